This is an optimization exercise on Yosys and OpenROAD, whose aim is small area, a short achievable clock period and few clock cycles, not a production implementation.
RTL that was checked went through simulation tests only; none was proved equivalent to the original.
Order is by start time. A run may have started before the one above it ended, and the first run may already hold edits.
Some runs may be left out. An edit can pass the tests and still lose a function that they never use.
No functional check of the RTL was part of runs 2 and 3.

<file path="design/flow/design.v">
package fixed_pkg;
  localparam int N_DEF    = 32;
  localparam int FRAC     = N_DEF / 2;
  localparam int AXES_DEF = 3;
  typedef logic signed [N_DEF-1:0] fixed_t;
  typedef fixed_t [AXES_DEF-1:0]   vec_t;
  function automatic fixed_t fx_mul(input fixed_t x, input fixed_t y);
    logic               s;
    logic [N_DEF-1:0]   mx;
    logic [N_DEF-1:0]   my;
    logic [2*N_DEF-1:0] prod;
    logic [N_DEF-1:0]   r;
    s    = x[N_DEF-1] ^ y[N_DEF-1];
    mx   = x[N_DEF-1] ? (~x + 1'b1) : x;
    my   = y[N_DEF-1] ? (~y + 1'b1) : y;
    prod = {{N_DEF{1'b0}}, mx} * {{N_DEF{1'b0}}, my};
    r    = prod[FRAC +: N_DEF];
    fx_mul = s ? (~r + 1'b1) : r;
  endfunction
endpackage
module euler_axis
(
  input  logic   clk,
  input  logic   rst_n,
  input  logic   s1_en,
  input  logic   s2_en,
  input  fixed_pkg::fixed_t in_pos,
  input  fixed_pkg::fixed_t in_vel,
  input  fixed_pkg::fixed_t in_acc,
  input  fixed_pkg::fixed_t in_dt,
  output fixed_pkg::fixed_t out_pos,
  output fixed_pkg::fixed_t out_vel
);
  fixed_pkg::fixed_t s1_pos, s1_vel, s1_dt;
  fixed_pkg::fixed_t s2_pos, s2_vel;
  always_ff @(posedge clk or negedge rst_n) begin
    if (!rst_n) begin
      s1_pos <= '0;
      s1_vel <= '0;
      s1_dt  <= '0;
      s2_pos <= '0;
      s2_vel <= '0;
    end else begin
      if (s1_en) begin
        s1_pos <= in_pos;
        s1_vel <= in_vel + fixed_pkg::fx_mul(in_acc, in_dt);
        s1_dt  <= in_dt;
      end
      if (s2_en) begin
        s2_pos <= s1_pos + fixed_pkg::fx_mul(s1_vel, s1_dt);
        s2_vel <= s1_vel;
      end
    end
  end
  assign out_pos = s2_pos;
  assign out_vel = s2_vel;
endmodule
module euler_step
#(
  parameter int N    = fixed_pkg::N_DEF,
  parameter int AXES = fixed_pkg::AXES_DEF
) (
  input  logic              clk,
  input  logic              rst_n,
  input  logic              in_valid,
  output logic              in_ready,
  input  logic [N*AXES-1:0] in_pos,
  input  logic [N*AXES-1:0] in_vel,
  input  logic [N*AXES-1:0] in_acc,
  input  logic [N-1:0]      in_dt,
  output logic              out_valid,
  input  logic              out_ready,
  output logic [N*AXES-1:0] out_pos,
  output logic [N*AXES-1:0] out_vel,
  output logic [31:0]       step_cnt
);
  logic        s1_valid, s2_valid;
  logic        s1_load, s2_load;
  logic        s1_en, s2_en;
  logic [31:0] cnt_q;
  assign s2_load  = !s2_valid || out_ready;
  assign s1_load  = !s1_valid || s2_load;
  assign in_ready = s1_load;
  assign s1_en    = s1_load && in_valid;
  assign s2_en    = s2_load && s1_valid;
  always_ff @(posedge clk or negedge rst_n) begin
    if (!rst_n) begin
      s1_valid <= 1'b0;
      s2_valid <= 1'b0;
      cnt_q    <= '0;
    end else begin
      if (s1_load) s1_valid <= in_valid;
      if (s2_load) s2_valid <= s1_valid;
      if (s2_valid && out_ready) cnt_q <= cnt_q + 32'd1;
    end
  end
  assign out_valid = s2_valid;
  assign step_cnt  = cnt_q;
  for (genvar i = 0; i < AXES; i++) begin : g_axis
    euler_axis u_axis (
      .clk     (clk),
      .rst_n   (rst_n),
      .s1_en   (s1_en),
      .s2_en   (s2_en),
      .in_pos  (in_pos[i*N +: N]),
      .in_vel  (in_vel[i*N +: N]),
      .in_acc  (in_acc[i*N +: N]),
      .in_dt   (in_dt),
      .out_pos (out_pos[i*N +: N]),
      .out_vel (out_vel[i*N +: N])
    );
  end
endmodule
</file>
<file path="design/flow/run.sh">
#!/bin/bash
# synth_recipe.tcl (not shown) runs the flow's synth.tcl, then flattens the netlist and writes it again
# the make line also repeats each setting of config.mk as NAME=value (left out here)
make -C /OpenROAD-flow-scripts/flow DESIGN_CONFIG=/design/flow/config.mk WORK_HOME=/design/flow/orfs CLKGATE_MAP_FILE= SYNTH_SCRIPT=/design/flow/synth_recipe.tcl finish
</file>
<file path="design/flow/config.mk">
export PLATFORM = sky130hd
export DESIGN_NAME = euler_step
export DESIGN_NICKNAME = euler_step
export VERILOG_FILES = /design/flow/design.v
export SDC_FILE = /design/flow/constraint.sdc
export NUM_CORES = 4
export LEC_CHECK = 0
export CAP_MARGIN = 20
export CORE_MARGIN = 2
export CORE_UTILIZATION = 40
export SLEW_MARGIN = 20
</file>
<file path="design/flow/constraint.sdc">
create_clock -name core_clock -period 20.0 [get_ports {clk}]
set_input_delay 4.0000 -clock core_clock [delete_from_list [all_inputs] [get_ports {clk}]]
set_output_delay 4.0000 -clock core_clock [all_outputs]
set_load 0.01 [all_outputs]
</file>
==> run notes, run 1 <==
Die X=698.5 um; CP bufs+invs=7; max-cap viol count=0; # IOs=550; post-synthesis compound-gate area fraction=4.878%; Avg WL per Cell=24.48 um; worst skew pair latency=760 ps; CP Class=input pin to flop; height of the die=698.5 um; syn avg cell area=8.724 sq um; gpl congestion=0.9853; Tcrit/Tclk final=86.41%; RSZ-0062 raised after global routing=no; Avg Vias per Cell=5.350; hold path endpoint=g_axis[1].u_axis.s2_pos[8]; fraction of the mapped netlist area in adder cells=56.68%; R2R depth=49; I/O Buffers=549; Yosys cell types=107; area leader, netlist=fa_1; terminus of the critical flop-to-flop path=g_axis[2].u_axis.s2_pos[31]; worst rel slew slack=17.71%; H-tree Lvls=2; Pre-antenna DRT Iters=6; Final Setup Violations=0; Reg2Reg Setup Slack=4560 ps; initial antenna violation count=56; Hold Path Stages=2; Critical Path AT=17880 ps; startpoint types=input pin; Site Rows=255; Nets=28465; CTS tree=built; Crit path largest cell delay=770 ps; Longest Clk Path Bufs=3; vias in the first global route=161422; worst hold-check path type=flop to flop; Yosys warnings=2; Mapped Area=193000 sq um; Post-synth top cells=fa_1, inv_1, nand2_1; grt total ovfl=0; worst slew pin tran=1232 ps; hold buffers post-CTS=0; CP max FO=38; simple-gate portion of the synthesized area=14.92%; post-synthesis xor/xnor area fraction=5.543%; global-route usage over all layers=28.97%; max-slew violations=0; dpl cells=28574; outcome=no timing/DRC/antenna violations; clock-pin slew on the worst setup and hold paths=60 ps; Final Hold Fails=0; Yosys top cell area share=48.49%; Final Critical Period=17280 ps; starting density of the core=40.08%; Worst path most repeated cell=fa_1; mux cell area share after synthesis=0.9941%; DR DRC count=0; sequential share of the synthesized area=5.836%; first-pass GRT wire length=1045000 um; Layout area overhead=9.469%; pin count of the biggest net entering global routing=126; placed wire-length estimate=556300 um; Post-Synthesis Cells=22117; cts repair resizes=0; most common cell in the netlist=fa_1; EDFF count, synth=0; final wirelength=702400 um; largest family of logic cells by synthesized area=adder cells; clk sinks=450; Peak Freq=0.05787 GHz; HP Start=g_axis[1].u_axis.s2_pos[8]; setup TNS=0 ps; Synth area leaders=fa_1, inv_1, ha_1; Initial DRC Count=13047; Via Count=153533; Synth async-reset ratio=100.0%; layout cell share with drive strength beyond 1=5.071%; Seq cells post-synth=450; top_reg_cell synth=dfrtp_1; post-CTS setup buffer count=0; worst clock skew=47.32 ps; TritonCTS Buffers=51; Req. time, crit path=20590 ps; Core Area=481500 sq um; Worst path slowest cell=o31ai_1; nature of the critical path endpoint=flop; CP delay by family, top=adder cells; Die ar.=487900 sq um; fin cells=28697; reg2reg start=g_axis[2].u_axis.s1_dt[0]; clk root buf=clkbuf_16; Antenna Nets Post-Route=0; Worst path depth=47
-- placed cells by master, fill, tap and decap left out, drive strengths merged, types with 23 or more instances in the layout --
master,synthesis,routed
xnor2,746,746
o21a,54,54
o31ai,92,92
nand3,105,105
or4,47,47
a21oi,312,312
or2,28,28
a211oi,27,27
nand4,41,41
fa,4674,4674
xor2,464,464
nand2b,64,64
inv,4642,4651
o21ai,425,425
clkdlybuf4s50,0,545
mux2,157,157
ha,1263,1263
o41ai,46,46
or3,47,47
nor4,33,33
a31oi,50,50
o21bai,35,35
o211ai,23,23
nand2,3473,3473
buf,83,567
diode,0,26
a21o,166,166
and2,64,64
nor2,2987,2987
nor3,103,103
nor2b,48,48
clkbuf,995,63
and3,58,58
dfrtp,450,450
-- final cells by class --
| class | instances | area, sq um |
|---|---|---|
| clock buffers | 63 | 1371 |
| fillers | 47381 | 270200 |
| flip-flops and latches | 450 | 11270 |
| multi-input cells | 15946 | 162800 |
| clock inverters | 32 | 376.6 |
| repair buffers | 1112 | 9884 |
| well taps | 6425 | 8039 |
| inverters | 4643 | 17430 |
| diodes | 26 | 65.06 |
-- worst max path at each step --
stage	end	from	slack [ps]
2_1_floorplan	g_axis[2].u_axis.s1_vel[31]	in_dt[0]	4410
3_3_place_gp	g_axis[0].u_axis.s1_vel[31]	in_dt[3]	2000
3_5_place_dp	g_axis[0].u_axis.s1_vel[31]	in_dt[3]	1840
4_1_cts	g_axis[0].u_axis.s1_vel[31]	in_dt[3]	2650
5_1_grt	g_axis[0].u_axis.s1_vel[31]	in_dt[3]	1740
6_report	g_axis[0].u_axis.s1_vel[31]	in_dt[3]	2720
-- metrics by stage --
step / hold WS [ps] / util (%) / instance area (sq um) / setup slack [ps]
finish: 474.0 / 43.87 / 211200 / 2719
global route: 498.9 / 43.87 / 211200 / 1738
CTS: 478.8 / 43.84 / 211000 / 2648
detailed placement: 462.8 / 43.47 / 209300 / 1843
global placement: 460.3 / 43.44 / 209200 / 1999
floorplan: 471.1 / - / 193000 / 4406
-- layer usage --
metal | routed length [um] | GRT usage, % | vias up | part of all wire, %
li1 | - | - | 65215 | -
met1 | 258900 | 35.27 | 78975 | 37
met2 | 312200 | 45.33 | 7439 | 44
met3 | 76760 | 8.491 | 1858 | 11
met4 | 54340 | 17.85 | 46 | 7.7
met5 | 294 | 0 | - | 0.042
-- logic make-up (layout without fill, tap and decap cells) --
logic type               Yosys count  after routing
multiplexers                     172            172
AND/OR/NAND/NOR                 7180           7180
AO/OA/AOI/OAI                   1444           1444
adder cells (fa/ha/maj)         5937           5937
flip-flops                       450            450
XOR/XNOR                        1213           1213
other                              0             26
buffers and inverters           5721           5850
-- state kept, by name (all words and copies together), names as in the netlist --
| signal | flops |
|---|---|
| cnt_q | 32 |
| g_axis.u_axis.s1_dt | 32 |
| g_axis.u_axis.s1_pos | 96 |
| g_axis.u_axis.s1_vel | 96 |
| g_axis.u_axis.s2_pos | 96 |
| g_axis.u_axis.s2_vel | 96 |
| s1_valid | 1 |
| s2_valid | 1 |
-- worst register-to-register path: cells and delay by family (launching register included) --
family	cells	cell delay [ps]
AO/OA/AOI/OAI	15	5050
flip-flops	1	760
XOR/XNOR	3	660
AND/OR/NAND/NOR	11	2710
buffers and inverters	9	1820
adder cells (fa/ha/maj)	11	4260
Testbench counts, summed over its fixed seeds: cycles 4,112.
Power of run 1 is left out: the tool's default activity adds up to more than one toggle a clock period on the data nets, which glitch-free logic cannot reach.
## Run 2: large edit since run 1, in outline
design/flow/design.v: 113 -> 1577 lines; modules unchanged: 0
  euler_fa: new, 4 lines
  euler_booth_enc: new, 15 lines
  euler_mac: new, 1422 lines, shown in part
  euler_axis: edited, 37 -> 41 lines
  euler_step: edited, 56 -> 75 lines
==> module euler_fa as of run 2 <==
module euler_fa (input logic a, b, c, output logic s, co);
  assign s  = a ^ b ^ c;
  assign co = (a & b) | (a & c) | (b & c);
endmodule
==> module euler_booth_enc as of run 2 <==
module euler_booth_enc (
  input  logic [31:0] b,
  output logic [15:0] one,
  output logic [15:0] two,
  output logic [15:0] neg
);
  for (genvar k = 0; k < 16; k++) begin : g_dig
    wire b0 = b[2*k+1];
    wire b1 = b[2*k];
    wire bm = (k == 0) ? 1'b0 : b[(k == 0) ? 0 : 2*k-1];
    assign one[k] = b1 ^ bm;
    assign two[k] = (b0 & ~b1 & ~bm) | (~b0 & b1 & bm);
    assign neg[k] = b0;
  end
endmodule
==> module euler_mac as of run 2, first 33 of 1422 lines <==
module euler_mac (
  input  logic [31:0] a,
  input  logic [15:0] one,
  input  logic [15:0] two,
  input  logic [15:0] neg,
  input  logic [31:0] c,
  output logic [31:0] y
);
  wire rnd = a[31] ^ neg[15];
  wire pp0_0 = ((one[0] & a[0]) ^ neg[0]);
  wire pp0_1 = (((one[0] & a[1]) | (two[0] & a[0])) ^ neg[0]);
  wire pp0_2 = (((one[0] & a[2]) | (two[0] & a[1])) ^ neg[0]);
  wire pp0_3 = (((one[0] & a[3]) | (two[0] & a[2])) ^ neg[0]);
  wire pp0_4 = (((one[0] & a[4]) | (two[0] & a[3])) ^ neg[0]);
  wire pp0_5 = (((one[0] & a[5]) | (two[0] & a[4])) ^ neg[0]);
  wire pp0_6 = (((one[0] & a[6]) | (two[0] & a[5])) ^ neg[0]);
  wire pp0_7 = (((one[0] & a[7]) | (two[0] & a[6])) ^ neg[0]);
  wire pp0_8 = (((one[0] & a[8]) | (two[0] & a[7])) ^ neg[0]);
  wire pp0_9 = (((one[0] & a[9]) | (two[0] & a[8])) ^ neg[0]);
  wire pp0_10 = (((one[0] & a[10]) | (two[0] & a[9])) ^ neg[0]);
  wire pp0_11 = (((one[0] & a[11]) | (two[0] & a[10])) ^ neg[0]);
  wire pp0_12 = (((one[0] & a[12]) | (two[0] & a[11])) ^ neg[0]);
  wire pp0_13 = (((one[0] & a[13]) | (two[0] & a[12])) ^ neg[0]);
  wire pp0_14 = (((one[0] & a[14]) | (two[0] & a[13])) ^ neg[0]);
  wire pp0_15 = (((one[0] & a[15]) | (two[0] & a[14])) ^ neg[0]);
  wire pp0_16 = (((one[0] & a[16]) | (two[0] & a[15])) ^ neg[0]);
  wire pp0_17 = (((one[0] & a[17]) | (two[0] & a[16])) ^ neg[0]);
  wire pp0_18 = (((one[0] & a[18]) | (two[0] & a[17])) ^ neg[0]);
  wire pp0_19 = (((one[0] & a[19]) | (two[0] & a[18])) ^ neg[0]);
  wire pp0_20 = (((one[0] & a[20]) | (two[0] & a[19])) ^ neg[0]);
  wire pp0_21 = (((one[0] & a[21]) | (two[0] & a[20])) ^ neg[0]);
  wire pp0_22 = (((one[0] & a[22]) | (two[0] & a[21])) ^ neg[0]);
  wire pp0_23 = (((one[0] & a[23]) | (two[0] & a[22])) ^ neg[0]);
==> module euler_axis as of run 2 <==
module euler_axis (
  input  logic        clk,
  input  logic        go,         
  input  logic        push,       
  input  logic        out_load,   
  input  logic        from_skid,  
  input  logic [31:0] in_pos,
  input  logic [31:0] in_vel,
  input  logic [31:0] in_acc,
  input  logic [15:0] one0, two0, neg0,    
  input  logic [15:0] one1, two1, neg1,    
  output logic [31:0] out_pos,
  output logic [31:0] out_vel
);
  logic [31:0] s0_pos, s0_vel, s0_acc;
  logic [31:0] s1_pos, s1_vel;
  logic [31:0] sk_pos, sk_vel;
  logic [31:0] o_pos, o_vel;
  logic [31:0] v_new, p_new;
  euler_mac u_mac1 (.a(s0_acc), .one(one0), .two(two0), .neg(neg0), .c(s0_vel), .y(v_new));
  euler_mac u_mac2 (.a(s1_vel), .one(one1), .two(two1), .neg(neg1), .c(s1_pos), .y(p_new));
  always_ff @(posedge clk) begin
    if (go) begin
      s0_pos <= in_pos;
      s0_vel <= in_vel;
      s0_acc <= in_acc;
      s1_pos <= s0_pos;
      s1_vel <= v_new;
    end
    if (push) begin
      sk_pos <= p_new;
      sk_vel <= s1_vel;
    end
    if (out_load) begin
      o_pos <= from_skid ? sk_pos : p_new;
      o_vel <= from_skid ? sk_vel : s1_vel;
    end
  end
  assign out_pos = o_pos;
  assign out_vel = o_vel;
endmodule
==> module euler_step as of run 2 <==
module euler_step
#(
  parameter int N    = fixed_pkg::N_DEF,
  parameter int AXES = fixed_pkg::AXES_DEF
) (
  input  logic              clk,
  input  logic              rst_n,
  input  logic              in_valid,
  output logic              in_ready,
  input  logic [N*AXES-1:0] in_pos,
  input  logic [N*AXES-1:0] in_vel,
  input  logic [N*AXES-1:0] in_acc,
  input  logic [N-1:0]      in_dt,
  output logic              out_valid,
  input  logic              out_ready,
  output logic [N*AXES-1:0] out_pos,
  output logic [N*AXES-1:0] out_vel,
  output logic [31:0]       step_cnt
);
  logic        go_q;
  logic        s0_valid, s1_valid, o_valid, sk_valid;
  logic [31:0] cnt_q;
  logic [15:0] one_in, two_in, neg_in;
  logic [15:0] one0, two0, neg0, one1, two1, neg1;
  wire push     = go_q && s1_valid;
  wire pop      = o_valid && out_ready;
  wire out_load = !o_valid || out_ready;
  wire o_valid_d  = out_load ? (sk_valid || push) : 1'b1;
  wire sk_valid_d = out_load ? (sk_valid && push) : (sk_valid || push);
  euler_booth_enc u_enc (.b(in_dt), .one(one_in), .two(two_in), .neg(neg_in));
  always_ff @(posedge clk or negedge rst_n) begin
    if (!rst_n) begin
      go_q     <= 1'b1;
      s0_valid <= 1'b0;
      s1_valid <= 1'b0;
      o_valid  <= 1'b0;
      sk_valid <= 1'b0;
      cnt_q    <= '0;
    end else begin
      if (go_q) begin
        s0_valid <= in_valid;
        s1_valid <= s0_valid;
      end
      o_valid  <= o_valid_d;
      sk_valid <= sk_valid_d;
      go_q     <= !(o_valid_d && sk_valid_d);
      if (pop) cnt_q <= cnt_q + 32'd1;
    end
  end
  always_ff @(posedge clk) begin
    if (go_q) begin
      one0 <= one_in; two0 <= two_in; neg0 <= neg_in;
      one1 <= one0;   two1 <= two0;   neg1 <= neg0;
    end
  end
  assign in_ready  = go_q;
  assign out_valid = o_valid;
  assign step_cnt  = cnt_q;
  for (genvar i = 0; i < AXES; i++) begin : g_axis
    euler_axis u_axis (
      .clk       (clk),
      .go        (go_q),
      .push      (push),
      .out_load  (out_load),
      .from_skid (sk_valid),
      .in_pos    (in_pos[i*N +: N]),
      .in_vel    (in_vel[i*N +: N]),
      .in_acc    (in_acc[i*N +: N]),
      .one0 (one0), .two0 (two0), .neg0 (neg0),
      .one1 (one1), .two1 (two1), .neg1 (neg1),
      .out_pos   (out_pos[i*N +: N]),
      .out_vel   (out_vel[i*N +: N])
    );
  end
endmodule
removed: design/flow/run.sh
==> design/flow/flow/run.sh (new file) <==
#!/bin/bash
# Standard ORFS layout (standard.sh, unchanged synthesis), but with timing repair
# aimed at a tighter setup target: SETUP_SLACK_MARGIN asks repair_timing for that much
# slack at the design's own clock and constraints (constraint.sdc is not changed).
set -euo pipefail
MARGIN=$(cat flow/margin.txt)
bash standard.sh SETUP_SLACK_MARGIN=$MARGIN TNS_END_PERCENT=100 finish > run_make.log 2>&1
==> design/flow/flow/margin.txt (new file) <==
14
==> design/flow/standard.sh (new file) <==
#!/bin/bash
# synth_recipe.tcl (not shown) runs the flow's synth.tcl, then flattens the netlist and writes it again
# the make line also repeats each setting of config.mk as NAME=value (left out here)
make -C /OpenROAD-flow-scripts/flow DESIGN_CONFIG=/design/flow/config.mk WORK_HOME=/design/flow/orfs CLKGATE_MAP_FILE= SYNTH_SCRIPT=/design/flow/synth_recipe.tcl "${@:-finish}"
--- a/design/flow/config.mk
+++ b/design/flow/config.mk
@@ -9,3 +9,4 @@
 export CORE_MARGIN = 2
 export CORE_UTILIZATION = 40
 export SLEW_MARGIN = 20
+export SYNTH_HIERARCHICAL = 1
==> run notes, run 2 <==
clock-pin slew on the worst setup and hold paths=60 ps (about the same); TritonCTS Buffers=135 (+160%); height of the die=626.7 um (-10%); WL met3=115100 um (+50%); top_reg_cell synth=edfxtp_1; worst path cell trace=buf_12 -> xnor2_1 -> fa_1 -> fa_2 -> fa_2 -> fa_2 -> fa_2 -> fa_2 -> ha_4 -> and4_4 -> nand3_4 -> or3_4 -> a2111oi_4 -> a211oi_4 -> nand3_2 -> a31oi_2 -> xnor2_1; EDFF count, synth=960 (+960); Hold Path Stages=0 (-2); clk root buf=clkbuf_16; vias in the first global route=133249 (-17%); CP max FO=64 (+68%); # fillers=32954 (-30%); Pre-antenna DRT Iters=14 (+8); clk sinks=997 (+120%); worst clock skew=95.48 ps (+48.16 ps); CTS tree=built; worst hold-check path type=flop to flop; R2R depth=17 (-65%); # IOs=550 (unchanged); worst rel slew slack=25.89% (+8.2 points); most common library cell in the layout ignoring fill and taps=xnor2_1; Crit path largest cell delay=670 ps (-100 ps); post-layout util=50.88% (+7.0 points); Tcrit/Tclk final=33.82% (-53 points); RSZ-0062 raised after global routing=yes; Peak Freq=0.1478 GHz (+160%); Core Area=385700 sq um (-20%); Die X=626.7 um (-10%); Die ar.=392700 sq um (-20%); worst skew pair latency=930 ps (+170 ps); syn avg cell area=11.47 sq um (+31%); Yosys top cell area share=33.46% (-15 points); Longest Clk Path Bufs=4 (+1); global-route usage over all layers=37.52% (+8.6 points); initial antenna violation count=55 (-1.8%); area leader, netlist=fa_1; H-tree Lvls=4 (+2); met1 WL=256100 um (-1.1%); Synth async-reset ratio=3.711% (-96 points); gpl congestion=0.9220 (-6.4%); worst slew pin tran=1112 ps (-120.7 ps); HP Start=g_axis[0].u_axis.s0_pos[5]; Mapped Area=155100 sq um (-20%); Yosys warnings=8 (+6); Post-Synthesis Cells=13520 (-39%); CP delay by family, top=adder cells; Req. time, crit path=20650 ps (+60 ps); first-pass GRT wire length=1043000 um (-0.11%); grt total ovfl=0 (unchanged); Worst path most repeated cell=fa_2; Synth area leaders=fa_1, edfxtp_1, xnor2_1; Layout area overhead=26.54%; starting density of the core=40.21% (+0.13 points); commonest non-fill, non-tap cells in the layout=xnor2_1, a22oi_1, fa_1, edfxtp_1, fa_2; placed wire-length estimate=379700 um (-32%); setup TNS=0 ps (unchanged); Post-synth top cells=xnor2_1, a22oi_1, fa_1; Final Setup Violations=0 (unchanged); startpoint types=flop; DR DRC count=0 (unchanged); Seq cells post-synth=997 (+120%); Critical Path AT=7420 ps (-10460 ps); CP Class=flop to flop; reg2reg start=neg0[14]; pin count of the biggest net entering global routing=69 (-45%); Final Hold Fails=0 (unchanged); Critical Path Start=neg0[14]; Worst path slowest cell=fa_2; Initial DRC Count=20477 (+57%); outcome=no timing/DRC/antenna violations; Site Rows=228 (-11%); max-cap viol count=0 (unchanged); DR top layer=met5; I/O Buffers=549 (unchanged); Via Count=131742 (-14%); Antenna Nets Post-Route=0 (unchanged); Avg WL per Cell=39.54 um (+62%); Worst path depth=17 (-64%); final wirelength=764800 um (+8.9%); Yosys cell types=70 (-35%); Final Critical Period=6765 ps (-10520 ps); nature of the critical path endpoint=flop; Nets=17452 (-39%); routed length on met2=310000 um (-0.70%); Avg Vias per Cell=6.810 (+27%); sequential share of the synthesized area=19.19% (+13 points); most common cell in the netlist=xnor2_1; layout cell share with drive strength beyond 1=26.61% (+22 points); max-slew violations=0 (unchanged); CP bufs+invs=1 (-6)
[run 2: logic make-up (layout without fill, tap and decap cells)]
group / count (synthesis) / in the layout / share of synthesized area [%]
other cells: 6 / 93 / 0.01452
simple gates: 938 / 939 / 3.018
fa+ha+maj: 3097 / 3097 / 37.53
xor+xnor: 3034 / 3034 / 17.16
buf+inv: 1649 / 2210 / 4.396
mux: 195 / 195 / 1.852
compound gates: 3604 / 3604 / 16.84
flops: 997 / 997 / 19.19
[run 2: cell type report]
class / count / area, sq um / area share (%)
diodes: 39 / 97.59 / 0.04973
clock buffers: 165 / 3555 / 1.811
clock inverters: 71 / 798.3 / 0.4068
inverters: 65 / 252.7 / 0.1288
multi-input cells: 10923 / 129500 / 65.97
flip-flops and latches: 997 / 29760 / 15.17
well taps: 5175 / 6475 / 3.299
repair buffers: 1909 / 25850 / 13.17
[run 2: what timing repair did]
action                                  in CTS  in global routing
pin swaps                                  814                713
endpoints found under the hold margin        0                  0
resized for setup                         2130                710
setup buffers                              544                181
endpoints found under the setup margin     356                323
hold buffers                                 0                  0
cloned                                     227                 24
[run 2: per-stage QoR]
step / setup WS [ps] / hold slack, ps / cells / cell area (sq um)
6_report: 13240 / 395.7 / 19344 / 196200
5_1_grt: 13190 / 401.5 / 19320 / 196200
4_1_cts: 13440 / 396.6 / 19100 / 190800
3_5_place_dp: 11880 / 404.5 / 18093 / 165500
3_3_place_gp: 11960 / 401.8 / 18093 / 165500
2_1_floorplan: 12110 / 400.3 / 13568 / 158400
[run 2: path summary, 6_finish.rpt]
| check | endpoint | slack, ps |
|---|---|---|
| min in group asynchronous | s1_valid | 3520 |
| hold / removal | g_axis[0].u_axis.s1_pos[5] | 400 |
| max in group asynchronous | sk_valid | 16090 |
| setup / recovery | g_axis[0].u_axis.s1_vel[28] | 13240 |
| setup reg to reg | g_axis[0].u_axis.s1_vel[28] | 13240 |
| hold reg to reg | g_axis[0].u_axis.s1_pos[5] | 400 |
[run 2: layer usage]
layer  track usage, %  up-vias
li1                 -    49005
met1            44.15    66717
met2            53.70    12114
met3            16.00     3864
met4            29.22       42
met5           0.4815        -
[run 2: worst register-to-register path: stages, from the launching register on]
cell       delay (ps)
edfxtp_1          410
buf_12            200
xnor2_1           910
fa_1              500
fa_2              670
fa_2              490
fa_2              420
fa_2              570
fa_2              470
ha_4              320
and4_4            230
nand3_4            90
or3_4             400
a2111oi_4         390
a211oi_4           90
nand3_2           110
a31oi_2           100
xnor2_1           130
[run 2: modules after synthesis (local to each module, per instance)]
module / copies in the design / area, sq um / flip-flops and latches / cells inside
euler_step: 1 / 4631 / 133 / 239
euler_booth_enc: 1 / 544.3 / 0 / 78
euler_fa: 2592 / 20.02 / 0 / 1
euler_axis: 3 / 9726 / 288 / 359
euler_mac: 6 / 11470 / 0 / 1589
Power of run 2 is left out for the same reason.
## Run 3: large edit since run 2, in outline
design/flow/design.v: 1577 -> 3019 lines; modules unchanged: 3
  euler_mac_cs: new, 1426 lines, shown in part
  euler_axis: edited, 41 -> 55 lines
  euler_step: edited, 75 -> 77 lines
==> module euler_mac_cs as of run 3, first 35 of 1426 lines <==
module euler_mac_cs (
  input  logic [31:0] a,
  input  logic [15:0] one,
  input  logic [15:0] two,
  input  logic [15:0] neg,
  input  logic [31:0] c,
  output logic [31:0] hi0,
  output logic [31:0] hi1,
  output logic        cy
);
  wire rnd = a[31] ^ neg[15];
  wire pp0_0 = ((one[0] & a[0]) ^ neg[0]);
  wire pp0_1 = (((one[0] & a[1]) | (two[0] & a[0])) ^ neg[0]);
  wire pp0_2 = (((one[0] & a[2]) | (two[0] & a[1])) ^ neg[0]);
  wire pp0_3 = (((one[0] & a[3]) | (two[0] & a[2])) ^ neg[0]);
  wire pp0_4 = (((one[0] & a[4]) | (two[0] & a[3])) ^ neg[0]);
  wire pp0_5 = (((one[0] & a[5]) | (two[0] & a[4])) ^ neg[0]);
  wire pp0_6 = (((one[0] & a[6]) | (two[0] & a[5])) ^ neg[0]);
  wire pp0_7 = (((one[0] & a[7]) | (two[0] & a[6])) ^ neg[0]);
  wire pp0_8 = (((one[0] & a[8]) | (two[0] & a[7])) ^ neg[0]);
  wire pp0_9 = (((one[0] & a[9]) | (two[0] & a[8])) ^ neg[0]);
  wire pp0_10 = (((one[0] & a[10]) | (two[0] & a[9])) ^ neg[0]);
  wire pp0_11 = (((one[0] & a[11]) | (two[0] & a[10])) ^ neg[0]);
  wire pp0_12 = (((one[0] & a[12]) | (two[0] & a[11])) ^ neg[0]);
  wire pp0_13 = (((one[0] & a[13]) | (two[0] & a[12])) ^ neg[0]);
  wire pp0_14 = (((one[0] & a[14]) | (two[0] & a[13])) ^ neg[0]);
  wire pp0_15 = (((one[0] & a[15]) | (two[0] & a[14])) ^ neg[0]);
  wire pp0_16 = (((one[0] & a[16]) | (two[0] & a[15])) ^ neg[0]);
  wire pp0_17 = (((one[0] & a[17]) | (two[0] & a[16])) ^ neg[0]);
  wire pp0_18 = (((one[0] & a[18]) | (two[0] & a[17])) ^ neg[0]);
  wire pp0_19 = (((one[0] & a[19]) | (two[0] & a[18])) ^ neg[0]);
  wire pp0_20 = (((one[0] & a[20]) | (two[0] & a[19])) ^ neg[0]);
  wire pp0_21 = (((one[0] & a[21]) | (two[0] & a[20])) ^ neg[0]);
  wire pp0_22 = (((one[0] & a[22]) | (two[0] & a[21])) ^ neg[0]);
  wire pp0_23 = (((one[0] & a[23]) | (two[0] & a[22])) ^ neg[0]);
==> module euler_axis as of run 3 <==
module euler_axis (
  input  logic        clk,
  input  logic        go,         
  input  logic        push,       
  input  logic        out_load,   
  input  logic        from_skid,  
  input  logic [31:0] in_pos,
  input  logic [31:0] in_vel,
  input  logic [31:0] in_acc,
  input  logic [15:0] one0, two0, neg0,    
  input  logic [15:0] one1, two1, neg1,    
  output logic [31:0] out_pos,
  output logic [31:0] out_vel
);
  logic [31:0] s0_pos, s0_vel, s0_acc;
  logic [31:0] t1_pos, t1_v0, t1_v1;
  logic        t1_vc;
  logic [31:0] t2_vel, t2_p0, t2_p1;
  logic        t2_pc;
  logic [31:0] sk_pos, sk_vel;
  logic [31:0] o_pos, o_vel;
  logic [31:0] v0_new, v1_new, p0_new, p1_new;
  logic        vc_new, pc_new;
  euler_mac_cs u_mac1 (.a(s0_acc), .one(one0), .two(two0), .neg(neg0), .c(s0_vel),
                       .hi0(v0_new), .hi1(v1_new), .cy(vc_new));
  wire [31:0] v_new = t1_v0 + t1_v1 + {31'd0, t1_vc};
  euler_mac_cs u_mac2 (.a(v_new), .one(one1), .two(two1), .neg(neg1), .c(t1_pos),
                       .hi0(p0_new), .hi1(p1_new), .cy(pc_new));
  wire [31:0] p_new = t2_p0 + t2_p1 + {31'd0, t2_pc};
  always_ff @(posedge clk) begin
    if (go) begin
      s0_pos <= in_pos;
      s0_vel <= in_vel;
      s0_acc <= in_acc;
      t1_pos <= s0_pos;
      t1_v0  <= v0_new;
      t1_v1  <= v1_new;
      t1_vc  <= vc_new;
      t2_vel <= v_new;
      t2_p0  <= p0_new;
      t2_p1  <= p1_new;
      t2_pc  <= pc_new;
    end
    if (push) begin
      sk_pos <= p_new;
      sk_vel <= t2_vel;
    end
    if (out_load) begin
      o_pos <= from_skid ? sk_pos : p_new;
      o_vel <= from_skid ? sk_vel : t2_vel;
    end
  end
  assign out_pos = o_pos;
  assign out_vel = o_vel;
endmodule
==> module euler_step, changes in run 3 <==
@@ -18,11 +18,11 @@
   output logic [31:0]       step_cnt
 );
   logic        go_q;
-  logic        s0_valid, s1_valid, o_valid, sk_valid;
+  logic        s0_valid, t1_valid, t2_valid, o_valid, sk_valid;
   logic [31:0] cnt_q;
   logic [15:0] one_in, two_in, neg_in;
   logic [15:0] one0, two0, neg0, one1, two1, neg1;
-  wire push     = go_q && s1_valid;
+  wire push     = go_q && t2_valid;
   wire pop      = o_valid && out_ready;
   wire out_load = !o_valid || out_ready;
   wire o_valid_d  = out_load ? (sk_valid || push) : 1'b1;
@@ -32,14 +32,16 @@
     if (!rst_n) begin
       go_q     <= 1'b1;
       s0_valid <= 1'b0;
-      s1_valid <= 1'b0;
+      t1_valid <= 1'b0;
+      t2_valid <= 1'b0;
       o_valid  <= 1'b0;
       sk_valid <= 1'b0;
       cnt_q    <= '0;
     end else begin
       if (go_q) begin
         s0_valid <= in_valid;
-        s1_valid <= s0_valid;
+        t1_valid <= s0_valid;
+        t2_valid <= t1_valid;
       end
       o_valid  <= o_valid_d;
       sk_valid <= sk_valid_d;
==> design/flow/flow/margin.txt (replaced) <==
14.3
==> run notes, run 3 <==
top_reg_cell synth=edfxtp_1; TritonCTS Buffers=177 (+31%); vias in the first global route=125764 (-5.6%); first-pass GRT wire length=903600 um (-13%); final wirelength=629300 um (-18%); layout cell share with drive strength beyond 1=18.02% (-8.6 points); H-tree Lvls=4 (unchanged); Avg WL per Cell=33.35 um (-16%); Mapped Area=165200 sq um (+6.5%); DR DRC count=0 (unchanged); starting density of the core=40.09% (-0.12 points); Die ar.=418300 sq um (+6.5%); RSZ-0062 raised after global routing=yes; Final Hold Fails=0 (unchanged); Post-Synthesis Cells=13585 (+0.48%); clk sinks=1388 (+39%); commonest non-fill, non-tap cells in the layout=xnor2_1, a22oi_1, fa_1, edfxtp_1, fa_2; CP max FO=6 (-91%); # IOs=550 (unchanged); Hold Path Stages=0 (unchanged); hold path endpoint=g_axis[0].u_axis.t1_pos[29]; global-route usage over all layers=29.50% (-8.0 points); CP bufs+invs=5 (+4); R2R depth=22 (+5); I/O Buffers=549 (unchanged); Worst path most repeated cell=fa_2; Die X=646.7 um (+3.2%); terminus of the critical flop-to-flop path=g_axis[0].u_axis.t2_p1[18]; Seq cells post-synth=1388 (+39%); Worst path slowest cell=fa_2; Via Count=120313 (-8.7%); Pre-antenna DRT Iters=9 (-5); EDFF count, synth=1350 (+41%); worst path cell trace=fa_2 -> fa_2 -> a21o_1 -> a21oi_4 -> o211ai_1 -> buf_4 -> a21oi_4 -> nor4_4 -> o31ai_4 -> buf_6 -> buf_6 -> a21boi_4 -> buf_12 -> buf_16 -> a22oi_2 -> xnor2_2 -> fa_2 -> fa_2 -> fa_2 -> fa_2 -> fa_2 -> fa_2; syn avg cell area=12.16 sq um (+6.0%); clock-pin slew on the worst setup and hold paths=60 ps (about the same); Worst path depth=22 (+5); CP delay by family, top=adder cells; most common library cell in the layout ignoring fill and taps=xnor2_1; Site Rows=236 (+3.5%); Avg Vias per Cell=6.376 (-6.4%); placed wire-length estimate=372300 um (-2.0%); Longest Clk Path Bufs=4 (unchanged); worst slew pin tran=1229 ps (+117.1 ps); max-slew violations=0 (unchanged); Synth async-reset ratio=2.738% (-0.97 points); CTS tree=built; reg2reg start=g_axis[0].u_axis.t1_vc; # fillers=37335 (+13%); Yosys warnings=8 (unchanged); Reg2Reg Setup Slack=13270 ps (+40 ps); Core Area=412200 sq um (+6.9%); Antenna Nets Post-Route=0 (unchanged); worst skew pair latency=970 ps (+40 ps); CP Class=flop to flop; Req. time, crit path=20650 ps (about the same); Initial DRC Count=16769 (-18%); pin count of the biggest net entering global routing=112 (+62%); Yosys cell types=69 (-1.4%); Final Setup Violations=0 (unchanged); Post-synth top cells=xnor2_1, a22oi_1, fa_1; initial antenna violation count=37 (-33%); sequential share of the synthesized area=25.11% (+5.9 points); gpl congestion=0.8939 (-3.0%); most common cell in the netlist=xnor2_1; Yosys top cell area share=31.55% (-1.9 points); outcome=no timing/DRC/antenna violations; nature of the critical path endpoint=flop; Layout area overhead=14.01%; area leader, netlist=fa_1; hold buffers post-CTS=0 (unchanged); worst clock skew=87.31 ps (-8.167 ps); worst rel slew slack=18.08% (-7.8 points); clk root buf=clkbuf_16; HP Start=g_axis[0].u_axis.s0_pos[29]; grt total ovfl=0 (unchanged); Synth area leaders=fa_1, edfxtp_1, xnor2_1; height of the die=646.7 um (+3.2%); setup TNS=0 ps (unchanged); Peak Freq=0.1487 GHz (+0.57%); Nets=16653 (-4.6%); worst hold-check path type=flop to flop; startpoint types=flop; max-cap viol count=0 (unchanged); Tcrit/Tclk final=33.63% (-0.19 points); Final Critical Period=6726 ps (-38.50 ps); Critical Path AT=7380 ps (-40 ps); Crit path largest cell delay=590 ps (-80 ps)
run 3: changes by cell type in the layout (fill, tap and decap cells not counted), sizes merged, moves of 47 or more:
cell and change:
nand2 -129, bufbuf -130, dlygate4sd2 +180, o21ai -78, edfxtp +390, xor2 -47
buf -455, a21oi -135, nand4 -69, clkdlybuf4s50 -212
run 3: logic make-up after synthesis:
group                    synth area share [%]
buffers and inverters                   5.761
XOR/XNOR                                15.84
other                                 0.01363
AO/OA/AOI/OAI                           14.85
AND/OR/NAND/NOR                         1.877
multiplexers                            1.311
flip-flops                              25.11
adder cells (fa/ha/maj)                 35.23
run 3: stage by stage:
step | util, % | area, sq um | std cells | hold WS (ps) | worst slack, ps
floorplan | - | 168200 | 13633 | 400.3 | 9888
global placement | 42.45 | 175000 | 18156 | 400.9 | 12710
detailed placement | 42.45 | 175000 | 18156 | 404.5 | 12640
CTS | 45.11 | 186000 | 18748 | 402.2 | 13350
global route | 45.70 | 188400 | 18860 | 407.7 | 13100
finish | 45.70 | 188400 | 18870 | 394.7 | 13270
run 3: timing repair:
action                     CTS  global route
cloned                      43            15
pin swaps                  442           360
gates resized for setup    833           258
setup buffers              224            95
setup endpoints to repair  542           261
run 3: worst reg2reg max path, cell delays in order, from the launching register on:
cell	delay, ps
edfxtp_1	420
fa_2	420
fa_2	350
a21o_1	190
a21oi_4	130
o211ai_1	100
buf_4	180
a21oi_4	190
nor4_4	80
o31ai_4	320
buf_6	160
buf_6	90
a21boi_4	230
buf_12	160
buf_16	140
a22oi_2	100
xnor2_2	200
fa_2	520
fa_2	590
fa_2	450
fa_2	410
fa_2	560
fa_2	430
run 3: area by class of cell:
| cell class | count | area (sq um) | area share (%) |
|---|---|---|---|
| clock inverter | 120 | 1351 | 0.7173 |
| clock buffer | 205 | 4586 | 2.434 |
| antenna | 12 | 30.03 | 0.01594 |
| inverter | 57 | 217.7 | 0.1156 |
| tap | 5474 | 6849 | 3.635 |
| multi-input combinational | 10304 | 119700 | 63.55 |
| timing repair buffer | 1310 | 14130 | 7.499 |
| sequential | 1388 | 41500 | 22.03 |
run 3: Yosys stat by module (local to each module, per instance):
module	times used	cells
euler_axis	3	960
euler_fa	2592	1
euler_mac_cs	6	1300
euler_step	1	235
euler_booth_enc	1	78
run 3: routing by layer:
layer	vias up	global-route usage, %	part of all wire, %
li1	46940	-	-
met1	61955	38.21	38
met2	9269	43.47	43
met3	2099	11.25	14
met4	50	13.70	5.5
met5	-	0.4278	0.086
run 3: worst max path at each step:
| stage | start | end | slack, ps |
|---|---|---|---|
| floorplan | go_q | in_ready | 9890 |
| global placement | g_axis[0].u_axis.t1_vc | g_axis[0].u_axis.t2_p1[19] | 12710 |
| detailed placement | g_axis[0].u_axis.t1_vc | g_axis[0].u_axis.t2_p1[12] | 12640 |
| CTS | g_axis[0].u_axis.t1_v0[0] | g_axis[0].u_axis.t2_p1[15] | 13350 |
| global route | g_axis[0].u_axis.t1_vc | g_axis[0].u_axis.t2_p1[14] | 13100 |
| finish | g_axis[0].u_axis.t1_vc | g_axis[0].u_axis.t2_p1[18] | 13270 |
Power of run 3 is left out for the same reason.
--- run 4: outline of the changes from run 3 ---
design/flow/design.v: 3019 -> 4595 lines; modules unchanged: 4
  euler_mac_a: new, 1296 lines, shown in part
  euler_mac_b: new, 268 lines
  euler_axis: edited, 55 -> 61 lines
  euler_step: edited, 77 -> 83 lines
==> module euler_mac_a as of run 4, first 34 of 1296 lines <==
module euler_mac_a (
  input  logic [31:0] a,
  input  logic [15:0] one,
  input  logic [15:0] two,
  input  logic [15:0] neg,
  input  logic [31:0] c,
  output logic [129:0] x,
  output logic        cy
);
  wire rnd = a[31] ^ neg[15];
  wire pp0_0 = ((one[0] & a[0]) ^ neg[0]);
  wire pp0_1 = (((one[0] & a[1]) | (two[0] & a[0])) ^ neg[0]);
  wire pp0_2 = (((one[0] & a[2]) | (two[0] & a[1])) ^ neg[0]);
  wire pp0_3 = (((one[0] & a[3]) | (two[0] & a[2])) ^ neg[0]);
  wire pp0_4 = (((one[0] & a[4]) | (two[0] & a[3])) ^ neg[0]);
  wire pp0_5 = (((one[0] & a[5]) | (two[0] & a[4])) ^ neg[0]);
  wire pp0_6 = (((one[0] & a[6]) | (two[0] & a[5])) ^ neg[0]);
  wire pp0_7 = (((one[0] & a[7]) | (two[0] & a[6])) ^ neg[0]);
  wire pp0_8 = (((one[0] & a[8]) | (two[0] & a[7])) ^ neg[0]);
  wire pp0_9 = (((one[0] & a[9]) | (two[0] & a[8])) ^ neg[0]);
  wire pp0_10 = (((one[0] & a[10]) | (two[0] & a[9])) ^ neg[0]);
  wire pp0_11 = (((one[0] & a[11]) | (two[0] & a[10])) ^ neg[0]);
  wire pp0_12 = (((one[0] & a[12]) | (two[0] & a[11])) ^ neg[0]);
  wire pp0_13 = (((one[0] & a[13]) | (two[0] & a[12])) ^ neg[0]);
  wire pp0_14 = (((one[0] & a[14]) | (two[0] & a[13])) ^ neg[0]);
  wire pp0_15 = (((one[0] & a[15]) | (two[0] & a[14])) ^ neg[0]);
  wire pp0_16 = (((one[0] & a[16]) | (two[0] & a[15])) ^ neg[0]);
  wire pp0_17 = (((one[0] & a[17]) | (two[0] & a[16])) ^ neg[0]);
  wire pp0_18 = (((one[0] & a[18]) | (two[0] & a[17])) ^ neg[0]);
  wire pp0_19 = (((one[0] & a[19]) | (two[0] & a[18])) ^ neg[0]);
  wire pp0_20 = (((one[0] & a[20]) | (two[0] & a[19])) ^ neg[0]);
  wire pp0_21 = (((one[0] & a[21]) | (two[0] & a[20])) ^ neg[0]);
  wire pp0_22 = (((one[0] & a[22]) | (two[0] & a[21])) ^ neg[0]);
  wire pp0_23 = (((one[0] & a[23]) | (two[0] & a[22])) ^ neg[0]);
==> module euler_mac_b as of run 4 <==
module euler_mac_b (
  input  logic [129:0] x,
  input  logic        cy,
  output logic [31:0] y
);
  wire fc313 = x[0];
  wire fc314 = x[1];
  wire fs315 = x[2];
  wire fc315 = x[3];
  wire fc316 = x[4];
  wire fs317 = x[5];
  wire fc317 = x[6];
  wire fc318 = x[7];
  wire fs319 = x[8];
  wire fc319 = x[9];
  wire fc320 = x[10];
  wire fs321 = x[11];
  wire fc321 = x[12];
  wire fc322 = x[13];
  wire fs323 = x[14];
  wire fc323 = x[15];
  wire fc324 = x[16];
  wire fs325 = x[17];
  wire fc325 = x[18];
  wire fc326 = x[19];
  wire fs327 = x[20];
  wire fc327 = x[21];
  wire fc328 = x[22];
  wire fs329 = x[23];
  wire fc329 = x[24];
  wire fc330 = x[25];
  wire fs331 = x[26];
  wire fc331 = x[27];
  wire fc332 = x[28];
  wire fs333 = x[29];
  wire fc333 = x[30];
  wire fc334 = x[31];
  wire fs335 = x[32];
  wire fc335 = x[33];
  wire fc336 = x[34];
  wire fs337 = x[35];
  wire fc337 = x[36];
  wire fc338 = x[37];
  wire fs339 = x[38];
  wire fc339 = x[39];
  wire fc340 = x[40];
  wire fs341 = x[41];
  wire fc341 = x[42];
  wire fc342 = x[43];
  wire fs343 = x[44];
  wire fc343 = x[45];
  wire fc344 = x[46];
  wire fs345 = x[47];
  wire fc345 = x[48];
  wire fc346 = x[49];
  wire fs347 = x[50];
  wire fc347 = x[51];
  wire fc348 = x[52];
  wire fs349 = x[53];
  wire fc349 = x[54];
  wire fc350 = x[55];
  wire fs351 = x[56];
  wire fc351 = x[57];
  wire fc352 = x[58];
  wire fs353 = x[59];
  wire fc353 = x[60];
  wire fc354 = x[61];
  wire fs355 = x[62];
  wire fc355 = x[63];
  wire fc356 = x[64];
  wire fs357 = x[65];
  wire fc357 = x[66];
  wire fc358 = x[67];
  wire fs359 = x[68];
  wire fc359 = x[69];
  wire fc360 = x[70];
  wire fs361 = x[71];
  wire fc361 = x[72];
  wire fc362 = x[73];
  wire fs363 = x[74];
  wire fc363 = x[75];
  wire fc364 = x[76];
  wire fs365 = x[77];
  wire fc365 = x[78];
  wire fc366 = x[79];
  wire fs367 = x[80];
  wire fc367 = x[81];
  wire fc368 = x[82];
  wire fs369 = x[83];
  wire fc369 = x[84];
  wire fc370 = x[85];
  wire fs371 = x[86];
  wire fc371 = x[87];
  wire fc372 = x[88];
  wire fs373 = x[89];
  wire fc373 = x[90];
  wire fc374 = x[91];
  wire fs375 = x[92];
  wire fc375 = x[93];
  wire fc376 = x[94];
  wire fs377 = x[95];
  wire fc392 = x[96];
  wire fs316 = x[97];
  wire fs318 = x[98];
  wire fs320 = x[99];
  wire fs322 = x[100];
  wire fs324 = x[101];
  wire fs326 = x[102];
  wire fs328 = x[103];
  wire fs330 = x[104];
  wire fs332 = x[105];
  wire fs334 = x[106];
  wire fs336 = x[107];
  wire fs338 = x[108];
  wire fs340 = x[109];
  wire fs342 = x[110];
  wire fs344 = x[111];
  wire fs346 = x[112];
  wire fs348 = x[113];
  wire fs350 = x[114];
  wire fs352 = x[115];
  wire fs354 = x[116];
  wire fs356 = x[117];
  wire fs358 = x[118];
  wire fs360 = x[119];
  wire fs362 = x[120];
  wire fs364 = x[121];
  wire fs366 = x[122];
  wire fs368 = x[123];
  wire fs370 = x[124];
  wire fs372 = x[125];
  wire fs374 = x[126];
  wire fs376 = x[127];
  wire fs378 = x[128];
  wire fc440 = x[129];
  wire fs393, fc393;
  euler_fa u_fs393 (.a(fc313), .b(fc314), .c(fs315), .s(fs393), .co(fc393));
  wire fs394, fc394;
  euler_fa u_fs394 (.a(fc315), .b(fc316), .c(fs317), .s(fs394), .co(fc394));
  wire fs395, fc395;
  euler_fa u_fs395 (.a(fc317), .b(fc318), .c(fs319), .s(fs395), .co(fc395));
  wire fs396, fc396;
  euler_fa u_fs396 (.a(fc319), .b(fc320), .c(fs321), .s(fs396), .co(fc396));
  wire fs397, fc397;
  euler_fa u_fs397 (.a(fc321), .b(fc322), .c(fs323), .s(fs397), .co(fc397));
  wire fs398, fc398;
  euler_fa u_fs398 (.a(fc323), .b(fc324), .c(fs325), .s(fs398), .co(fc398));
  wire fs399, fc399;
  euler_fa u_fs399 (.a(fc325), .b(fc326), .c(fs327), .s(fs399), .co(fc399));
  wire fs400, fc400;
  euler_fa u_fs400 (.a(fc327), .b(fc328), .c(fs329), .s(fs400), .co(fc400));
  wire fs401, fc401;
  euler_fa u_fs401 (.a(fc329), .b(fc330), .c(fs331), .s(fs401), .co(fc401));
  wire fs402, fc402;
  euler_fa u_fs402 (.a(fc331), .b(fc332), .c(fs333), .s(fs402), .co(fc402));
  wire fs403, fc403;
  euler_fa u_fs403 (.a(fc333), .b(fc334), .c(fs335), .s(fs403), .co(fc403));
  wire fs404, fc404;
  euler_fa u_fs404 (.a(fc335), .b(fc336), .c(fs337), .s(fs404), .co(fc404));
  wire fs405, fc405;
  euler_fa u_fs405 (.a(fc337), .b(fc338), .c(fs339), .s(fs405), .co(fc405));
  wire fs406, fc406;
  euler_fa u_fs406 (.a(fc339), .b(fc340), .c(fs341), .s(fs406), .co(fc406));
  wire fs407, fc407;
  euler_fa u_fs407 (.a(fc341), .b(fc342), .c(fs343), .s(fs407), .co(fc407));
  wire fs408, fc408;
  euler_fa u_fs408 (.a(fc343), .b(fc344), .c(fs345), .s(fs408), .co(fc408));
  wire fs409, fc409;
  euler_fa u_fs409 (.a(fc345), .b(fc346), .c(fs347), .s(fs409), .co(fc409));
  wire fs410, fc410;
  euler_fa u_fs410 (.a(fc347), .b(fc348), .c(fs349), .s(fs410), .co(fc410));
  wire fs411, fc411;
  euler_fa u_fs411 (.a(fc349), .b(fc350), .c(fs351), .s(fs411), .co(fc411));
  wire fs412, fc412;
  euler_fa u_fs412 (.a(fc351), .b(fc352), .c(fs353), .s(fs412), .co(fc412));
  wire fs413, fc413;
  euler_fa u_fs413 (.a(fc353), .b(fc354), .c(fs355), .s(fs413), .co(fc413));
  wire fs414, fc414;
  euler_fa u_fs414 (.a(fc355), .b(fc356), .c(fs357), .s(fs414), .co(fc414));
  wire fs415, fc415;
  euler_fa u_fs415 (.a(fc357), .b(fc358), .c(fs359), .s(fs415), .co(fc415));
  wire fs416, fc416;
  euler_fa u_fs416 (.a(fc359), .b(fc360), .c(fs361), .s(fs416), .co(fc416));
  wire fs417, fc417;
  euler_fa u_fs417 (.a(fc361), .b(fc362), .c(fs363), .s(fs417), .co(fc417));
  wire fs418, fc418;
  euler_fa u_fs418 (.a(fc363), .b(fc364), .c(fs365), .s(fs418), .co(fc418));
  wire fs419, fc419;
  euler_fa u_fs419 (.a(fc365), .b(fc366), .c(fs367), .s(fs419), .co(fc419));
  wire fs420, fc420;
  euler_fa u_fs420 (.a(fc367), .b(fc368), .c(fs369), .s(fs420), .co(fc420));
  wire fs421, fc421;
  euler_fa u_fs421 (.a(fc369), .b(fc370), .c(fs371), .s(fs421), .co(fc421));
  wire fs422, fc422;
  euler_fa u_fs422 (.a(fc371), .b(fc372), .c(fs373), .s(fs422), .co(fc422));
  wire fs423, fc423;
  euler_fa u_fs423 (.a(fc373), .b(fc374), .c(fs375), .s(fs423), .co(fc423));
  wire fs424, fc424;
  euler_fa u_fs424 (.a(fc375), .b(fc376), .c(fs377), .s(fs424), .co(fc424));
  wire fs441, fc441;
  euler_fa u_fs441 (.a(fc392), .b(fs393), .c(fs316), .s(fs441), .co(fc441));
  wire fs442, fc442;
  euler_fa u_fs442 (.a(fc393), .b(fs394), .c(fs318), .s(fs442), .co(fc442));
  wire fs443, fc443;
  euler_fa u_fs443 (.a(fc394), .b(fs395), .c(fs320), .s(fs443), .co(fc443));
  wire fs444, fc444;
  euler_fa u_fs444 (.a(fc395), .b(fs396), .c(fs322), .s(fs444), .co(fc444));
  wire fs445, fc445;
  euler_fa u_fs445 (.a(fc396), .b(fs397), .c(fs324), .s(fs445), .co(fc445));
  wire fs446, fc446;
  euler_fa u_fs446 (.a(fc397), .b(fs398), .c(fs326), .s(fs446), .co(fc446));
  wire fs447, fc447;
  euler_fa u_fs447 (.a(fc398), .b(fs399), .c(fs328), .s(fs447), .co(fc447));
  wire fs448, fc448;
  euler_fa u_fs448 (.a(fc399), .b(fs400), .c(fs330), .s(fs448), .co(fc448));
  wire fs449, fc449;
  euler_fa u_fs449 (.a(fc400), .b(fs401), .c(fs332), .s(fs449), .co(fc449));
  wire fs450, fc450;
  euler_fa u_fs450 (.a(fc401), .b(fs402), .c(fs334), .s(fs450), .co(fc450));
  wire fs451, fc451;
  euler_fa u_fs451 (.a(fc402), .b(fs403), .c(fs336), .s(fs451), .co(fc451));
  wire fs452, fc452;
  euler_fa u_fs452 (.a(fc403), .b(fs404), .c(fs338), .s(fs452), .co(fc452));
  wire fs453, fc453;
  euler_fa u_fs453 (.a(fc404), .b(fs405), .c(fs340), .s(fs453), .co(fc453));
  wire fs454, fc454;
  euler_fa u_fs454 (.a(fc405), .b(fs406), .c(fs342), .s(fs454), .co(fc454));
  wire fs455, fc455;
  euler_fa u_fs455 (.a(fc406), .b(fs407), .c(fs344), .s(fs455), .co(fc455));
  wire fs456, fc456;
  euler_fa u_fs456 (.a(fc407), .b(fs408), .c(fs346), .s(fs456), .co(fc456));
  wire fs457, fc457;
  euler_fa u_fs457 (.a(fc408), .b(fs409), .c(fs348), .s(fs457), .co(fc457));
  wire fs458, fc458;
  euler_fa u_fs458 (.a(fc409), .b(fs410), .c(fs350), .s(fs458), .co(fc458));
  wire fs459, fc459;
  euler_fa u_fs459 (.a(fc410), .b(fs411), .c(fs352), .s(fs459), .co(fc459));
  wire fs460, fc460;
  euler_fa u_fs460 (.a(fc411), .b(fs412), .c(fs354), .s(fs460), .co(fc460));
  wire fs461, fc461;
  euler_fa u_fs461 (.a(fc412), .b(fs413), .c(fs356), .s(fs461), .co(fc461));
  wire fs462, fc462;
  euler_fa u_fs462 (.a(fc413), .b(fs414), .c(fs358), .s(fs462), .co(fc462));
  wire fs463, fc463;
  euler_fa u_fs463 (.a(fc414), .b(fs415), .c(fs360), .s(fs463), .co(fc463));
  wire fs464, fc464;
  euler_fa u_fs464 (.a(fc415), .b(fs416), .c(fs362), .s(fs464), .co(fc464));
  wire fs465, fc465;
  euler_fa u_fs465 (.a(fc416), .b(fs417), .c(fs364), .s(fs465), .co(fc465));
  wire fs466, fc466;
  euler_fa u_fs466 (.a(fc417), .b(fs418), .c(fs366), .s(fs466), .co(fc466));
  wire fs467, fc467;
  euler_fa u_fs467 (.a(fc418), .b(fs419), .c(fs368), .s(fs467), .co(fc467));
  wire fs468, fc468;
  euler_fa u_fs468 (.a(fc419), .b(fs420), .c(fs370), .s(fs468), .co(fc468));
  wire fs469, fc469;
  euler_fa u_fs469 (.a(fc420), .b(fs421), .c(fs372), .s(fs469), .co(fc469));
  wire fs470, fc470;
  euler_fa u_fs470 (.a(fc421), .b(fs422), .c(fs374), .s(fs470), .co(fc470));
  wire fs471, fc471;
  euler_fa u_fs471 (.a(fc422), .b(fs423), .c(fs376), .s(fs471), .co(fc471));
  wire fs472, fc472;
  euler_fa u_fs472 (.a(fc423), .b(fs424), .c(fs378), .s(fs472), .co(fc472));
  wire [31:0] h0 = {fc471, fc470, fc469, fc468, fc467, fc466, fc465, fc464, fc463, fc462, fc461, fc460, fc459, fc458, fc457, fc456, fc455, fc454, fc453, fc452, fc451, fc450, fc449, fc448, fc447, fc446, fc445, fc444, fc443, fc442, fc441, fc440};
  wire [31:0] h1 = {fs472, fs471, fs470, fs469, fs468, fs467, fs466, fs465, fs464, fs463, fs462, fs461, fs460, fs459, fs458, fs457, fs456, fs455, fs454, fs453, fs452, fs451, fs450, fs449, fs448, fs447, fs446, fs445, fs444, fs443, fs442, fs441};
  wire [32:0] s = {h0, 1'b1} + {h1, cy};
  assign y = s[32:1];
endmodule
==> module euler_axis as of run 4 <==
module euler_axis (
  input  logic        clk,
  input  logic        s0_load,    
  input  logic        go,         
  input  logic        push,       
  input  logic        out_load,   
  input  logic        from_skid,  
  input  logic [31:0] in_pos,
  input  logic [31:0] in_vel,
  input  logic [31:0] in_acc,
  input  logic [15:0] one0, two0, neg0,    
  input  logic [15:0] one1, two1, neg1,    
  output logic [31:0] out_pos,
  output logic [31:0] out_vel
);
  logic [31:0] s0_pos, s0_vel, s0_acc;
  logic [31:0] t1_pos, t1_v0, t1_v1;
  logic        t1_vc;
  logic [31:0] t2_vel;
  logic [129:0] t2_px;
  logic        t2_pc;
  logic [31:0] sk_pos, sk_vel;
  logic [31:0] o_pos, o_vel;
  logic [31:0] v0_new, v1_new;
  logic [129:0] px_new;
  logic        vc_new, pc_new;
  euler_mac_cs u_mac1 (.a(s0_acc), .one(one0), .two(two0), .neg(neg0), .c(s0_vel),
                       .hi0(v0_new), .hi1(v1_new), .cy(vc_new));
  wire [32:0] v_sum = {t1_v0, 1'b1} + {t1_v1, t1_vc};
  wire [31:0] v_new = v_sum[32:1];
  euler_mac_a u_mac2a (.a(v_new), .one(one1), .two(two1), .neg(neg1), .c(t1_pos),
                       .x(px_new), .cy(pc_new));
  logic [31:0] p_new;
  euler_mac_b u_mac2b (.x(t2_px), .cy(t2_pc), .y(p_new));
  always_ff @(posedge clk) begin
    if (s0_load) begin
      s0_pos <= in_pos;
      s0_vel <= in_vel;
      s0_acc <= in_acc;
    end
    if (go) begin
      t1_pos <= s0_pos;
      t1_v0  <= v0_new;
      t1_v1  <= v1_new;
      t1_vc  <= vc_new;
      t2_vel <= v_new;
      t2_px  <= px_new;
      t2_pc  <= pc_new;
    end
    if (push) begin
      sk_pos <= p_new;
      sk_vel <= t2_vel;
    end
    if (out_load) begin
      o_pos <= from_skid ? sk_pos : p_new;
      o_vel <= from_skid ? sk_vel : t2_vel;
    end
  end
  assign out_pos = o_pos;
  assign out_vel = o_vel;
endmodule
==> module euler_step as of run 4 <==
module euler_step
#(
  parameter int N    = fixed_pkg::N_DEF,
  parameter int AXES = fixed_pkg::AXES_DEF
) (
  input  logic              clk,
  input  logic              rst_n,
  input  logic              in_valid,
  output logic              in_ready,
  input  logic [N*AXES-1:0] in_pos,
  input  logic [N*AXES-1:0] in_vel,
  input  logic [N*AXES-1:0] in_acc,
  input  logic [N-1:0]      in_dt,
  output logic              out_valid,
  input  logic              out_ready,
  output logic [N*AXES-1:0] out_pos,
  output logic [N*AXES-1:0] out_vel,
  output logic [31:0]       step_cnt
);
  logic        go_q, rdy_q;
  logic        s0_valid, t1_valid, t2_valid, o_valid, sk_valid;
  logic [31:0] cnt_q;
  logic [15:0] one_in, two_in, neg_in;
  logic [15:0] one0, two0, neg0, one1, two1, neg1;
  wire s0_load  = go_q || !s0_valid;
  wire push     = go_q && t2_valid;
  wire pop      = o_valid && out_ready;
  wire out_load = !o_valid || out_ready;
  wire o_valid_d  = out_load ? (sk_valid || push) : 1'b1;
  wire sk_valid_d = out_load ? (sk_valid && push) : (sk_valid || push);
  euler_booth_enc u_enc (.b(in_dt), .one(one_in), .two(two_in), .neg(neg_in));
  always_ff @(posedge clk or negedge rst_n) begin
    if (!rst_n) begin
      go_q     <= 1'b0;
      rdy_q    <= 1'b0;
      s0_valid <= 1'b0;
      t1_valid <= 1'b0;
      t2_valid <= 1'b0;
      o_valid  <= 1'b0;
      sk_valid <= 1'b0;
      cnt_q    <= '0;
    end else begin
      if (s0_load) s0_valid <= in_valid;
      if (go_q) begin
        t1_valid <= s0_valid;
        t2_valid <= t1_valid;
      end
      o_valid  <= o_valid_d;
      sk_valid <= sk_valid_d;
      go_q     <= !(o_valid_d && sk_valid_d);
      rdy_q    <= !(o_valid_d && sk_valid_d) || !(s0_load ? in_valid : s0_valid);
      if (pop) cnt_q <= cnt_q + 32'd1;
    end
  end
  always_ff @(posedge clk) begin
    if (s0_load) begin
      one0 <= one_in; two0 <= two_in; neg0 <= neg_in;
    end
    if (go_q) begin
      one1 <= one0;   two1 <= two0;   neg1 <= neg0;
    end
  end
  assign in_ready  = rdy_q;
  assign out_valid = o_valid;
  assign step_cnt  = cnt_q;
  for (genvar i = 0; i < AXES; i++) begin : g_axis
    euler_axis u_axis (
      .clk       (clk),
      .s0_load   (s0_load),
      .go        (go_q),
      .push      (push),
      .out_load  (out_load),
      .from_skid (sk_valid),
      .in_pos    (in_pos[i*N +: N]),
      .in_vel    (in_vel[i*N +: N]),
      .in_acc    (in_acc[i*N +: N]),
      .one0 (one0), .two0 (two0), .neg0 (neg0),
      .one1 (one1), .two1 (two1), .neg1 (neg1),
      .out_pos   (out_pos[i*N +: N]),
      .out_vel   (out_vel[i*N +: N])
    );
  end
endmodule
==> design/flow/flow/margin.txt (replaced) <==
14.5
==> run notes, run 4 <==
outcome=no timing/DRC/antenna violations; max-slew violations=0 (unchanged); HP Start=g_axis[0].u_axis.s0_pos[6]; vias in the first global route=125810 (+0.037%); Avg Vias per Cell=6.224 (-2.4%); Core Area=431500 sq um (+4.7%); starting density of the core=40.23% (+0.15 points); RSZ-0062 raised after global routing=yes; Synth async-reset ratio=2.457% (-0.28 points); I/O Buffers=549 (unchanged); fin cells=19250 (+2.0%); # fillers=39096 (+4.7%); clk root buf=clkbuf_16; Final Setup Violations=0 (unchanged); post-layout util=44.21% (-1.5 points); dpl cells=18679 (+2.9%); max-cap viol count=0 (unchanged); Req. time, crit path=20680 ps (+30 ps); Synth area leaders=fa_1, edfxtp_1, xnor2_1; area occupied by multi-input gates=118000 sq um (-1.5%); Longest Clk Path Bufs=4 (unchanged); Layout area overhead=9.888%; Die X=662.8 um (+2.5%); Finished Cell Area=190800 sq um (+1.3%); # IOs=550 (unchanged); Yosys warnings=8 (unchanged); met1 Use GR=35.94% (-2.3 points); Avg WL per Cell=31.96 um (-4.1%); CP Class=flop to flop; CP max FO=45 (+39); startpoint types=flop; Worst path most repeated cell=fa_1; register area=47480 sq um (+14%); Pre-antenna DRT Iters=8 (-1); Final Hold Fails=0 (unchanged); top_reg_cell synth=edfxtp_1; nature of the critical path endpoint=flop; Die ar.=439300 sq um (+5.0%); DR DRC count=0 (unchanged); met3 Use GR=7.739% (-3.5 points); CTS tree=built; worst rel slew slack=18.99% (+0.90 points); Final Critical Period=5838 ps (-888.5 ps); first-pass GRT wire length=887600 um (-1.8%); Yosys top cell area share=29.96% (-1.6 points); Site Rows=241 (+2.1%); Critical Path AT=6510 ps (-870 ps); gpl congestion=0.9084 (+1.6%); placed wire-length estimate=387600 um (+4.1%); reg2reg start=one1[4]; Initial DRC Count=15385 (-8.3%); H-tree Lvls=4 (unchanged); layout cell share with drive strength beyond 1=13.80% (-4.2 points); largest register by flop count=g_axis.u_axis.t2_px; global-route usage over all layers=27.19% (-2.3 points); worst skew pair latency=970 ps (about the same); Mapped Area=173600 sq um (+5.1%); clk sinks=1587 (+14%); syn avg cell area=12.35 sq um (+1.5%); max FFs per register=390; final wirelength=615300 um (-2.2%); Area after DPL=180100 sq um (+2.9%); Hold Path Stages=0 (unchanged); Peak Freq=0.1713 GHz (+15%); gr busiest metal=met2; Yosys cell types=83 (+20%); grt total ovfl=0 (unchanged); Seq cells post-synth=1587 (+14%); Nets=16782 (+0.77%); Tcrit/Tclk final=29.19% (-4.4 points); commonest non-fill, non-tap cells in the layout=xnor2_1, a22oi_1, fa_1, edfxtp_1, ha_1; most common library cell in the layout ignoring fill and taps=xnor2_1; Post-synth top cells=xnor2_1, a22oi_1, fa_1; worst clock skew=89.01 ps (+1.696 ps); Crit path largest cell delay=770 ps (+180 ps); R2R depth=12 (-45%); Critical Path Start=one1[4]; hold path endpoint=g_axis[0].u_axis.t1_pos[6]; EDFF count, synth=1548 (+15%); Reg2Reg Setup Slack=14160 ps (+890 ps); Antenna Nets Post-Route=0 (unchanged); initial antenna violation count=37 (unchanged); worst slew pin tran=1215 ps (-13.55 ps); Via Count=119812 (-0.42%); met2 GRT Util=40.62% (-2.8 points); Post-Synthesis Cells=14057 (+3.5%); height of the die=662.8 um (+2.5%); worst hold-check path type=flop to flop; setup TNS=0 ps (unchanged); terminus of the critical flop-to-flop path=g_axis[1].u_axis.t2_pc; Worst path slowest cell=edfxtp_1; sequential share of the synthesized area=27.34% (+2.2 points); clock-pin slew on the worst setup and hold paths=60 ps (about the same); pin count of the biggest net entering global routing=149 (+33%); TritonCTS Buffers=194 (+9.6%); most common cell in the netlist=xnor2_1; area leader, netlist=fa_1; worst path cell trace=buf_4 -> buf_4 -> a22oi_1 -> xnor2_1 -> fa_1 -> fa_1 -> fa_1 -> fa_1 -> ha_1 -> and4_1 -> a221oi_2 -> o21ai_1
-- run 4: cell type report --
| type | instances | share of cell area, % |
|---|---|---|
| Antenna cell | 14 | 0.01836 |
| Inverter | 47 | 0.09444 |
| Multi-Input combinational cell | 10382 | 61.85 |
| Tap cell | 5710 | 3.745 |
| Clock buffer | 227 | 2.659 |
| Clock inverter | 128 | 0.7365 |
| Sequential cell | 1587 | 24.89 |
| Timing Repair Buffer | 1155 | 6.010 |
-- run 4: worst max-delay path, delay by kind of cell, from the launching register on --
| kind | cells | cell delay [ps] |
|---|---|---|
| XOR/XNOR | 1 | 190 |
| buffers and inverters | 2 | 1420 |
| AO/OA/AOI/OAI | 3 | 560 |
| adder cells (fa/ha/maj) | 5 | 2320 |
| flip-flops | 1 | 770 |
| AND/OR/NAND/NOR | 1 | 190 |
-- run 4: routing by layer --
layer | routed length, um | vias up | share of wire, %
li1 | - | 47837 | -
met1 | 239300 | 61945 | 39
met2 | 264000 | 8100 | 43
met3 | 72730 | 1900 | 12
met4 | 39100 | 30 | 6.4
met5 | 182 | - | 0.030
-- run 4: how the worst max path moves through the flow --
| stage | to | slack [ps] | depth (start not counted) |
|---|---|---|---|
| global route | g_axis[2].u_axis.t2_pc | 14010 | 17 |
| CTS | out_vel[77] | 14180 | 1 |
| detailed placement | g_axis[0].u_axis.t2_pc | 12870 | 19 |
| global placement | g_axis[0].u_axis.t2_pc | 12910 | 19 |
| finish | g_axis[1].u_axis.t2_pc | 14160 | 12 |
| floorplan | g_axis[0].u_axis.s0_acc[0] | 8980 | 1 |
-- run 4: per-stage QoR --
stage	hold slack, ps	setup WS (ps)
after detailed placement	404.5	12870
after CTS	404.1	14180
after global placement	404.1	12910
final	401.9	14160
after floorplan	400.3	8982
after global routing	406.8	14010
-- run 4: timing repair --
action                                  4_1_cts  5_1_grt
hold buffers                                  0        0
pin swaps                                   159      167
endpoints found under the setup margin      746      512
setup buffers                               129       39
gates resized for setup                    1302      346
hold endpoints to repair                      0        0
gates cloned                                 20       14
-- run 4: per-module statistics from Yosys (local to each module, per instance) --
| module | cells | times used | flip-flops and latches |
|---|---|---|---|
| euler_mac_a | 1366 | 3 | 0 |
| euler_booth_enc | 78 | 1 | 0 |
| euler_mac_b | 223 | 3 | 0 |
| euler_axis | 825 | 3 | 484 |
| euler_step | 245 | 1 | 135 |
| euler_mac_cs | 1300 | 3 | 0 |
| euler_fa | 1 | 2592 | 0 |
-- run 4: cells by family (layout without fill, tap and decap cells) --
group                      Yosys count  in the layout  share of synthesized area, %
muxes                              207            207                         1.338
xor gates and xnor gates          2989           2991                         15.08
other                                6             68                       0.01297
and+or+nand+nor                    662            663                         1.974
adders and majority gates         3091           3091                         33.51
AOI/OAI and AO/OA                 3376           3376                         14.37
buffers and inverters             2139           1557                         6.379
DFF                               1587           1587                         27.34
Testbench counts for the RTL of run 4, summed over its fixed seeds: cycles 4,128.
Power of run 4 is left out for the same reason.
==> run 5: changes to the inputs <==
==> design/flow/flow/margin.txt (replaced) <==
14.0
==> run notes, run 5 <==
outcome=no timing/DRC/antenna violations; Yosys warnings=8 (unchanged); Synth async-reset ratio=2.457% (unchanged); Final Hold Fails=0 (unchanged); DR DRC count=0 (unchanged); Finished Cell Area=188700 sq um (-1.1%); EDFF count, synth=1548 (unchanged); nature of the critical path endpoint=flop; syn avg cell area=12.35 sq um (unchanged); most common cell in the netlist=xnor2_1; Hold Path Stages=0 (unchanged); area occupied by multi-input gates=116900 sq um (-0.92%); CP Class=flop to flop; Final Setup Violations=0 (unchanged); Die ar.=439300 sq um (unchanged); # fillers=39301 (+0.52%); height of the die=662.8 um (unchanged); max-slew violations=0 (unchanged); Avg WL per Cell=31.74 um (-0.69%); setup TNS=0 ps (unchanged); Area after DPL=180100 sq um (unchanged); # IOs=550 (unchanged); pin count of the biggest net entering global routing=149 (unchanged); Layout area overhead=8.676%; Synth area leaders=fa_1, edfxtp_1, xnor2_1; commonest non-fill, non-tap cells in the layout=xnor2_1, a22oi_1, fa_1, edfxtp_1, clkdlybuf4s50_1; gpl congestion=0.9084 (unchanged); Antenna Nets Post-Route=0 (unchanged); largest register by flop count=g_axis.u_axis.t2_px; most common library cell in the layout ignoring fill and taps=xnor2_1; Post-Synthesis Cells=14057 (unchanged); R2R depth=12 (unchanged); Peak Freq=0.1674 GHz (-2.3%); Req. time, crit path=20650 ps (-30 ps); I/O Buffers=549 (unchanged); Reg2Reg Setup Slack=14030 ps (-130 ps); H-tree Lvls=4 (unchanged); register area=47480 sq um (unchanged); vias in the first global route=125181 (-0.50%); worst rel slew slack=19.25% (+0.26 points); Seq cells post-synth=1587 (unchanged); Hold Worst Slack=401.8 ps (-0.05200 ps); worst clock skew=90.49 ps (+1.487 ps); Core Area=431500 sq um (unchanged); layout cell share with drive strength beyond 1=9.545% (-4.3 points); Yosys cell types=83 (unchanged); hold buffers post-CTS=0 (unchanged); clock-pin slew on the worst setup and hold paths=60 ps (about the same); Critical Path Start=one0[7]; terminus of the critical flop-to-flop path=g_axis[1].u_axis.t1_vc; grt total ovfl=0 (unchanged); TritonCTS Buffers=194 (unchanged); Final Critical Period=5973 ps (+134.9 ps); global-route usage over all layers=26.87% (-0.32 points); hold path endpoint=g_axis[0].u_axis.t1_pos[6]; Yosys top cell area share=29.96% (unchanged); starting density of the core=40.23% (unchanged); startpoint types=flop; CP max FO=43 (-4.4%); area leader, netlist=fa_1; max FFs per register=390 (unchanged); HP Start=g_axis[0].u_axis.s0_pos[6]; final wirelength=607800 um (-1.2%); reg2reg start=one0[7]; clk sinks=1587 (unchanged); RSZ-0062 raised after global routing=yes; Post-synth top cells=xnor2_1, a22oi_1, fa_1; worst hold-check path type=flop to flop; Avg Vias per Cell=6.215 (-0.15%); worst skew pair latency=980 ps (about the same); Pre-antenna DRT Iters=10 (+2); Tcrit/Tclk final=29.86% (+0.67 points); Mapped Area=173600 sq um (unchanged); first-pass GRT wire length=878500 um (-1.0%); max-cap viol count=0 (unchanged); Site Rows=241 (unchanged); Longest Clk Path Bufs=4 (unchanged); Critical Path AT=6620 ps (+110 ps); Die X=662.8 um (unchanged); Initial DRC Count=14851 (-3.5%); placed wire-length estimate=387600 um (unchanged); sequential share of the synthesized area=27.34% (unchanged); initial antenna violation count=37 (unchanged); Via Count=119001 (-0.68%); worst slew pin tran=1211 ps (-3.904 ps); CTS tree=built; top_reg_cell synth=edfxtp_1; Nets=16677 (-0.63%); clk root buf=clkbuf_16
==> run 5: cell counts after synthesis <==
No cell type changed its count.
==> run 5: cell type report <==
| type | instances | share of cell area (%) |
|---|---|---|
| inverter | 47 | 0.09550 |
| antenna | 17 | 0.02255 |
| sequential | 1587 | 25.17 |
| clock buffer | 227 | 2.689 |
| clock inverter | 128 | 0.7447 |
| tap | 5710 | 3.787 |
| multi-input combinational | 10381 | 61.96 |
| timing repair buffer | 1051 | 5.536 |
==> run 5: kinds of logic (layout without fill, tap and decap cells) <==
family	after synthesis	after routing	synth area share, %
and+or+nand+nor	662	662	1.974
adders and majority gates	3091	3091	33.51
buffers and inverters	2139	1453	6.379
AOI/OAI and AO/OA	3376	3376	14.37
DFF	1587	1587	27.34
other	6	71	0.01297
muxes	207	207	1.338
xor gates and xnor gates	2989	2991	15.08
==> run 5: how the worst max path moves through the flow <==
| stage | end | cells after the start |
|---|---|---|
| finish | g_axis[1].u_axis.t1_vc | 12 |
| global route | g_axis[0].u_axis.t2_pc | 18 |
| CTS | g_axis[0].u_axis.t2_pc | 19 |
| detailed placement | g_axis[0].u_axis.t2_pc | 19 |
| global placement | g_axis[0].u_axis.t2_pc | 19 |
| floorplan | g_axis[0].u_axis.s0_acc[0] | 1 |
==> run 5: critical path, stage by stage, from the launching register on <==
cell      delay, ps
edfxtp_1        920
buf_6           540
buf_4           660
nand2_1         140
xnor2_1         170
fa_1            470
fa_1            510
fa_1            440
fa_1            500
ha_1            310
and4_1          220
nand4_1          90
o21ai_1         590
==> run 5: routing by layer <==
| metal | vias up | track usage, % | routed length, um |
|---|---|---|---|
| met5 | - | 0 | 183 |
| met4 | 28 | 13.77 | 35850 |
| met3 | 1753 | 7.494 | 70190 |
| met2 | 8079 | 40.31 | 263000 |
| met1 | 61526 | 35.56 | 238600 |
| li1 | 47615 | - | - |
==> run 5: metrics by stage <==
stage | utilization, % | setup WS, ps | instances
after floorplan | - | 8982 | 14105
after global placement | 41.74 | 12910 | 18677
after detailed placement | 41.74 | 12870 | 18679
after CTS | 43.36 | 13780 | 19057
after global routing | 43.72 | 13830 | 19134
final | 43.72 | 14030 | 19148
==> run 5: timing repair <==
action / in CTS / in global routing
gates cloned: 3 / 12
endpoints found under the setup margin: 223 / 240
hold endpoints to repair: 0 / 0
pin swaps: 14 / 52
resized for setup: 107 / 153
setup buffers: 20 / 62
==> run 5: Yosys stat by module, one instance, submodules excluded <==
| module | cell area, sq um | cells inside |
|---|---|---|
| euler_mac_cs | 9738 | 1300 |
| euler_mac_a | 10240 | 1366 |
| euler_booth_enc | 544.3 | 78 |
| euler_fa | 20.02 | 1 |
| euler_mac_b | 1683 | 223 |
| euler_axis | 17200 | 825 |
| euler_step | 4614 | 245 |
Power of run 5 is left out for the same reason.
==> run 6: changes to the inputs <==
--- a/design/flow/design.v
+++ b/design/flow/design.v
@@ -2891,7 +2891,7 @@
   input  logic [15:0] two,
   input  logic [15:0] neg,
   input  logic [31:0] c,
-  output logic [129:0] x,
+  output logic [96:0] x,
   output logic        cy
 );
   wire rnd = a[31] ^ neg[15];
@@ -4143,179 +4143,6 @@
   euler_fa u_fs391 (.a(fc309), .b(fc310), .c(fs311), .s(fs391), .co(fc391));
   wire fs392, fc392;
   euler_fa u_fs392 (.a(fc311), .b(fc312), .c(fs313), .s(fs392), .co(fc392));
-  wire hs425 = pp0_0 ^ neg[0];
-  wire hc425 = pp0_0 & neg[0];
-  wire hs426 = pp0_1 ^ rnd;
-  wire hc426 = pp0_1 & rnd;
-  wire fs427, fc427;
-  euler_fa u_fs427 (.a(hs379), .b(neg[1]), .c(rnd), .s(fs427), .co(fc427));
-  wire fs428, fc428;
-  euler_fa u_fs428 (.a(hc379), .b(hs380), .c(rnd), .s(fs428), .co(fc428));
-  wire fs429, fc429;
-  euler_fa u_fs429 (.a(hc380), .b(fs381), .c(rnd), .s(fs429), .co(fc429));
-  wire fs430, fc430;
-  euler_fa u_fs430 (.a(fc381), .b(fs382), .c(rnd), .s(fs430), .co(fc430));
-  wire fs431, fc431;
-  euler_fa u_fs431 (.a(fc382), .b(fs383), .c(rnd), .s(fs431), .co(fc431));
-  wire fs432, fc432;
-  euler_fa u_fs432 (.a(fc383), .b(fs384), .c(hs298), .s(fs432), .co(fc432));
-  wire fs433, fc433;
-  euler_fa u_fs433 (.a(fc384), .b(fs385), .c(fs300), .s(fs433), .co(fc433));
-  wire fs434, fc434;
-  euler_fa u_fs434 (.a(fc385), .b(fs386), .c(fs302), .s(fs434), .co(fc434));
-  wire fs435, fc435;
-  euler_fa u_fs435 (.a(fc386), .b(fs387), .c(fs304), .s(fs435), .co(fc435));
-  wire fs436, fc436;
-  euler_fa u_fs436 (.a(fc387), .b(fs388), .c(fs306), .s(fs436), .co(fc436));
-  wire fs437, fc437;
-  euler_fa u_fs437 (.a(fc388), .b(fs389), .c(fs308), .s(fs437), .co(fc437));
-  wire fs438, fc438;
-  euler_fa u_fs438 (.a(fc389), .b(fs390), .c(fs310), .s(fs438), .co(fc438));
-  wire fs439, fc439;
-  euler_fa u_fs439 (.a(fc390), .b(fs391), .c(fs312), .s(fs439), .co(fc439));
-  wire fs440, fc440;
-  euler_fa u_fs440 (.a(fc391), .b(fs392), .c(fs314), .s(fs440), .co(fc440));
-  wire [15:0] lo0 = {fc439, fc438, fc437, fc436, fc435, fc434, fc433, fc432, fc431, fc430, fc429, fc428, fc427, hc426, hc425, hs425};
-  wire [15:0] lo1 = {fs440, fs439, fs438, fs437, fs436, fs435, fs434, fs433, fs432, fs431, fs430, fs429, fs428, fs427, hs426, rnd};
-  wire [16:0] lo = {1'b0, lo0} + {1'b0, lo1};
-  assign cy = lo[16];
-  assign x = {fc440, fs378, fs376, fs374, fs372, fs370, fs368, fs366, fs364, fs362, fs360, fs358, fs356, fs354, fs352, fs350, fs348, fs346, fs344, fs342, fs340, fs338, fs336, fs334, fs332, fs330, fs328, fs326, fs324, fs322, fs320, fs318, fs316, fc392, fs377, fc376, fc375, fs375, fc374, fc373, fs373, fc372, fc371, fs371, fc370, fc369, fs369, fc368, fc367, fs367, fc366, fc365, fs365, fc364, fc363, fs363, fc362, fc361, fs361, fc360, fc359, fs359, fc358, fc357, fs357, fc356, fc355, fs355, fc354, fc353, fs353, fc352, fc351, fs351, fc350, fc349, fs349, fc348, fc347, fs347, fc346, fc345, fs345, fc344, fc343, fs343, fc342, fc341, fs341, fc340, fc339, fs339, fc338, fc337, fs337, fc336, fc335, fs335, fc334, fc333, fs333, fc332, fc331, fs331, fc330, fc329, fs329, fc328, fc327, fs327, fc326, fc325, fs325, fc324, fc323, fs323, fc322, fc321, fs321, fc320, fc319, fs319, fc318, fc317, fs317, fc316, fc315, fs315, fc314, fc313};
-endmodule
-module euler_mac_b (
-  input  logic [129:0] x,
-  input  logic        cy,
-  output logic [31:0] y
-);
-  wire fc313 = x[0];
-  wire fc314 = x[1];
-  wire fs315 = x[2];
-  wire fc315 = x[3];
-  wire fc316 = x[4];
-  wire fs317 = x[5];
-  wire fc317 = x[6];
-  wire fc318 = x[7];
-  wire fs319 = x[8];
-  wire fc319 = x[9];
-  wire fc320 = x[10];
-  wire fs321 = x[11];
-  wire fc321 = x[12];
-  wire fc322 = x[13];
-  wire fs323 = x[14];
-  wire fc323 = x[15];
-  wire fc324 = x[16];
-  wire fs325 = x[17];
-  wire fc325 = x[18];
-  wire fc326 = x[19];
-  wire fs327 = x[20];
-  wire fc327 = x[21];
-  wire fc328 = x[22];
-  wire fs329 = x[23];
-  wire fc329 = x[24];
-  wire fc330 = x[25];
-  wire fs331 = x[26];
-  wire fc331 = x[27];
-  wire fc332 = x[28];
-  wire fs333 = x[29];
-  wire fc333 = x[30];
-  wire fc334 = x[31];
-  wire fs335 = x[32];
-  wire fc335 = x[33];
-  wire fc336 = x[34];
-  wire fs337 = x[35];
-  wire fc337 = x[36];
-  wire fc338 = x[37];
-  wire fs339 = x[38];
-  wire fc339 = x[39];
-  wire fc340 = x[40];
-  wire fs341 = x[41];
-  wire fc341 = x[42];
-  wire fc342 = x[43];
-  wire fs343 = x[44];
-  wire fc343 = x[45];
-  wire fc344 = x[46];
-  wire fs345 = x[47];
-  wire fc345 = x[48];
-  wire fc346 = x[49];
-  wire fs347 = x[50];
-  wire fc347 = x[51];
-  wire fc348 = x[52];
-  wire fs349 = x[53];
-  wire fc349 = x[54];
-  wire fc350 = x[55];
-  wire fs351 = x[56];
-  wire fc351 = x[57];
-  wire fc352 = x[58];
-  wire fs353 = x[59];
-  wire fc353 = x[60];
-  wire fc354 = x[61];
-  wire fs355 = x[62];
-  wire fc355 = x[63];
-  wire fc356 = x[64];
-  wire fs357 = x[65];
-  wire fc357 = x[66];
-  wire fc358 = x[67];
-  wire fs359 = x[68];
-  wire fc359 = x[69];
-  wire fc360 = x[70];
-  wire fs361 = x[71];
-  wire fc361 = x[72];
-  wire fc362 = x[73];
-  wire fs363 = x[74];
-  wire fc363 = x[75];
-  wire fc364 = x[76];
-  wire fs365 = x[77];
-  wire fc365 = x[78];
-  wire fc366 = x[79];
-  wire fs367 = x[80];
-  wire fc367 = x[81];
-  wire fc368 = x[82];
-  wire fs369 = x[83];
-  wire fc369 = x[84];
-  wire fc370 = x[85];
-  wire fs371 = x[86];
-  wire fc371 = x[87];
-  wire fc372 = x[88];
-  wire fs373 = x[89];
-  wire fc373 = x[90];
-  wire fc374 = x[91];
-  wire fs375 = x[92];
-  wire fc375 = x[93];
-  wire fc376 = x[94];
-  wire fs377 = x[95];
-  wire fc392 = x[96];
-  wire fs316 = x[97];
-  wire fs318 = x[98];
-  wire fs320 = x[99];
-  wire fs322 = x[100];
-  wire fs324 = x[101];
-  wire fs326 = x[102];
-  wire fs328 = x[103];
-  wire fs330 = x[104];
-  wire fs332 = x[105];
-  wire fs334 = x[106];
-  wire fs336 = x[107];
-  wire fs338 = x[108];
-  wire fs340 = x[109];
-  wire fs342 = x[110];
-  wire fs344 = x[111];
-  wire fs346 = x[112];
-  wire fs348 = x[113];
-  wire fs350 = x[114];
-  wire fs352 = x[115];
-  wire fs354 = x[116];
-  wire fs356 = x[117];
-  wire fs358 = x[118];
-  wire fs360 = x[119];
-  wire fs362 = x[120];
-  wire fs364 = x[121];
-  wire fs366 = x[122];
-  wire fs368 = x[123];
-  wire fs370 = x[124];
-  wire fs372 = x[125];
-  wire fs374 = x[126];
-  wire fs376 = x[127];
-  wire fs378 = x[128];
-  wire fc440 = x[129];
   wire fs393, fc393;
   euler_fa u_fs393 (.a(fc313), .b(fc314), .c(fs315), .s(fs393), .co(fc393));
   wire fs394, fc394;
@@ -4380,6 +4207,146 @@
   euler_fa u_fs423 (.a(fc373), .b(fc374), .c(fs375), .s(fs423), .co(fc423));
   wire fs424, fc424;
   euler_fa u_fs424 (.a(fc375), .b(fc376), .c(fs377), .s(fs424), .co(fc424));
+  wire hs425 = pp0_0 ^ neg[0];
+  wire hc425 = pp0_0 & neg[0];
+  wire hs426 = pp0_1 ^ rnd;
+  wire hc426 = pp0_1 & rnd;
+  wire fs427, fc427;
+  euler_fa u_fs427 (.a(hs379), .b(neg[1]), .c(rnd), .s(fs427), .co(fc427));
+  wire fs428, fc428;
+  euler_fa u_fs428 (.a(hc379), .b(hs380), .c(rnd), .s(fs428), .co(fc428));
+  wire fs429, fc429;
+  euler_fa u_fs429 (.a(hc380), .b(fs381), .c(rnd), .s(fs429), .co(fc429));
+  wire fs430, fc430;
+  euler_fa u_fs430 (.a(fc381), .b(fs382), .c(rnd), .s(fs430), .co(fc430));
+  wire fs431, fc431;
+  euler_fa u_fs431 (.a(fc382), .b(fs383), .c(rnd), .s(fs431), .co(fc431));
+  wire fs432, fc432;
+  euler_fa u_fs432 (.a(fc383), .b(fs384), .c(hs298), .s(fs432), .co(fc432));
+  wire fs433, fc433;
+  euler_fa u_fs433 (.a(fc384), .b(fs385), .c(fs300), .s(fs433), .co(fc433));
+  wire fs434, fc434;
+  euler_fa u_fs434 (.a(fc385), .b(fs386), .c(fs302), .s(fs434), .co(fc434));
+  wire fs435, fc435;
+  euler_fa u_fs435 (.a(fc386), .b(fs387), .c(fs304), .s(fs435), .co(fc435));
+  wire fs436, fc436;
+  euler_fa u_fs436 (.a(fc387), .b(fs388), .c(fs306), .s(fs436), .co(fc436));
+  wire fs437, fc437;
+  euler_fa u_fs437 (.a(fc388), .b(fs389), .c(fs308), .s(fs437), .co(fc437));
+  wire fs438, fc438;
+  euler_fa u_fs438 (.a(fc389), .b(fs390), .c(fs310), .s(fs438), .co(fc438));
+  wire fs439, fc439;
+  euler_fa u_fs439 (.a(fc390), .b(fs391), .c(fs312), .s(fs439), .co(fc439));
+  wire fs440, fc440;
+  euler_fa u_fs440 (.a(fc391), .b(fs392), .c(fs314), .s(fs440), .co(fc440));
+  wire [15:0] lo0 = {fc439, fc438, fc437, fc436, fc435, fc434, fc433, fc432, fc431, fc430, fc429, fc428, fc427, hc426, hc425, hs425};
+  wire [15:0] lo1 = {fs440, fs439, fs438, fs437, fs436, fs435, fs434, fs433, fs432, fs431, fs430, fs429, fs428, fs427, hs426, rnd};
+  wire [16:0] lo = {1'b0, lo0} + {1'b0, lo1};
+  assign cy = lo[16];
+  assign x = {fc440, fs378, fs424, fc423, fs376, fs423, fc422, fs374, fs422, fc421, fs372, fs421, fc420, fs370, fs420, fc419, fs368, fs419, fc418, fs366, fs418, fc417, fs364, fs417, fc416, fs362, fs416, fc415, fs360, fs415, fc414, fs358, fs414, fc413, fs356, fs413, fc412, fs354, fs412, fc411, fs352, fs411, fc410, fs350, fs410, fc409, fs348, fs409, fc408, fs346, fs408, fc407, fs344, fs407, fc406, fs342, fs406, fc405, fs340, fs405, fc404, fs338, fs404, fc403, fs336, fs403, fc402, fs334, fs402, fc401, fs332, fs401, fc400, fs330, fs400, fc399, fs328, fs399, fc398, fs326, fs398, fc397, fs324, fs397, fc396, fs322, fs396, fc395, fs320, fs395, fc394, fs318, fs394, fc393, fs316, fs393, fc392};
+endmodule
+module euler_mac_b (
+  input  logic [96:0] x,
+  input  logic        cy,
+  output logic [31:0] y
+);
+  wire fc392 = x[0];
+  wire fs393 = x[1];
+  wire fs316 = x[2];
+  wire fc393 = x[3];
+  wire fs394 = x[4];
+  wire fs318 = x[5];
+  wire fc394 = x[6];
+  wire fs395 = x[7];
+  wire fs320 = x[8];
+  wire fc395 = x[9];
+  wire fs396 = x[10];
+  wire fs322 = x[11];
+  wire fc396 = x[12];
+  wire fs397 = x[13];
+  wire fs324 = x[14];
+  wire fc397 = x[15];
+  wire fs398 = x[16];
+  wire fs326 = x[17];
+  wire fc398 = x[18];
+  wire fs399 = x[19];
+  wire fs328 = x[20];
+  wire fc399 = x[21];
+  wire fs400 = x[22];
+  wire fs330 = x[23];
+  wire fc400 = x[24];
+  wire fs401 = x[25];
+  wire fs332 = x[26];
+  wire fc401 = x[27];
+  wire fs402 = x[28];
+  wire fs334 = x[29];
+  wire fc402 = x[30];
+  wire fs403 = x[31];
+  wire fs336 = x[32];
+  wire fc403 = x[33];
+  wire fs404 = x[34];
+  wire fs338 = x[35];
+  wire fc404 = x[36];
+  wire fs405 = x[37];
+  wire fs340 = x[38];
+  wire fc405 = x[39];
+  wire fs406 = x[40];
+  wire fs342 = x[41];
+  wire fc406 = x[42];
+  wire fs407 = x[43];
+  wire fs344 = x[44];
+  wire fc407 = x[45];
+  wire fs408 = x[46];
+  wire fs346 = x[47];
+  wire fc408 = x[48];
+  wire fs409 = x[49];
+  wire fs348 = x[50];
+  wire fc409 = x[51];
+  wire fs410 = x[52];
+  wire fs350 = x[53];
+  wire fc410 = x[54];
+  wire fs411 = x[55];
+  wire fs352 = x[56];
+  wire fc411 = x[57];
+  wire fs412 = x[58];
+  wire fs354 = x[59];
+  wire fc412 = x[60];
+  wire fs413 = x[61];
+  wire fs356 = x[62];
+  wire fc413 = x[63];
+  wire fs414 = x[64];
+  wire fs358 = x[65];
+  wire fc414 = x[66];
+  wire fs415 = x[67];
+  wire fs360 = x[68];
+  wire fc415 = x[69];
+  wire fs416 = x[70];
+  wire fs362 = x[71];
+  wire fc416 = x[72];
+  wire fs417 = x[73];
+  wire fs364 = x[74];
+  wire fc417 = x[75];
+  wire fs418 = x[76];
+  wire fs366 = x[77];
+  wire fc418 = x[78];
+  wire fs419 = x[79];
+  wire fs368 = x[80];
+  wire fc419 = x[81];
+  wire fs420 = x[82];
+  wire fs370 = x[83];
+  wire fc420 = x[84];
+  wire fs421 = x[85];
+  wire fs372 = x[86];
+  wire fc421 = x[87];
+  wire fs422 = x[88];
+  wire fs374 = x[89];
+  wire fc422 = x[90];
+  wire fs423 = x[91];
+  wire fs376 = x[92];
+  wire fc423 = x[93];
+  wire fs424 = x[94];
+  wire fs378 = x[95];
+  wire fc440 = x[96];
   wire fs441, fc441;
   euler_fa u_fs441 (.a(fc392), .b(fs393), .c(fs316), .s(fs441), .co(fc441));
   wire fs442, fc442;
@@ -4459,22 +4426,24 @@
   input  logic [31:0] in_pos,
   input  logic [31:0] in_vel,
   input  logic [31:0] in_acc,
-  input  logic [15:0] one0, two0, neg0,    
-  input  logic [15:0] one1, two1, neg1,    
+  input  logic [31:0] in_dt,
   output logic [31:0] out_pos,
   output logic [31:0] out_vel
 );
+  logic [15:0] one_in, two_in, neg_in;
+  logic [15:0] one0, two0, neg0, one1, two1, neg1;
   logic [31:0] s0_pos, s0_vel, s0_acc;
   logic [31:0] t1_pos, t1_v0, t1_v1;
   logic        t1_vc;
   logic [31:0] t2_vel;
-  logic [129:0] t2_px;
+  logic [96:0] t2_px;
   logic        t2_pc;
   logic [31:0] sk_pos, sk_vel;
   logic [31:0] o_pos, o_vel;
   logic [31:0] v0_new, v1_new;
-  logic [129:0] px_new;
+  logic [96:0] px_new;
   logic        vc_new, pc_new;
+  euler_booth_enc u_enc (.b(in_dt), .one(one_in), .two(two_in), .neg(neg_in));
   euler_mac_cs u_mac1 (.a(s0_acc), .one(one0), .two(two0), .neg(neg0), .c(s0_vel),
                        .hi0(v0_new), .hi1(v1_new), .cy(vc_new));
   wire [32:0] v_sum = {t1_v0, 1'b1} + {t1_v1, t1_vc};
@@ -4485,11 +4454,17 @@
   euler_mac_b u_mac2b (.x(t2_px), .cy(t2_pc), .y(p_new));
   always_ff @(posedge clk) begin
     if (s0_load) begin
+      one0   <= one_in;
+      two0   <= two_in;
+      neg0   <= neg_in;
       s0_pos <= in_pos;
       s0_vel <= in_vel;
       s0_acc <= in_acc;
     end
     if (go) begin
+      one1   <= one0;
+      two1   <= two0;
+      neg1   <= neg0;
       t1_pos <= s0_pos;
       t1_v0  <= v0_new;
       t1_v1  <= v1_new;
@@ -4532,15 +4507,12 @@
   logic        go_q, rdy_q;
   logic        s0_valid, t1_valid, t2_valid, o_valid, sk_valid;
   logic [31:0] cnt_q;
-  logic [15:0] one_in, two_in, neg_in;
-  logic [15:0] one0, two0, neg0, one1, two1, neg1;
   wire s0_load  = go_q || !s0_valid;
   wire push     = go_q && t2_valid;
   wire pop      = o_valid && out_ready;
   wire out_load = !o_valid || out_ready;
   wire o_valid_d  = out_load ? (sk_valid || push) : 1'b1;
   wire sk_valid_d = out_load ? (sk_valid && push) : (sk_valid || push);
-  euler_booth_enc u_enc (.b(in_dt), .one(one_in), .two(two_in), .neg(neg_in));
   always_ff @(posedge clk or negedge rst_n) begin
     if (!rst_n) begin
       go_q     <= 1'b0;
@@ -4564,14 +4536,6 @@
       if (pop) cnt_q <= cnt_q + 32'd1;
     end
   end
-  always_ff @(posedge clk) begin
-    if (s0_load) begin
-      one0 <= one_in; two0 <= two_in; neg0 <= neg_in;
-    end
-    if (go_q) begin
-      one1 <= one0;   two1 <= two0;   neg1 <= neg0;
-    end
-  end
   assign in_ready  = rdy_q;
   assign out_valid = o_valid;
   assign step_cnt  = cnt_q;
@@ -4586,8 +4550,7 @@
       .in_pos    (in_pos[i*N +: N]),
       .in_vel    (in_vel[i*N +: N]),
       .in_acc    (in_acc[i*N +: N]),
-      .one0 (one0), .two0 (two0), .neg0 (neg0),
-      .one1 (one1), .two1 (two1), .neg1 (neg1),
+      .in_dt     (in_dt),
       .out_pos   (out_pos[i*N +: N]),
       .out_vel   (out_vel[i*N +: N])
     );
==> design/flow/flow/margin.txt (replaced) <==
14.5
--- a/design/flow/config.mk
+++ b/design/flow/config.mk
@@ -5,8 +5,11 @@
 export SDC_FILE = /design/flow/constraint.sdc
 export NUM_CORES = 4
 export LEC_CHECK = 0
+export ABC_CLOCK_PERIOD_IN_PS = 5000
 export CAP_MARGIN = 20
 export CORE_MARGIN = 2
 export CORE_UTILIZATION = 40
+export CTS_CLUSTER_DIAMETER = 100
+export CTS_CLUSTER_SIZE = 30
 export SLEW_MARGIN = 20
 export SYNTH_HIERARCHICAL = 1
==> run notes, run 6 <==
Site Rows=244 (+1.2%); simple-gate portion of the synthesized area=2.175% (+0.20 points); Tcrit/Tclk final=29.82% (-0.046 points); I/O Buffers=549 (unchanged); Req. time, crit path=20670 ps (+20 ps); CP delay by family, top=adder cells; startpoint types=flop; Post-Synthesis Cells=14207 (+1.1%); Yosys top cell area share=29.43% (-0.53 points); Worst path slowest cell=fa_2; fraction of the mapped netlist area in adder cells=32.92% (-0.59 points); TritonCTS Buffers=90 (-54%); CP max FO=7 (-84%); starting density of the core=40.09% (-0.14 points); top_reg_cell synth=edfxtp_1; Yosys warnings=8 (unchanged); worst slew pin tran=1204 ps (-6.876 ps); placed wire-length estimate=392000 um (+1.1%); area leader, netlist=fa_1; vias in the first global route=124711 (-0.38%); gpl congestion=0.9318 (+2.6%); post-synthesis compound-gate area fraction=14.20% (-0.17 points); setup TNS=0 ps (unchanged); clk root buf=clkbuf_16; initial antenna violation count=52 (+41%); sequential share of the synthesized area=28.43% (+1.1 points); # IOs=550 (unchanged); mux cell area share after synthesis=1.315% (-0.024 points); Final Hold Fails=0 (unchanged); Antenna Nets Post-Route=0 (unchanged); Die X=668.7 um (+0.89%); worst path cell trace=buf_4 -> fa_2 -> a211o_1 -> a211oi_4 -> buf_4 -> nor3_4 -> o21a_4 -> o211a_1 -> a2111oi_4 -> buf_4 -> buf_8 -> buf_4 -> a22oi_1 -> xnor2_1 -> fa_2 -> fa_2 -> fa_2 -> fa_2 -> fa_2; worst hold-check path type=flop to flop; Yosys cell types=83 (unchanged); clock-pin slew on the worst setup and hold paths=110 ps (+50 ps); CTS tree=built; height of the die=668.7 um (+0.89%); max-cap viol count=0 (unchanged); outcome=no timing/DRC/antenna violations; global-route usage over all layers=26.01% (-0.86 points); post-synthesis xor/xnor area fraction=14.96% (-0.12 points); Via Count=120236 (+1.0%); Die ar.=447200 sq um (+1.8%); Initial DRC Count=14713 (-0.93%); Nets=17008 (+2.0%); max-slew violations=0 (unchanged); CP Class=flop to flop; pin count of the biggest net entering global routing=136 (-8.7%); nature of the critical path endpoint=flop; Seq cells post-synth=1680 (+5.9%); worst rel slew slack=19.45% (+0.21 points); Post-synth top cells=xnor2_1, a22oi_1, fa_1; Avg WL per Cell=30.50 um (-3.9%); largest family of logic cells by synthesized area=adder cells; grt total ovfl=0 (unchanged); Mapped Area=176700 sq um (+1.8%); Final Setup Violations=0 (unchanged); commonest non-fill, non-tap cells in the layout=xnor2_1, a22oi_1, fa_1, edfxtp_1, buf_4; final wirelength=596900 um (-1.8%); Core Area=440800 sq um (+2.2%); Layout area overhead=8.939%; worst clock skew=82.58 ps (-7.915 ps); most common cell in the netlist=xnor2_1; largest register by flop count=g_axis.u_axis.t2_px; max FFs per register=291 (-25%); Pre-antenna DRT Iters=8 (-2); Final Critical Period=5963 ps (-9.300 ps); Critical Path AT=6630 ps (about the same); first-pass GRT wire length=866000 um (-1.4%); clk sinks=1680 (+5.9%); Reg2Reg Setup Slack=14040 ps (about the same); Synth area leaders=fa_1, edfxtp_1, xnor2_1; Crit path largest cell delay=570 ps (-350 ps); CP bufs+invs=5 (+3); H-tree Lvls=3 (-1); DR DRC count=0 (unchanged); syn avg cell area=12.44 sq um (+0.73%); Longest Clk Path Bufs=4 (unchanged); Avg Vias per Cell=6.144 (-1.1%); EDFF count, synth=1641 (+6.0%); worst skew pair latency=940 ps (-40 ps); RSZ-0062 raised after global routing=yes; Peak Freq=0.1677 GHz (+0.16%); most common library cell in the layout ignoring fill and taps=xnor2_1; layout cell share with drive strength beyond 1=15.93% (+6.4 points); Worst path most repeated cell=fa_2; Synth async-reset ratio=2.321% (-0.14 points)
run 6: cell type report:
class	instances	area, sq um
Inverter	47	180.2
Sequential cell	1680	50270
Clock inverter	44	792.0
Antenna cell	21	52.55
Tap cell	5904	7387
Clock buffer	99	2328
Timing Repair Buffer	1271	11720
Multi-Input combinational cell	10503	119800
Fill cell	40340	248300
run 6: modules after synthesis (local to each module, per instance):
module	flip-flops and latches	times used	cell area, sq um	cells inside
euler_mac_a	0	3	9988	1333
euler_fa	0	2592	20.02	1
euler_booth_enc	0	3	544.3	78
euler_mac_cs	0	3	9738	1300
euler_step	39	1	1732	149
euler_mac_b	0	3	1683	223
euler_axis	547	3	19090	888
run 6: timing repair:
action | CTS | global route
cloned | 26 | 12
endpoints found under the setup margin | 548 | 378
pin swaps | 371 | 311
hold buffers | 0 | 0
setup buffers | 115 | 61
gates resized for setup | 1605 | 411
run 6: path summary, 6_finish.rpt:
path,startpoint,endpoint,cells after the start
max,g_axis[2].u_axis.t1_v1[0],g_axis[2].u_axis.t2_px[34],19
min,g_axis[2].u_axis.s0_pos[10],g_axis[2].u_axis.t1_pos[10],0
max reg2reg,g_axis[2].u_axis.t1_v1[0],g_axis[2].u_axis.t2_px[34],19
min reg2reg,g_axis[2].u_axis.s0_pos[10],g_axis[2].u_axis.t1_pos[10],0
max in group asynchronous,rst_n,sk_valid,1
min in group asynchronous,rst_n,cnt_q[31],1
run 6: stage by stage:
| step | cells | cell area, sq um | hold slack [ps] | worst slack [ps] | util [%] |
|---|---|---|---|---|---|
| global route | 19555 | 192500 | 413.3 | 13940 | 43.67 |
| CTS | 19475 | 190200 | 414.4 | 14140 | 43.15 |
| floorplan | 14255 | 176900 | 400.3 | 7829 | - |
| global placement | 19191 | 184000 | 402.6 | 12790 | 41.75 |
| finish | 19569 | 192500 | 417.7 | 14040 | 43.68 |
| detailed placement | 19191 | 184000 | 404.5 | 12780 | 41.75 |
run 6: kinds of logic (layout without fill, tap and decap cells):
logic type | Yosys count | in the layout
AND/OR/NAND/NOR | 724 | 726
AO/OA/AOI/OAI | 3406 | 3406
other | 6 | 75
XOR/XNOR | 3019 | 3019
flip-flops | 1680 | 1680
buffers and inverters | 2074 | 1461
adder cells (fa/ha/maj) | 3091 | 3091
multiplexers | 207 | 207
run 6: metal layers:
metal / track usage [%] / up-vias / part of all wire (%) / wire [um]
met5: 0.04341 / - / 0.054 / 322
met3: 6.360 / 1428 / 11 / 64000
met2: 38.45 / 7646 / 43 / 256700
li1: - / 48529 / - / -
met4: 12.73 / 56 / 5.8 / 34610
met1: 35.72 / 62577 / 40 / 241300
Testbench counts for the RTL of run 6, summed over its fixed seeds: cycles 4,128.
Power of run 6 is left out for the same reason.
==> run 7: changes to the inputs <==
--- a/design/flow/config.mk
+++ b/design/flow/config.mk
@@ -9,7 +9,5 @@
 export CAP_MARGIN = 20
 export CORE_MARGIN = 2
 export CORE_UTILIZATION = 40
-export CTS_CLUSTER_DIAMETER = 100
-export CTS_CLUSTER_SIZE = 30
 export SLEW_MARGIN = 20
 export SYNTH_HIERARCHICAL = 1
==> run notes, run 7 <==
R2R depth=15 (-4); Post-Synthesis Cells=14207 (unchanged); height of the die=668.7 um (unchanged); hold path endpoint=g_axis[1].u_axis.t1_pos[2]; Synth async-reset ratio=2.321% (unchanged); I/O Buffers=549 (unchanged); startpoint types=flop; most common cell in the netlist=xnor2_1; Site Rows=244 (unchanged); max-cap viol count=0 (unchanged); final wirelength=602900 um (+1.0%); dpl cells=19191 (unchanged); reg2reg start=g_axis[1].u_axis.t1_v0[7]; CP delay by family, top=adder cells; worst rel slew slack=20.81% (+1.4 points); commonest non-fill, non-tap cells in the layout=xnor2_1, a22oi_1, fa_1, edfxtp_1, buf_4; placed wire-length estimate=392000 um (unchanged); H-tree Lvls=4 (+1); CTS tree=built; CP Class=flop to flop; worst path cell trace=ha_1 -> a21oi_1 -> o21ai_1 -> a22o_1 -> o311a_4 -> or4_4 -> and4_4 -> buf_12 -> a22oi_2 -> xnor2_2 -> fa_2 -> fa_2 -> fa_2 -> fa_2 -> fa_2; worst clock skew=105.3 ps (+22.74 ps); Tcrit/Tclk final=29.78% (-0.037 points); HP Start=g_axis[1].u_axis.s0_pos[2]; top_reg_cell synth=edfxtp_1; first-pass GRT wire length=872900 um (+0.80%); fin cells=19801 (+1.2%); # fillers=40053 (-0.71%); Nets=17146 (+0.81%); Hold Worst Slack=369.7 ps (-47.99 ps); Critical Path Start=g_axis[1].u_axis.t1_v0[7]; Peak Freq=0.1679 GHz (+0.12%); layout cell share with drive strength beyond 1=17.36% (+1.4 points); EDFF count, synth=1641 (unchanged); pin count of the biggest net entering global routing=136 (unchanged); Die X=668.7 um (unchanged); CP bufs+invs=1 (-4); max-slew violations=0 (unchanged); Pre-antenna DRT Iters=7 (-1); Die ar.=447200 sq um (unchanged); Core Area=440800 sq um (unchanged); syn avg cell area=12.44 sq um (unchanged); Final Setup Violations=0 (unchanged); Post-synth top cells=xnor2_1, a22oi_1, fa_1; Seq cells post-synth=1680 (unchanged); Req. time, crit path=20630 ps (-40 ps); Crit path largest cell delay=630 ps (+60 ps); vias in the first global route=125687 (+0.78%); clk sinks=1680 (unchanged); worst hold-check path type=flop to flop; Final Critical Period=5956 ps (-7.300 ps); Via Count=121468 (+1.0%); Layout area overhead=11.15%; starting density of the core=40.09% (unchanged); outcome=no timing/DRC/antenna violations; TritonCTS Buffers=189 (+110%); Reg2Reg Setup Slack=14040 ps (about the same); gpl congestion=0.9318 (unchanged); post-layout util=44.56% (+0.89 points); area leader, netlist=fa_1; max FFs per register=291 (unchanged); nature of the critical path endpoint=flop; Critical Path AT=6580 ps (-50 ps); clock-pin slew on the worst setup and hold paths=60 ps (-50 ps); worst slew pin tran=1184 ps (-20.24 ps); Hold Path Stages=0 (unchanged); Worst path slowest cell=fa_2; clk root buf=clkbuf_16; Antenna Nets Post-Route=0 (unchanged); RSZ-0062 raised after global routing=yes; largest register by flop count=g_axis.u_axis.t2_px; Avg Vias per Cell=6.134 (-0.16%); Mapped Area=176700 sq um (unchanged); initial antenna violation count=47 (-9.6%); Yosys cell types=83 (unchanged); Initial DRC Count=15084 (+2.5%); # IOs=550 (unchanged); Worst path most repeated cell=fa_2; Longest Clk Path Bufs=4 (unchanged); Avg WL per Cell=30.45 um (-0.17%); global-route usage over all layers=26.23% (+0.22 points); Final Hold Fails=0 (unchanged); sequential share of the synthesized area=28.43% (unchanged); worst skew pair latency=950 ps (about the same); Yosys warnings=8 (unchanged); terminus of the critical flop-to-flop path=g_axis[1].u_axis.t2_px[52]; DR DRC count=0 (unchanged); most common library cell in the layout ignoring fill and taps=xnor2_1; Synth area leaders=fa_1, edfxtp_1, xnor2_1; setup TNS=0 ps (unchanged); Yosys top cell area share=29.43% (unchanged); CP max FO=6 (-1); grt total ovfl=0 (unchanged)
==> run 7: cell counts after synthesis <==
No cell type changed its count.
==> run 7: per-layer routing <==
layer / up-vias / routed length (um) / track usage [%]
li1: 48967 / - / -
met1: 63147 / 243300 / 35.98
met2: 7803 / 259100 / 38.65
met3: 1495 / 65790 / 6.631
met4: 56 / 34430 / 12.82
met5: - / 332 / 0
==> run 7: area by class of cell <==
| cell class | instances | area (sq um) | share of cell area [%] |
|---|---|---|---|
| Timing Repair Buffer | 1310 | 12220 | 6.221 |
| Inverter | 47 | 180.2 | 0.09171 |
| Tap cell | 5904 | 7387 | 3.760 |
| Clock buffer | 226 | 4910 | 2.499 |
| Antenna cell | 18 | 45.04 | 0.02293 |
| Sequential cell | 1680 | 50270 | 25.59 |
| Multi-Input combinational cell | 10503 | 120200 | 61.18 |
| Clock inverter | 113 | 1249 | 0.6356 |
==> run 7: how the worst max path moves through the flow <==
| stage | cells after the start | end |
|---|---|---|
| floorplan | 2 | s0_valid |
| global placement | 4 | g_axis[2].u_axis.o_vel[6] |
| detailed placement | 4 | g_axis[2].u_axis.o_vel[6] |
| CTS | 16 | g_axis[2].u_axis.t2_px[76] |
| global route | 20 | g_axis[2].u_axis.t2_pc |
| finish | 15 | g_axis[1].u_axis.t2_px[52] |
==> run 7: what timing repair did <==
action                                  in CTS  in global routing
endpoints found under the setup margin     549                384
pin swaps                                  363                399
hold buffers                                 0                  0
setup buffers                              122                 87
gates resized for setup                   1578                511
gates cloned                                27                 17
==> run 7: through the flow <==
stage | setup WS [ps] | area, sq um
after floorplan | 7829 | 176900
after global placement | 12790 | 184000
after detailed placement | 12780 | 184000
after CTS | 14130 | 193200
after global routing | 13940 | 196400
final | 14040 | 196500
==> run 7: cell families (layout without fill, tap and decap cells) <==
kind of cell    Yosys count  count (layout)  share of synthesized area (%)
compound gates         3406            3406                          14.20
xor+xnor               3019            3019                          14.96
fa+ha+maj              3091            3091                          32.92
buf+inv                2074            1696                          5.990
flops                  1680            1680                          28.43
mux                     207             207                          1.315
other cells               6              72                        0.01274
simple gates            724             726                          2.175
==> run 7: per-module statistics from Yosys (local to each module, per instance) <==
module	cells	times used	area, sq um
euler_fa	1	2592	20.02
euler_step	149	1	1732
euler_mac_cs	1300	3	9738
euler_mac_a	1333	3	9988
euler_mac_b	223	3	1683
euler_axis	888	3	19090
euler_booth_enc	78	3	544.3
Power of run 7 is left out for the same reason.
--- run 8: outline of the changes from run 7 ---
design/flow/design.v: 4558 -> 3020 lines; modules unchanged: 5
  euler_axis: edited, 69 -> 62 lines
  removed: euler_mac_a, euler_mac_b
==> module euler_axis as of run 8 <==
module euler_axis (
  input  logic        clk,
  input  logic        s0_load,    
  input  logic        go,         
  input  logic        push,       
  input  logic        out_load,   
  input  logic        from_skid,  
  input  logic [31:0] in_pos,
  input  logic [31:0] in_vel,
  input  logic [31:0] in_acc,
  input  logic [31:0] in_dt,
  output logic [31:0] out_pos,
  output logic [31:0] out_vel
);
  logic [15:0] one_in, two_in, neg_in;
  logic [15:0] one0, two0, neg0, one1, two1, neg1;
  logic [31:0] s0_pos, s0_vel, s0_acc;
  logic [31:0] t1_pos, t1_vel;
  logic [31:0] t2_vel, t2_p0, t2_p1;
  logic        t2_pc;
  logic [31:0] sk_pos, sk_vel;
  logic [31:0] o_pos, o_vel;
  logic [31:0] v_new, p0_new, p1_new;
  logic        pc_new;
  euler_booth_enc u_enc (.b(in_dt), .one(one_in), .two(two_in), .neg(neg_in));
  euler_mac    u_mac1 (.a(s0_acc), .one(one0), .two(two0), .neg(neg0), .c(s0_vel), .y(v_new));
  euler_mac_cs u_mac2 (.a(t1_vel), .one(one1), .two(two1), .neg(neg1), .c(t1_pos),
                       .hi0(p0_new), .hi1(p1_new), .cy(pc_new));
  wire [32:0] p_sum = {t2_p0, 1'b1} + {t2_p1, t2_pc};
  wire [31:0] p_new = p_sum[32:1];
  always_ff @(posedge clk) begin
    if (s0_load) begin
      one0   <= one_in;
      two0   <= two_in;
      neg0   <= neg_in;
      s0_pos <= in_pos;
      s0_vel <= in_vel;
      s0_acc <= in_acc;
    end
    if (go) begin
      one1   <= one0;
      two1   <= two0;
      neg1   <= neg0;
      t1_pos <= s0_pos;
      t1_vel <= v_new;
      t2_vel <= t1_vel;
      t2_p0  <= p0_new;
      t2_p1  <= p1_new;
      t2_pc  <= pc_new;
    end
    if (push) begin
      sk_pos <= p_new;
      sk_vel <= t2_vel;
    end
    if (out_load) begin
      o_pos <= from_skid ? sk_pos : p_new;
      o_vel <= from_skid ? sk_vel : t2_vel;
    end
  end
  assign out_pos = o_pos;
  assign out_vel = o_vel;
endmodule
==> run notes, run 8 <==
syn avg cell area=11.93 sq um (-4.1%); Tcrit/Tclk final=30.05% (+0.27 points); Peak Freq=0.1664 GHz (-0.90%); worst rel slew slack=22.23% (+1.4 points); Seq cells post-synth=1482 (-12%); register area=44330 sq um (-12%); Final Setup Violations=0 (unchanged); CP Class=flop to flop; worst skew pair latency=930 ps (-20 ps); Antenna Nets Post-Route=0 (unchanged); clock-pin slew on the worst setup and hold paths=60 ps (about the same); Post-synth top cells=xnor2_1, a22oi_1, fa_1; Critical Path AT=6680 ps (+100 ps); Final Hold Fails=0 (unchanged); Worst path most repeated cell=fa_1; Mapped Area=170800 sq um (-3.4%); TritonCTS Buffers=179 (-5.3%); most common library cell in the layout ignoring fill and taps=xnor2_1; DR DRC count=0 (unchanged); max-cap viol count=0 (unchanged); vias in the first global route=129461 (+3.0%); Via Count=124822 (+2.8%); Longest Clk Path Bufs=4 (unchanged); Synth area leaders=fa_1, edfxtp_1, xnor2_1; R2R depth=19 (+4); terminus of the critical flop-to-flop path=g_axis[2].u_axis.t1_vel[29]; RSZ-0062 raised after global routing=yes; Req. time, crit path=20670 ps (+40 ps); Final Critical Period=6010 ps (+54.30 ps); nature of the critical path endpoint=flop; Layout area overhead=15.02%; Yosys warnings=8 (unchanged); commonest non-fill, non-tap cells in the layout=xnor2_1, a22oi_1, fa_1, edfxtp_1, buf_4; Pre-antenna DRT Iters=8 (+1); H-tree Lvls=4 (unchanged); Reg2Reg Setup Slack=13990 ps (-50 ps); Critical Path Start=g_axis[2].u_axis.two0[4]; final wirelength=621000 um (+3.0%); area leader, netlist=fa_1; clk root buf=clkbuf_16; EDFF count, synth=1443 (-12%); Crit path largest cell delay=540 ps (-90 ps); worst path cell trace=buf_6 -> bufbuf_16 -> a22oi_2 -> xnor2_2 -> fa_1 -> fa_1 -> fa_2 -> fa_1 -> fa_1 -> fa_1 -> ha_4 -> nand4_1 -> nand2b_4 -> nor4_4 -> a21oi_2 -> buf_6 -> o41ai_4 -> a221oi_2 -> xnor2_1; height of the die=657.5 um (-1.7%); clk sinks=1482 (-12%); critical path endpoint=g_axis[2].u_axis.t1_vel[29]; Core Area=424300 sq um (-3.7%); gpl congestion=0.9362 (+0.47%); Site Rows=239 (-2.0%); placed wire-length estimate=390600 um (-0.37%); outcome=no timing/DRC/antenna violations; max-slew violations=0 (unchanged); area occupied by multi-input gates=123300 sq um (+2.6%); sequential share of the synthesized area=25.94% (-2.5 points); Initial DRC Count=15388 (+2.0%); first-pass GRT wire length=905300 um (+3.7%); global-route usage over all layers=28.07% (+1.8 points); most common cell in the netlist=xnor2_1; Worst path slowest cell=fa_1; layout cell share with drive strength beyond 1=18.24% (+0.88 points); CP max FO=4 (-2); # fillers=38045 (-5.0%); CTS tree=built; Yosys top cell area share=30.42% (+0.99 points); top_reg_cell synth=edfxtp_1; setup TNS=0 ps (unchanged); worst slew pin tran=1167 ps (-17.60 ps); grt total ovfl=0 (unchanged); Avg Vias per Cell=6.220 (+1.4%); startpoint types=flop; Die ar.=432200 sq um (-3.3%); Synth async-reset ratio=2.632% (+0.31 points); Yosys cell types=86 (+3.6%); worst clock skew=56.45 ps (-48.87 ps); Die X=657.5 um (-1.7%); pin count of the biggest net entering global routing=136 (unchanged); Avg WL per Cell=30.94 um (+1.6%); # IOs=550 (unchanged); worst hold-check path type=flop to flop; I/O Buffers=549 (unchanged); Post-Synthesis Cells=14318 (+0.78%); initial antenna violation count=66 (+40%); reg2reg start=g_axis[2].u_axis.two0[4]; starting density of the core=40.25% (+0.16 points); Nets=17642 (+2.9%)
==> run 8: Yosys stat by module (local to each module, per instance) <==
module | cell area (sq um) | cells inside
euler_axis | 17390 | 899
euler_booth_enc | 544.3 | 78
euler_fa | 20.02 | 1
euler_mac | 11380 | 1582
euler_mac_cs | 9738 | 1300
euler_step | 1732 | 149
==> run 8: how the worst min path moves through the flow <==
| stage | startpoint | to | slack [ps] | cells after the start |
|---|---|---|---|---|
| finish | g_axis[1].u_axis.s0_pos[16] | g_axis[1].u_axis.t1_pos[16] | 410 | 0 |
| global route | g_axis[1].u_axis.s0_pos[16] | g_axis[1].u_axis.t1_pos[16] | 410 | 0 |
| CTS | g_axis[1].u_axis.s0_pos[16] | g_axis[1].u_axis.t1_pos[16] | 370 | 0 |
| detailed placement | g_axis[1].u_axis.s0_pos[14] | g_axis[1].u_axis.t1_pos[14] | 400 | 0 |
| global placement | g_axis[0].u_axis.s0_pos[7] | g_axis[0].u_axis.t1_pos[7] | 400 | 0 |
| floorplan | g_axis[0].u_axis.s0_pos[0] | g_axis[0].u_axis.t1_pos[0] | 400 | 0 |
==> run 8: routing by layer <==
layer	wire (um)	vias up	track usage, %
met4	36290	30	14.00
met3	70210	1758	7.272
met2	275700	8344	42.84
met1	238500	64238	37.00
met5	303	-	0.1884
li1	-	50452	-
==> run 8: cell families after synthesis <==
kind of cell / share of synthesized area [%]
AO/OA/AOI/OAI: 15.44
adder cells (fa/ha/maj): 34.07
XOR/XNOR: 15.60
buffers and inverters: 4.943
flip-flops: 25.94
AND/OR/NAND/NOR: 3.082
multiplexers: 0.9076
other: 0.01318
==> run 8: critical path, delay by kind of cell, from the launching register on <==
kind / cells / cell delay, ps
AND/OR/NAND/NOR: 3 / 430
flip-flops: 1 / 420
XOR/XNOR: 2 / 290
buffers and inverters: 3 / 610
adder cells (fa/ha/maj): 7 / 3170
AO/OA/AOI/OAI: 4 / 860
==> run 8: layout make-up <==
class	count	share of cell area (%)
Multi-Input combinational cell	11013	62.76
Sequential cell	1482	22.56
Timing Repair Buffer	1489	7.943
Tap cell	5663	3.607
Clock buffer	209	2.342
Clock inverter	118	0.6216
Inverter	59	0.1146
Antenna cell	35	0.04458
==> run 8: repair_timing <==
| item | CTS | global route |
|---|---|---|
| gates resized for setup | 2204 | 438 |
| pin swaps | 393 | 393 |
| gates cloned | 68 | 7 |
| hold buffers | 0 | 0 |
| setup buffers | 301 | 81 |
| endpoints found under the setup margin | 366 | 167 |
==> run 8: metrics by stage <==
stage / cell area [sq um] / hold slack, ps / worst slack [ps] / util [%] / instances
2_1_floorplan: 171000 / 400.3 / 9164 / - / 14366
5_1_grt: 196400 / 408.0 / 13880 / 46.29 / 20055
3_3_place_gp: 179000 / 402.6 / 12850 / 42.20 / 19248
3_5_place_dp: 179000 / 404.5 / 12800 / 42.19 / 19248
6_report: 196500 / 407.3 / 13990 / 46.30 / 20068
4_1_cts: 193500 / 374.6 / 14080 / 45.61 / 19944
Testbench counts for the RTL of run 8, summed over its fixed seeds: cycles 4,128.
Power of run 8 is left out for the same reason.
==> run 9: changes to the inputs <==
--- a/design/flow/design.v
+++ b/design/flow/design.v
@@ -2903,18 +2903,12 @@
   logic [15:0] one0, two0, neg0, one1, two1, neg1;
   logic [31:0] s0_pos, s0_vel, s0_acc;
   logic [31:0] t1_pos, t1_vel;
-  logic [31:0] t2_vel, t2_p0, t2_p1;
-  logic        t2_pc;
   logic [31:0] sk_pos, sk_vel;
   logic [31:0] o_pos, o_vel;
-  logic [31:0] v_new, p0_new, p1_new;
-  logic        pc_new;
+  logic [31:0] v_new, p_new;
   euler_booth_enc u_enc (.b(in_dt), .one(one_in), .two(two_in), .neg(neg_in));
-  euler_mac    u_mac1 (.a(s0_acc), .one(one0), .two(two0), .neg(neg0), .c(s0_vel), .y(v_new));
-  euler_mac_cs u_mac2 (.a(t1_vel), .one(one1), .two(two1), .neg(neg1), .c(t1_pos),
-                       .hi0(p0_new), .hi1(p1_new), .cy(pc_new));
-  wire [32:0] p_sum = {t2_p0, 1'b1} + {t2_p1, t2_pc};
-  wire [31:0] p_new = p_sum[32:1];
+  euler_mac u_mac1 (.a(s0_acc), .one(one0), .two(two0), .neg(neg0), .c(s0_vel), .y(v_new));
+  euler_mac u_mac2 (.a(t1_vel), .one(one1), .two(two1), .neg(neg1), .c(t1_pos), .y(p_new));
   always_ff @(posedge clk) begin
     if (s0_load) begin
       one0   <= one_in;
@@ -2930,18 +2924,14 @@
       neg1   <= neg0;
       t1_pos <= s0_pos;
       t1_vel <= v_new;
-      t2_vel <= t1_vel;
-      t2_p0  <= p0_new;
-      t2_p1  <= p1_new;
-      t2_pc  <= pc_new;
     end
     if (push) begin
       sk_pos <= p_new;
-      sk_vel <= t2_vel;
+      sk_vel <= t1_vel;
     end
     if (out_load) begin
       o_pos <= from_skid ? sk_pos : p_new;
-      o_vel <= from_skid ? sk_vel : t2_vel;
+      o_vel <= from_skid ? sk_vel : t1_vel;
     end
   end
   assign out_pos = o_pos;
@@ -2967,10 +2957,10 @@
   output logic [31:0]       step_cnt
 );
   logic        go_q, rdy_q;
-  logic        s0_valid, t1_valid, t2_valid, o_valid, sk_valid;
+  logic        s0_valid, t1_valid, o_valid, sk_valid;
   logic [31:0] cnt_q;
   wire s0_load  = go_q || !s0_valid;
-  wire push     = go_q && t2_valid;
+  wire push     = go_q && t1_valid;
   wire pop      = o_valid && out_ready;
   wire out_load = !o_valid || out_ready;
   wire o_valid_d  = out_load ? (sk_valid || push) : 1'b1;
@@ -2981,7 +2971,6 @@
       rdy_q    <= 1'b0;
       s0_valid <= 1'b0;
       t1_valid <= 1'b0;
-      t2_valid <= 1'b0;
       o_valid  <= 1'b0;
       sk_valid <= 1'b0;
       cnt_q    <= '0;
@@ -2989,7 +2978,6 @@
       if (s0_load) s0_valid <= in_valid;
       if (go_q) begin
         t1_valid <= s0_valid;
-        t2_valid <= t1_valid;
       end
       o_valid  <= o_valid_d;
       sk_valid <= sk_valid_d;
==> run notes, run 9 <==
outcome=no timing/DRC/antenna violations; WL met3=86720 um (+24%); Pre-antenna DRT Iters=9 (+1); CTS tree=built; pin count of the biggest net entering global routing=101 (-26%); worst clock skew=98.96 ps (+42.51 ps); vias in the first global route=131510 (+1.6%); DR DRC count=0 (unchanged); Nets=17934 (+1.7%); Seq cells post-synth=1190 (-20%); commonest non-fill, non-tap cells in the layout=xnor2_1, a22oi_1, fa_1, edfxtp_1, fa_2; global-route usage over all layers=31.79% (+3.7 points); Critical Path AT=7130 ps (+450 ps); fin cells=20059 (-0.045%); Final Hold Fails=0 (unchanged); CP max FO=34 (+30); Layout area overhead=26.15%; max-cap viol count=0 (unchanged); clock-pin slew on the worst setup and hold paths=60 ps (about the same); hold buffers post-CTS=0 (unchanged); Finished Cell Area=204200 sq um (+4.0%); # IOs=550 (unchanged); Site Rows=233 (-2.5%); Yosys top cell area share=32.05% (+1.6 points); Core Area=402900 sq um (-5.1%); Synth area leaders=fa_1, edfxtp_1, xnor2_1; worst skew pair latency=970 ps (+40 ps); starting density of the core=40.18% (-0.070 points); Yosys cell types=65 (-24%); Avg WL per Cell=33.42 um (+8.0%); clk root buf=clkbuf_16; Longest Clk Path Bufs=4 (unchanged); met1 WL=261900 um (+9.8%); area leader, netlist=fa_1; initial antenna violation count=49 (-26%); max-slew violations=0 (unchanged); Final Critical Period=6501 ps (+490.1 ps); first-pass GRT wire length=954000 um (+5.4%); Peak Freq=0.1538 GHz (-7.5%); H-tree Lvls=4 (unchanged); Via Count=127868 (+2.4%); Mapped Area=161900 sq um (-5.2%); syn avg cell area=11.67 sq um (-2.2%); Avg Vias per Cell=6.375 (+2.5%); setup TNS=0 ps (unchanged); most common cell in the netlist=xnor2_1; Req. time, crit path=20630 ps (-40 ps); startpoint types=flop; final wirelength=670300 um (+7.9%); TritonCTS Buffers=155 (-13%); EDFF count, synth=1152 (-20%); gpl congestion=0.9656 (+3.1%); most common library cell in the layout ignoring fill and taps=xnor2_1; worst slew pin tran=1073 ps (-93.24 ps); Die ar.=409800 sq um (-5.2%); Post-synth top cells=xnor2_1, a22oi_1, fa_1; top_reg_cell synth=edfxtp_1; Final Setup Violations=0 (unchanged); layout cell share with drive strength beyond 1=32.59% (+14 points); I/O Buffers=549 (unchanged); dpl cells=18777 (-2.4%); Tcrit/Tclk final=32.50% (+2.5 points); worst rel slew slack=28.22% (+6.0 points); sequential share of the synthesized area=21.96% (-4.0 points); nature of the critical path endpoint=flop; grt total ovfl=0 (unchanged); DR top layer=met5; RSZ-0062 raised after global routing=yes; Die X=640.2 um (-2.6%); placed wire-length estimate=412000 um (+5.5%); Antenna Nets Post-Route=0 (unchanged); worst hold-check path type=flop to flop; height of the die=640.2 um (-2.6%); CP Class=flop to flop; Yosys warnings=8 (unchanged); routed length on met2=278100 um (+0.87%); Initial DRC Count=16606 (+7.9%); Area after DPL=176300 sq um (-1.6%); clk sinks=1190 (-20%); Post-Synthesis Cells=13872 (-3.1%); Synth async-reset ratio=3.193% (+0.56 points)
[run 9: cell types whose count changed in the layout (fill, tap and decap cells not counted), moves of 124 or more]
cell and delta:
edfxtp_1 -291, fa_2 +577, buf_12 +134, xnor2_1 -127
buf_6 +201, buf_4 +162, a22oi_2 +458, mux2_4 +183
a22oi_1 -461, fa_1 -580, mux2_2 -124
[run 9: critical path, stage by stage, from the launching register on]
cell       delay, ps
edfxtp_1         470
buf_12           210
a22oi_1          240
xnor2_1          170
fa_1             500
fa_1             540
fa_2             460
fa_2             360
fa_1             500
fa_1             540
ha_4             320
and4_4           250
nand3_4           90
or3_4            410
a2111oi_4        280
a211oi_4         110
nand3_2          110
a31oi_1          110
xnor2_1          150
mux2_4           270
[run 9: metal layers]
metal	vias up	GRT usage (%)
met3	1908	9.855
met5	-	0.1654
met1	66225	43.13
met2	9169	45.42
met4	32	16.58
li1	50534	-
[run 9: cells by family (layout without fill, tap and decap cells)]
group,after synthesis,count (layout),share of synthesized area [%]
simple gates,1006,1006,3.117
xor+xnor,3064,3064,16.60
mux,194,194,1.767
fa+ha+maj,3097,3097,35.96
flops,1190,1190,21.96
compound gates,3634,3634,16.23
other cells,6,76,0.01391
buf+inv,1681,2393,4.360
[run 9: layout make-up]
type | instances | area [sq um]
inverter | 65 | 247.7
sequential | 1190 | 35560
clock inverter | 95 | 1027
fill | 34657 | 198700
timing repair buffer | 2052 | 23450
clock buffer | 181 | 3996
antenna | 22 | 55.05
tap | 5405 | 6763
multi-input combinational | 11049 | 133100
[run 9: stage by stage]
stage | setup slack, ps | hold WS (ps) | util, %
floorplan | 11130 | 400.3 | -
global placement | 12910 | 401.7 | 43.75
detailed placement | 12900 | 404.5 | 43.75
finish | 13500 | 387.5 | 50.69
CTS | 13600 | 371.6 | 49.19
global route | 13390 | 388.3 | 50.68
[run 9: final timing paths]
kind	startpoint	endpoint	slack (ps)	cells after the start
setup / recovery	g_axis[1].u_axis.t1_vel[3]	g_axis[1].u_axis.o_pos[28]	13500	19
hold / removal	g_axis[2].u_axis.s0_pos[3]	g_axis[2].u_axis.t1_pos[3]	390	0
setup reg to reg	g_axis[1].u_axis.t1_vel[3]	g_axis[1].u_axis.o_pos[28]	13500	19
hold reg to reg	g_axis[2].u_axis.s0_pos[3]	g_axis[2].u_axis.t1_pos[3]	390	0
max in group asynchronous	rst_n	sk_valid	16130	1
min in group asynchronous	rst_n	cnt_q[30]	3240	1
[run 9: modules after synthesis (local to each module, per instance)]
module	cells inside	times used	flops+latches
euler_step	147	1	38
euler_axis	455	3	384
euler_booth_enc	78	3	0
euler_mac	1589	6	0
euler_fa	1	2592	0
[run 9: repair_timing]
item / CTS / global route
gates cloned: 102 / 17
setup buffers: 631 / 234
endpoints found under the setup margin: 513 / 360
gates resized for setup: 3204 / 762
pin swaps: 960 / 677
Testbench counts for the RTL of run 9, summed over its fixed seeds: cycles 4,120.
Power of run 9 is left out for the same reason.
==> run 10: changes to the inputs <==
==> design/flow/design.v: back to that of run 4 <==
==> design/flow/flow/margin.txt (replaced) <==
15.0
--- a/design/flow/config.mk
+++ b/design/flow/config.mk
@@ -5,7 +5,6 @@
 export SDC_FILE = /design/flow/constraint.sdc
 export NUM_CORES = 4
 export LEC_CHECK = 0
-export ABC_CLOCK_PERIOD_IN_PS = 5000
 export CAP_MARGIN = 20
 export CORE_MARGIN = 2
 export CORE_UTILIZATION = 40
==> run notes, run 10 <==
outcome=no timing/DRC/antenna violations; max FFs per register=390; Die X=662.8 um (+3.5%); Yosys warnings=8 (unchanged); Req. time, crit path=20670 ps (+40 ps); setup TNS=0 ps (unchanged); post-synthesis xor/xnor area fraction=15.08% (-1.5 points); EDFF count, synth=1548 (+34%); I/O Buffers=549 (unchanged); # fillers=38487 (+11%); Via Count=121534 (-5.0%); gpl congestion=0.9084 (-5.9%); placed wire-length estimate=387600 um (-5.9%); Yosys cell types=83 (+28%); worst hold-check path type=flop to flop; post-layout util=45.41% (-5.3 points); met1 WL=243400 um (-7.1%); clock-pin slew on the worst setup and hold paths=60 ps (about the same); worst rel slew slack=16.97% (-11 points); worst skew pair latency=980 ps (about the same); layout cell share with drive strength beyond 1=18.68% (-14 points); RSZ-0062 raised after global routing=yes; most common library cell in the layout ignoring fill and taps=xnor2_1; final wirelength=635600 um (-5.2%); Tcrit/Tclk final=29.42% (-3.1 points); Die ar.=439300 sq um (+7.2%); area leader, netlist=fa_1; Peak Freq=0.1700 GHz (+10%); fraction of the mapped netlist area in adder cells=33.51% (-2.4 points); grt total ovfl=0 (unchanged); hold buffers post-CTS=0 (unchanged); Post-synth top cells=xnor2_1, a22oi_1, fa_1; Avg Vias per Cell=6.261 (-1.8%); Synth area leaders=fa_1, edfxtp_1, xnor2_1; CTS tree=built; Finished Cell Area=196000 sq um (-4.1%); Final Setup Violations=0 (unchanged); routed length on met2=273600 um (-1.6%); Nets=16937 (-5.6%); Site Rows=241 (+3.4%); # IOs=550 (unchanged); largest family of logic cells by synthesized area=adder cells; height of the die=662.8 um (+3.5%); Layout area overhead=12.87%; most common cell in the netlist=xnor2_1; Longest Clk Path Bufs=4 (unchanged); clk sinks=1587 (+33%); Hold Worst Slack=403.0 ps (+15.57 ps); CP max FO=45 (+32%); Post-Synthesis Cells=14057 (+1.3%); simple-gate portion of the synthesized area=1.974% (-1.1 points); Core Area=431500 sq um (+7.1%); Initial DRC Count=15732 (-5.3%); Yosys top cell area share=29.96% (-2.1 points); WL met3=75360 um (-13%); startpoint types=flop; TritonCTS Buffers=194 (+25%); worst clock skew=87.17 ps (-11.78 ps); Area after DPL=180100 sq um (+2.2%); clk root buf=clkbuf_16; max-slew violations=0 (unchanged); commonest non-fill, non-tap cells in the layout=xnor2_1, a22oi_1, fa_1, edfxtp_1, fa_2; mux cell area share after synthesis=1.338% (-0.43 points); DR top layer=met5; DR DRC count=0 (unchanged); pin count of the biggest net entering global routing=149 (+48%); Pre-antenna DRT Iters=7 (-2); Seq cells post-synth=1587 (+33%); syn avg cell area=12.35 sq um (+5.8%); starting density of the core=40.23% (+0.051 points); nature of the critical path endpoint=flop; Final Hold Fails=0 (unchanged); global-route usage over all layers=27.72% (-4.1 points); Final Critical Period=5884 ps (-616.9 ps); Antenna Nets Post-Route=0 (unchanged); largest register by flop count=g_axis.u_axis.t2_px; Synth async-reset ratio=2.457% (-0.74 points); Avg WL per Cell=32.75 um (-2.0%); top_reg_cell synth=edfxtp_1; worst slew pin tran=1245 ps (+172.0 ps); first-pass GRT wire length=901900 um (-5.5%); max-cap viol count=0 (unchanged); sequential share of the synthesized area=27.34% (+5.4 points); Critical Path AT=6550 ps (-580 ps); initial antenna violation count=31 (-37%); post-synthesis compound-gate area fraction=14.37% (-1.9 points); CP Class=flop to flop; vias in the first global route=126640 (-3.7%); Mapped Area=173600 sq um (+7.2%); H-tree Lvls=4 (unchanged)
## run 10: changes by cell type after synthesis, moves of 63 or more
cell      delta
edfxtp_1   +396
o21ai_0     -69
buf_4      +527
mux2_2     +187
mux2_4     -180
nand4_1     -69
a21oi_1    -135
buf_2      +507
buf_1      -198
xor2_1      -63
nand2_1    -149
clkbuf_1   -339
## run 10: path summary, 6_finish.rpt
kind                                       startpoint                    endpoint  slack (ps)  cells after the start
max                                           two1[0]      g_axis[0].u_axis.t2_pc       14120                     13
min                        g_axis[0].u_axis.s0_pos[6]  g_axis[0].u_axis.t1_pos[6]         400                      0
max reg2reg                                   two1[0]      g_axis[0].u_axis.t2_pc       14120                     13
min reg2reg                g_axis[0].u_axis.s0_pos[6]  g_axis[0].u_axis.t1_pos[6]         400                      0
max in group asynchronous                       rst_n                    sk_valid       16190                      1
min in group asynchronous                       rst_n                       rdy_q        3190                      1
## run 10: metrics by stage
step	cells	setup slack (ps)
floorplan	14105	8982
global placement	18677	12910
detailed placement	18679	12870
CTS	19265	14180
global route	19394	14000
finish	19410	14120
## run 10: kinds of logic after synthesis
kind of cell | after synthesis
xor+xnor | 2989
fa+ha+maj | 3091
buf+inv | 2139
flops | 1587
other cells | 6
mux | 207
compound gates | 3376
simple gates | 662
## run 10: critical path, cell delays in order, from the launching register on
cell,delay [ps]
edfxtp_1,800
buf_4,640
buf_6,510
a22oi_1,180
xnor2_1,190
fa_1,600
fa_1,440
fa_1,520
fa_1,420
ha_1,290
and2_1,150
a221o_1,310
a221oi_2,260
o21ai_1,110
## run 10: metal layers
metal  global-route usage, %  up-vias
met1                   36.21    62850
li1                        -    48189
met2                   41.15     8456
met4                   15.28       26
met5                       0        -
met3                   8.375     2013
## run 10: per-module statistics from Yosys, one instance, submodules excluded, excerpt
| module | flops+latches | copies in the design |
|---|---|---|
| euler_step | 135 | 1 |
| euler_axis | 484 | 3 |
| euler_booth_enc | 0 | 1 |
| euler_mac_b | 0 | 3 |
| euler_mac_a | 0 | 3 |
| euler_mac_cs | 0 | 3 |
## run 10: layout make-up
type | instances | area [sq um] | area share, %
multi-input combinational | 10382 | 120200 | 61.33
sequential | 1587 | 47480 | 24.23
timing repair buffer | 1310 | 14440 | 7.368
tap | 5710 | 7144 | 3.646
clock buffer | 227 | 5072 | 2.589
clock inverter | 128 | 1405 | 0.7171
inverter | 47 | 180.2 | 0.09195
antenna | 19 | 47.55 | 0.02426
## run 10: repair_timing
item | CTS | global route
setup endpoints to repair | 898 | 657
pin swaps | 530 | 426
setup buffers | 187 | 98
cloned | 44 | 28
hold endpoints to repair | 0 | 0
gates resized for setup | 1897 | 592
Testbench counts for the RTL of run 10, summed over its fixed seeds: cycles 4,128.
Power of run 10 is left out for the same reason.
==> run 11: changes to the inputs <==
==> design/flow/flow/margin.txt (replaced) <==
14.5
--- a/design/flow/config.mk
+++ b/design/flow/config.mk
@@ -7,6 +7,6 @@
 export LEC_CHECK = 0
 export CAP_MARGIN = 20
 export CORE_MARGIN = 2
-export CORE_UTILIZATION = 40
+export CORE_UTILIZATION = 55
 export SLEW_MARGIN = 20
 export SYNTH_HIERARCHICAL = 1
==> run notes, run 11 <==
CP Class=flop to flop; RSZ-0062 raised after global routing=yes; placed wire-length estimate=376200 um (-2.9%); layout cell share with drive strength beyond 1=14.97% (-3.7 points); Critical Path AT=6540 ps (about the same); Avg WL per Cell=35.58 um (+8.7%); H-tree Lvls=4 (unchanged); CP max FO=33 (-27%); Avg Vias per Cell=7.004 (+12%); Yosys top cell area share=29.96% (unchanged); Crit path largest cell delay=600 ps (-200 ps); Mapped Area=173600 sq um (unchanged); I/O Buffers=549 (unchanged); most common cell in the netlist=xnor2_1; worst path cell trace=fa_2 -> a211o_1 -> a211oi_2 -> o21a_2 -> buf_12 -> a21oi_1 -> xor2_4 -> clkbuf_8 -> a22oi_2 -> xnor2_1 -> ha_1 -> fa_1 -> fa_1 -> fa_1 -> ha_1 -> and4_1 -> a221oi_2 -> o21ai_1; register area=47480 sq um (about the same); max FFs per register=390 (unchanged); gpl congestion=0.9274 (+2.1%); # IOs=550 (unchanged); Yosys warnings=8 (unchanged); commonest non-fill, non-tap cells in the layout=xnor2_1, a22oi_1, fa_1, edfxtp_1, ha_1; initial antenna violation count=24 (-23%); clk sinks=1587 (unchanged); Synth area leaders=fa_1, edfxtp_1, xnor2_1; starting density of the core=55.21% (+15 points); area occupied by multi-input gates=118700 sq um (-1.2%); # fillers=24852 (-35%); Site Rows=206 (-15%); final wirelength=629100 um (-1.0%); Die X=565.8 um (-15%); Peak Freq=0.1700 GHz (about the same); syn avg cell area=12.35 sq um (unchanged); Req. time, crit path=20660 ps (about the same); Core Area=314500 sq um (-27%); Final Setup Violations=0 (unchanged); Synth async-reset ratio=2.457% (unchanged); Yosys cell types=83 (unchanged); Antenna Nets Post-Route=0 (unchanged); Initial DRC Count=17792 (+13%); pin count of the biggest net entering global routing=151 (+1.3%); max-slew violations=0 (unchanged); vias in the first global route=134005 (+5.8%); Worst path slowest cell=fa_1; CTS tree=built; height of the die=565.8 um (-15%); area leader, netlist=fa_1; Nets=16779 (-0.93%); DR DRC count=0 (unchanged); worst hold-check path type=flop to flop; Die ar.=320200 sq um (-27%); CP bufs+invs=2 (unchanged); startpoint types=flop; top_reg_cell synth=edfxtp_1; worst rel slew slack=9.895% (-7.1 points); clock-pin slew on the worst setup and hold paths=60 ps (about the same); Pre-antenna DRT Iters=10 (+3); Via Count=123829 (+1.9%); setup TNS=0 ps (unchanged); worst skew pair latency=940 ps (-40 ps); outcome=no timing/DRC/antenna violations; global-route usage over all layers=38.52% (+11 points); worst slew pin tran=1352 ps (+106.2 ps); largest register by flop count=g_axis.u_axis.t2_px; Post-Synthesis Cells=14057 (unchanged); Layout area overhead=9.140%; Final Hold Fails=0 (unchanged); worst clock skew=65.34 ps (-21.83 ps); EDFF count, synth=1548 (unchanged); Tcrit/Tclk final=29.41% (about the same); max-cap viol count=0 (unchanged); TritonCTS Buffers=186 (-4.1%); sequential share of the synthesized area=27.34% (unchanged); CP delay by family, top=adder cells; Worst path most repeated cell=fa_1; most common library cell in the layout ignoring fill and taps=xnor2_1; Seq cells post-synth=1587 (unchanged); first-pass GRT wire length=911100 um (+1.0%); Final Critical Period=5882 ps (-1.500 ps); clk root buf=clkbuf_16; grt total ovfl=0 (unchanged); nature of the critical path endpoint=flop; Longest Clk Path Bufs=4 (unchanged); Post-synth top cells=xnor2_1, a22oi_1, fa_1
run 11: changes by cell type in the layout (fill, tap and decap cells not counted), moves of 30 or more:
cell	previous run	this run
buf_6	160	102
buf_4	400	359
buf_12	140	103
a22oi_1	2460	2559
xnor2_1	2719	2758
a22oi_2	180	81
fa_1	2122	2338
xnor2_2	117	81
fa_2	476	260
buf_2	175	205
run 11: path summary, 6_finish.rpt:
check / slack [ps] / to / cells past startpoint / startpoint
worst min register to register: 400 / g_axis[2].u_axis.t1_pos[3] / 0 / g_axis[2].u_axis.s0_pos[3]
max in group asynchronous: 16190 / go_q / 1 / rst_n
worst min-delay path: 400 / g_axis[2].u_axis.t1_pos[3] / 0 / g_axis[2].u_axis.s0_pos[3]
worst max-delay path: 14120 / g_axis[2].u_axis.t2_pc / 18 / g_axis[2].u_axis.t1_vc
min in group asynchronous: 3190 / cnt_q[1] / 1 / rst_n
worst max register to register: 14120 / g_axis[2].u_axis.t2_pc / 18 / g_axis[2].u_axis.t1_vc
run 11: layout make-up:
type	instances	area share, %
antenna	7	0.009245
clock buffer	207	2.509
inverter	47	0.09509
tap	4160	2.747
sequential	1587	25.06
clock inverter	130	0.7000
timing repair buffer	1162	6.226
multi-input combinational	10380	62.66
run 11: what timing repair did:
| item | in CTS | in global routing |
|---|---|---|
| setup buffers | 123 | 61 |
| pin swaps | 223 | 279 |
| endpoints found under the hold margin | 0 | 0 |
| cloned | 22 | 20 |
| gates resized for setup | 1349 | 473 |
| hold buffers | 0 | 0 |
| endpoints found under the setup margin | 703 | 425 |
run 11: metal layers:
| metal | track usage (%) | share of wire [%] | routed length [um] |
|---|---|---|---|
| met5 | 0 | 0.043 | 271 |
| met4 | 18.90 | 5.8 | 36550 |
| met3 | 13.57 | 14 | 88290 |
| met2 | 56.53 | 43 | 268300 |
| met1 | 50.85 | 37 | 235700 |
run 11: per-module statistics from Yosys (local to each module, per instance):
| module | flip-flops and latches | area, sq um |
|---|---|---|
| euler_axis | 484 | 17200 |
| euler_booth_enc | 0 | 544.3 |
| euler_fa | 0 | 20.02 |
| euler_mac_a | 0 | 10240 |
| euler_mac_b | 0 | 1683 |
| euler_mac_cs | 0 | 9738 |
| euler_step | 135 | 4614 |
run 11: cells by family after synthesis:
logic type,count (synthesis),share of synthesized area (%)
buf+inv,2139,6.379
flops,1587,27.34
fa+ha+maj,3091,33.51
other cells,6,0.01297
compound gates,3376,14.37
xor+xnor,2989,15.08
mux,207,1.338
simple gates,662,1.974
run 11: worst register-to-register path, delay by kind of cell, from the launching register on:
family	cells	cell delay, ps
buffers and inverters	2	460
XOR/XNOR	2	320
flip-flops	1	430
AND/OR/NAND/NOR	1	240
adder cells (fa/ha/maj)	6	2650
AO/OA/AOI/OAI	7	1540
run 11: per-stage QoR:
stage                     std cells  util, %  worst slack, ps  area, sq um  hold slack (ps)
after global placement        17107    56.58            12760       177900            404.1
after CTS                     17589    59.29            14210       186400            388.7
after floorplan               14105        -             8982       173800            400.3
final                         17680    60.26            14120       189500            395.2
after global routing          17674    60.25            13940       189500            396.0
after detailed placement      17107    56.58            12820       177900            404.5
Power of run 11 is left out for the same reason.
==> run 12: changes to the inputs <==
==> design/flow/flow/margin.txt (replaced) <==
15.0
==> run notes, run 12 <==
layout cell share with drive strength beyond 1=17.24% (+2.3 points); Peak Freq=0.1677 GHz (-1.4%); global-route usage over all layers=39.40% (+0.89 points); DR DRC count=0 (unchanged); top_reg_cell synth=edfxtp_1; startpoint types=flop; Avg Vias per Cell=7.061 (+0.81%); worst path cell trace=fa_2 -> a211o_1 -> a211oi_2 -> o21a_2 -> buf_4 -> a21oi_1 -> xor2_4 -> clkbuf_8 -> a22oi_2 -> xnor2_1 -> ha_1 -> fa_1 -> fa_1 -> fa_1 -> ha_1 -> and4_1 -> a221oi_2 -> o21ai_1; CTS tree=built; Mapped Area=173600 sq um (unchanged); clk root buf=clkbuf_16; TritonCTS Buffers=186 (unchanged); Failing Checks=slew limit; Seq cells post-synth=1587 (unchanged); Synth area leaders=fa_1, edfxtp_1, xnor2_1; EDFF count, synth=1548 (unchanged); most common library cell in the layout ignoring fill and taps=xnor2_1; Final Hold Fails=0 (unchanged); Site Rows=206 (unchanged); starting density of the core=55.21% (unchanged); sequential share of the synthesized area=27.34% (unchanged); nature of the critical path endpoint=flop; fin cells=17829 (+0.84%); met1 Use GR=51.66% (+0.81 points); placed wire-length estimate=376200 um (unchanged); Die ar.=320200 sq um (unchanged); # IOs=550 (unchanged); Worst path most repeated cell=fa_1; fraction of the mapped netlist area in adder cells=33.51% (unchanged); height of the die=565.8 um (unchanged); vias in the first global route=134779 (+0.58%); Die X=565.8 um (unchanged); clock-pin slew on the worst setup and hold paths=60 ps (about the same); Synth async-reset ratio=2.457% (unchanged); outcome=complete, but fails checks; worst slew pin tran=1656 ps (+304.9 ps); first-pass GRT wire length=927700 um (+1.8%); Initial DRC Count=18588 (+4.5%); max-cap viol count=0 (unchanged); setup TNS=0 ps (unchanged); worst skew pair latency=940 ps (about the same); worst hold-check path type=flop to flop; Final Critical Period=5964 ps (+81.60 ps); Antenna Nets Post-Route=0 (unchanged); area occupied by multi-input gates=119300 sq um (+0.51%); worst clock skew=60.61 ps (-4.736 ps); Nets=16925 (+0.87%); H-tree Lvls=4 (unchanged); largest family of logic cells by synthesized area=adder cells; grt total ovfl=0 (unchanged); Finished Cell Area=193200 sq um (+2.0%); post-synthesis xor/xnor area fraction=15.08% (unchanged); I/O Buffers=549 (unchanged); Pre-antenna DRT Iters=10 (unchanged); CP max FO=33 (unchanged); initial antenna violation count=31 (+29%); largest register by flop count=g_axis.u_axis.t2_px; Yosys warnings=8 (unchanged); post-synthesis compound-gate area fraction=14.37% (unchanged); mux cell area share after synthesis=1.338% (unchanged); register area=47480 sq um (unchanged); commonest non-fill, non-tap cells in the layout=xnor2_1, a22oi_1, fa_1, edfxtp_1, ha_1; Req. time, crit path=20660 ps (about the same); max FFs per register=390 (unchanged); simple-gate portion of the synthesized area=1.974% (unchanged); dpl cells=17107 (unchanged); max-slew violations=35 (+35); most common cell in the netlist=xnor2_1; Post-synth top cells=xnor2_1, a22oi_1, fa_1; Final Setup Violations=0 (unchanged); hold buffers post-CTS=0 (unchanged); Worst path slowest cell=fa_1; Crit path largest cell delay=600 ps (about the same); Yosys cell types=83 (unchanged); Via Count=125889 (+1.7%); area leader, netlist=fa_1; Core Area=314500 sq um (unchanged); met2 GRT Util=57.54% (+1.0 points); final wirelength=654900 um (+4.1%); Area after DPL=177900 sq um (unchanged); Post-Synthesis Cells=14057 (unchanged); syn avg cell area=12.35 sq um (unchanged); Critical Path AT=6620 ps (+80 ps); Layout area overhead=11.31%; met3 Use GR=14.36% (+0.79 points); Yosys top cell area share=29.96% (unchanged); gpl congestion=0.9274 (unchanged); RSZ-0062 raised after global routing=yes; # fillers=24363 (-2.0%); gr busiest metal=met2; Longest Clk Path Bufs=4 (unchanged); pin count of the biggest net entering global routing=151 (unchanged); Avg WL per Cell=36.73 um (+3.2%); worst rel slew slack=-10.43% (-20 points); CP Class=flop to flop; Tcrit/Tclk final=29.82% (+0.41 points); clk sinks=1587 (unchanged)
## run 12: cell counts after synthesis
No cell type changed its count.
## run 12: timing repair
| action | CTS | global route |
|---|---|---|
| pin swaps | 501 | 219 |
| setup buffers | 180 | 103 |
| gates cloned | 51 | 39 |
| gates resized for setup | 1953 | 305 |
| endpoints found under the setup margin | 909 | 622 |
## run 12: final cells by class
class | count | area share [%]
Inverter | 47 | 0.09324
Timing Repair Buffer | 1308 | 7.739
Antenna cell | 10 | 0.01295
Tap cell | 4160 | 2.694
Sequential cell | 1587 | 24.57
Clock buffer | 207 | 2.460
Multi-Input combinational cell | 10380 | 61.74
Clock inverter | 130 | 0.6863
## run 12: worst paths after layout
check	from	endpoint	slack (ps)	cells past startpoint
max	g_axis[2].u_axis.t1_vc	g_axis[2].u_axis.t2_pc	14040	18
max in group asynchronous	rst_n	go_q	16180	1
max reg2reg	g_axis[2].u_axis.t1_vc	g_axis[2].u_axis.t2_pc	14040	18
min	g_axis[2].u_axis.s0_pos[3]	g_axis[2].u_axis.t1_pos[3]	400	0
min reg2reg	g_axis[2].u_axis.s0_pos[3]	g_axis[2].u_axis.t1_pos[3]	400	0
min in group asynchronous	rst_n	cnt_q[18]	3190	1
## run 12: kinds of logic (layout without fill, tap and decap cells)
| kind of cell | after synthesis | count (layout) |
|---|---|---|
| other cells | 6 | 64 |
| mux | 207 | 207 |
| xor+xnor | 2989 | 2989 |
| buf+inv | 2139 | 1692 |
| simple gates | 662 | 663 |
| compound gates | 3376 | 3376 |
| fa+ha+maj | 3091 | 3091 |
| flops | 1587 | 1587 |
## run 12: worst max-delay path, delay by kind of cell, from the launching register on
kind                     cells  cell delay (ps)
adder cells (fa/ha/maj)      6             2660
AO/OA/AOI/OAI                7             1500
buffers and inverters        2              470
flip-flops                   1              430
XOR/XNOR                     2              320
AND/OR/NAND/NOR              1              240
## run 12: Yosys stat by module, one instance, submodules excluded
module / area [sq um] / flip-flops and latches / cells inside
euler_mac_cs: 9738 / 0 / 1300
euler_mac_a: 10240 / 0 / 1366
euler_booth_enc: 544.3 / 0 / 78
euler_axis: 17200 / 484 / 825
euler_step: 4614 / 135 / 245
euler_mac_b: 1683 / 0 / 223
euler_fa: 20.02 / 0 / 1
## run 12: per-stage QoR
step	hold WS [ps]	util, %	setup slack, ps
2_1_floorplan	400.3	-	8982
6_report	398.0	61.45	14040
5_1_grt	396.0	61.45	13930
3_3_place_gp	404.1	56.58	12760
3_5_place_dp	404.5	56.58	12820
4_1_cts	388.7	60.43	14210
## run 12: routing by layer
metal | routed length [um] | part of all wire [%]
met5 | 367 | 0.056
met1 | 239300 | 37
met3 | 95200 | 15
met4 | 44770 | 6.8
met2 | 275300 | 42
Power of run 12 is left out for the same reason.

static timing again, ports no longer ideal:
The results above use ideal ports. As a check the final layouts listed here were re-extracted and re-timed, cells and wires unchanged. Step 1 (the two cells are an assumption about what drives the block):
set clk [get_ports {clk}]
set_driving_cell -lib_cell sky130_fd_sc_hd__clkbuf_16 $clk
set_driving_cell -lib_cell sky130_fd_sc_hd__buf_2 [delete_from_list [all_inputs] $clk]
Step 2 times the ports against the registers' clock, not the clock port: input delays grow and output delays shrink by t, the midpoint of the rising clock arrivals with the driver on. Three values: ideal, step 1, step 2; two values: the first two.
run | shift t [ns] | slack for setup (ns) | latest minus earliest clock arrival (ns) | slew at the worst register clock pin (ns) | worst data-port slew with drivers (ns)
run 1 | 0.835 | 2.719 / 2.628 / 1.793 | 0.047 / 0.048 | 0.07 / 0.07 | 0.38
run 2 | 0.988 | 13.235 / 13.235 / 13.235 | 0.106 / 0.105 | 0.07 / 0.07 | 0.17
run 3 | 1.046 | 13.274 / 13.274 / 13.274 | 0.092 / 0.092 | 0.08 / 0.08 | 0.11
run 4 | 1.053 | 14.162 / 14.072 / 13.655 | 0.091 / 0.092 | 0.08 / 0.08 | 0.12
run 5 | 1.049 | 14.027 / 13.945 / 13.216 | 0.092 / 0.092 | 0.08 / 0.08 | 0.12
run 6 | 1.004 | 14.037 / 14.037 / 13.639 | 0.090 / 0.089 | 0.12 / 0.12 | 0.21
run 7 | 1.014 | 14.044 / 14.044 / 13.828 | 0.131 / 0.131 | 0.07 / 0.07 | 0.22
run 8 | 1.022 | 13.990 / 13.990 / 13.697 | 0.061 / 0.062 | 0.08 / 0.08 | 0.26
run 9 | 1.028 | 13.500 / 13.500 / 13.500 | 0.114 / 0.113 | 0.08 / 0.08 | 0.16
run 10 | 1.051 | 14.116 / 14.077 / 14.116 | 0.091 / 0.091 | 0.08 / 0.08 | 0.12
run 11 | 1.023 | 14.118 / 14.118 / 13.712 | 0.066 / 0.066 | 0.08 / 0.08 | 0.14
run 12 | 1.025 | 14.036 / 14.036 / 14.036 | 0.062 / 0.062 | 0.09 / 0.09 | 0.14
The setup slack of run 1, which loses most, moves by -0.091 ns with the drivers and by -0.926 ns with both steps.
